Background: an optimization exercise with open tools, aiming at small area and a short achievable clock period. Do not read the settings as production practice.
At most, simulation tests tie the RTL to the original design; equivalence was not proved.
Order is by start time. A run may have started before the one above it ended, and the first run may already hold edits.
The series may have gaps, and a smaller design here may also do less where the tests do not look.
No functional check of the RTL was part of runs 5 to 8.
Power and IR drop assume default switching activity.

**design.v**
```verilog
`default_nettype none
module data_memory_bytelane #(
    parameter int XLEN        = 32,
    parameter int DEPTH_WORDS = 64,
    parameter int AW          = $clog2(DEPTH_WORDS)
) (
    input  logic            clk,
    input  logic            rst,
    input  logic            req_rd,
    input  logic            req_wr,
    input  logic [2:0]      funct3,
    input  logic [XLEN-1:0] addr,
    input  logic [XLEN-1:0] wdata,
    output logic            ready,
    output logic [XLEN-1:0] rdata,
    output logic            rvalid,
    output logic            fault
);
    localparam logic [0:0]    S_CLEAR   = 1'b0;
    localparam logic [0:0]    S_RUN     = 1'b1;
    localparam logic [AW-1:0] LAST_WORD = AW'(DEPTH_WORDS - 1);
    logic [XLEN-1:0] mem [DEPTH_WORDS];
    logic [0:0]    r_state;
    logic [0:0]    w_state_next;
    logic [AW-1:0] r_clr_cnt;
    logic          w_clr_we;
    always_ff @(posedge clk or posedge rst) begin
        if (rst) begin
            r_state   <= S_CLEAR;
            r_clr_cnt <= '0;
        end else begin
            r_state <= w_state_next;
            if (r_state == S_CLEAR) begin
                r_clr_cnt <= r_clr_cnt + 1'b1;
            end
        end
    end
    always_comb begin
        w_state_next = r_state;
        case (r_state)
            S_CLEAR: if (r_clr_cnt == LAST_WORD) w_state_next = S_RUN;
            S_RUN:   w_state_next = S_RUN;
            default: w_state_next = S_CLEAR;
        endcase
    end
    always_comb begin
        ready    = 1'b0;
        w_clr_we = 1'b0;
        case (r_state)
            S_CLEAR: w_clr_we = 1'b1;
            S_RUN:   ready    = 1'b1;
            default: w_clr_we = 1'b1;
        endcase
    end
    logic [AW-1:0]   w_idx;
    logic [1:0]      w_lane;
    logic            w_accept;
    logic            w_bad;
    logic            w_fault;
    logic            w_load_ok;
    logic            w_store_ok;
    logic [3:0]      w_be;
    logic [XLEN-1:0] w_wdata_rep;
    assign w_idx    = addr[AW+1:2];
    assign w_lane   = addr[1:0];
    assign w_accept = ready && (req_rd || req_wr);
    always_comb begin
        w_bad = 1'b0;
        if (req_rd && req_wr) begin
            w_bad = 1'b1;
        end
        if (req_rd && (funct3 == 3'b011 || funct3 == 3'b110 || funct3 == 3'b111)) begin
            w_bad = 1'b1;
        end
        if (req_wr && (funct3[2] || funct3[1:0] == 2'b11)) begin
            w_bad = 1'b1;
        end
        if (funct3[1:0] == 2'b01 && addr[0]) begin
            w_bad = 1'b1;
        end
        if (funct3[1:0] == 2'b10 && addr[1:0] != 2'b00) begin
            w_bad = 1'b1;
        end
        if (|addr[XLEN-1:AW+2]) begin
            w_bad = 1'b1;
        end
    end
    assign w_fault    = w_accept && w_bad;
    assign w_load_ok  = w_accept && !w_bad && req_rd;
    assign w_store_ok = w_accept && !w_bad && req_wr;
    always_comb begin
        w_be        = 4'b0000;
        w_wdata_rep = wdata;
        case (funct3[1:0])
            2'b00: begin
                w_be[w_lane] = 1'b1;
                w_wdata_rep  = {4{wdata[7:0]}};
            end
            2'b01: begin
                w_be        = addr[1] ? 4'b1100 : 4'b0011;
                w_wdata_rep = {2{wdata[15:0]}};
            end
            2'b10: begin
                w_be        = 4'b1111;
                w_wdata_rep = wdata;
            end
            default: begin
                w_be        = 4'b0000;
                w_wdata_rep = wdata;
            end
        endcase
    end
    always_ff @(posedge clk) begin
        if (w_clr_we) begin
            mem[r_clr_cnt] <= '0;
        end else if (w_store_ok) begin
            for (int k = 0; k < 4; k++) begin
                if (w_be[k]) begin
                    mem[w_idx][8*k +: 8] <= w_wdata_rep[8*k +: 8];
                end
            end
        end
    end
    logic            r_p_load;
    logic            r_p_fault;
    logic [2:0]      r_p_f3;
    logic [1:0]      r_p_lane;
    logic [XLEN-1:0] r_p_word;
    always_ff @(posedge clk or posedge rst) begin
        if (rst) begin
            r_p_load  <= 1'b0;
            r_p_fault <= 1'b0;
            r_p_f3    <= 3'b000;
            r_p_lane  <= 2'b00;
            r_p_word  <= '0;
        end else begin
            r_p_load  <= w_load_ok;
            r_p_fault <= w_fault;
            if (w_load_ok) begin
                r_p_f3   <= funct3;
                r_p_lane <= w_lane;
                r_p_word <= mem[w_idx];
            end
        end
    end
    logic [7:0]      w_byte;
    logic [15:0]     w_half;
    logic [XLEN-1:0] w_ext;
    assign w_byte = r_p_word[8*r_p_lane +: 8];
    assign w_half = r_p_lane[1] ? r_p_word[31:16] : r_p_word[15:0];
    always_comb begin
        w_ext = r_p_word;
        case (r_p_f3)
            3'b000:  w_ext = {{24{w_byte[7]}}, w_byte};
            3'b100:  w_ext = {24'd0, w_byte};
            3'b001:  w_ext = {{16{w_half[15]}}, w_half};
            3'b101:  w_ext = {16'd0, w_half};
            default: w_ext = r_p_word;
        endcase
    end
    always_ff @(posedge clk or posedge rst) begin
        if (rst) begin
            rdata  <= '0;
            rvalid <= 1'b0;
            fault  <= 1'b0;
        end else begin
            rvalid <= r_p_load;
            fault  <= r_p_fault;
            if (r_p_fault) begin
                rdata <= '0;
            end else if (r_p_load) begin
                rdata <= w_ext;
            end
        end
    end
endmodule
`default_nettype wire
```
**run.sh**
```bash
#!/bin/bash
# synth_recipe.tcl (not shown) runs the flow's synth.tcl, then flattens the netlist and writes it again
# the make line also repeats each setting of config.mk as NAME=value (left out here)
make -C /OpenROAD-flow-scripts/flow DESIGN_CONFIG=/design/flow/config.mk WORK_HOME=/design/flow/orfs CLKGATE_MAP_FILE= SYNTH_SCRIPT=/design/flow/synth_recipe.tcl finish
```
**config.mk**
```make
export PLATFORM = sky130hd
export DESIGN_NAME = data_memory_bytelane
export DESIGN_NICKNAME = data_memory_bytelane
export VERILOG_FILES = /design/flow/design.v
export SDC_FILE = /design/flow/constraint.sdc
export NUM_CORES = 4
export LEC_CHECK = 0
export CAP_MARGIN = 20
export CORE_MARGIN = 2
export CORE_UTILIZATION = 40
export SLEW_MARGIN = 20
```
**constraint.sdc**
```tcl
create_clock -name core_clock -period 5.5 [get_ports {clk}]
set_input_delay 1.1000 -clock core_clock [delete_from_list [all_inputs] [get_ports {clk}]]
set_output_delay 1.1000 -clock core_clock [all_outputs]
set_load 0.01 [all_outputs]
```
==> reports/results.ini, run 1 <==
[yosys]
seq_area_frac_synth_pct=76.0
synth_most_common_cell=edfxtp_1
syn_area_per_cell_um2=18.5
ys_top_cells_by_count=edfxtp_1, mux2i_1, nor2_1
yosysUniqueCellTypes=66
netlist_top_cells_area=edfxtp_1, mux4_2, mux2i_1
mappedNetlistNets=4599
yosys.area.top_type=edfxtp_1
synth_edf_count=2048
synth_top_area_share_pct=73.6
ys.flop_type=edfxtp_1
ys_seq_elements=2128
synthesis.area_um2=83600
synthCells=4527
async_reset_ff_share_pct=3.76
synthesis.yosys.warnings=1

[setup_path]
cpPeakStageDelay_ns=0.96
r2r-start=r_state$_DFF_PP0_
cp_top_family=simple AND/OR/NAND/NOR gates
critPathArrivalTime_ns=5.61
crit_path_start=addr[12]
cp_max_fo=16
cp_slowest_cell=nor4_2
required_ns=6.09
path_class=in2reg
cp-start-kind=input pin
r2r-end=mem[39][4]$_DFFE_PP_
path_cells=clkdlybuf4s50_1, nor4_2, nand4_1, and4bb_1, buf_4, a21boi_1, o21ai_4, buf_4, nor3_1, buf_4
endpoint_kind=register
crit_buf_inv=4
worst-path-stages=10
r2r_setup_slack_ns=0.98
rr_worst_depth=7
critPathCapture=mem[39][4]$_DFFE_PP_
cp_common_cell=buf_4

[timing]
setup_violations=0
relSlewSlack_pct=13.1
hold_viol=0
rsz0062_at_grt=no
post-route-period-util_pct=91.3
clock.fmax_ghz=0.199
period_minus_slack_ns=5.02
skew_ns=0.0444
tns_ns=0
drv_slew=0
worstMarginPinSlew_ns=1.29

[cells_and_area]
area_growth_pct=17.4
nets=5030
seq_area_um2=63500
fillCellCount=17200
fin_cells=7929
multi_input_area_um2=19200
drive_above_1_share_pct=21.5
fin_util_pct=47.3

[clocking]
cts_max_level=4
postCtsSetupBuffers=0
cts_buffer_depth=3
cts_tree=done
clkLatencyLatePin_ns=0.85
cts_hold_buf=0
cts.reportedPaths.clkPinSlew_ns=0.06
cts.root.buffer_cell=clkbuf_16
cts_made_buffers=208
post_cts_resized=0
cts_sinks=2128

[global_route]
track_usage_pct=21.2
grt_pass1_vias=44700
grt_overflow=0
grt_pass1_wl_mm=325
grt_max_degree=97
antenna_found_initial=12

[power_and_ir_drop]
pwr-share-clk_pct=43.6
switchingPower_mw=6.69
pwr-share-comb_pct=2.9
vdd_drop_max_mv=0.267
power_frac_seq_pct=53.5
p_per_area_nw_per_um2=333
power.internal_mw=26.0
p_leak_nw=29.1
switching_share_pct=20.5

[die]
ios=106
fp.dieH_um=461
die_w_um=461
initial_utilization_pct=40.3
core-area_um2=207000
dieArea_um2=213000
row_count=167

[placed_design]
io_buffers=105
gp_congestion=0.912
dp_hpwl_mm=148
place_inst=7536

[route]
drtAntennaViolNets=0
vias=44800
viasPerCell=5.64
dr.pass1.iters=5
avgRoutedWirePerCell_um=28.6
drt-initial-drc-count=4885
wirelength_mm=227
drc=0

[status]
status=finished clean

[job]
max_cap_viol_count=0

[worst_hold_path]
min_path_type=reg2reg

-- final cells by class --
| class | instances | area share, % |
|---|---|---|
| Clock buffer | 258 | 5.56 |
| Sequential cell | 2128 | 64.7 |
| Multi-Input combinational cell | 2091 | 19.5 |
| Tap cell | 2788 | 3.55 |
| Inverter | 11 | 0.0446 |
| Timing Repair Buffer | 518 | 5.17 |
| Clock inverter | 126 | 1.41 |
| Antenna cell | 9 | 0.0229 |
-- worst min path at each step --
stage / start / end / cells after the start
after floorplan: r_p_fault$_DFF_PP0_ / fault$_DFF_PP0_ / 0
after global placement: rdata[29]$_DFFE_PP0P_ / rdata[29]$_DFFE_PP0P_ / 2
after detailed placement: rdata[24]$_DFFE_PP0P_ / rdata[24]$_DFFE_PP0P_ / 2
after CTS: rdata[24]$_DFFE_PP0P_ / rdata[24]$_DFFE_PP0P_ / 2
after global routing: rdata[28]$_DFFE_PP0P_ / rdata[28]$_DFFE_PP0P_ / 2
final: rdata[28]$_DFFE_PP0P_ / rdata[28]$_DFFE_PP0P_ / 2
-- cells in the final DEF (no fill, tap or decap), types with 64 or more instances in the layout --
cell type	n
nor2b_1	117
nor2_1	251
o21ai_0	68
a21oi_1	112
dfrtp_1	80
mux2i_1	400
mux4_2	256
buf_12	73
a211oi_1	130
buf_4	339
nand3_1	68
clkdlybuf4s50_1	102
clkbuf_16	211
a22oi_1	224
edfxtp_1	2048
a31oi_1	64
-- per-layer routing --
| metal | wire length (µm) | vias to the layer above | share of wire, % | GRT usage, % |
|---|---|---|---|---|
| met1 | 91600 | 23300 | 40 | 28.4 |
| li1 | - | 19300 | - | - |
| met5 | 0 | - | 0 | 0 |
| met4 | 11300 | 0 | 5.0 | 10.0 |
| met3 | 15500 | 356 | 6.8 | 3.75 |
| met2 | 108000 | 1752 | 48 | 33.9 |
-- flip-flops by register name (all words and copies together) (netlist names) --
signal / flops
r_p_f3: 3
rvalid: 1
r_p_load: 1
r_p_lane: 2
mem: 2048
r_p_word: 32
rdata: 32
r_state: 1
r_p_fault: 1
r_clr_cnt: 6
fault: 1
-- cells by family after synthesis --
group,after synthesis,synth area share (%)
simple gates,636,3.80
buf+inv,308,1.64
xor+xnor,6,0.0629
mux,699,12.3
fa+ha+maj,1,0.0150
flops,2128,76.0
compound gates,749,6.25
-- worst reg2reg max path, cell delays in order (launching register included) --
cell and delay [ns]:
dfrtp_1 0.79, inv_1 0.57, nor2_1 0.93, a21boi_1 0.47, o21ai_4 0.84, buf_4 0.40, nor3_1 0.10, buf_4 0.19
-- power groups by stage --
stage / Combinational [mW] / Clock [mW] / Sequential [mW]
finish: 0.939 / 14.3 / 17.5
global route: 0.984 / 15.1 / 17.5
CTS: 0.940 / 14.5 / 17.5
detailed placement: 0.939 / 0 / 17.8
global placement: 0.936 / 0 / 17.8
floorplan: 0.573 / 0 / 17.8
-- stage by stage --
step           hold WS, ns  setup WS [ns]  area (µm²)  total power, mW
6_report             0.491          0.481       98200             32.7
5_1_grt              0.518          0.629       98200             33.6
4_1_cts              0.492          0.515       98100             32.9
3_5_place_dp         0.478         -0.382       91300             18.8
3_3_place_gp         0.476         -0.919       91300             18.8
2_1_floorplan        0.408          0.835       83600             18.4
==> run 2: changes to the inputs <==
==> design.v (replaced) <==
`default_nettype none
module data_memory_bytelane #(
    parameter int XLEN        = 32,
    parameter int DEPTH_WORDS = 64,
    parameter int AW          = $clog2(DEPTH_WORDS)
) (
    input  logic            clk,
    input  logic            rst,
    input  logic            req_rd,
    input  logic            req_wr,
    input  logic [2:0]      funct3,
    input  logic [XLEN-1:0] addr,
    input  logic [XLEN-1:0] wdata,
    output logic            ready,
    output logic [XLEN-1:0] rdata,
    output logic            rvalid,
    output logic            fault
);
    localparam logic [AW-1:0] LAST_WORD = AW'(DEPTH_WORDS - 1);
    localparam int            HW        = AW / 2;           
    localparam int            NLO       = 1 << HW;
    localparam int            NHI       = 1 << (AW - HW);
    logic          r_ready;
    logic          r_clr;
    logic [AW-1:0] r_clr_cnt;
    logic          w_clr;
    logic          r_run;
    always_ff @(posedge clk or posedge rst) begin
        if (rst) begin
            r_ready   <= 1'b0;
            r_clr     <= 1'b1;
            r_clr_cnt <= '0;
        end else if (r_clr) begin
            r_clr_cnt <= r_clr_cnt + 1'b1;
            if (r_clr_cnt == LAST_WORD) begin
                r_ready <= 1'b1;
                r_clr   <= 1'b0;
            end
        end
    end
    assign ready = r_ready;
    assign w_clr = r_clr;
    assign r_run = !r_clr;
    logic r_par;
    always_ff @(posedge clk or posedge rst) begin
        if (rst) r_par <= 1'b0;
        else     r_par <= !r_par;
    end
    logic            w_accept;
    logic            w_bad;
    logic            w_fault;
    logic            w_load_ok;
    logic            w_store_ok;
    logic [1:0]      w_lane;
    logic [AW-1:0]   w_idx;
    logic [3:0]      w_be;
    logic [XLEN-1:0] w_wdata_rep;
    assign w_lane   = addr[1:0];
    assign w_idx    = addr[AW+1:2];
    assign w_accept = r_run && (req_rd || req_wr);
    always_comb begin
        w_bad = 1'b0;
        if (req_rd && req_wr) w_bad = 1'b1;
        if (req_rd && (funct3 == 3'b011 || funct3 == 3'b110 || funct3 == 3'b111)) w_bad = 1'b1;
        if (req_wr && (funct3[2] || funct3[1:0] == 2'b11)) w_bad = 1'b1;
        if (funct3[1:0] == 2'b01 && addr[0]) w_bad = 1'b1;
        if (funct3[1:0] == 2'b10 && addr[1:0] != 2'b00) w_bad = 1'b1;
        if (|addr[XLEN-1:AW+2]) w_bad = 1'b1;
    end
    assign w_fault    = w_accept && w_bad;
    assign w_load_ok  = w_accept && !w_bad && req_rd;
    assign w_store_ok = w_accept && !w_bad && req_wr;
    always_comb begin
        w_be        = 4'b0000;
        w_wdata_rep = wdata;
        case (funct3[1:0])
            2'b00: begin
                w_be[w_lane] = 1'b1;
                w_wdata_rep  = {4{wdata[7:0]}};
            end
            2'b01: begin
                w_be        = w_lane[1] ? 4'b1100 : 4'b0011;
                w_wdata_rep = {2{wdata[15:0]}};
            end
            default: begin
                w_be        = 4'b1111;
                w_wdata_rep = wdata;
            end
        endcase
        if (!w_store_ok) w_be = 4'b0000;
        if (w_clr)       w_be = 4'b1111;
    end
    logic [3:0] w_b0;
    logic       w_b1l1;
    logic       w_b1l3;
    logic       w_b23;
    logic [3:0] w_sg1;    
    logic [3:0] w_sg23;   
    always_comb begin
        w_b0   = 4'b0000;
        w_b1l1 = 1'b0;
        w_b1l3 = 1'b0;
        w_b23  = 1'b0;
        w_sg1  = 4'b0000;
        w_sg23 = 4'b0000;
        case (funct3[1:0])
            2'b00: begin
                w_b0[w_lane] = 1'b1;
                if (!funct3[2]) begin
                    w_sg1[w_lane]  = 1'b1;
                    w_sg23[w_lane] = 1'b1;
                end
            end
            2'b01: begin
                w_b0[{w_lane[1], 1'b0}] = 1'b1;
                w_b1l1 = !w_lane[1];
                w_b1l3 = w_lane[1];
                if (!funct3[2]) w_sg23[{w_lane[1], 1'b1}] = 1'b1;
            end
            default: begin
                w_b0[0] = 1'b1;
                w_b1l1  = 1'b1;
                w_b23   = 1'b1;
            end
        endcase
        if (!w_load_ok) begin
            w_b0   = 4'b0000;
            w_b1l1 = 1'b0;
            w_b1l3 = 1'b0;
            w_b23  = 1'b0;
            w_sg1  = 4'b0000;
            w_sg23 = 4'b0000;
        end
    end
    logic                   r_a_load;
    logic                   r_a_fault;
    logic [DEPTH_WORDS-1:0] r_a_row_n;    
    logic [3:0]             r_a_be_n;     
    logic [NLO-1:0]         r_b_lo;       
    logic [NHI-1:0]         r_b_hi;
    logic [XLEN-1:0]        r_a_col;
    logic [3:0]             r_a_b0;
    logic                   r_a_b1l1;
    logic                   r_a_b1l3;
    logic                   r_a_b23;
    logic [3:0]             r_a_sg1;
    logic [3:0]             r_a_sg23;
    always_ff @(posedge clk or posedge rst) begin
        if (rst) begin
            r_a_load  <= 1'b0;
            r_a_fault <= 1'b0;
        end else begin
            r_a_load  <= w_load_ok;
            r_a_fault <= w_fault;
        end
    end
    always_ff @(posedge clk) begin
        for (int i = 0; i < DEPTH_WORDS; i++) begin
            r_a_row_n[i] <= !(w_clr || w_idx == AW'(i));
        end
        for (int i = 0; i < NLO; i++) begin
            r_b_lo[i] <= w_clr || w_idx[HW-1:0] == HW'(i);
        end
        for (int i = 0; i < NHI; i++) begin
            r_b_hi[i] <= w_clr || w_idx[AW-1:HW] == (AW-HW)'(i);
        end
        r_a_be_n <= ~w_be;
        for (int b = 0; b < XLEN; b++) begin
            r_a_col[b] <= w_be[b/8] ? ((!w_clr && w_wdata_rep[b]) ^ !r_par) : 1'b1;
        end
        r_a_b0   <= w_b0;
        r_a_b1l1 <= w_b1l1;
        r_a_b1l3 <= w_b1l3;
        r_a_b23  <= w_b23;
        r_a_sg1  <= w_sg1;
        r_a_sg23 <= w_sg23;
    end
    logic [DEPTH_WORDS-1:0][XLEN-1:0] mem;
    for (genvar i = 0; i < DEPTH_WORDS; i++) begin : g_word
        logic [3:0] w_sel;
        logic       w_nsel;
        assign w_sel  = ~({4{r_a_row_n[i]}} | r_a_be_n);
        assign w_nsel = !(r_b_hi[i / NLO] && r_b_lo[i % NLO]);
        for (genvar b = 0; b < XLEN; b++) begin : g_bit
            always_ff @(posedge clk) begin
                mem[i][b] <= !((mem[i][b] | w_sel[b/8]) & (w_nsel | r_a_col[b]));
            end
        end
    end
    logic [XLEN-1:0] w_raw;
    logic [XLEN-1:0] w_word;
    for (genvar b = 0; b < XLEN; b++) begin : g_rd
        logic [DEPTH_WORDS/2-1:0] w_l1;
        for (genvar p = 0; p < DEPTH_WORDS / 2; p++) begin : g_pair
            dm_rd_pair u_pair (
                .m0 (mem[2*p][b]),   .rn0(r_a_row_n[2*p]),
                .m1 (mem[2*p+1][b]), .rn1(r_a_row_n[2*p+1]),
                .y  (w_l1[p])
            );
        end
        dm_or32_n u_or (.a(w_l1), .y(w_raw[b]));
    end
    assign w_word = w_raw ^ {XLEN{r_par}};
    logic [XLEN-1:0] w_ext;
    logic            w_fill1;
    logic            w_fill23;
    always_comb begin
        w_fill1  = 1'b0;
        w_fill23 = 1'b0;
        for (int k = 0; k < 4; k++) begin
            w_fill1  = w_fill1  | (r_a_sg1[k]  & w_word[8*k+7]);
            w_fill23 = w_fill23 | (r_a_sg23[k] & w_word[8*k+7]);
        end
        w_ext[7:0] = '0;
        for (int k = 0; k < 4; k++) begin
            w_ext[7:0] = w_ext[7:0] | ({8{r_a_b0[k]}} & w_word[8*k +: 8]);
        end
        w_ext[15:8]  = ({8{r_a_b1l1}} & w_word[15:8]) | ({8{r_a_b1l3}} & w_word[31:24])
                     | {8{w_fill1}};
        w_ext[23:16] = ({8{r_a_b23}} & w_word[23:16]) | {8{w_fill23}};
        w_ext[31:24] = ({8{r_a_b23}} & w_word[31:24]) | {8{w_fill23}};
    end
    always_ff @(posedge clk or posedge rst) begin
        if (rst) begin
            rdata  <= '0;
            rvalid <= 1'b0;
            fault  <= 1'b0;
        end else begin
            rvalid <= r_a_load;
            fault  <= r_a_fault;
            if (r_a_load || r_a_fault) begin
                rdata <= w_ext;
            end
        end
    end
endmodule
`default_nettype wire
`default_nettype none
module dm_rd_pair (
    input  logic m0,
    input  logic rn0,
    input  logic m1,
    input  logic rn1,
    output logic y
);
    assign y = !((m0 | rn0) & (m1 | rn1));
endmodule
module dm_nor2 (
    input  logic a,
    input  logic b,
    output logic y
);
    assign y = !(a | b);
endmodule
module dm_nand2 (
    input  logic a,
    input  logic b,
    output logic y
);
    assign y = !(a & b);
endmodule
module dm_or32_n (
    input  logic [31:0] a,
    output logic        y
);
    logic [15:0] l1;
    logic [7:0]  l2;
    logic [3:0]  l3;
    logic [1:0]  l4;
    for (genvar i = 0; i < 16; i++) begin : g_l1
        dm_nor2 u (.a(a[2*i]), .b(a[2*i+1]), .y(l1[i]));
    end
    for (genvar i = 0; i < 8; i++) begin : g_l2
        dm_nand2 u (.a(l1[2*i]), .b(l1[2*i+1]), .y(l2[i]));
    end
    for (genvar i = 0; i < 4; i++) begin : g_l3
        dm_nor2 u (.a(l2[2*i]), .b(l2[2*i+1]), .y(l3[i]));
    end
    for (genvar i = 0; i < 2; i++) begin : g_l4
        dm_nand2 u (.a(l3[2*i]), .b(l3[2*i+1]), .y(l4[i]));
    end
    dm_nor2 u_l5 (.a(l4[0]), .b(l4[1]), .y(y));
endmodule
`default_nettype wire
--- a/config.mk
+++ b/config.mk
@@ -7,5 +7,7 @@
 export LEC_CHECK = 0
 export CAP_MARGIN = 20
 export CORE_MARGIN = 2
-export CORE_UTILIZATION = 40
+export CORE_UTILIZATION = 55
+export SETUP_SLACK_MARGIN = 3.0
 export SLEW_MARGIN = 20
+export SYNTH_HIERARCHICAL = 1
==> reports/results.ini, run 2 <==
[route]
drt-initial-drc-count=8498
wirelength_mm=285
viasPerCell=6.97
drtAntennaViolNets=0
vias=67900
drc=0
dr.pass1.iters=6
avgRoutedWirePerCell_um=29.2

[global_route]
track_usage_pct=39.7
grt_pass1_vias=62700
grt_overflow=0
grt_pass1_wl_mm=410
grt_max_degree=65
antenna_found_initial=21

[cells_and_area]
reg_top3=mem: 2048 flops, r_a_row_n: 64 flops
drive_above_1_share_pct=15.1
area_growth_pct=19.2
fin_cells=9746
layout_common_cells=o22ai_1, dfxtp_1, nor2_1
largest_reg_flops=2048
final_common_cell=o22ai_1
fin_util_pct=66.0
nets=7869
top_register=mem

[setup_path]
path_class=reg2out
crit_buf_inv=1
cp_max_fo=2
endpoint_kind=output port
path_cells=buf_6
required_ns=4.40
cp_top_family=flip-flops
cpPeakStageDelay_ns=0.51
cp-start-kind=register
cp_slowest_cell=dfrtp_2
critPathArrivalTime_ns=1.52

[power_and_ir_drop]
power_frac_seq_pct=50.6
p_leak_nw=32.7
vdd_drop_max_mv=0.498
pwr-share-clk_pct=48.1
pwr-share-comb_pct=1.3
switchingPower_mw=6.65
p_per_area_nw_per_um2=362
switching_share_pct=20.9
power.internal_mw=25.2

[timing]
rsz0062_at_grt=yes
post-route-period-util_pct=47.6
period_minus_slack_ns=2.62
relSlewSlack_pct=16.3
drv_slew=0
clock.fmax_ghz=0.382
worstMarginPinSlew_ns=1.26
hold_viol=0
tns_ns=0
setup_violations=0
skew_ns=0.0297

[yosys]
async_reset_ff_share_pct=2.02
synth_top_area_share_pct=59.1
yosys.area.top_type=dfxtp_1
synthCells=7626
seq_area_frac_synth_pct=60.6
ys.flop_type=dfxtp_1
mappedNetlistNets=7698
ys_top_cells_by_count=o22ai_1, dfxtp_1, nor2_1
synth_most_common_cell=o22ai_1
netlist_top_cells_area=dfxtp_1, o22ai_1, nor2_1
yosysUniqueCellTypes=50
synth_edf_count=0
ys_seq_elements=2224
synthesis.area_um2=73800
synthesis.yosys.warnings=7
syn_area_per_cell_um2=9.68

[clocking]
cts.reportedPaths.clkPinSlew_ns=0.07
cts_hold_buf=0
clkLatencyLatePin_ns=0.84
cts_max_level=4
cts_tree=done
cts.root.buffer_cell=clkbuf_16
cts_sinks=2224
cts_made_buffers=214
cts_buffer_depth=3

[worst_hold_path]
min_path_type=reg2reg

[die]
initial_utilization_pct=55.4
row_count=134
dieArea_um2=137000
die_w_um=370
fp.dieH_um=370
ios=106
core-area_um2=133000

[job]
max_cap_viol_count=0

[placed_design]
place_inst=9059
io_buffers=105
dp_hpwl_mm=166
gp_congestion=0.973

[status]
status=finished clean

==> run 2: cell types whose count changed after synthesis, moves of 202 or more <==
| cell | previous run | this run |
|---|---|---|
| a22oi_1 | 224 | 22 |
| clkbuf_1 | 143 | 439 |
| dfxtp_1 | 0 | 2179 |
| edfxtp_1 | 2048 | 0 |
| mux2i_1 | 400 | 16 |
| mux4_2 | 256 | 0 |
| nand2_1 | 54 | 536 |
| nor2_1 | 270 | 967 |
| o22ai_1 | 33 | 3080 |
==> run 2: power by group through the flow <==
| stage | clock (mW) | sequential (mW) | combinational, mW |
|---|---|---|---|
| after floorplan | 0 | 16.5 | 0.142 |
| after global placement | 0 | 16.6 | 0.304 |
| after detailed placement | 0 | 16.6 | 0.307 |
| after CTS | 15.4 | 16.1 | 0.376 |
| after global routing | 16.1 | 16.1 | 0.419 |
| final | 15.3 | 16.1 | 0.406 |
==> run 2: cell type report <==
cell class                 instances  area (µm²)
clock inverter                    73         888
timing repair buffer             460        4820
fill                           10700       45300
tap                             1768        2210
clock buffer                     321        6510
sequential                      2224       45100
multi-input combinational       4856       28200
inverter                          41         156
antenna                            3        7.51
==> run 2: repair_timing <==
action | CTS | global route
setup buffers | 212 | 71
setup endpoints to repair | 186 | 89
pin swaps | 9 | 62
cloned | 0 | 2
gates resized for setup | 427 | 215
==> run 2: cells by family (layout without fill, tap and decap cells) <==
kind of cell,after synthesis,in the layout,share of synthesized area [%]
compound gates,3210,3210,27.3
flops,2224,2224,60.6
simple gates,1574,1574,8.30
buf+inv,546,895,2.84
xor+xnor,54,54,0.641
mux,17,17,0.232
fa+ha+maj,1,1,0.0170
other cells,0,3,0
==> run 2: modules after synthesis (local to each module, per instance), a selection <==
module	cells inside	area [µm²]
data_memory_bytelane	5610	63700
dm_rd_pair	1	6.26
dm_nand2	1	3.75
dm_nor2	1	3.75
==> run 2: metrics by stage <==
step / instance area [µm²] / hold WS, ns / setup WS [ns] / power (mW)
CTS: 86400 / 0.436 / 2.89 / 31.9
floorplan: 73900 / 0.367 / 3.02 / 16.7
global route: 88000 / 0.440 / 2.88 / 32.6
detailed placement: 76000 / 0.428 / 1.86 / 16.9
finish: 88000 / 0.432 / 2.88 / 31.9
global placement: 75800 / 0.417 / 1.85 / 16.9
==> run 2: per-layer routing <==
layer	GRT usage [%]	vias up	share of wire [%]
li1	-	29800	-
met1	54.9	33200	40
met4	20.5	28	5.1
met3	12.4	758	13
met5	0	-	0.058
met2	55.4	4200	41
==> run 2: path summary, 6_finish.rpt <==
kind / slack, ns / from / cells past startpoint / endpoint
worst max-delay path: 2.88 / rdata[8]$_DFFE_PP0P_ / 1 / rdata[8]
worst min-delay path: 0.43 / mem[257]$_DFF_P_ / 1 / mem[257]$_DFF_P_
worst max register to register: 2.89 / r_a_row_n[49]$_DFF_P_ / 11 / rdata[30]$_DFFE_PP0P_
worst min register to register: 0.43 / mem[257]$_DFF_P_ / 1 / mem[257]$_DFF_P_
max in group asynchronous: 4.08 / rst / 3 / rdata[2]$_DFFE_PP0P_
min in group asynchronous: 0.53 / rst / 2 / fault$_DFF_PP0_
==> run 3: changes to the inputs <==
--- a/config.mk
+++ b/config.mk
@@ -7,7 +7,7 @@
 export LEC_CHECK = 0
 export CAP_MARGIN = 20
 export CORE_MARGIN = 2
-export CORE_UTILIZATION = 55
+export CORE_UTILIZATION = 40
 export SETUP_SLACK_MARGIN = 3.0
 export SLEW_MARGIN = 20
 export SYNTH_HIERARCHICAL = 1
==> reports/results.ini, run 3 <==
[timing]
clock.fmax_ghz=0.379
period_minus_slack_ns=2.64
hold_viol=0
relSlewSlack_pct=14.7
drv_slew=0
worstMarginPinSlew_ns=1.28
skew_ns=0.0495
holdWs_ns=0.434
setup_violations=0
rsz0062_at_grt=yes
post-route-period-util_pct=47.9
tns_ns=0

[yosys]
ys_seq_elements=2224
synthesis.area_um2=73800
yosys.area.top_type=dfxtp_1
async_reset_ff_share_pct=2.02
synthCells=7626
synth_most_common_cell=o22ai_1
ys_top_cells_by_count=o22ai_1, dfxtp_1, nor2_1
ys.flop_type=dfxtp_1
netlist_top_cells_area=dfxtp_1, o22ai_1, nor2_1
yosysUniqueCellTypes=50
seq_area_frac_synth_pct=60.6
syn_area_per_cell_um2=9.68
synth_top_area_share_pct=59.1
synthesis.yosys.warnings=7
mappedNetlistNets=7698
synth_edf_count=0

[cells_and_area]
area_growth_pct=20.9
stdcell_area_um2=89300
top_register=mem
final_common_cell=o22ai_1
fin_util_pct=48.7
largest_reg_flops=2048
layout_common_cells=o22ai_1, dfxtp_1, nor2_1
nets=7932
reg_top3=mem: 2048 flops, r_a_row_n: 64 flops
fillCellCount=16700
drive_above_1_share_pct=15.6

[setup_path]
path_cells=buf_6
r2r_setup_slack_ns=2.92
critPathCapture=rdata[6]
r2r-start=r_a_row_n[15]$_DFF_P_
cp_top_family=flip-flops
cpPeakStageDelay_ns=0.50
endpoint_kind=output port
worst-path-stages=1
required_ns=4.40
crit_buf_inv=1
cp-start-kind=register
r2r-end=rdata[16]$_DFFE_PP0P_
cp_max_fo=2
crit_path_start=rdata[6]$_DFFE_PP0P_
path_class=reg2out
critPathArrivalTime_ns=1.54
rr_worst_depth=11
cp_slowest_cell=dfrtp_2

[die]
ios=106
die_w_um=434
core-area_um2=183000
row_count=157
fp.dieH_um=434
dieArea_um2=188000
initial_utilization_pct=40.3

[clocking]
cts_hold_buf=0
cts_sinks=2224
clkLatencyLatePin_ns=0.88
cts_made_buffers=216
cts_tree=done
cts_max_level=4
cts_buffer_depth=3
cts.root.buffer_cell=clkbuf_16
cts.reportedPaths.clkPinSlew_ns=0.06

[route]
viasPerCell=6.45
avgRoutedWirePerCell_um=27.4
drt-initial-drc-count=8110
drtAntennaViolNets=0
drc=0
dr.pass1.iters=6
vias=67800
wirelength_mm=288

[power_and_ir_drop]
p_per_area_nw_per_um2=359
p_leak_nw=32.8
vdd_drop_max_mv=0.317
power.total_mw=32.0

[status]
status=finished clean

[global_route]
antenna_found_initial=3
grt_pass1_vias=63500
grt_pass1_wl_mm=414
grt_overflow=0
track_usage_pct=29.0
grt_max_degree=65

[placed_design]
dp_hpwl_mm=169
io_buffers=105
placed_area_um2=76900
gp_congestion=0.977

[worst_hold_path]
min_path_type=reg2reg

[job]
max_cap_viol_count=0

## run 3: changes by cell type in the layout (fill, tap and decap cells not counted), moves of 7 or more
| cell | delta |
|---|---|
| clkbuf_8 | -7 |
| a21oi_2 | +15 |
| buf_4 | +81 |
| clkinv_2 | -7 |
| nand2_1 | +24 |
| buf_12 | -16 |
| nor2_2 | -19 |
| clkbuf_1 | +18 |
| nand2_2 | -21 |
| a21oi_1 | -16 |
| nor2_4 | +16 |
## run 3: worst min-delay path by stage
stage,start,end,slack [ns],depth (start not counted)
2_1_floorplan,r_a_load$_DFF_PP0_,rvalid$_DFF_PP0_,0.37,0
4_1_cts,mem[673]$_DFF_P_,mem[673]$_DFF_P_,0.44,1
5_1_grt,mem[986]$_DFF_P_,mem[986]$_DFF_P_,0.44,1
6_report,mem[1182]$_DFF_P_,mem[1182]$_DFF_P_,0.43,1
3_5_place_dp,mem[1069]$_DFF_P_,mem[1069]$_DFF_P_,0.43,1
3_3_place_gp,mem[1834]$_DFF_P_,mem[1834]$_DFF_P_,0.42,1
## run 3: final cells by class
cell class | count | area [µm²] | share of cell area, %
flip-flops and latches | 2224 | 45200 | 50.6
multi-input cells | 4856 | 28400 | 31.8
clock buffers | 327 | 6350 | 7.11
diodes | 4 | 10.0 | 0.0112
well taps | 2464 | 3080 | 3.45
inverters | 41 | 154 | 0.172
clock inverters | 78 | 1130 | 1.26
repair buffers | 521 | 5020 | 5.62
## run 3: metrics by stage
| stage | std cells | worst slack (ns) |
|---|---|---|
| global route | 10500 | 2.84 |
| floorplan | 7626 | 3.02 |
| detailed placement | 9750 | 1.90 |
| finish | 10500 | 2.86 |
| CTS | 10400 | 2.83 |
| global placement | 9744 | 1.87 |
## run 3: kinds of logic (layout without fill, tap and decap cells)
group                    count (synthesis)  count (layout)  synth area share [%]
adder cells (fa/ha/maj)                  1               1                0.0170
AND/OR/NAND/NOR                       1574            1574                  8.30
AO/OA/AOI/OAI                         3210            3210                  27.3
other                                    0               4                     0
flip-flops                            2224            2224                  60.6
XOR/XNOR                                54              54                 0.641
buffers and inverters                  546             967                  2.84
multiplexers                            17              17                 0.232
## run 3: report_power, final
part           switching [mW]  internal [mW]
logic                   0.251          0.158
registers              0.0647           16.1
clock network            6.57           8.91
total                    6.88           25.2
## run 3: per-module statistics from Yosys, one instance, submodules excluded, a selection
module	area (µm²)	flip-flops and latches
dm_nand2	3.75	0
data_memory_bytelane	63700	2224
dm_rd_pair	6.26	0
dm_nor2	3.75	0
## run 3: timing repair
| item | in CTS | in global routing |
|---|---|---|
| endpoints found under the hold margin | 0 | 0 |
| endpoints found under the setup margin | 509 | 109 |
| gates cloned | 1 | 2 |
| setup buffers | 213 | 138 |
| pin swaps | 3 | 76 |
| resized for setup | 461 | 211 |
## run 3: routing by layer
| layer | share of wire (%) | track usage (%) | up-vias |
|---|---|---|---|
| met1 | 39 | 37.3 | 33300 |
| met2 | 44 | 43.7 | 3850 |
| met5 | 0 | 0 | - |
| li1 | - | - | 29900 |
| met4 | 6.6 | 18.4 | 0 |
| met3 | 10 | 7.02 | 742 |
==> run 4: changes to the inputs <==
--- a/config.mk
+++ b/config.mk
@@ -8,6 +8,9 @@
 export CAP_MARGIN = 20
 export CORE_MARGIN = 2
 export CORE_UTILIZATION = 40
+export CTS_BUF_LIST = sky130_fd_sc_hd__clkbuf_16
+export CTS_CLUSTER_DIAMETER = 60
+export CTS_CLUSTER_SIZE = 22
 export SETUP_SLACK_MARGIN = 3.0
 export SLEW_MARGIN = 20
 export SYNTH_HIERARCHICAL = 1
==> reports/results.ini, run 4 <==
[route]
avgRoutedWirePerCell_um=27.6
vias=67100
wirelength_mm=284
viasPerCell=6.51
drtAntennaViolNets=0
dr.pass1.iters=10
drt-initial-drc-count=7992
drc=0

[clocking]
cts_tree=done
cts.root.buffer_cell=clkbuf_16
cts_max_level=4
cts.reportedPaths.clkPinSlew_ns=0.09
clkLatencyLatePin_ns=0.84
cts_buffer_depth=3
cts_sinks=2224
cts_hold_buf=0
cts_made_buffers=145

[cells_and_area]
nets=7799
reg_top3=mem: 2048 flops, r_a_row_n: 64 flops
drive_above_1_share_pct=12.9
stdcell_area_um2=86100
multi_input_area_um2=28100
final_common_cell=o22ai_1
largest_reg_flops=2048
top_register=mem
area_growth_pct=16.6
layout_common_cells=o22ai_1, dfxtp_1, nor2_1
fillCellCount=17000
seq_area_um2=45200
fin_cells=10300

[global_route]
grt_overflow=0
antenna_found_initial=5
grt_pass1_vias=62400
grt_max_degree=65
track_usage_pct=28.8
grt_pass1_wl_mm=411

[timing]
rsz0062_at_grt=yes
skew_ns=0.0426
post-route-period-util_pct=47.5
clock.fmax_ghz=0.383
worstMarginPinSlew_ns=1.26
setup_violations=0
hold_viol=0
holdWs_ns=0.436
period_minus_slack_ns=2.61
tns_ns=0
relSlewSlack_pct=15.8
drv_slew=0

[die]
fp.dieH_um=434
row_count=157
core-area_um2=183000
initial_utilization_pct=40.3
dieArea_um2=188000
ios=106
die_w_um=434

[yosys]
synth_top_area_share_pct=59.1
synthCells=7626
seq_area_frac_synth_pct=60.6
synthesis.area_um2=73800
async_reset_ff_share_pct=2.02
synth_most_common_cell=o22ai_1
synthesis.yosys.warnings=7
synth_edf_count=0
syn_area_per_cell_um2=9.68
ys_top_cells_by_count=o22ai_1, dfxtp_1, nor2_1
ys_seq_elements=2224
mappedNetlistNets=7698
yosys.area.top_type=dfxtp_1
netlist_top_cells_area=dfxtp_1, o22ai_1, nor2_1
yosysUniqueCellTypes=50
ys.flop_type=dfxtp_1

[placed_design]
io_buffers=105
dp_hpwl_mm=169
gp_congestion=0.977
placed_area_um2=76900
place_inst=9750

[power_and_ir_drop]
p_per_area_nw_per_um2=329
vdd_drop_max_mv=0.284
p_leak_nw=31.4
power.total_mw=28.3

[setup_path]
cpPeakStageDelay_ns=0.43
cp_slowest_cell=dfxtp_4
path_cells=buf_4, buf_8, o22ai_1, nor2_1, nand2_1, nor2_4, nand2_1, nor2_4, xor2_1, nand2_1, a21oi_1
cp_max_fo=18
critPathArrivalTime_ns=3.37
path_class=reg2reg
cp-start-kind=register
required_ns=6.25
rr_worst_depth=11
cp_common_cell=nand2_1
endpoint_kind=register

[worst_hold_path]
min_path_type=reg2reg
holdPathStages=1

[job]
max_cap_viol_count=0

[status]
status=finished clean

==> run 4: Yosys stat by module, one instance, submodules excluded, a selection <==
module | flip-flops and latches | times used
dm_rd_pair | 0 | 1024
dm_nand2 | 0 | 320
data_memory_bytelane | 2224 | 1
dm_nor2 | 0 | 672
==> run 4: through the flow <==
stage	worst slack [ns]	utilization (%)
2_1_floorplan	3.02	-
3_3_place_gp	1.87	41.8
3_5_place_dp	1.90	41.9
4_1_cts	2.86	46.3
5_1_grt	2.87	47.0
6_report	2.89	47.0
==> run 4: cells by family after synthesis <==
logic type	Yosys count	share of synthesized area, %
AO/OA/AOI/OAI	3210	27.3
flip-flops	2224	60.6
AND/OR/NAND/NOR	1574	8.30
buffers and inverters	546	2.84
XOR/XNOR	54	0.641
multiplexers	17	0.232
adder cells (fa/ha/maj)	1	0.0170
==> run 4: cell type report <==
type	instances	share of cell area [%]
Clock buffer	146	4.24
Timing Repair Buffer	459	5.44
Tap cell	2464	3.58
Antenna cell	3	0.00872
Sequential cell	2224	52.4
Multi-Input combinational cell	4856	32.6
Inverter	41	0.179
Clock inverter	111	1.48
==> run 4: final timing paths <==
path / startpoint / to / slack (ns)
setup / recovery: r_a_row_n[13]$_DFF_P_ / rdata[26]$_DFFE_PP0P_ / 2.89
hold / removal: mem[1912]$_DFF_P_ / mem[1912]$_DFF_P_ / 0.44
setup reg to reg: r_a_row_n[13]$_DFF_P_ / rdata[26]$_DFFE_PP0P_ / 2.89
hold reg to reg: mem[1912]$_DFF_P_ / mem[1912]$_DFF_P_ / 0.44
max in group asynchronous: rst / rdata[1]$_DFFE_PP0P_ / 4.10
min in group asynchronous: rst / r_ready$_DFFE_PP0P_ / 0.77
==> run 4: layer usage <==
layer	up-vias	GRT usage, %	share of wire (%)
met3	741	6.00	9.5
met4	2	18.0	6.9
met1	33100	37.6	40
met5	-	0	0.0032
li1	29600	-	-
met2	3676	43.6	44
==> run 4: worst max-delay path: cells and delay by family (launching register included) <==
family / cells / cell delay [ns]
AOI/OAI and AO/OA: 2 / 0.36
xor gates and xnor gates: 1 / 0.16
buffers and inverters: 2 / 0.32
DFF: 1 / 0.43
and+or+nand+nor: 6 / 1.23
==> run 4: power breakdown <==
group          internal (mW)  leakage (nW)  switching [mW]
Combinational          0.151          10.1           0.243
Clock                   5.60          2.45            6.22
Sequential              16.1          18.9          0.0658
Total                   21.8          31.4            6.52
==> run 4: what timing repair did <==
item                                    in CTS  in global routing
endpoints found under the setup margin     501                128
pin swaps                                   25                 38
setup buffers                              216                 75
cloned                                       0                  1
resized for setup                          447                127
==> run 5: changes to the inputs <==
--- a/design.v
+++ b/design.v
@@ -187,7 +187,7 @@
             end
         end
     end
-    logic [XLEN-1:0] w_raw;
+    logic [XLEN-1:0] w_raw_n;
     logic [XLEN-1:0] w_word;
     for (genvar b = 0; b < XLEN; b++) begin : g_rd
         logic [DEPTH_WORDS/2-1:0] w_l1;
@@ -198,27 +198,27 @@
                 .y  (w_l1[p])
             );
         end
-        dm_or32_n u_or (.a(w_l1), .y(w_raw[b]));
-    end
-    assign w_word = w_raw ^ {XLEN{r_par}};
+        dm_or32 u_or (.a(w_l1), .y(w_raw_n[b]));
+    end
+    assign w_word = w_raw_n ^ {XLEN{!r_par}};
     logic [XLEN-1:0] w_ext;
+    logic [3:0]      w_sign;
     logic            w_fill1;
-    logic            w_fill23;
-    always_comb begin
-        w_fill1  = 1'b0;
-        w_fill23 = 1'b0;
-        for (int k = 0; k < 4; k++) begin
-            w_fill1  = w_fill1  | (r_a_sg1[k]  & w_word[8*k+7]);
-            w_fill23 = w_fill23 | (r_a_sg23[k] & w_word[8*k+7]);
-        end
+    logic            w_fill2;
+    logic            w_fill3;
+    assign w_sign = {w_word[31], w_word[23], w_word[15], w_word[7]};
+    dm_fill u_fill1 (.sg(r_a_sg1),  .s(w_sign), .y(w_fill1));
+    dm_fill u_fill2 (.sg(r_a_sg23), .s(w_sign), .y(w_fill2));
+    dm_fill u_fill3 (.sg(r_a_sg23), .s(w_sign), .y(w_fill3));
+    always_comb begin
         w_ext[7:0] = '0;
         for (int k = 0; k < 4; k++) begin
             w_ext[7:0] = w_ext[7:0] | ({8{r_a_b0[k]}} & w_word[8*k +: 8]);
         end
         w_ext[15:8]  = ({8{r_a_b1l1}} & w_word[15:8]) | ({8{r_a_b1l3}} & w_word[31:24])
                      | {8{w_fill1}};
-        w_ext[23:16] = ({8{r_a_b23}} & w_word[23:16]) | {8{w_fill23}};
-        w_ext[31:24] = ({8{r_a_b23}} & w_word[31:24]) | {8{w_fill23}};
+        w_ext[23:16] = ({8{r_a_b23}} & w_word[23:16]) | {8{w_fill2}};
+        w_ext[31:24] = ({8{r_a_b23}} & w_word[31:24]) | {8{w_fill3}};
     end
     always_ff @(posedge clk or posedge rst) begin
         if (rst) begin
@@ -245,6 +245,13 @@
 );
     assign y = !((m0 | rn0) & (m1 | rn1));
 endmodule
+module dm_fill (
+    input  logic [3:0] sg,
+    input  logic [3:0] s,
+    output logic       y
+);
+    assign y = |(sg & s);
+endmodule
 module dm_nor2 (
     input  logic a,
     input  logic b,
@@ -259,26 +266,31 @@
 );
     assign y = !(a & b);
 endmodule
-module dm_or32_n (
+module dm_nand4 (
+    input  logic a,
+    input  logic b,
+    input  logic c,
+    input  logic d,
+    output logic y
+);
+    assign y = !(a & b & c & d);
+endmodule
+module dm_or32 (
     input  logic [31:0] a,
     output logic        y
 );
     logic [15:0] l1;
-    logic [7:0]  l2;
-    logic [3:0]  l3;
-    logic [1:0]  l4;
+    logic [3:0]  l2;
+    logic [1:0]  l3;
     for (genvar i = 0; i < 16; i++) begin : g_l1
         dm_nor2 u (.a(a[2*i]), .b(a[2*i+1]), .y(l1[i]));
     end
-    for (genvar i = 0; i < 8; i++) begin : g_l2
-        dm_nand2 u (.a(l1[2*i]), .b(l1[2*i+1]), .y(l2[i]));
-    end
-    for (genvar i = 0; i < 4; i++) begin : g_l3
+    for (genvar i = 0; i < 4; i++) begin : g_l2
+        dm_nand4 u (.a(l1[4*i]), .b(l1[4*i+1]), .c(l1[4*i+2]), .d(l1[4*i+3]), .y(l2[i]));
+    end
+    for (genvar i = 0; i < 2; i++) begin : g_l3
         dm_nor2 u (.a(l2[2*i]), .b(l2[2*i+1]), .y(l3[i]));
     end
-    for (genvar i = 0; i < 2; i++) begin : g_l4
-        dm_nand2 u (.a(l3[2*i]), .b(l3[2*i+1]), .y(l4[i]));
-    end
-    dm_nor2 u_l5 (.a(l4[0]), .b(l4[1]), .y(y));
+    dm_nand2 u_l4 (.a(l3[0]), .b(l3[1]), .y(y));
 endmodule
 `default_nettype wire
--- a/config.mk
+++ b/config.mk
@@ -8,9 +8,7 @@
 export CAP_MARGIN = 20
 export CORE_MARGIN = 2
 export CORE_UTILIZATION = 40
-export CTS_BUF_LIST = sky130_fd_sc_hd__clkbuf_16
-export CTS_CLUSTER_DIAMETER = 60
-export CTS_CLUSTER_SIZE = 22
 export SETUP_SLACK_MARGIN = 3.0
 export SLEW_MARGIN = 20
 export SYNTH_HIERARCHICAL = 1
+export TNS_END_PERCENT = 5
==> reports/results.ini, run 5 <==
[die]
dieArea_um2=186000
fp.dieH_um=431
die_w_um=431
core-area_um2=181000
initial_utilization_pct=40.3
ios=106
row_count=156

[cells_and_area]
top_register=mem
largest_reg_flops=2048
area_growth_pct=19.0
final_common_cell=o22ai_1
nets=7496
layout_common_cells=o22ai_1, dfxtp_1, nor2_1
drive_above_1_share_pct=12.9
reg_top3=mem: 2048 flops, r_a_row_n: 64 flops
fin_cells=9977
fillCellCount=16500

[yosys]
seq_area_frac_synth_pct=61.3
ys_top_cells_by_count=o22ai_1, dfxtp_1, nor2_1
synth_top_area_share_pct=59.7
synthesis.yosys.warnings=7
yosysUniqueCellTypes=47
synthCells=7325
syn_area_per_cell_um2=9.97
netlist_top_cells_area=dfxtp_1, o22ai_1, nor2_1
synth_edf_count=0
yosys.area.top_type=dfxtp_1
mappedNetlistNets=7397
async_reset_ff_share_pct=2.02
ys.flop_type=dfxtp_1
synth_most_common_cell=o22ai_1
synthesis.area_um2=73000
ys_seq_elements=2224

[global_route]
track_usage_pct=28.2
grt_use_met1_pct=38.4
use_met3_pct=5.36
use_met2_pct=41.7
grt_pass1_vias=61700
grt_overflow=0
grt_max_degree=65
antenna_found_initial=9
grt_pass1_wl_mm=402
top_usage_layer=met2

[setup_path]
cp_max_fo=8
r2r-end=rdata[8]$_DFFE_PP0P_
cp_top_family=simple AND/OR/NAND/NOR gates
path_cells=clkbuf_16, o22ai_1, nor2_1, nand4_1, nor2_2, nand2_1, a221o_1, o21ai_0, a21oi_1
cp_slowest_cell=nand4_1
endpoint_kind=register
r2r-start=r_a_row_n[18]$_DFF_P_
crit_buf_inv=1
cpPeakStageDelay_ns=0.51
cp-start-kind=register
r2r_setup_slack_ns=2.71
worst-path-stages=9
critPathArrivalTime_ns=3.52
required_ns=6.23
rr_worst_depth=9
path_class=reg2reg

[clocking]
cts_made_buffers=212
cts_max_level=4
cts_buffer_depth=3
cts_tree=done
cts.reportedPaths.clkPinSlew_ns=0.06
cts_hold_buf=0
cts_sinks=2224
cts.root.buffer_cell=clkbuf_16
clkLatencyLatePin_ns=0.86

[placed_design]
gp_congestion=0.955
place_inst=9449
dp_hpwl_mm=177
pre_cts_slack_ns=1.73
io_buffers=105

[route]
wirelength_mm=280
drc=0
viasPerCell=6.65
drtAntennaViolNets=0
vias=66400
avgRoutedWirePerCell_um=28.1
dr.pass1.iters=8
drt-initial-drc-count=8478

[power_and_ir_drop]
power.total_mw=32.2
p_leak_nw=30.6
vdd_drop_max_mv=0.325
p_per_area_nw_per_um2=370

[timing]
hold_viol=0
skew_ns=0.0336
post-route-period-util_pct=50.7
rsz0062_at_grt=yes
period_minus_slack_ns=2.79
worstMarginPinSlew_ns=1.24
drv_slew=0
clock.fmax_ghz=0.359
relSlewSlack_pct=17.4
holdWs_ns=0.367
worst_slack_ns=2.71
setup_violations=0
tns_ns=0

[worst_hold_path]
min_path_type=reg2reg
holdPathStages=0
hold-path-endpoint=rvalid$_DFF_PP0_
worstHoldStart=r_a_load$_DFF_PP0_

[job]
max_cap_viol_count=0

[status]
status=finished clean

-- run 5: cell count changes after synthesis, moves of 11 or more --
cell,change
mux2i_1,+24
inv_1,-25
xor2_1,-16
clkbuf_1,+16
nand2_1,-357
nand2b_1,-11
o22ai_1,+13
nand4_1,+127
a21oi_1,+52
nor2_1,-75
-- run 5: cells by family after synthesis --
family                   count (synthesis)  synth area share, %
AO/OA/AOI/OAI                         3254                 27.8
XOR/XNOR                                31                0.372
adder cells (fa/ha/maj)                  1               0.0171
buffers and inverters                  521                 2.73
flip-flops                            2224                 61.3
multiplexers                            41                0.564
AND/OR/NAND/NOR                       1253                 7.20
-- run 5: metrics by stage --
step                      cell area, µm²  utilization, %
after floorplan                    73000               -
after global placement             76400            42.2
after detailed placement           76600            42.3
after CTS                          85100            47.0
after global routing               86900            48.0
final                              86900            48.0
-- run 5: area by class of cell --
type                    instances  area, µm²  share of cell area (%)
multi-input cells            4581      27300                    31.4
clock buffers                 302       6250                    7.19
inverters                      14       56.3                  0.0648
repair buffers                391       3950                    4.54
diodes                          3       7.51                 0.00864
well taps                    2370       2970                    3.41
flip-flops and latches       2224      45100                    51.9
clock inverters                92       1280                    1.47
-- run 5: worst max path at each step --
stage,startpoint,to,slack [ns]
final,r_a_row_n[18]$_DFF_P_,rdata[8]$_DFFE_PP0P_,2.71
after global routing,r_a_row_n[18]$_DFF_P_,rdata[20]$_DFFE_PP0P_,2.72
after CTS,r_a_row_n[52]$_DFF_P_,rdata[15]$_DFFE_PP0P_,2.73
after detailed placement,r_a_row_n[52]$_DFF_P_,rdata[14]$_DFFE_PP0P_,1.73
after global placement,r_a_row_n[4]$_DFF_P_,rdata[14]$_DFFE_PP0P_,1.61
after floorplan,addr[10],r_a_col[1]$_SDFF_PN1_,3.05
-- run 5: per-module statistics from Yosys, one instance, submodules excluded, excerpt --
module,area (µm²),flip-flops and latches
dm_nand2,3.75,0
data_memory_bytelane,63500,2224
dm_rd_pair,6.26,0
dm_nand4,6.26,0
dm_nor2,3.75,0
dm_fill,18.8,0
-- run 5: repair_timing --
| action | 4_1_cts | 5_1_grt |
|---|---|---|
| gates cloned | 4 | 11 |
| resized for setup | 285 | 204 |
| pin swaps | 39 | 110 |
| setup endpoints to repair | 99 | 107 |
| setup buffers | 29 | 87 |
-- run 5: metal layers --
layer	wire length [µm]	up-vias	part of all wire [%]
met5	0	-	0
met4	18200	0	6.5
met3	27200	747	9.7
met2	121000	3768	43
met1	114000	32800	41
li1	-	29100	-
-- run 5: report_power, final --
| part | internal [mW] | switching, mW |
|---|---|---|
| combinational | 0.134 | 0.226 |
| sequential | 16.1 | 0.0535 |
| clock | 9.22 | 6.44 |
| total | 25.4 | 6.72 |
==> run 6: changes to the inputs <==
--- a/config.mk
+++ b/config.mk
@@ -8,6 +8,9 @@
 export CAP_MARGIN = 20
 export CORE_MARGIN = 2
 export CORE_UTILIZATION = 40
+export CTS_BUF_LIST = sky130_fd_sc_hd__clkbuf_16
+export CTS_CLUSTER_DIAMETER = 60
+export CTS_CLUSTER_SIZE = 30
 export SETUP_SLACK_MARGIN = 3.0
 export SLEW_MARGIN = 20
 export SYNTH_HIERARCHICAL = 1
==> reports/results.ini, run 6 <==
[timing]
relSlewSlack_pct=17.4
rsz0062_at_grt=yes
period_minus_slack_ns=2.84
hold_viol=0
worstMarginPinSlew_ns=1.24
setup_violations=0
clock.fmax_ghz=0.352
skew_ns=0.0479
tns_ns=0
drv_slew=0
post-route-period-util_pct=51.7

[setup_path]
cp_max_fo=9
required_ns=6.13
r2r_setup_slack_ns=2.66
path_cells=buf_12, o22ai_1, nor2_2, nand4_1, nor2_2, nand2_2, xnor2_4, a22oi_2, nand2_2, a221oi_2, a21oi_1
r2r-start=r_a_row_n[28]$_DFF_P_
endpoint_kind=register
crit_buf_inv=1
r2r-end=rdata[15]$_DFFE_PP0P_
path_class=reg2reg
rr_worst_depth=11
cpPeakStageDelay_ns=0.48
cp_slowest_cell=nand4_1
cp-start-kind=register
cp_top_family=simple AND/OR/NAND/NOR gates
critPathArrivalTime_ns=3.48

[cells_and_area]
nets=7409
final_common_cell=o22ai_1
seq_area_um2=45100
drive_above_1_share_pct=11.4
largest_reg_flops=2048
area_growth_pct=15.1
layout_common_cells=o22ai_1, dfxtp_1, nor2_1
fillCellCount=16800
top_register=mem
multi_input_area_um2=27200
reg_top3=mem: 2048 flops, r_a_row_n: 64 flops
fin_util_pct=46.4

[route]
avgRoutedWirePerCell_um=28.3
dr.pass1.iters=8
drt-initial-drc-count=8412
drc=0
viasPerCell=6.70
vias=65800
wirelength_mm=278
drtAntennaViolNets=0

[die]
die_w_um=431
row_count=156
ios=106
core-area_um2=181000
initial_utilization_pct=40.3
dieArea_um2=186000
fp.dieH_um=431

[power_and_ir_drop]
vdd_drop_max_mv=0.295
p_per_area_nw_per_um2=334
p_leak_nw=29.1

[job]
max_cap_viol_count=0

[yosys]
synth_top_area_share_pct=59.7
synth_edf_count=0
synthesis.yosys.warnings=7
seq_area_frac_synth_pct=61.3
ys_seq_elements=2224
async_reset_ff_share_pct=2.02
synthesis.area_um2=73000
yosys.area.top_type=dfxtp_1
yosysUniqueCellTypes=47
ys.flop_type=dfxtp_1
netlist_top_cells_area=dfxtp_1, o22ai_1, nor2_1
ys_top_cells_by_count=o22ai_1, dfxtp_1, nor2_1
mappedNetlistNets=7397
synthCells=7325
synth_most_common_cell=o22ai_1
syn_area_per_cell_um2=9.97

[clocking]
cts_made_buffers=134
cts.root.buffer_cell=clkbuf_16
cts_buffer_depth=3
cts_tree=done
clkLatencyLatePin_ns=0.83
cts.reportedPaths.clkPinSlew_ns=0.11
cts_sinks=2224
cts_max_level=4

[worst_hold_path]
hold-path-endpoint=rvalid$_DFF_PP0_
holdPathStages=0
min_path_type=reg2reg
worstHoldStart=r_a_load$_DFF_PP0_

[placed_design]
gp_congestion=0.955
dp_hpwl_mm=177
io_buffers=105

[global_route]
antenna_found_initial=8
grt_pass1_vias=61100
grt_pass1_wl_mm=402
grt_max_degree=65
grt_overflow=0
track_usage_pct=28.2

[status]
status=finished clean

run 6: area by class of cell:
cell class	instances	area share [%]
Timing Repair Buffer	382	4.67
Antenna cell	3	0.00893
Sequential cell	2224	53.7
Tap cell	2370	3.53
Clock buffer	137	4.08
Multi-Input combinational cell	4581	32.4
Inverter	14	0.0640
Clock inverter	105	1.59
run 6: per-module statistics from Yosys, one instance, submodules excluded, a selection:
module | cells inside | times used | area [µm²] | flops+latches
dm_nor2 | 1 | 576 | 3.75 | 0
dm_rd_pair | 1 | 1024 | 6.26 | 0
data_memory_bytelane | 5556 | 1 | 63500 | 2224
dm_nand2 | 1 | 32 | 3.75 | 0
dm_nand4 | 1 | 128 | 6.26 | 0
dm_fill | 3 | 3 | 18.8 | 0
run 6: logic make-up (layout without fill, tap and decap cells):
kind of cell	after synthesis	count (layout)	synth area share [%]
adder cells (fa/ha/maj)	1	1	0.0171
AND/OR/NAND/NOR	1253	1254	7.20
buffers and inverters	521	638	2.73
XOR/XNOR	31	31	0.372
multiplexers	41	41	0.564
flip-flops	2224	2224	61.3
AO/OA/AOI/OAI	3254	3254	27.8
other	0	3	0
run 6: per-stage QoR:
stage | hold slack, ns | worst slack (ns) | power [mW] | area [µm²] | instances
3_3_place_gp | 0.354 | 1.61 | 16.9 | 76400 | 9444
2_1_floorplan | 0.346 | 3.05 | 16.7 | 73000 | 7325
3_5_place_dp | 0.358 | 1.73 | 16.9 | 76600 | 9449
5_1_grt | 0.395 | 2.66 | 28.8 | 84100 | 9816
6_report | 0.372 | 2.66 | 28.1 | 84100 | 9816
4_1_cts | 0.375 | 2.82 | 28.1 | 82900 | 9760
run 6: worst reg2reg max path: stages, from the launching register on:
cell and delay, ns:
dfxtp_4 0.40, buf_12 0.14, o22ai_1 0.11, nor2_2 0.21, nand4_1 0.48, nor2_2 0.31, nand2_2 0.15, xnor2_4 0.22
a22oi_2 0.21, nand2_2 0.10, a221oi_2 0.22, a21oi_1 0.11
run 6: what timing repair did:
action,in CTS,in global routing
endpoints found under the setup margin,104,110
hold buffers,0,0
setup buffers,61,47
resized for setup,366,116
cloned,8,6
pin swaps,66,94
run 6: how the worst max path moves through the flow:
stage	startpoint	endpoint	slack [ns]	cells after the start
final	r_a_row_n[28]$_DFF_P_	rdata[15]$_DFFE_PP0P_	2.66	11
after global routing	r_a_row_n[28]$_DFF_P_	rdata[15]$_DFFE_PP0P_	2.66	11
after CTS	r_a_row_n[62]$_DFF_P_	rdata[15]$_DFFE_PP0P_	2.82	11
after detailed placement	r_a_row_n[52]$_DFF_P_	rdata[14]$_DFFE_PP0P_	1.73	11
after global placement	r_a_row_n[4]$_DFF_P_	rdata[14]$_DFFE_PP0P_	1.61	11
after floorplan	addr[10]	r_a_col[1]$_SDFF_PN1_	3.05	6
run 6: routing by layer:
layer,track usage (%),vias to the layer above,part of all wire (%)
li1,-,28800,-
met1,38.6,32600,41
met2,41.9,3666,43
met3,5.48,711,9.7
met4,15.6,2,6.1
met5,0,-,0.0047
run 6: power by group:
group | switching (mW) | internal (mW) | leakage (nW) | total (mW)
clock network | 6.21 | 5.38 | 2.31 | 11.6
logic | 0.227 | 0.134 | 7.93 | 0.362
registers | 0.0521 | 16.1 | 18.9 | 16.1
total | 6.49 | 21.6 | 29.1 | 28.1
==> run 7: changes to the inputs <==
--- a/design.v
+++ b/design.v
@@ -134,7 +134,8 @@
     end
     logic                   r_a_load;
     logic                   r_a_fault;
-    logic [DEPTH_WORDS-1:0] r_a_row_n;    
+    logic [NLO-1:0]         r_a_lo_n;     
+    logic [NHI-1:0]         r_a_hi_n;
     logic [3:0]             r_a_be_n;     
     logic [NLO-1:0]         r_b_lo;       
     logic [NHI-1:0]         r_b_hi;
@@ -155,8 +156,11 @@
         end
     end
     always_ff @(posedge clk) begin
-        for (int i = 0; i < DEPTH_WORDS; i++) begin
-            r_a_row_n[i] <= !(w_clr || w_idx == AW'(i));
+        for (int i = 0; i < NLO; i++) begin
+            r_a_lo_n[i] <= !(w_clr || w_idx[HW-1:0] == HW'(i));
+        end
+        for (int i = 0; i < NHI; i++) begin
+            r_a_hi_n[i] <= !(w_clr || w_idx[AW-1:HW] == (AW-HW)'(i));
         end
         for (int i = 0; i < NLO; i++) begin
             r_b_lo[i] <= w_clr || w_idx[HW-1:0] == HW'(i);
@@ -176,11 +180,13 @@
         r_a_sg23 <= w_sg23;
     end
     logic [DEPTH_WORDS-1:0][XLEN-1:0] mem;
+    logic [DEPTH_WORDS-1:0] w_row_n;      
     for (genvar i = 0; i < DEPTH_WORDS; i++) begin : g_word
         logic [3:0] w_sel;
         logic       w_nsel;
-        assign w_sel  = ~({4{r_a_row_n[i]}} | r_a_be_n);
-        assign w_nsel = !(r_b_hi[i / NLO] && r_b_lo[i % NLO]);
+        assign w_sel      = ~({4{r_a_hi_n[i / NLO] | r_a_lo_n[i % NLO]}} | r_a_be_n);
+        assign w_nsel     = !(r_b_hi[i / NLO] && r_b_lo[i % NLO]);
+        assign w_row_n[i] = w_nsel;
         for (genvar b = 0; b < XLEN; b++) begin : g_bit
             always_ff @(posedge clk) begin
                 mem[i][b] <= !((mem[i][b] | w_sel[b/8]) & (w_nsel | r_a_col[b]));
@@ -193,8 +199,8 @@
         logic [DEPTH_WORDS/2-1:0] w_l1;
         for (genvar p = 0; p < DEPTH_WORDS / 2; p++) begin : g_pair
             dm_rd_pair u_pair (
-                .m0 (mem[2*p][b]),   .rn0(r_a_row_n[2*p]),
-                .m1 (mem[2*p+1][b]), .rn1(r_a_row_n[2*p+1]),
+                .m0 (mem[2*p][b]),   .rn0(w_row_n[2*p]),
+                .m1 (mem[2*p+1][b]), .rn1(w_row_n[2*p+1]),
                 .y  (w_l1[p])
             );
         end
--- a/config.mk
+++ b/config.mk
@@ -10,8 +10,7 @@
 export CORE_UTILIZATION = 40
 export CTS_BUF_LIST = sky130_fd_sc_hd__clkbuf_16
 export CTS_CLUSTER_DIAMETER = 60
-export CTS_CLUSTER_SIZE = 30
+export CTS_CLUSTER_SIZE = 22
 export SETUP_SLACK_MARGIN = 3.0
 export SLEW_MARGIN = 20
 export SYNTH_HIERARCHICAL = 1
-export TNS_END_PERCENT = 5
==> reports/results.ini, run 7 <==
[die]
fp.dieH_um=429
initial_utilization_pct=40.3
die_w_um=429
row_count=155
ios=106
core-area_um2=179000
dieArea_um2=184000

[timing]
worstMarginPinSlew_ns=1.27
relSlewSlack_pct=15.3
post-route-period-util_pct=53.1
worst_slack_ns=2.58
setup_violations=0
period_minus_slack_ns=2.92
clock.fmax_ghz=0.342
holdWs_ns=0.372
drv_slew=0
tns_ns=0
rsz0062_at_grt=yes
hold_viol=0
skew_ns=0.0481

[yosys]
seq_area_frac_synth_pct=60.6
ys_seq_elements=2176
synth_simple_gate_area_share_pct=7.61
syn_area_per_cell_um2=9.86
synthCells=7326
synth-xor-area-share_pct=0.679
synth_compound_area_share_pct=27.9
synth_fa_ha_area_share_pct=0.0173
yosys.area.top_type=dfxtp_1
netlist_top_cells_area=dfxtp_1, o22ai_1, nor2_1
synth_top_area_share_pct=59.1
synth_most_common_cell=o22ai_1
yosysUniqueCellTypes=46
synth_comb_area_leader=compound AO/OA/AOI/OAI gates
mappedNetlistNets=7398
synthesis.yosys.warnings=7
synthesis.area_um2=72200
muxShareOfSynthArea_pct=0.237
async_reset_ff_share_pct=2.07
synth_edf_count=0
ys_top_cells_by_count=o22ai_1, dfxtp_1, nor2_1
ys.flop_type=dfxtp_1

[clocking]
cts.reportedPaths.clkPinSlew_ns=0.10
cts_sinks=2176
cts_max_level=4
clkLatencyLatePin_ns=0.84
cts_made_buffers=132
cts_buffer_depth=3
cts_tree=done
cts.root.buffer_cell=clkbuf_16

[setup_path]
r2r-start=r_b_lo[3]$_DFF_P_
required_ns=6.19
r2r_setup_slack_ns=2.58
cp-start-kind=register
rr_worst_depth=13
r2r-end=rdata[12]$_DFFE_PP0P_
path_class=reg2reg
endpoint_kind=register
cp_max_fo=7
critPathArrivalTime_ns=3.61

[cells_and_area]
fin_util_pct=48.7
nets=7654
multi_input_area_um2=29200
fillCellCount=16100
drive_above_1_share_pct=14.9
area_growth_pct=20.8
largest_reg_flops=2048
stdcell_area_um2=87200
layout_common_cells=o22ai_1, dfxtp_1, nor2_1
final_common_cell=o22ai_1
reg_top3=mem: 2048 flops, r_a_col: 32 flops, rdata: 32 flops
seq_area_um2=43900
fin_cells=10000
top_register=mem

[global_route]
track_usage_pct=30.1
grt_pass1_vias=62800
antenna_found_initial=11
grt_pass1_wl_mm=421
grt_max_degree=65
grt_overflow=0

[route]
wirelength_mm=293
drc=0
drtAntennaViolNets=0
drt-initial-drc-count=9206
vias=68000
avgRoutedWirePerCell_um=29.3
viasPerCell=6.79
dr.pass1.iters=7

[placed_design]
pre_cts_slack_ns=1.52
io_buffers=105
gp_congestion=0.900
dp_hpwl_mm=167
placed_area_um2=75500
place_inst=9397

[power_and_ir_drop]
p_per_area_nw_per_um2=310
p_leak_nw=31.2
vdd_drop_max_mv=0.242
power.total_mw=27.0

[worst_hold_path]
worstHoldStart=r_a_load$_DFF_PP0_
hold-path-endpoint=rvalid$_DFF_PP0_
min_path_type=reg2reg
holdPathStages=0

[status]
status=finished clean

[job]
max_cap_viol_count=0

## run 7: changes by cell type in the layout (fill, tap and decap cells not counted), sizes merged, moves of 17 or more
cell,delta
nor2,-17
buf,+232
dlygate4sd2,-33
or2,+37
dfxtp,-48
xnor2,+25
mux2i,-24
nand2,+51
a21oi,-22
## run 7: Yosys stat by module, one instance, submodules excluded, a selection
module / flops+latches / area, µm² / times used
data_memory_bytelane: 2176 / 62700 / 1
dm_fill: 0 / 18.8 / 3
dm_nand4: 0 / 6.26 / 128
dm_rd_pair: 0 / 6.26 / 1024
dm_nand2: 0 / 3.75 / 32
dm_nor2: 0 / 3.75 / 576
## run 7: worst max path at each step
stage	from	to	cells after the start	slack, ns
after floorplan	r_b_lo[4]$_DFF_P_	rdata[16]$_DFFE_PP0P_	14	3.00
after global placement	r_b_lo[0]$_DFF_P_	rdata[14]$_DFFE_PP0P_	12	1.55
after detailed placement	r_b_lo[0]$_DFF_P_	rdata[14]$_DFFE_PP0P_	12	1.52
after CTS	r_b_hi[7]$_DFF_P_	rdata[26]$_DFFE_PP0P_	13	2.84
after global routing	r_b_lo[0]$_DFF_P_	rdata[12]$_DFFE_PP0P_	13	2.60
final	r_b_lo[3]$_DFF_P_	rdata[12]$_DFFE_PP0P_	13	2.58
## run 7: cell families (layout without fill, tap and decap cells)
family | Yosys count | in the layout
other | 0 | 6
AND/OR/NAND/NOR | 1293 | 1356
multiplexers | 17 | 17
adder cells (fa/ha/maj) | 1 | 1
flip-flops | 2176 | 2176
buffers and inverters | 561 | 834
AO/OA/AOI/OAI | 3222 | 3222
XOR/XNOR | 56 | 56
## run 7: layout make-up
cell class              instances  share of cell area, %
multi-input cells            4652                   33.4
inverters                      30                  0.130
diodes                          6                 0.0172
flip-flops and latches       2176                   50.3
well taps                    2355                   3.38
clock inverters                76                  0.776
clock buffers                 138                   3.96
repair buffers                590                   8.01
## run 7: metal layers
layer | track usage, % | share of wire (%)
met5 | 0.260 | 0.030
met3 | 9.08 | 11
met4 | 16.3 | 6.6
met1 | 38.5 | 39
met2 | 45.4 | 43
## run 7: worst max-delay path: stages (launching register included)
cell,delay (ns)
dfxtp_4,0.46
nand2_4,0.14
buf_12,0.13
buf_12,0.13
o22ai_4,0.06
nor2_1,0.15
nand4_1,0.32
nor2_4,0.32
nand2_4,0.12
xnor2_4,0.18
a22oi_2,0.23
nand2_2,0.11
nor2b_4,0.27
a21oi_2,0.11
## run 7: repair_timing
item	4_1_cts	5_1_grt
setup endpoints to repair	114	87
resized for setup	738	82
setup buffers	247	66
hold buffers	0	0
pin swaps	226	103
cloned	83	9
## run 7: power breakdown
group          switching, mW  leakage [nW]  internal, mW
Sequential            0.0564          18.5          15.8
Combinational          0.397          10.7         0.255
Clock                   5.74          2.04          4.84
==> run 8: changes to the inputs <==
--- a/config.mk
+++ b/config.mk
@@ -10,7 +10,7 @@
 export CORE_UTILIZATION = 40
 export CTS_BUF_LIST = sky130_fd_sc_hd__clkbuf_16
 export CTS_CLUSTER_DIAMETER = 60
-export CTS_CLUSTER_SIZE = 22
+export CTS_CLUSTER_SIZE = 30
 export SETUP_SLACK_MARGIN = 3.0
 export SLEW_MARGIN = 20
 export SYNTH_HIERARCHICAL = 1
==> reports/results.ini, run 8 <==
[timing]
relSlewSlack_pct=21.4
hold_viol=0
setup_violations=0
clock.fmax_ghz=0.349
rsz0062_at_grt=yes
period_minus_slack_ns=2.87
tns_ns=0
skew_ns=0.0409
post-route-period-util_pct=52.1
drv_slew=0
worstMarginPinSlew_ns=1.18

[setup_path]
critPathArrivalTime_ns=3.55
required_ns=6.18
endpoint_kind=register
path_class=reg2reg
r2r_setup_slack_ns=2.63
crit_buf_inv=2
cp_slowest_cell=dfxtp_4
r2r-end=rdata[12]$_DFFE_PP0P_
cp-start-kind=register
cp_max_fo=10
r2r-start=r_b_hi[7]$_DFF_P_
cp_common_cell=buf_12
rr_worst_depth=13
cp_top_family=simple AND/OR/NAND/NOR gates
cpPeakStageDelay_ns=0.37
path_cells=buf_12, nand2_8, buf_12, o22ai_1, nor2_1, nand4_1, nor2_4, nand2_4, xnor2_4, a22oi_2, nand2_2, nor2b_4, a21oi_2

[die]
row_count=155
core-area_um2=179000
dieArea_um2=184000
ios=106
initial_utilization_pct=40.3
fp.dieH_um=429
die_w_um=429

[status]
status=finished clean

[power_and_ir_drop]
p_per_area_nw_per_um2=320
p_leak_nw=30.8
vdd_drop_max_mv=0.257

[yosys]
mappedNetlistNets=7398
ys.flop_type=dfxtp_1
synth_simple_gate_area_share_pct=7.61
seq_area_frac_synth_pct=60.6
synth_top_area_share_pct=59.1
async_reset_ff_share_pct=2.07
synthesis.area_um2=72200
synth_edf_count=0
synth_most_common_cell=o22ai_1
syn_area_per_cell_um2=9.86
synth_comb_area_leader=compound AO/OA/AOI/OAI gates
yosysUniqueCellTypes=46
muxShareOfSynthArea_pct=0.237
synth_compound_area_share_pct=27.9
synthCells=7326
yosys.area.top_type=dfxtp_1
synthesis.yosys.warnings=7
synth-xor-area-share_pct=0.679
netlist_top_cells_area=dfxtp_1, o22ai_1, nor2_1
ys_seq_elements=2176
ys_top_cells_by_count=o22ai_1, dfxtp_1, nor2_1
synth_fa_ha_area_share_pct=0.0173

[route]
avgRoutedWirePerCell_um=28.7
drc=0
wirelength_mm=286
drtAntennaViolNets=0
viasPerCell=6.74
dr.pass1.iters=8
vias=67200
drt-initial-drc-count=8550

[cells_and_area]
stdcell_area_um2=86500
nets=7576
final_common_cell=o22ai_1
fillCellCount=16200
top_register=mem
area_growth_pct=19.7
drive_above_1_share_pct=14.2
layout_common_cells=o22ai_1, dfxtp_1, nor2_1
largest_reg_flops=2048
reg_top3=mem: 2048 flops, r_a_col: 32 flops, rdata: 32 flops

[global_route]
grt_overflow=0
grt_max_degree=65
track_usage_pct=29.2
grt_pass1_wl_mm=410
grt_pass1_vias=61600
antenna_found_initial=9

[placed_design]
placed_area_um2=75500
gp_congestion=0.900
io_buffers=105
dp_hpwl_mm=167

[clocking]
cts_max_level=4
cts.root.buffer_cell=clkbuf_16
cts_made_buffers=130
cts.reportedPaths.clkPinSlew_ns=0.09
clkLatencyLatePin_ns=0.83
cts_hold_buf=0
cts_tree=done
cts_sinks=2176
cts_buffer_depth=3

[worst_hold_path]
hold-path-endpoint=rvalid$_DFF_PP0_
worstHoldStart=r_a_load$_DFF_PP0_
holdPathStages=0
min_path_type=reg2reg

[job]
max_cap_viol_count=0

-- run 8: changes by cell type in the layout (fill, tap and decap cells not counted), sizes merged --
cell and delta:
diode -2, inv +18, buf -68, clkbuf +6
clkinv +4, nand2 -5, clkinvlp -2, bufbuf -7
-- run 8: timing repair --
action / CTS / global route
setup buffers: 189 / 57
pin swaps: 157 / 120
resized for setup: 677 / 108
cloned: 68 / 14
setup endpoints to repair: 116 / 79
-- run 8: worst reg2reg max path, delay by kind of cell, from the launching register on --
kind | cells | cell delay [ns]
AOI/OAI and AO/OA | 3 | 0.41
DFF | 1 | 0.37
and+or+nand+nor | 7 | 1.46
xor gates and xnor gates | 1 | 0.17
buffers and inverters | 2 | 0.32
-- run 8: layer usage --
layer	GRT usage (%)	vias to the layer above	share of wire [%]	wire [µm]
li1	-	29200	-	-
met2	43.9	4055	43	124000
met4	16.6	8	6.4	18400
met3	7.07	889	11	31200
met5	0	-	0.019	54
met1	38.2	33100	39	113000
-- run 8: modules after synthesis (local to each module, per instance), a selection --
module | cells | flip-flops and latches | area, µm² | copies in the design
dm_nand4 | 1 | 0 | 6.26 | 128
dm_fill | 3 | 0 | 18.8 | 3
dm_rd_pair | 1 | 0 | 6.26 | 1024
dm_nand2 | 1 | 0 | 3.75 | 32
data_memory_bytelane | 5557 | 2176 | 62700 | 1
dm_nor2 | 1 | 0 | 3.75 | 576
-- run 8: final cells by class --
| type | count | area (µm²) | area share, % |
|---|---|---|---|
| Sequential cell | 2176 | 43900 | 50.8 |
| Multi-Input combinational cell | 4647 | 29000 | 33.5 |
| Inverter | 30 | 114 | 0.132 |
| Clock inverter | 96 | 1100 | 1.27 |
| Clock buffer | 140 | 3500 | 4.05 |
| Timing Repair Buffer | 519 | 5890 | 6.81 |
| Tap cell | 2355 | 2950 | 3.41 |
| Antenna cell | 4 | 10.0 | 0.0116 |
-- run 8: kinds of logic after synthesis --
group	after synthesis
flops	2176
compound gates	3222
mux	17
simple gates	1293
fa+ha+maj	1
xor+xnor	56
buf+inv	561
-- run 8: worst max path at each step --
stage,end,from,cells after the start,slack (ns)
floorplan,rdata[16]$_DFFE_PP0P_,r_b_lo[4]$_DFF_P_,14,3.00
global placement,rdata[14]$_DFFE_PP0P_,r_b_lo[0]$_DFF_P_,12,1.55
detailed placement,rdata[14]$_DFFE_PP0P_,r_b_lo[0]$_DFF_P_,12,1.52
CTS,rdata[15]$_DFFE_PP0P_,r_b_hi[2]$_DFF_P_,13,2.81
global route,rdata[12]$_DFFE_PP0P_,r_b_lo[3]$_DFF_P_,12,2.57
finish,rdata[12]$_DFFE_PP0P_,r_b_hi[7]$_DFF_P_,13,2.63
-- run 8: power by group --
| group | leakage [nW] | switching (mW) | internal, mW | total [mW] |
|---|---|---|---|---|
| Clock | 2.24 | 6.13 | 5.11 | 11.2 |
| Combinational | 10.0 | 0.369 | 0.222 | 0.591 |
| Sequential | 18.5 | 0.0646 | 15.8 | 15.8 |
-- run 8: metrics by stage --
| stage | power, mW | hold slack [ns] | util, % | std cells | setup WS, ns |
|---|---|---|---|---|---|
| 6_report | 27.7 | 0.372 | 48.3 | 9967 | 2.63 |
| 2_1_floorplan | 16.3 | 0.346 | - | 7326 | 3.00 |
| 3_5_place_dp | 16.5 | 0.355 | 42.2 | 9397 | 1.52 |
| 3_3_place_gp | 16.5 | 0.363 | 42.2 | 9397 | 1.55 |
| 4_1_cts | 27.6 | 0.374 | 47.6 | 9890 | 2.81 |
| 5_1_grt | 28.3 | 0.398 | 48.3 | 9966 | 2.57 |
==> run 9: changes to the inputs <==
--- a/design.v
+++ b/design.v
@@ -134,8 +134,7 @@
     end
     logic                   r_a_load;
     logic                   r_a_fault;
-    logic [NLO-1:0]         r_a_lo_n;     
-    logic [NHI-1:0]         r_a_hi_n;
+    logic [DEPTH_WORDS-1:0] r_a_row_n;    
     logic [3:0]             r_a_be_n;     
     logic [NLO-1:0]         r_b_lo;       
     logic [NHI-1:0]         r_b_hi;
@@ -156,11 +155,8 @@
         end
     end
     always_ff @(posedge clk) begin
-        for (int i = 0; i < NLO; i++) begin
-            r_a_lo_n[i] <= !(w_clr || w_idx[HW-1:0] == HW'(i));
-        end
-        for (int i = 0; i < NHI; i++) begin
-            r_a_hi_n[i] <= !(w_clr || w_idx[AW-1:HW] == (AW-HW)'(i));
+        for (int i = 0; i < DEPTH_WORDS; i++) begin
+            r_a_row_n[i] <= !(w_clr || w_idx == AW'(i));
         end
         for (int i = 0; i < NLO; i++) begin
             r_b_lo[i] <= w_clr || w_idx[HW-1:0] == HW'(i);
@@ -180,51 +176,60 @@
         r_a_sg23 <= w_sg23;
     end
     logic [DEPTH_WORDS-1:0][XLEN-1:0] mem;
-    logic [DEPTH_WORDS-1:0] w_row_n;      
     for (genvar i = 0; i < DEPTH_WORDS; i++) begin : g_word
         logic [3:0] w_sel;
         logic       w_nsel;
-        assign w_sel      = ~({4{r_a_hi_n[i / NLO] | r_a_lo_n[i % NLO]}} | r_a_be_n);
-        assign w_nsel     = !(r_b_hi[i / NLO] && r_b_lo[i % NLO]);
-        assign w_row_n[i] = w_nsel;
+        assign w_sel  = ~({4{r_a_row_n[i]}} | r_a_be_n);
+        assign w_nsel = !(r_b_hi[i / NLO] && r_b_lo[i % NLO]);
         for (genvar b = 0; b < XLEN; b++) begin : g_bit
             always_ff @(posedge clk) begin
                 mem[i][b] <= !((mem[i][b] | w_sel[b/8]) & (w_nsel | r_a_col[b]));
             end
         end
     end
-    logic [XLEN-1:0] w_raw_n;
+    logic [XLEN-1:0] w_raw;
     logic [XLEN-1:0] w_word;
     for (genvar b = 0; b < XLEN; b++) begin : g_rd
         logic [DEPTH_WORDS/2-1:0] w_l1;
         for (genvar p = 0; p < DEPTH_WORDS / 2; p++) begin : g_pair
             dm_rd_pair u_pair (
-                .m0 (mem[2*p][b]),   .rn0(w_row_n[2*p]),
-                .m1 (mem[2*p+1][b]), .rn1(w_row_n[2*p+1]),
+                .m0 (mem[2*p][b]),   .rn0(r_a_row_n[2*p]),
+                .m1 (mem[2*p+1][b]), .rn1(r_a_row_n[2*p+1]),
                 .y  (w_l1[p])
             );
         end
-        dm_or32 u_or (.a(w_l1), .y(w_raw_n[b]));
+        dm_or32_n u_or (.a(w_l1), .y(w_raw[b]));
+        dm_xor2 u_par (.a(w_raw[b]), .b(r_par), .y(w_word[b]));
     end
-    assign w_word = w_raw_n ^ {XLEN{!r_par}};
-    logic [XLEN-1:0] w_ext;
-    logic [3:0]      w_sign;
-    logic            w_fill1;
-    logic            w_fill2;
-    logic            w_fill3;
-    assign w_sign = {w_word[31], w_word[23], w_word[15], w_word[7]};
-    dm_fill u_fill1 (.sg(r_a_sg1),  .s(w_sign), .y(w_fill1));
-    dm_fill u_fill2 (.sg(r_a_sg23), .s(w_sign), .y(w_fill2));
-    dm_fill u_fill3 (.sg(r_a_sg23), .s(w_sign), .y(w_fill3));
-    always_comb begin
-        w_ext[7:0] = '0;
-        for (int k = 0; k < 4; k++) begin
-            w_ext[7:0] = w_ext[7:0] | ({8{r_a_b0[k]}} & w_word[8*k +: 8]);
-        end
-        w_ext[15:8]  = ({8{r_a_b1l1}} & w_word[15:8]) | ({8{r_a_b1l3}} & w_word[31:24])
-                     | {8{w_fill1}};
-        w_ext[23:16] = ({8{r_a_b23}} & w_word[23:16]) | {8{w_fill2}};
-        w_ext[31:24] = ({8{r_a_b23}} & w_word[31:24]) | {8{w_fill3}};
+    logic            w_hold;
+    logic [XLEN-1:0] w_d;
+    logic [3:1]      w_fa;
+    logic [3:1]      w_fb;
+    assign w_hold = !(r_a_load || r_a_fault);
+    dm_a22oi u_f1a (.a1(r_a_sg1[0]),  .a2(w_word[7]),  .b1(r_a_sg1[1]),  .b2(w_word[15]), .y(w_fa[1]));
+    dm_a22oi u_f1b (.a1(r_a_sg1[2]),  .a2(w_word[23]), .b1(r_a_sg1[3]),  .b2(w_word[31]), .y(w_fb[1]));
+    dm_a22oi u_f2a (.a1(r_a_sg23[0]), .a2(w_word[7]),  .b1(r_a_sg23[1]), .b2(w_word[15]), .y(w_fa[2]));
+    dm_a22oi u_f2b (.a1(r_a_sg23[2]), .a2(w_word[23]), .b1(r_a_sg23[3]), .b2(w_word[31]), .y(w_fb[2]));
+    dm_a22oi u_f3a (.a1(r_a_sg23[0]), .a2(w_word[7]),  .b1(r_a_sg23[1]), .b2(w_word[15]), .y(w_fa[3]));
+    dm_a22oi u_f3b (.a1(r_a_sg23[2]), .a2(w_word[23]), .b1(r_a_sg23[3]), .b2(w_word[31]), .y(w_fb[3]));
+    for (genvar k = 0; k < 8; k++) begin : g_ext
+        logic w_x0, w_z0, w_x1, w_x2, w_x3;
+        dm_a222oi u_x0 (.a1(w_hold), .a2(rdata[k]),
+                        .b1(r_a_b0[0]), .b2(w_word[k]),
+                        .c1(r_a_b0[1]), .c2(w_word[8+k]), .y(w_x0));
+        dm_a22oi  u_z0 (.a1(r_a_b0[2]), .a2(w_word[16+k]),
+                        .b1(r_a_b0[3]), .b2(w_word[24+k]), .y(w_z0));
+        dm_nand2  u_d0 (.a(w_x0), .b(w_z0), .y(w_d[k]));
+        dm_a222oi u_x1 (.a1(w_hold), .a2(rdata[8+k]),
+                        .b1(r_a_b1l1), .b2(w_word[8+k]),
+                        .c1(r_a_b1l3), .c2(w_word[24+k]), .y(w_x1));
+        dm_nand3  u_d1 (.a(w_x1), .b(w_fa[1]), .c(w_fb[1]), .y(w_d[8+k]));
+        dm_a22oi  u_x2 (.a1(w_hold), .a2(rdata[16+k]),
+                        .b1(r_a_b23), .b2(w_word[16+k]), .y(w_x2));
+        dm_nand3  u_d2 (.a(w_x2), .b(w_fa[2]), .c(w_fb[2]), .y(w_d[16+k]));
+        dm_a22oi  u_x3 (.a1(w_hold), .a2(rdata[24+k]),
+                        .b1(r_a_b23), .b2(w_word[24+k]), .y(w_x3));
+        dm_nand3  u_d3 (.a(w_x3), .b(w_fa[3]), .c(w_fb[3]), .y(w_d[24+k]));
     end
     always_ff @(posedge clk or posedge rst) begin
         if (rst) begin
@@ -234,9 +239,7 @@
         end else begin
             rvalid <= r_a_load;
             fault  <= r_a_fault;
-            if (r_a_load || r_a_fault) begin
-                rdata <= w_ext;
-            end
+            rdata  <= w_d;
         end
     end
 endmodule
@@ -251,13 +254,6 @@
 );
     assign y = !((m0 | rn0) & (m1 | rn1));
 endmodule
-module dm_fill (
-    input  logic [3:0] sg,
-    input  logic [3:0] s,
-    output logic       y
-);
-    assign y = |(sg & s);
-endmodule
 module dm_nor2 (
     input  logic a,
     input  logic b,
@@ -272,31 +268,61 @@
 );
     assign y = !(a & b);
 endmodule
-module dm_nand4 (
+module dm_nand3 (
     input  logic a,
     input  logic b,
     input  logic c,
-    input  logic d,
     output logic y
 );
-    assign y = !(a & b & c & d);
+    assign y = !(a & b & c);
+endmodule
+module dm_xor2 (
+    input  logic a,
+    input  logic b,
+    output logic y
+);
+    assign y = a ^ b;
+endmodule
+module dm_a22oi (
+    input  logic a1,
+    input  logic a2,
+    input  logic b1,
+    input  logic b2,
+    output logic y
+);
+    assign y = !((a1 & a2) | (b1 & b2));
 endmodule
-module dm_or32 (
+module dm_a222oi (
+    input  logic a1,
+    input  logic a2,
+    input  logic b1,
+    input  logic b2,
+    input  logic c1,
+    input  logic c2,
+    output logic y
+);
+    assign y = !((a1 & a2) | (b1 & b2) | (c1 & c2));
+endmodule
+module dm_or32_n (
     input  logic [31:0] a,
     output logic        y
 );
     logic [15:0] l1;
-    logic [3:0]  l2;
-    logic [1:0]  l3;
+    logic [7:0]  l2;
+    logic [3:0]  l3;
+    logic [1:0]  l4;
     for (genvar i = 0; i < 16; i++) begin : g_l1
         dm_nor2 u (.a(a[2*i]), .b(a[2*i+1]), .y(l1[i]));
     end
-    for (genvar i = 0; i < 4; i++) begin : g_l2
-        dm_nand4 u (.a(l1[4*i]), .b(l1[4*i+1]), .c(l1[4*i+2]), .d(l1[4*i+3]), .y(l2[i]));
+    for (genvar i = 0; i < 8; i++) begin : g_l2
+        dm_nand2 u (.a(l1[2*i]), .b(l1[2*i+1]), .y(l2[i]));
     end
-    for (genvar i = 0; i < 2; i++) begin : g_l3
+    for (genvar i = 0; i < 4; i++) begin : g_l3
         dm_nor2 u (.a(l2[2*i]), .b(l2[2*i+1]), .y(l3[i]));
     end
-    dm_nand2 u_l4 (.a(l3[0]), .b(l3[1]), .y(y));
+    for (genvar i = 0; i < 2; i++) begin : g_l4
+        dm_nand2 u (.a(l3[2*i]), .b(l3[2*i+1]), .y(l4[i]));
+    end
+    dm_nor2 u_l5 (.a(l4[0]), .b(l4[1]), .y(y));
 endmodule
 `default_nettype wire
--- a/config.mk
+++ b/config.mk
@@ -7,7 +7,7 @@
 export LEC_CHECK = 0
 export CAP_MARGIN = 20
 export CORE_MARGIN = 2
-export CORE_UTILIZATION = 40
+export CORE_UTILIZATION = 62
 export CTS_BUF_LIST = sky130_fd_sc_hd__clkbuf_16
 export CTS_CLUSTER_DIAMETER = 60
 export CTS_CLUSTER_SIZE = 30
==> reports/results.ini, run 9 <==
[route]
drtAntennaViolNets=0
drt-initial-drc-count=9149
viasPerCell=7.24
vias=66000
dr.pass1.iters=8
drc=0
avgRoutedWirePerCell_um=28.6
wirelength_mm=260

[yosys]
netlist_top_cells_area=dfxtp_1, o22ai_1, nor2_1
synthesis.yosys.warnings=7
synth_simple_gate_area_share_pct=7.94
synth_edf_count=0
synthCells=7504
syn_area_per_cell_um2=9.79
synth_most_common_cell=o22ai_1
ys.flop_type=dfxtp_1
yosysUniqueCellTypes=49
ys_top_cells_by_count=o22ai_1, dfxtp_1, nor2_1
synth-xor-area-share_pct=0.549
synth_fa_ha_area_share_pct=0.0324
muxShareOfSynthArea_pct=0.383
seq_area_frac_synth_pct=60.9
yosys.area.top_type=dfxtp_1
ys_seq_elements=2224
synth_top_area_share_pct=59.4
synthesis.area_um2=73500
mappedNetlistNets=7576
async_reset_ff_share_pct=2.02
synth_comb_area_leader=compound AO/OA/AOI/OAI gates
synth_compound_area_share_pct=27.6

[clocking]
cts_sinks=2224
cts.reportedPaths.clkPinSlew_ns=0.09
clkLatencyLatePin_ns=0.79
cts_made_buffers=144
cts_tree=done
cts_buffer_depth=3
cts_hold_buf=0
cts.root.buffer_cell=clkbuf_16
cts_max_level=4

[die]
ios=106
dieArea_um2=121000
row_count=126
die_w_um=348
core-area_um2=118000
fp.dieH_um=348
initial_utilization_pct=62.4

[setup_path]
required_ns=6.10
path_cells=clkdlybuf4s50_1, inv_1, o21ai_2, nand2_1
endpoint_kind=register
path_class=in2reg
cp_slowest_cell=o21ai_2
critPathArrivalTime_ns=3.15
cp_max_fo=9
cpPeakStageDelay_ns=0.95
cp-start-kind=input pin

[cells_and_area]
drive_above_1_share_pct=9.74
largest_reg_flops=2048
area_growth_pct=11.7
stdcell_area_um2=82000
final_common_cell=o22ai_1
layout_common_cells=o22ai_1, dfxtp_1, nor2_1
top_register=mem
nets=7534
reg_top3=mem: 2048 flops, r_a_row_n: 64 flops
fin_util_pct=69.7

[job]
max_cap_viol_count=0

[global_route]
grt_pass1_vias=60600
antenna_found_initial=9
grt_max_degree=65
grt_overflow=0
track_usage_pct=40.9
grt_pass1_wl_mm=380

[timing]
hold_viol=0
tns_ns=0
period_minus_slack_ns=2.55
rsz0062_at_grt=yes
post-route-period-util_pct=46.3
setup_violations=0
relSlewSlack_pct=15.8
clock.fmax_ghz=0.392
skew_ns=0.0319
drv_slew=0
worstMarginPinSlew_ns=1.26
worst_slack_ns=2.95
holdWs_ns=0.435

[placed_design]
dp_hpwl_mm=160
gp_congestion=0.939
placed_area_um2=75800
io_buffers=105
pre_cts_slack_ns=1.41

[power_and_ir_drop]
p_per_area_nw_per_um2=339
p_leak_nw=29.7
vdd_drop_max_mv=0.323

[worst_hold_path]
min_path_type=reg2reg

[status]
status=finished clean

==> run 9: cell count changes after synthesis, moves of 21 or more <==
cell / delta
a21oi_1: -48
or2_2: -40
xor2_1: +33
nor2_1: +74
a22oi_1: -21
clkbuf_1: -44
nand2_1: +337
inv_1: -21
xnor2_1: -43
a22oi_2: +30
mux2_2: +24
nand4_1: -129
dfxtp_1: +48
o22ai_1: -21
==> run 9: layer usage <==
metal / track usage (%) / share of wire (%) / vias to the layer above
met5: 0.120 / 0.035 / -
met4: 20.1 / 5.4 / 14
met3: 11.8 / 13 / 744
met2: 56.8 / 41 / 4281
met1: 58.2 / 40 / 31900
li1: - / - / 29000
==> run 9: what timing repair did <==
item / in CTS / in global routing
setup buffers: 30 / 35
gates resized for setup: 353 / 125
gates cloned: 0 / 1
pin swaps: 7 / 5
setup endpoints to repair: 119 / 81
==> run 9: worst max-delay path, delay by kind of cell <==
kind / cells / cell delay (ns)
compound gates: 1 / 0.95
buf+inv: 2 / 0.90
simple gates: 1 / 0.19
==> run 9: cell families after synthesis <==
family,Yosys count
AOI/OAI and AO/OA,3194
DFF,2224
and+or+nand+nor,1517
buffers and inverters,496
xor gates and xnor gates,46
muxes,25
adders and majority gates,2
==> run 9: per-module statistics from Yosys (local to each module, per instance), a selection <==
module / cell area, µm² / flops+latches
dm_a22oi: 12.5 / 0
dm_nor2: 3.75 / 0
dm_nand3: 5.00 / 0
dm_xor2: 8.76 / 0
dm_rd_pair: 6.26 / 0
data_memory_bytelane: 62400 / 2224
dm_nand2: 3.75 / 0
dm_a222oi: 10.0 / 0
==> run 9: cell type report <==
class | count | area, µm²
Sequential cell | 2224 | 45100
Antenna cell | 6 | 15.0
Clock buffer | 147 | 3680
Fill cell | 8949 | 35700
Multi-Input combinational cell | 4785 | 27200
Clock inverter | 102 | 1060
Inverter | 10 | 37.5
Timing Repair Buffer | 297 | 3010
Tap cell | 1536 | 1920
==> run 9: path summary, 6_finish.rpt <==
path                                   start                        to  slack, ns  depth (start not counted)
setup / recovery                     addr[4]     r_a_row_n[62]$_DFF_P_       2.95                          4
setup reg to reg           r_b_lo[1]$_DFF_P_          mem[302]$_DFF_P_       2.96                          3
min in group asynchronous                rst  r_clr_cnt[3]$_DFFE_PP0P_       0.86                          3
max in group asynchronous                rst           r_par$_DFF_PP0_       4.09                          3
hold / removal               mem[18]$_DFF_P_           mem[18]$_DFF_P_       0.44                          1
hold reg to reg              mem[18]$_DFF_P_           mem[18]$_DFF_P_       0.44                          1
==> run 9: metrics by stage <==
stage	total power [mW]	std cells
2_1_floorplan	16.6	7504
3_3_place_gp	16.8	8780
3_5_place_dp	16.8	8784
4_1_cts	27.8	9063
5_1_grt	28.4	9101
6_report	27.8	9107
==> run 9: power by group <==
part           internal (mW)  switching (mW)  leakage, nW  total (mW)
sequential              16.1          0.0358         18.9        16.1
clock                   5.46            5.92         2.31        11.4
combinational          0.107           0.229         8.52       0.336
==> run 10: changes to the inputs <==
--- a/config.mk
+++ b/config.mk
@@ -7,7 +7,7 @@
 export LEC_CHECK = 0
 export CAP_MARGIN = 20
 export CORE_MARGIN = 2
-export CORE_UTILIZATION = 62
+export CORE_UTILIZATION = 40
 export CTS_BUF_LIST = sky130_fd_sc_hd__clkbuf_16
 export CTS_CLUSTER_DIAMETER = 60
 export CTS_CLUSTER_SIZE = 30
==> reports/results.ini, run 10 <==
[setup_path]
cp_max_fo=2
critPathCapture=ready
path_class=reg2out
r2r-start=r_a_row_n[36]$_DFF_P_
crit_buf_inv=1
required_ns=4.40
worst-path-stages=1
cp_slowest_cell=dfrtp_2
r2r_setup_slack_ns=2.96
path_cells=buf_6
r2r-end=rdata[4]$_DFF_PP0_
crit_path_start=r_ready$_DFFE_PP0P_
cpPeakStageDelay_ns=0.52
critPathArrivalTime_ns=1.53
endpoint_kind=output port
cp-start-kind=register
rr_worst_depth=10
cp_top_family=flip-flops

[timing]
relSlewSlack_pct=21.6
hold_viol=0
tns_ns=0
post-route-period-util_pct=47.8
period_minus_slack_ns=2.63
drv_slew=0
setup_violations=0
clock.fmax_ghz=0.381
worstMarginPinSlew_ns=1.18
rsz0062_at_grt=yes
skew_ns=0.0493
holdWs_ns=0.436

[die]
dieArea_um2=187000
initial_utilization_pct=40.2
fp.dieH_um=433
core-area_um2=183000
ios=106
row_count=157
die_w_um=433

[route]
dr_wl_met2_mm=116
top_layer=met4
dr.pass1.iters=9
met1_length_mm=109
vias=64200
wirelength_mm=262
drtAntennaViolNets=0
viasPerCell=6.45
avgRoutedWirePerCell_um=26.3
dr_wl_met3_mm=21.7
drc=0
drt-initial-drc-count=7356

[yosys]
synth-xor-area-share_pct=0.549
muxShareOfSynthArea_pct=0.383
synthesis.area_um2=73500
synth_compound_area_share_pct=27.6
ys.flop_type=dfxtp_1
mappedNetlistNets=7576
synthCells=7504
synth_simple_gate_area_share_pct=7.94
synth_most_common_cell=o22ai_1
synth_top_area_share_pct=59.4
synth_comb_area_leader=compound AO/OA/AOI/OAI gates
netlist_top_cells_area=dfxtp_1, o22ai_1, nor2_1
seq_area_frac_synth_pct=60.9
async_reset_ff_share_pct=2.02
syn_area_per_cell_um2=9.79
ys_seq_elements=2224
synth_fa_ha_area_share_pct=0.0324
synthesis.yosys.warnings=7
yosys.area.top_type=dfxtp_1
yosysUniqueCellTypes=49
synth_edf_count=0
ys_top_cells_by_count=o22ai_1, dfxtp_1, nor2_1

[cells_and_area]
final_common_cell=o22ai_1
reg_top3=mem: 2048 flops, r_a_row_n: 64 flops
layout_common_cells=o22ai_1, dfxtp_1, nor2_1
drive_above_1_share_pct=10.7
nets=7522
area_growth_pct=13.9
fillCellCount=17100
largest_reg_flops=2048
fin_cells=9956
stdcell_area_um2=83700
top_register=mem

[global_route]
grt_overflow=0
antenna_found_initial=5
track_usage_pct=26.6
grt_max_degree=65
grt_pass1_vias=59700
grt_pass1_wl_mm=383

[clocking]
cts_made_buffers=142
cts_tree=done
cts.reportedPaths.clkPinSlew_ns=0.09
cts_max_level=4
cts_sinks=2224
cts.root.buffer_cell=clkbuf_16
clkLatencyLatePin_ns=0.84
cts_buffer_depth=3

[status]
status=finished clean

[placed_design]
gp_congestion=0.949
io_buffers=105
dp_hpwl_mm=168
placed_area_um2=76900
place_inst=9627

[job]
max_cap_viol_count=0

[worst_hold_path]
min_path_type=reg2reg
holdPathStages=1

run 10: cell count changes in the layout (fill, tap and decap cells not counted), sizes merged, moves of 2 or more:
cell | previous run | this run
clkinvlp | 15 | 11
buf | 225 | 213
inv | 54 | 70
clkbuf | 149 | 147
clkdlybuf4s50 | 66 | 68
clkinv | 35 | 42
diode | 6 | 3
run 10: worst min-delay path by stage:
stage / from / endpoint / slack [ns]
3_3_place_gp: mem[1755]$_DFF_P_ / mem[1755]$_DFF_P_ / 0.42
3_5_place_dp: mem[1010]$_DFF_P_ / mem[1010]$_DFF_P_ / 0.43
2_1_floorplan: r_a_fault$_DFF_PP0_ / fault$_DFF_PP0_ / 0.35
6_report: mem[100]$_DFF_P_ / mem[100]$_DFF_P_ / 0.44
4_1_cts: mem[1188]$_DFF_P_ / mem[1188]$_DFF_P_ / 0.44
5_1_grt: mem[673]$_DFF_P_ / mem[673]$_DFF_P_ / 0.45
run 10: timing repair:
item	CTS	global route
gates resized for setup	400	129
hold buffers	0	0
endpoints found under the setup margin	101	75
setup buffers	18	44
pin swaps	6	7
gates cloned	0	2
run 10: per-layer routing:
layer  global-route usage, %  up-vias
met4                    15.3        0
met1                    36.0    31700
li1                        -    29000
met5                       0        -
met2                    39.9     2965
met3                    4.74      521
run 10: area by class of cell:
cell class                 count  area, µm²  area share, %
tap                         2385       2980           3.57
timing repair buffer         288       3120           3.72
antenna                        3       7.51        0.00897
clock buffer                 142       3550           4.25
inverter                      10       37.5         0.0448
clock inverter               120       1480           1.77
sequential                  2224      45100           53.9
multi-input combinational   4784      27400           32.8
run 10: kinds of logic (layout without fill, tap and decap cells):
kind of cell,after synthesis,in the layout
compound gates,3194,3194
flops,2224,2224
simple gates,1517,1517
buf+inv,496,560
xor+xnor,46,46
mux,25,25
fa+ha+maj,2,2
other cells,0,3
run 10: modules after synthesis, one instance, submodules excluded, a selection:
module	cell area (µm²)	copies in the design	cells
dm_a22oi	12.5	30	1
dm_rd_pair	6.26	1024	1
dm_a222oi	10.0	16	1
data_memory_bytelane	62400	1	5378
dm_xor2	8.76	32	1
dm_nor2	3.75	672	1
dm_nand2	3.75	328	1
dm_nand3	5.00	24	1
run 10: per-stage QoR:
stage	util, %	setup WS, ns
6_report	45.8	2.87
5_1_grt	45.8	2.84
2_1_floorplan	-	3.02
3_3_place_gp	41.9	1.59
3_5_place_dp	42.1	1.51
4_1_cts	45.3	2.85
Power of run 10 is not shown: the default activity estimate is doubtful for this run.
==> run 11: changes to the inputs <==
==> flow/run.sh (new file) <==
#!/bin/bash
# Layout flow: the standard flow, with one extra step after placement
# that moves each output port's buffer next to the flip-flop driving it,
# so the flip-flop sees a short wire and the strong port buffer drives the
# long wire to the pin. Every tool's output goes to a log file here.
set -euo pipefail
cd "$(dirname "$0")/.."
bash standard.sh place > std_place.log 2>&1
R=orfs/results/${FLOW_PLATFORM}/data_memory_bytelane/base
export MOVE_DB_IN=$R/3_place.odb
export MOVE_DB_OUT=$R/3_place_moved.odb
OPENROAD=$(command -v openroad || echo ${FLOW_HOME}/../tools/install/OpenROAD/bin/openroad)
"$OPENROAD" -no_init -exit flow/move_out_bufs.tcl > move_out_bufs.log 2>&1
cp $R/3_place_moved.odb $R/3_place.odb
touch $R/3_place.odb
bash standard.sh finish > std_finish.log 2>&1
==> flow/move_out_bufs.tcl (new file) <==
# Move each output port buffer next to the register that drives it, then
# legalize the placement.
read_db $::env(MOVE_DB_IN)
set block [ord::get_db_block]
set moved 0
foreach bt [$block getBTerms] {
  if {[$bt getIoType] ne "OUTPUT"} continue
  set net [$bt getNet]
  set buf ""
  foreach it [$net getITerms] {
    if {[$it isOutputSignal]} { set buf [$it getInst] }
  }
  if {$buf eq ""} continue
  set src ""
  foreach it [$buf getITerms] {
    if {[$it isInputSignal]} {
      set inet [$it getNet]
      foreach it2 [$inet getITerms] {
        if {[$it2 isOutputSignal]} { set src [$it2 getInst] }
      }
    }
  }
  if {$src eq ""} continue
  set loc [$src getLocation]
  $buf setLocation [lindex $loc 0] [lindex $loc 1]
  $buf setPlacementStatus PLACED
  puts "moved [$buf getName] next to [$src getName] at $loc"
  incr moved
}
puts "moved $moved buffers"
detailed_placement
check_placement -verbose
write_db $::env(MOVE_DB_OUT)
==> standard.sh (new file) <==
#!/bin/bash
# synth_recipe.tcl (not shown) runs the flow's synth.tcl, then flattens the netlist and writes it again
# the make line also repeats each setting of config.mk as NAME=value (left out here)
make -C /OpenROAD-flow-scripts/flow DESIGN_CONFIG=/design/flow/config.mk WORK_HOME=/design/flow/orfs CLKGATE_MAP_FILE= SYNTH_SCRIPT=/design/flow/synth_recipe.tcl "${@:-finish}"
--- a/config.mk
+++ b/config.mk
@@ -7,7 +7,7 @@
 export LEC_CHECK = 0
 export CAP_MARGIN = 20
 export CORE_MARGIN = 2
-export CORE_UTILIZATION = 40
+export CORE_UTILIZATION = 62
 export CTS_BUF_LIST = sky130_fd_sc_hd__clkbuf_16
 export CTS_CLUSTER_DIAMETER = 60
 export CTS_CLUSTER_SIZE = 30
removed: run.sh
==> reports/results.ini, run 11 <==
[status]
status=finished clean

[timing]
clock.fmax_ghz=0.384
skew_ns=0.0269
relSlewSlack_pct=14.9
worstMarginPinSlew_ns=1.28
drv_slew=0
post-route-period-util_pct=47.3
tns_ns=0
hold_viol=0
holdWs_ns=0.436
setup_violations=0
period_minus_slack_ns=2.60
rsz0062_at_grt=yes

[route]
viasPerCell=7.25
avgRoutedWirePerCell_um=28.7
dr.pass1.iters=6
drtAntennaViolNets=0
vias=66000
drc=0
drt-initial-drc-count=8716
wirelength_mm=261

[global_route]
grt_pass1_vias=60600
grt_pass1_wl_mm=381
grt_max_degree=65
antenna_found_initial=8
track_usage_pct=41.1
grt_overflow=0

[yosys]
synthesis.area_um2=73500
ys_seq_elements=2224
mappedNetlistNets=7576
synth_edf_count=0
syn_area_per_cell_um2=9.79
synth_most_common_cell=o22ai_1
ys_top_cells_by_count=o22ai_1, dfxtp_1, nor2_1
async_reset_ff_share_pct=2.02
synthesis.yosys.warnings=7
netlist_top_cells_area=dfxtp_1, o22ai_1, nor2_1
yosysUniqueCellTypes=49
synthCells=7504
seq_area_frac_synth_pct=60.9
synth_top_area_share_pct=59.4
yosys.area.top_type=dfxtp_1
ys.flop_type=dfxtp_1

[power_and_ir_drop]
vdd_drop_max_mv=0.369
power.total_mw=27.9
p_per_area_nw_per_um2=341
p_leak_nw=29.7

[clocking]
cts_made_buffers=143
cts.root.buffer_cell=clkbuf_16
cts.reportedPaths.clkPinSlew_ns=0.09
cts_max_level=4
cts_sinks=2224
clkLatencyLatePin_ns=0.78
cts_buffer_depth=3
cts_hold_buf=0
cts_tree=done

[cells_and_area]
stdcell_area_um2=81800
layout_common_cells=o22ai_1, dfxtp_1, nor2_1
nets=7524
fin_cells=9101
final_common_cell=o22ai_1
drive_above_1_share_pct=9.28
area_growth_pct=11.3
reg_top3=mem: 2048 flops, r_a_row_n: 64 flops
top_register=mem
largest_reg_flops=2048
fillCellCount=9044

[setup_path]
endpoint_kind=register
required_ns=6.10
path_class=in2reg
cp_max_fo=9
r2r-start=r_b_lo[1]$_DFF_P_
crit_path_start=addr[4]
critPathArrivalTime_ns=3.20
cp-start-kind=input pin

[worst_hold_path]
min_path_type=reg2reg
worstHoldStart=mem[1453]$_DFF_P_

[die]
ios=106
initial_utilization_pct=62.4
dieArea_um2=121000
row_count=126
die_w_um=348
core-area_um2=118000
fp.dieH_um=348

[placed_design]
io_buffers=105
dp_hpwl_mm=160
placed_area_um2=75800
gp_congestion=0.939
place_inst=8784

[job]
max_cap_viol_count=0

==> run 11: cell count changes in the layout (fill, tap and decap cells not counted), moves of 19 or more <==
cell	change
buf_2	+21
buf_4	+21
buf_6	-29
dfrtp_1	+33
dfrtp_2	-32
nor2_1	+35
nor2_4	-19
==> run 11: Yosys stat by module, one instance, submodules excluded, excerpt <==
module                cells  copies in the design  flops+latches
dm_nand2                  1                   328              0
data_memory_bytelane   5378                     1           2224
dm_xor2                   1                    32              0
dm_nand3                  1                    24              0
dm_a22oi                  1                    30              0
dm_a222oi                 1                    16              0
dm_nor2                   1                   672              0
dm_rd_pair                1                  1024              0
==> run 11: power breakdown <==
group | leakage, nW | internal (mW) | switching, mW
registers | 18.9 | 16.1 | 0.0357
clock network | 2.36 | 5.58 | 5.86
logic | 8.45 | 0.107 | 0.231
==> run 11: final timing paths <==
check	cells past startpoint	end	slack, ns
setup / recovery	4	r_a_row_n[52]$_DFF_P_	2.90
hold / removal	1	mem[1453]$_DFF_P_	0.44
setup reg to reg	3	mem[310]$_DFF_P_	2.95
hold reg to reg	1	mem[1453]$_DFF_P_	0.44
max in group asynchronous	3	r_par$_DFF_PP0_	4.12
min in group asynchronous	3	r_clr_cnt[3]$_DFFE_PP0P_	0.86
==> run 11: cell type report <==
| class | instances | area, µm² | area share (%) |
|---|---|---|---|
| antenna | 4 | 10.0 | 0.0122 |
| clock buffer | 145 | 3630 | 4.44 |
| clock inverter | 109 | 1140 | 1.40 |
| inverter | 10 | 37.5 | 0.0459 |
| multi-input combinational | 4785 | 27200 | 33.3 |
| sequential | 2224 | 45000 | 55.0 |
| tap | 1536 | 1920 | 2.35 |
| timing repair buffer | 288 | 2780 | 3.40 |
==> run 11: timing repair <==
item                       CTS  global route
setup endpoints to repair  118            58
setup buffers               13            43
gates resized for setup    319           143
pin swaps                    7             7
gates cloned                 0             1
==> run 11: kinds of logic (layout without fill, tap and decap cells) <==
kind of cell | count (synthesis) | count (layout) | synth area share [%]
xor+xnor | 46 | 46 | 0.549
other cells | 0 | 4 | 0
fa+ha+maj | 2 | 2 | 0.0324
compound gates | 3194 | 3194 | 27.6
simple gates | 1517 | 1518 | 7.94
mux | 25 | 25 | 0.383
flops | 2224 | 2224 | 60.9
buf+inv | 496 | 552 | 2.59
==> run 11: routing by layer <==
metal  share of wire, %  global-route usage (%)  vias to the layer above
li1                   -                       -                    29000
met1                 40                    57.8                    32000
met2                 41                    57.1                     4244
met3                 14                    12.7                      743
met4                5.3                    20.2                       12
met5              0.031                       0                        -
==> run 11: critical path: stages <==
cell and delay [ns]:
clkdlybuf4s50_1 0.67, inv_1 0.23, o31ai_4 1.04, nand2_1 0.14
==> run 11: through the flow <==
step	setup slack (ns)	util, %
detailed placement	1.41	64.3
CTS	3.00	68.6
floorplan	3.02	-
global route	2.92	69.4
global placement	1.49	64.2
finish	2.90	69.4
==> run 12: changes to the inputs <==
==> run.sh (new file) <==
#!/bin/bash
# synth_recipe.tcl (not shown) runs the flow's synth.tcl, then flattens the netlist and writes it again
# the make line also repeats each setting of config.mk as NAME=value (left out here)
make -C /OpenROAD-flow-scripts/flow DESIGN_CONFIG=/design/flow/config.mk WORK_HOME=/design/flow/orfs CLKGATE_MAP_FILE= SYNTH_SCRIPT=/design/flow/synth_recipe.tcl finish
--- a/config.mk
+++ b/config.mk
@@ -7,10 +7,10 @@
 export LEC_CHECK = 0
 export CAP_MARGIN = 20
 export CORE_MARGIN = 2
-export CORE_UTILIZATION = 62
-export CTS_BUF_LIST = sky130_fd_sc_hd__clkbuf_16
-export CTS_CLUSTER_DIAMETER = 60
-export CTS_CLUSTER_SIZE = 30
+export CORE_UTILIZATION = 40
+export CTS_BUF_LIST = sky130_fd_sc_hd__clkbuf_8 sky130_fd_sc_hd__clkbuf_16
+export CTS_CLUSTER_DIAMETER = 50
+export CTS_CLUSTER_SIZE = 16
 export SETUP_SLACK_MARGIN = 3.0
 export SLEW_MARGIN = 20
 export SYNTH_HIERARCHICAL = 1
removed: flow/run.sh
removed: flow/move_out_bufs.tcl
removed: standard.sh
==> reports/results.ini, run 12 <==
[cells_and_area]
stdcell_area_um2=84600
final_common_cell=o22ai_1
largest_reg_flops=2048
layout_common_cells=o22ai_1, dfxtp_1, nor2_1
top_register=mem
multi_input_area_um2=27400
area_growth_pct=15.2
reg_top3=mem: 2048 flops, r_a_row_n: 64 flops
seq_area_um2=45100
fin_util_pct=46.3
nets=7565
fillCellCount=17000
drive_above_1_share_pct=10.9

[setup_path]
cpPeakStageDelay_ns=0.51
cp_max_fo=2
critPathArrivalTime_ns=1.52
path_class=reg2out
crit_buf_inv=1
path_cells=buf_6
cp_top_family=flip-flops
cp-start-kind=register
required_ns=4.40
endpoint_kind=output port
cp_slowest_cell=dfrtp_2

[yosys]
async_reset_ff_share_pct=2.02
synth_top_area_share_pct=59.4
yosys.area.top_type=dfxtp_1
synth_fa_ha_area_share_pct=0.0324
synth_comb_area_leader=compound AO/OA/AOI/OAI gates
synthCells=7504
ys_top_cells_by_count=o22ai_1, dfxtp_1, nor2_1
synthesis.area_um2=73500
yosysUniqueCellTypes=49
synth_most_common_cell=o22ai_1
synthesis.yosys.warnings=7
muxShareOfSynthArea_pct=0.383
synth-xor-area-share_pct=0.549
netlist_top_cells_area=dfxtp_1, o22ai_1, nor2_1
seq_area_frac_synth_pct=60.9
ys_seq_elements=2224
synth_compound_area_share_pct=27.6
synth_simple_gate_area_share_pct=7.94
synth_edf_count=0
syn_area_per_cell_um2=9.79
mappedNetlistNets=7576
ys.flop_type=dfxtp_1

[die]
core-area_um2=183000
fp.dieH_um=433
row_count=157
initial_utilization_pct=40.2
ios=106
die_w_um=433
dieArea_um2=187000

[route]
viasPerCell=6.43
drc=0
dr.pass1.iters=6
avgRoutedWirePerCell_um=26.3
vias=64300
wirelength_mm=263
drtAntennaViolNets=0
drt-initial-drc-count=7309

[clocking]
cts.reportedPaths.clkPinSlew_ns=0.07
clkLatencyLatePin_ns=0.87
cts_made_buffers=182
cts.root.buffer_cell=clkbuf_16
cts_hold_buf=0
cts_max_level=4
cts_sinks=2224
cts_buffer_depth=3
cts_tree=done

[timing]
setup_violations=0
post-route-period-util_pct=47.6
relSlewSlack_pct=24.3
tns_ns=0
drv_slew=0
rsz0062_at_grt=yes
worstMarginPinSlew_ns=1.14
hold_viol=0
skew_ns=0.0438
period_minus_slack_ns=2.62
clock.fmax_ghz=0.382

[global_route]
grt_pass1_wl_mm=385
antenna_found_initial=5
grt_pass1_vias=60100
track_usage_pct=26.7
grt_overflow=0
grt_max_degree=65

[placed_design]
dp_hpwl_mm=168
gp_congestion=0.949
io_buffers=105
placed_area_um2=76900

[status]
status=finished clean

[job]
max_cap_viol_count=0

[worst_hold_path]
min_path_type=reg2reg

## run 12: cell counts after synthesis
No cell type changed its count.
## run 12: metal layers
layer  track usage, %  up-vias  routed length [µm]
li1                 -    29000                   -
met1             36.0    31700              109000
met2             40.1     2995              116000
met3             4.98      543               22000
met4             15.2        0               15400
met5                0        -                   0
## run 12: cell type report
class | instances | share of cell area (%)
Clock buffer | 200 | 5.69
Tap cell | 2385 | 3.53
Antenna cell | 2 | 0.00592
Sequential cell | 2224 | 53.3
Clock inverter | 97 | 1.32
Multi-Input combinational cell | 4784 | 32.4
Timing Repair Buffer | 291 | 3.74
Inverter | 10 | 0.0444
## run 12: logic make-up (layout without fill, tap and decap cells)
| logic type | count (synthesis) | in the layout |
|---|---|---|
| AO/OA/AOI/OAI | 3194 | 3194 |
| adder cells (fa/ha/maj) | 2 | 2 |
| other | 0 | 2 |
| buffers and inverters | 496 | 598 |
| multiplexers | 25 | 25 |
| XOR/XNOR | 46 | 46 |
| AND/OR/NAND/NOR | 1517 | 1517 |
| flip-flops | 2224 | 2224 |
## run 12: final timing paths
| check | from | end | slack (ns) | cells past startpoint |
|---|---|---|---|---|
| setup / recovery | rdata[7]$_DFF_PP0_ | rdata[7] | 2.88 | 1 |
| hold / removal | mem[1160]$_DFF_P_ | mem[1160]$_DFF_P_ | 0.43 | 1 |
| setup reg to reg | r_a_row_n[36]$_DFF_P_ | rdata[4]$_DFF_PP0_ | 2.95 | 10 |
| hold reg to reg | mem[1160]$_DFF_P_ | mem[1160]$_DFF_P_ | 0.43 | 1 |
| max in group asynchronous | rst | r_clr$_DFF_PP1_ | 3.93 | 3 |
| min in group asynchronous | rst | rvalid$_DFF_PP0_ | 0.72 | 2 |
## run 12: worst reg2reg max path, cell delays in order, from the launching register on
cell     delay [ns]
dfxtp_1        0.39
buf_12         0.21
o22ai_1        0.18
nor2_1         0.25
nand2_1        0.21
nor2_2         0.38
nand2_1        0.14
nor2_1         0.16
xor2_1         0.33
a22oi_2        0.14
nand2_1        0.09
## run 12: what timing repair did
action	in CTS	in global routing
gates resized for setup	395	129
pin swaps	6	5
gates cloned	0	2
setup buffers	18	47
setup endpoints to repair	102	74
## run 12: modules after synthesis (local to each module, per instance), excerpt
module	area (µm²)	flops+latches
data_memory_bytelane	62400	2224
dm_a222oi	10.0	0
dm_a22oi	12.5	0
dm_nand3	5.00	0
dm_nor2	3.75	0
dm_rd_pair	6.26	0
dm_xor2	8.76	0
## run 12: through the flow
stage                     hold WS [ns]  setup slack, ns  instances
after detailed placement         0.428             1.51       9627
final                            0.432             2.88       9993
after floorplan                  0.354             3.02       7504
after global routing             0.442             2.84       9993
after CTS                        0.437             2.84       9942
after global placement           0.417             1.59       9610
Power of run 12 is not shown: the default activity estimate is doubtful for this run.
==> run 13: changes to the inputs <==
==> config.mk (replaced) <==
export PLATFORM = sky130hd
export DESIGN_NAME = data_memory_bytelane
export DESIGN_NICKNAME = data_memory_bytelane
export VERILOG_FILES = /design/flow/design.v
export SDC_FILE = /design/flow/constraint.sdc
export NUM_CORES = 4
export LEC_CHECK = 0
export CAP_MARGIN = 20
export CORE_MARGIN = 2
export CORE_UTILIZATION = 62
export CTS_BUF_LIST = sky130_fd_sc_hd__clkbuf_16
export CTS_CLUSTER_DIAMETER = 60
export CTS_CLUSTER_SIZE = 30
export SETUP_SLACK_MARGIN = 3.3
export SLEW_MARGIN = 20
export SYNTH_HIERARCHICAL = 1
==> reports/results.ini, run 13 <==
[route]
drt-initial-drc-count=10100
drc=0
wirelength_mm=285
dr.pass1.iters=10
drtAntennaViolNets=0
avgRoutedWirePerCell_um=30.1
vias=69600
viasPerCell=7.36

[cells_and_area]
final_common_cell=o22ai_1
stdcell_area_um2=88400
layout_common_cells=o22ai_1, dfxtp_1, nor2_1
area_growth_pct=20.4
reg_top3=mem: 2048 flops, r_a_row_n: 64 flops
largest_reg_flops=2048
nets=7877
drive_above_1_share_pct=19.0
fin_util_pct=75.1
top_register=mem

[setup_path]
cpPeakStageDelay_ns=0.51
critPathArrivalTime_ns=1.47
cp_max_fo=2
crit_path_start=rdata[12]$_DFF_PP0_
rr_worst_depth=11
endpoint_kind=output port
required_ns=4.40
r2r_setup_slack_ns=3.13
crit_buf_inv=1
r2r-start=r_a_row_n[1]$_DFF_P_
r2r-end=rdata[2]$_DFF_PP0_
path_class=reg2out
cp_top_family=flip-flops
cp_slowest_cell=dfrtp_2
critPathCapture=rdata[12]
path_cells=buf_6
worst-path-stages=1
cp-start-kind=register

[global_route]
grt_pass1_wl_mm=401
antenna_found_initial=12
grt_pass1_vias=63000
track_usage_pct=43.7
grt_overflow=0
grt_max_degree=65

[placed_design]
placed_area_um2=75300
dp_hpwl_mm=159
io_buffers=105
gp_congestion=0.986

[clocking]
cts_buffer_depth=3
cts.reportedPaths.clkPinSlew_ns=0.09
cts_hold_buf=0
clkLatencyLatePin_ns=0.83
cts_max_level=4
cts_made_buffers=144
cts.root.buffer_cell=clkbuf_16
cts_sinks=2224
cts_tree=done

[yosys]
async_reset_ff_share_pct=2.02
ys_top_cells_by_count=o22ai_1, dfxtp_1, nor2_1
synthesis.yosys.warnings=7
netlist_top_cells_area=dfxtp_1, o22ai_1, nor2_1
synth_most_common_cell=o22ai_1
synthCells=7504
yosysUniqueCellTypes=49
ys_seq_elements=2224
synthesis.area_um2=73500
synth_top_area_share_pct=59.4
yosys.area.top_type=dfxtp_1
mappedNetlistNets=7576
ys.flop_type=dfxtp_1
seq_area_frac_synth_pct=60.9
syn_area_per_cell_um2=9.79
synth_edf_count=0

[timing]
period_minus_slack_ns=2.57
clock.fmax_ghz=0.388
relSlewSlack_pct=16.1
drv_slew=0
setup_violations=0
holdWs_ns=0.436
rsz0062_at_grt=yes
hold_viol=0
post-route-period-util_pct=46.8
skew_ns=0.0442
tns_ns=0
worstMarginPinSlew_ns=1.26

[power_and_ir_drop]
vdd_drop_max_mv=0.367
p_leak_nw=32.5
p_per_area_nw_per_um2=321

[die]
ios=106
initial_utilization_pct=62.4
die_w_um=348
fp.dieH_um=348
core-area_um2=118000
row_count=126
dieArea_um2=121000

[worst_hold_path]
min_path_type=reg2reg

[job]
max_cap_viol_count=0

[status]
status=finished clean

-- run 13: cell counts after synthesis --
No cell type changed its count.
-- run 13: layer usage --
| layer | global-route usage [%] | part of all wire [%] | up-vias |
|---|---|---|---|
| li1 | - | - | 29700 |
| met1 | 60.9 | 38 | 33700 |
| met2 | 60.5 | 41 | 5220 |
| met3 | 12.4 | 14 | 969 |
| met4 | 25.1 | 6.3 | 18 |
| met5 | 0 | 0.044 | - |
-- run 13: where the power goes --
part	switching (mW)	internal, mW
Clock	6.10	5.73
Sequential	0.0473	16.1
Combinational	0.256	0.156
Total	6.40	21.9
-- run 13: metrics by stage --
stage | setup WS [ns] | cells | power [mW]
3_5_place_dp | 1.46 | 8708 | 16.8
6_report | 2.93 | 9455 | 28.3
5_1_grt | 2.90 | 9450 | 29.0
3_3_place_gp | 1.54 | 8700 | 16.8
2_1_floorplan | 3.07 | 7504 | 16.6
4_1_cts | 2.91 | 9255 | 28.2
-- run 13: timing repair --
item / 4_1_cts / 5_1_grt
setup buffers: 289 / 180
endpoints found under the setup margin: 905 / 294
gates resized for setup: 613 / 424
pin swaps: 61 / 292
cloned: 3 / 14
endpoints found under the hold margin: 0 / 0
-- run 13: cell type report --
cell class / instances / area, µm²
repair buffers: 638 / 7010
flip-flops and latches: 2224 / 45200
clock buffers: 146 / 3650
fillers: 8100 / 29400
inverters: 10 / 40.0
well taps: 1536 / 1920
multi-input cells: 4787 / 29300
clock inverters: 109 / 1320
diodes: 5 / 12.5
-- run 13: per-module statistics from Yosys (local to each module, per instance), excerpt --
module / times used / flops+latches / cell area [µm²] / cells
dm_xor2: 32 / 0 / 8.76 / 1
dm_a22oi: 30 / 0 / 12.5 / 1
dm_nor2: 672 / 0 / 3.75 / 1
dm_rd_pair: 1024 / 0 / 6.26 / 1
data_memory_bytelane: 1 / 2224 / 62400 / 5378
dm_nand3: 24 / 0 / 5.00 / 1
-- run 13: how the worst min path moves through the flow --
stage	start	endpoint	cells past startpoint
CTS	mem[1211]$_DFF_P_	mem[1211]$_DFF_P_	1
finish	mem[1899]$_DFF_P_	mem[1899]$_DFF_P_	1
floorplan	r_a_fault$_DFF_PP0_	fault$_DFF_PP0_	0
global placement	mem[66]$_DFF_P_	mem[66]$_DFF_P_	1
detailed placement	mem[1018]$_DFF_P_	mem[1018]$_DFF_P_	1
global route	mem[158]$_DFF_P_	mem[158]$_DFF_P_	1
-- run 13: logic make-up (layout without fill, tap and decap cells) --
kind of cell	after synthesis	after routing	share of synthesized area [%]
compound gates	3194	3194	27.6
xor+xnor	46	46	0.549
fa+ha+maj	2	2	0.0324
buf+inv	496	903	2.59
flops	2224	2224	60.9
mux	25	25	0.383
other cells	0	5	0
simple gates	1517	1520	7.94
==> run 14: changes to the inputs <==
--- a/design.v
+++ b/design.v
@@ -54,6 +54,7 @@
     logic [1:0]      w_lane;
     logic [AW-1:0]   w_idx;
     logic [3:0]      w_be;
+    logic [3:0]      w_lanes;      
     logic [XLEN-1:0] w_wdata_rep;
     assign w_lane   = addr[1:0];
     assign w_idx    = addr[AW+1:2];
@@ -71,24 +72,25 @@
     assign w_load_ok  = w_accept && !w_bad && req_rd;
     assign w_store_ok = w_accept && !w_bad && req_wr;
     always_comb begin
-        w_be        = 4'b0000;
+        w_lanes     = 4'b0000;
         w_wdata_rep = wdata;
         case (funct3[1:0])
             2'b00: begin
-                w_be[w_lane] = 1'b1;
-                w_wdata_rep  = {4{wdata[7:0]}};
+                w_lanes[w_lane] = 1'b1;
+                w_wdata_rep     = {4{wdata[7:0]}};
             end
             2'b01: begin
-                w_be        = w_lane[1] ? 4'b1100 : 4'b0011;
+                w_lanes     = w_lane[1] ? 4'b1100 : 4'b0011;
                 w_wdata_rep = {2{wdata[15:0]}};
             end
             default: begin
-                w_be        = 4'b1111;
+                w_lanes     = 4'b1111;
                 w_wdata_rep = wdata;
             end
         endcase
-        if (!w_store_ok) w_be = 4'b0000;
-        if (w_clr)       w_be = 4'b1111;
+        if (w_clr) w_lanes = 4'b1111;
+        w_be = w_store_ok ? w_lanes : 4'b0000;
+        if (w_clr) w_be = 4'b1111;
     end
     logic [3:0] w_b0;
     logic       w_b1l1;
@@ -145,6 +147,15 @@
     logic                   r_a_b23;
     logic [3:0]             r_a_sg1;
     logic [3:0]             r_a_sg23;
+    logic [NLO-1:0]         w_pre_lo;
+    logic [NHI-1:0]         w_pre_hi;
+    logic [DEPTH_WORDS-1:0] w_row_n_d;
+    dm_dec3 u_dec_lo (.a(w_idx[HW-1:0]),  .y(w_pre_lo));
+    dm_dec3 u_dec_hi (.a(w_idx[AW-1:HW]), .y(w_pre_hi));
+    for (genvar i = 0; i < DEPTH_WORDS; i++) begin : g_dec
+        dm_a21oi u_row (.a1(w_pre_hi[i / NLO]), .a2(w_pre_lo[i % NLO]), .b1(w_clr),
+                        .y(w_row_n_d[i]));
+    end
     always_ff @(posedge clk or posedge rst) begin
         if (rst) begin
             r_a_load  <= 1'b0;
@@ -155,18 +166,16 @@
         end
     end
     always_ff @(posedge clk) begin
-        for (int i = 0; i < DEPTH_WORDS; i++) begin
-            r_a_row_n[i] <= !(w_clr || w_idx == AW'(i));
-        end
+        r_a_row_n <= w_row_n_d;
         for (int i = 0; i < NLO; i++) begin
-            r_b_lo[i] <= w_clr || w_idx[HW-1:0] == HW'(i);
+            r_b_lo[i] <= w_clr || w_pre_lo[i];
         end
         for (int i = 0; i < NHI; i++) begin
-            r_b_hi[i] <= w_clr || w_idx[AW-1:HW] == (AW-HW)'(i);
+            r_b_hi[i] <= w_clr || (w_store_ok && w_pre_hi[i]);
         end
         r_a_be_n <= ~w_be;
         for (int b = 0; b < XLEN; b++) begin
-            r_a_col[b] <= w_be[b/8] ? ((!w_clr && w_wdata_rep[b]) ^ !r_par) : 1'b1;
+            r_a_col[b] <= w_lanes[b/8] ? ((!w_clr && w_wdata_rep[b]) ^ !r_par) : 1'b1;
         end
         r_a_b0   <= w_b0;
         r_a_b1l1 <= w_b1l1;
@@ -276,6 +285,43 @@
 );
     assign y = !(a & b & c);
 endmodule
+module dm_inv (
+    input  logic a,
+    output logic y
+);
+    assign y = !a;
+endmodule
+module dm_nor3 (
+    input  logic a,
+    input  logic b,
+    input  logic c,
+    output logic y
+);
+    assign y = !(a | b | c);
+endmodule
+module dm_a21oi (
+    input  logic a1,
+    input  logic a2,
+    input  logic b1,
+    output logic y
+);
+    assign y = !((a1 & a2) | b1);
+endmodule
+module dm_dec3 (
+    input  logic [2:0] a,
+    output logic [7:0] y
+);
+    logic [2:0] a_n;
+    for (genvar j = 0; j < 3; j++) begin : g_inv
+        dm_inv u (.a(a[j]), .y(a_n[j]));
+    end
+    for (genvar k = 0; k < 8; k++) begin : g_dec
+        dm_nor3 u (.a(k[0] ? a_n[0] : a[0]),
+                   .b(k[1] ? a_n[1] : a[1]),
+                   .c(k[2] ? a_n[2] : a[2]),
+                   .y(y[k]));
+    end
+endmodule
 module dm_xor2 (
     input  logic a,
     input  logic b,
--- a/config.mk
+++ b/config.mk
@@ -11,6 +11,6 @@
 export CTS_BUF_LIST = sky130_fd_sc_hd__clkbuf_16
 export CTS_CLUSTER_DIAMETER = 60
 export CTS_CLUSTER_SIZE = 30
-export SETUP_SLACK_MARGIN = 3.3
+export SETUP_SLACK_MARGIN = 3.0
 export SLEW_MARGIN = 20
 export SYNTH_HIERARCHICAL = 1
==> reports/results.ini, run 14 <==
[yosys]
yosys.area.top_type=dfxtp_1
synth_comb_area_leader=compound AO/OA/AOI/OAI gates
muxShareOfSynthArea_pct=0.232
synth_most_common_cell=o22ai_1
ys_seq_elements=2224
synth_top_area_share_pct=59.0
synth_fa_ha_area_share_pct=0.0169
yosysUniqueCellTypes=50
synthesis.yosys.warnings=7
seq_area_frac_synth_pct=60.5
synth_compound_area_share_pct=28.5
ys.flop_type=dfxtp_1
synthCells=7502
async_reset_ff_share_pct=2.02
netlist_top_cells_area=dfxtp_1, o22ai_1, nor2_1
mappedNetlistNets=7574
ys_top_cells_by_count=o22ai_1, dfxtp_1, nor2_1
synthesis.area_um2=73900
synth_simple_gate_area_share_pct=7.62
synth_edf_count=0
syn_area_per_cell_um2=9.85
synth-xor-area-share_pct=0.450

[setup_path]
required_ns=4.40
cp_top_family=flip-flops
path_class=reg2out
cp_slowest_cell=dfrtp_2
path_cells=buf_6
crit_buf_inv=1
endpoint_kind=output port
cp_max_fo=2
cp-start-kind=register
cpPeakStageDelay_ns=0.51
critPathArrivalTime_ns=1.48

[route]
dr_wl_met3_mm=31.1
dr.pass1.iters=7
vias=65800
dr_wl_met2_mm=104
met1_length_mm=106
drtAntennaViolNets=0
drc=0
avgRoutedWirePerCell_um=27.6
drt-initial-drc-count=8974
viasPerCell=7.20
wirelength_mm=252
top_layer=met5

[timing]
post-route-period-util_pct=47.0
drv_slew=0
relSlewSlack_pct=22.6
clock.fmax_ghz=0.387
setup_violations=0
skew_ns=0.0351
rsz0062_at_grt=yes
tns_ns=0
hold_viol=0
period_minus_slack_ns=2.58
worstMarginPinSlew_ns=1.16

[clocking]
cts_sinks=2224
cts_buffer_depth=3
cts_hold_buf=0
cts_made_buffers=144
cts_max_level=4
cts.reportedPaths.clkPinSlew_ns=0.09
clkLatencyLatePin_ns=0.83
cts_tree=done
cts.root.buffer_cell=clkbuf_16

[cells_and_area]
largest_reg_flops=2048
nets=7559
final_common_cell=o22ai_1
fin_cells=9131
fillCellCount=9130
area_growth_pct=11.9
drive_above_1_share_pct=10.7
top_register=mem
fin_util_pct=69.9
layout_common_cells=o22ai_1, dfxtp_1, nor2_1
reg_top3=mem: 2048 flops, r_a_row_n: 64 flops

[power_and_ir_drop]
switching_share_pct=23.5
vdd_drop_max_mv=0.397
p_per_area_nw_per_um2=345
switchingPower_mw=6.71
pwr-share-comb_pct=1.0
power_frac_seq_pct=58.3
power.total_mw=28.6
p_leak_nw=30.7
pwr-share-clk_pct=40.7
power.internal_mw=21.9

[placed_design]
io_buffers=105
gp_congestion=0.959
place_inst=8780
dp_hpwl_mm=157

[global_route]
grt_pass1_vias=59900
track_usage_pct=39.6
grt_pass1_wl_mm=374
grt_max_degree=76
grt_overflow=0
antenna_found_initial=3

[die]
fp.dieH_um=349
initial_utilization_pct=62.5
ios=106
row_count=126
dieArea_um2=122000
die_w_um=349
core-area_um2=118000

[worst_hold_path]
min_path_type=reg2reg

[job]
max_cap_viol_count=0

[status]
status=finished clean

## run 14: changes by cell type after synthesis, sizes merged, moves of 9 or more
cell,change
nand2,-105
a21oi,+59
nor3,+26
mux2,-24
a22oi,+23
a31oi,-16
mux2i,+16
inv,+13
o21ai,-12
nor2,-11
clkbuf,-9
or2,+9
## run 14: modules after synthesis, one instance, submodules excluded, excerpt
module | area, µm² | flip-flops and latches | cells inside | copies in the design
dm_nand3 | 5.00 | 0 | 1 | 24
data_memory_bytelane | 62100 | 2224 | 5290 | 1
dm_a22oi | 12.5 | 0 | 1 | 30
dm_nand2 | 3.75 | 0 | 1 | 328
dm_xor2 | 8.76 | 0 | 1 | 32
dm_nor2 | 3.75 | 0 | 1 | 672
dm_inv | 3.75 | 0 | 1 | 6
dm_a222oi | 10.0 | 0 | 1 | 16
dm_a21oi | 8.76 | 0 | 1 | 64
## run 14: repair_timing
item | CTS | global route
setup buffers | 29 | 67
resized for setup | 344 | 121
endpoints found under the setup margin | 120 | 123
pin swaps | 6 | 7
## run 14: worst paths after layout
check	startpoint	to	slack (ns)	cells past startpoint
setup / recovery	rdata[23]$_DFF_PP0_	rdata[23]	2.92	1
hold / removal	mem[603]$_DFF_P_	mem[603]$_DFF_P_	0.44	1
setup reg to reg	r_a_row_n[10]$_DFF_P_	rdata[8]$_DFF_PP0_	2.95	10
hold reg to reg	mem[603]$_DFF_P_	mem[603]$_DFF_P_	0.44	1
max in group asynchronous	rst	r_par$_DFF_PP0_	3.93	3
min in group asynchronous	rst	fault$_DFF_PP0_	0.67	2
## run 14: cell type report
cell class                 count  area [µm²]  share of cell area (%)
clock buffer                 145        3630                    4.39
multi-input combinational   4770       27600                    33.3
sequential                  2224       45100                    54.5
timing repair buffer         323        3190                    3.86
tap                         1536        1920                    2.32
inverter                      24        95.1                   0.115
antenna                        2        5.00                 0.00605
clock inverter               107        1210                    1.46
## run 14: cells by family (layout without fill, tap and decap cells)
| group | count (synthesis) | after routing |
|---|---|---|
| multiplexers | 17 | 17 |
| XOR/XNOR | 38 | 38 |
| other | 0 | 2 |
| flip-flops | 2224 | 2224 |
| AO/OA/AOI/OAI | 3284 | 3284 |
| buffers and inverters | 508 | 599 |
| adder cells (fa/ha/maj) | 1 | 1 |
| AND/OR/NAND/NOR | 1430 | 1430 |
## run 14: stage by stage
stage,area [µm²],worst slack (ns),hold WS (ns)
3_3_place_gp,76100,1.68,0.417
2_1_floorplan,73900,3.18,0.354
4_1_cts,81700,2.92,0.438
5_1_grt,82700,2.87,0.445
3_5_place_dp,76200,1.73,0.428
6_report,82700,2.92,0.436
## run 14: power groups by stage
| stage | clock network [mW] | logic [mW] | registers, mW |
|---|---|---|---|
| final | 11.6 | 0.291 | 16.7 |
| after global routing | 12.3 | 0.304 | 16.7 |
| after global placement | 0 | 0.261 | 17.0 |
| after floorplan | 0 | 0.389 | 16.5 |
| after detailed placement | 0 | 0.262 | 17.0 |
| after CTS | 11.6 | 0.265 | 16.6 |
## run 14: worst register-to-register path, cell delays in order, from the launching register on
cell	delay, ns
dfxtp_1	0.33
buf_6	0.31
o22ai_1	0.18
nor2_1	0.25
nand2_1	0.09
nor2_1	0.28
nand2_1	0.20
nor2_1	0.15
xor2_1	0.15
a222oi_1	0.37
nand3_1	0.11
## run 14: layer usage
layer  vias up  track usage, %
met3       545            9.37
met5         -               0
li1      29100               -
met2      4019            54.3
met4         2            17.6
met1     32100            58.9
==> run 15: changes to the inputs <==
==> flow/run.sh (new file) <==
#!/bin/bash
# Layout flow: the standard flow, with one extra step after placement
# that moves each output port's buffer next to the flip-flop driving it,
# so the flip-flop sees a short wire and the strong port buffer drives the
# long wire to the pin. Every tool's output goes to a log file here.
set -euo pipefail
cd "$(dirname "$0")/.."
bash standard.sh place > std_place.log 2>&1
R=orfs/results/${FLOW_PLATFORM}/data_memory_bytelane/base
export MOVE_DB_IN=$R/3_place.odb
export MOVE_DB_OUT=$R/3_place_moved.odb
OPENROAD=$(command -v openroad || echo ${FLOW_HOME}/../tools/install/OpenROAD/bin/openroad)
"$OPENROAD" -no_init -exit flow/move_out_bufs.tcl > move_out_bufs.log 2>&1
cp $R/3_place_moved.odb $R/3_place.odb
touch $R/3_place.odb
bash standard.sh finish > std_finish.log 2>&1
==> flow/move_out_bufs.tcl (new file) <==
# Move each output port buffer next to the register that drives it, then
# legalize the placement.
read_db $::env(MOVE_DB_IN)
set block [ord::get_db_block]
set moved 0
foreach bt [$block getBTerms] {
  if {[$bt getIoType] ne "OUTPUT"} continue
  set net [$bt getNet]
  set buf ""
  foreach it [$net getITerms] {
    if {[$it isOutputSignal]} { set buf [$it getInst] }
  }
  if {$buf eq ""} continue
  set src ""
  foreach it [$buf getITerms] {
    if {[$it isInputSignal]} {
      set inet [$it getNet]
      foreach it2 [$inet getITerms] {
        if {[$it2 isOutputSignal]} { set src [$it2 getInst] }
      }
    }
  }
  if {$src eq ""} continue
  set loc [$src getLocation]
  $buf setLocation [lindex $loc 0] [lindex $loc 1]
  $buf setPlacementStatus PLACED
  puts "moved [$buf getName] next to [$src getName] at $loc"
  incr moved
}
puts "moved $moved buffers"
detailed_placement
check_placement -verbose
write_db $::env(MOVE_DB_OUT)
==> standard.sh (new file) <==
#!/bin/bash
# synth_recipe.tcl (not shown) runs the flow's synth.tcl, then flattens the netlist and writes it again
# the make line also repeats each setting of config.mk as NAME=value (left out here)
make -C /OpenROAD-flow-scripts/flow DESIGN_CONFIG=/design/flow/config.mk WORK_HOME=/design/flow/orfs CLKGATE_MAP_FILE= SYNTH_SCRIPT=/design/flow/synth_recipe.tcl "${@:-finish}"
--- a/config.mk
+++ b/config.mk
@@ -11,6 +11,6 @@
 export CTS_BUF_LIST = sky130_fd_sc_hd__clkbuf_16
 export CTS_CLUSTER_DIAMETER = 60
 export CTS_CLUSTER_SIZE = 30
-export SETUP_SLACK_MARGIN = 3.0
+export SETUP_SLACK_MARGIN = 3.1
 export SLEW_MARGIN = 20
 export SYNTH_HIERARCHICAL = 1
removed: run.sh
==> reports/results.ini, run 15 <==
[route]
wirelength_mm=257
vias=66300
drt-initial-drc-count=9195
viasPerCell=7.22
avgRoutedWirePerCell_um=28.0
dr.pass1.iters=8
drc=0
drtAntennaViolNets=0

[global_route]
grt_pass1_wl_mm=375
antenna_found_initial=3
grt_overflow=0
grt_max_degree=76
grt_pass1_vias=60200
track_usage_pct=39.7

[setup_path]
worst-path-stages=1
r2r-start=r_b_lo[5]$_DFF_P_
path_class=reg2out
cp_slowest_cell=dfrtp_1
crit_path_start=rdata[23]$_DFF_PP0_
cpPeakStageDelay_ns=0.42
critPathArrivalTime_ns=1.34
cp_max_fo=2
cp-start-kind=register
endpoint_kind=output port
crit_buf_inv=1
path_cells=buf_6
required_ns=4.40
cp_top_family=flip-flops
rr_worst_depth=3

[die]
core-area_um2=118000
initial_utilization_pct=62.5
row_count=126
dieArea_um2=122000
fp.dieH_um=349
die_w_um=349
ios=106

[clocking]
cts.root.buffer_cell=clkbuf_16
cts_hold_buf=0
cts_sinks=2224
cts.reportedPaths.clkPinSlew_ns=0.08
cts_made_buffers=144
cts_max_level=4
clkLatencyLatePin_ns=0.78
cts_tree=done
cts_buffer_depth=3

[worst_hold_path]
min_path_type=reg2reg
holdPathStages=1
worstHoldStart=mem[603]$_DFF_P_

[placed_design]
io_buffers=105
pre_cts_slack_ns=1.73
dp_hpwl_mm=157
gp_congestion=0.959

[cells_and_area]
area_growth_pct=13.0
layout_common_cells=o22ai_1, dfxtp_1, nor2_1
largest_reg_flops=2048
reg_top3=mem: 2048 flops, r_a_row_n: 64 flops
drive_above_1_share_pct=11.6
final_common_cell=o22ai_1
fillCellCount=9034
top_register=mem
nets=7613

[timing]
setup_violations=0
post-route-period-util_pct=44.3
period_minus_slack_ns=2.44
clock.fmax_ghz=0.410
hold_viol=0
rsz0062_at_grt=yes
relSlewSlack_pct=21.3
tns_ns=0
skew_ns=0.0357
worst_slack_ns=3.06
drv_slew=0
worstMarginPinSlew_ns=1.18

[yosys]
yosysUniqueCellTypes=50
synth_most_common_cell=o22ai_1
synth_top_area_share_pct=59.0
yosys.area.top_type=dfxtp_1
async_reset_ff_share_pct=2.02
syn_area_per_cell_um2=9.85
ys_top_cells_by_count=o22ai_1, dfxtp_1, nor2_1
ys_seq_elements=2224
synthCells=7502
synthesis.area_um2=73900
synthesis.yosys.warnings=7
netlist_top_cells_area=dfxtp_1, o22ai_1, nor2_1
ys.flop_type=dfxtp_1
synth_edf_count=0
mappedNetlistNets=7574
seq_area_frac_synth_pct=60.5

[power_and_ir_drop]
vdd_drop_max_mv=0.359
p_leak_nw=31.2
p_per_area_nw_per_um2=339

[status]
status=finished clean

[job]
max_cap_viol_count=0

run 15: repair_timing:
action,CTS,global route
gates resized for setup,447,177
setup endpoints to repair,147,98
pin swaps,7,29
setup buffers,42,97
gates cloned,0,11
run 15: kinds of logic after synthesis:
| group | after synthesis | synth area share [%] |
|---|---|---|
| AND/OR/NAND/NOR | 1430 | 7.62 |
| XOR/XNOR | 38 | 0.450 |
| flip-flops | 2224 | 60.5 |
| multiplexers | 17 | 0.232 |
| adder cells (fa/ha/maj) | 1 | 0.0169 |
| AO/OA/AOI/OAI | 3284 | 28.5 |
| buffers and inverters | 508 | 2.65 |
run 15: worst paths after layout:
path	end	slack [ns]
min in group asynchronous	fault$_DFF_PP0_	0.73
max in group asynchronous	r_par$_DFF_PP0_	3.89
hold / removal	mem[603]$_DFF_P_	0.43
setup reg to reg	mem[1203]$_DFF_P_	3.06
hold reg to reg	mem[603]$_DFF_P_	0.43
setup / recovery	rdata[23]	3.06
run 15: metal layers:
layer,routed length [µm],track usage [%],vias to the layer above
met5,35,0.0785,-
met4,11900,17.1,6
met3,33800,10.6,616
met2,106000,54.9,4182
met1,105000,58.1,32200
li1,-,-,29300
run 15: layout make-up:
type                            instances  area [µm²]  area share (%)
Antenna cell                            1        2.50         0.00300
Clock buffer                          146        3650            4.37
Clock inverter                        105        1060            1.27
Inverter                               24        92.6           0.111
Multi-Input combinational cell       4770       27800            33.2
Sequential cell                      2224       45100            54.0
Tap cell                             1536        1920            2.30
Timing Repair Buffer                  377        3960            4.74
run 15: where the power goes:
group | internal [mW] | leakage [nW] | switching (mW) | total [mW]
logic | 0.126 | 9.91 | 0.183 | 0.308
registers | 16.1 | 19.0 | 0.571 | 16.7
clock network | 5.60 | 2.35 | 5.76 | 11.4
run 15: through the flow:
stage	power (mW)	hold slack, ns	area (µm²)	cells	util, %
final	28.3	0.434	83500	9183	70.7
after global placement	17.3	0.417	76100	8774	64.3
after CTS	28.3	0.438	81800	9073	69.2
after global routing	29.0	0.444	83500	9182	70.7
after floorplan	16.9	0.354	73900	7502	-
after detailed placement	17.3	0.428	76200	8780	64.4
run 15: per-module statistics from Yosys (local to each module, per instance), a selection:
module,cells,flip-flops and latches,area (µm²)
dm_rd_pair,1,0,6.26
dm_a22oi,1,0,12.5
dm_a21oi,1,0,8.76
dm_xor2,1,0,8.76
data_memory_bytelane,5290,2224,62100
dm_a222oi,1,0,10.0
dm_nor2,1,0,3.75
dm_inv,1,0,3.75
==> run 16: changes to the inputs <==
==> design.v: back to that of run 9 <==
==> run.sh (new file) <==
#!/bin/bash
# synth_recipe.tcl (not shown) runs the flow's synth.tcl, then flattens the netlist and writes it again
# the make line also repeats each setting of config.mk as NAME=value (left out here)
make -C /OpenROAD-flow-scripts/flow DESIGN_CONFIG=/design/flow/config.mk WORK_HOME=/design/flow/orfs CLKGATE_MAP_FILE= SYNTH_SCRIPT=/design/flow/synth_recipe.tcl finish
--- a/config.mk
+++ b/config.mk
@@ -9,8 +9,8 @@
 export CORE_MARGIN = 2
 export CORE_UTILIZATION = 62
 export CTS_BUF_LIST = sky130_fd_sc_hd__clkbuf_16
-export CTS_CLUSTER_DIAMETER = 60
+export CTS_CLUSTER_DIAMETER = 90
 export CTS_CLUSTER_SIZE = 30
-export SETUP_SLACK_MARGIN = 3.1
+export SETUP_SLACK_MARGIN = 3.0
 export SLEW_MARGIN = 20
 export SYNTH_HIERARCHICAL = 1
removed: flow/run.sh
removed: flow/move_out_bufs.tcl
removed: standard.sh
==> reports/results.ini, run 16 <==
[yosys]
synth_edf_count=0
synthesis.yosys.warnings=7
yosysUniqueCellTypes=49
ys_seq_elements=2224
async_reset_ff_share_pct=2.02
ys.flop_type=dfxtp_1
seq_area_frac_synth_pct=60.9
mappedNetlistNets=7576
synthesis.area_um2=73500
netlist_top_cells_area=dfxtp_1, o22ai_1, nor2_1
syn_area_per_cell_um2=9.79
synth_top_area_share_pct=59.4
yosys.area.top_type=dfxtp_1
ys_top_cells_by_count=o22ai_1, dfxtp_1, nor2_1
synthCells=7504
synth_most_common_cell=o22ai_1

[route]
drt-initial-drc-count=8940
viasPerCell=7.29
wirelength_mm=259
vias=65500
drc=0
drtAntennaViolNets=0
dr.pass1.iters=9
avgRoutedWirePerCell_um=28.8

[power_and_ir_drop]
power_frac_seq_pct=66.6
switchingPower_mw=5.12
pwr-share-clk_pct=32.0
p_leak_nw=28.7
vdd_drop_max_mv=0.345
p_per_area_nw_per_um2=303
power.internal_mw=19.1
pwr-share-comb_pct=1.4
switching_share_pct=21.2

[global_route]
grt_pass1_wl_mm=377
grt_pass1_vias=59600
grt_overflow=0
antenna_found_initial=9
grt_max_degree=65
track_usage_pct=40.6

[timing]
setup_violations=0
tns_ns=0
drv_slew=0
clock.fmax_ghz=0.398
period_minus_slack_ns=2.51
worstMarginPinSlew_ns=1.22
skew_ns=0.0409
rsz0062_at_grt=yes
hold_viol=0
post-route-period-util_pct=45.7
relSlewSlack_pct=18.9

[setup_path]
path_cells=buf_4, o22ai_1, nor2_1, nand2_1, nor2_4, nand2_1, nor2_1, xor2_2, a222oi_1, nand3_1
cp-start-kind=register
critPathArrivalTime_ns=3.11
cpPeakStageDelay_ns=0.43
endpoint_kind=register
cp_slowest_cell=dfxtp_4
cp_top_family=simple AND/OR/NAND/NOR gates
cp_max_fo=11
r2r-start=r_a_row_n[0]$_DFF_P_
crit_path_start=r_a_row_n[0]$_DFF_P_
path_class=reg2reg
crit_buf_inv=1
required_ns=6.10

[die]
die_w_um=348
fp.dieH_um=348
initial_utilization_pct=62.4
ios=106
row_count=126
dieArea_um2=121000
core-area_um2=118000

[cells_and_area]
layout_common_cells=o22ai_1, dfxtp_1, nor2_1
fin_cells=8978
drive_above_1_share_pct=8.35
nets=7496
top_register=mem
reg_top3=mem: 2048 flops, r_a_row_n: 64 flops
final_common_cell=o22ai_1
fillCellCount=9279
largest_reg_flops=2048
fin_util_pct=67.7
area_growth_pct=8.54

[placed_design]
io_buffers=105
dp_hpwl_mm=160
gp_congestion=0.939
place_inst=8784

[worst_hold_path]
min_path_type=reg2reg
worstHoldStart=mem[212]$_DFF_P_

[clocking]
cts_max_level=3
cts.root.buffer_cell=clkbuf_16
cts_hold_buf=0
cts_buffer_depth=3
cts_tree=done
cts_made_buffers=84
cts_sinks=2224
clkLatencyLatePin_ns=0.73
cts.reportedPaths.clkPinSlew_ns=0.11

[job]
max_cap_viol_count=0

[status]
status=finished clean

==> run 16: cell types whose count changed after synthesis, sizes merged, moves of 9 or more <==
cell	previous run	this run
a21oi	70	11
a22oi	54	31
a31oi	1	17
clkbuf	433	442
inv	22	9
mux2	1	25
mux2i	16	0
nand2	399	504
nor2	940	951
nor3	36	10
o21ai	18	30
or2	9	0
==> run 16: kinds of logic after synthesis <==
logic type	share of synthesized area, %
AOI/OAI and AO/OA	27.6
xor gates and xnor gates	0.549
adders and majority gates	0.0324
buffers and inverters	2.59
DFF	60.9
muxes	0.383
and+or+nand+nor	7.94
==> run 16: cell type report <==
cell class	instances	area, µm²	area share, %
flip-flops and latches	2224	45100	56.5
clock buffers	87	2180	2.73
multi-input cells	4785	27200	34.2
diodes	4	10.0	0.0126
repair buffers	319	3200	4.01
well taps	1536	1920	2.41
inverters	10	37.5	0.0471
clock inverters	13	80.1	0.100
==> run 16: per-layer routing <==
| metal | track usage (%) | vias to the layer above | routed length [µm] |
|---|---|---|---|
| met1 | 58.4 | 31900 | 105000 |
| met2 | 56.9 | 4120 | 107000 |
| met3 | 10.8 | 646 | 33700 |
| met4 | 18.5 | 14 | 13400 |
| met5 | 0 | - | 89 |
| li1 | - | 28800 | - |
==> run 16: power groups by stage <==
stage,clock network (mW),logic [mW],registers (mW)
after CTS,7.74,0.307,16.1
after global placement,0,0.301,16.5
after floorplan,0,0.127,16.5
final,7.74,0.338,16.1
after global routing,8.28,0.349,16.1
after detailed placement,0,0.302,16.5
==> run 16: stage by stage <==
stage	total power [mW]	hold WS, ns	instance area [µm²]	setup WS [ns]
after floorplan	16.6	0.354	73500	3.02
after global placement	16.8	0.417	75700	1.49
after detailed placement	16.8	0.428	75800	1.41
after CTS	24.2	0.439	78600	2.98
after global routing	24.7	0.443	79700	2.95
final	24.2	0.440	79700	2.99
==> run 16: path summary, 6_finish.rpt <==
check / to / slack, ns / cells after the start
worst max-delay path: rdata[15]$_DFF_PP0_ / 2.99 / 10
worst min-delay path: mem[212]$_DFF_P_ / 0.44 / 1
worst max register to register: rdata[15]$_DFF_PP0_ / 2.99 / 10
worst min register to register: mem[212]$_DFF_P_ / 0.44 / 1
max in group asynchronous: r_par$_DFF_PP0_ / 4.06 / 3
min in group asynchronous: rdata[2]$_DFF_PP0_ / 0.87 / 3
==> run 16: Yosys stat by module, one instance, submodules excluded, excerpt <==
module	cells	copies in the design	flops+latches	cell area (µm²)
data_memory_bytelane	5378	1	2224	62400
dm_a22oi	1	30	0	12.5
dm_a222oi	1	16	0	10.0
dm_xor2	1	32	0	8.76
dm_rd_pair	1	1024	0	6.26
dm_nand3	1	24	0	5.00
dm_nand2	1	328	0	3.75
dm_nor2	1	672	0	3.75
==> run 16: what timing repair did <==
action,in CTS,in global routing
hold endpoints to repair,0,0
setup endpoints to repair,131,75
setup buffers,34,52
gates cloned,1,2
pin swaps,8,6
gates resized for setup,334,151
==> run 16: worst register-to-register path, delay by kind of cell, from the launching register on <==
kind                      cells  cell delay [ns]
and+or+nand+nor               6             1.07
AOI/OAI and AO/OA             2             0.52
DFF                           1             0.43
buffers and inverters         1             0.21
xor gates and xnor gates      1             0.17
==> run 17: changes to the inputs <==
==> design.v: back to that of run 14 <==
==> flow/run.sh (new file) <==
#!/bin/bash
# Layout flow: the standard flow, with one extra step after placement
# that moves each output port's buffer next to the flip-flop driving it,
# so the flip-flop sees a short wire and the strong port buffer drives the
# long wire to the pin. Every tool's output goes to a log file here.
set -euo pipefail
cd "$(dirname "$0")/.."
bash standard.sh place > std_place.log 2>&1
R=orfs/results/${FLOW_PLATFORM}/data_memory_bytelane/base
export MOVE_DB_IN=$R/3_place.odb
export MOVE_DB_OUT=$R/3_place_moved.odb
OPENROAD=$(command -v openroad || echo ${FLOW_HOME}/../tools/install/OpenROAD/bin/openroad)
"$OPENROAD" -no_init -exit flow/move_out_bufs.tcl > move_out_bufs.log 2>&1
cp $R/3_place_moved.odb $R/3_place.odb
touch $R/3_place.odb
bash standard.sh finish > std_finish.log 2>&1
==> flow/move_out_bufs.tcl (new file) <==
# Move each output port buffer next to the register that drives it, then
# legalize the placement.
read_db $::env(MOVE_DB_IN)
set block [ord::get_db_block]
set moved 0
foreach bt [$block getBTerms] {
  if {[$bt getIoType] ne "OUTPUT"} continue
  set net [$bt getNet]
  set buf ""
  foreach it [$net getITerms] {
    if {[$it isOutputSignal]} { set buf [$it getInst] }
  }
  if {$buf eq ""} continue
  set src ""
  foreach it [$buf getITerms] {
    if {[$it isInputSignal]} {
      set inet [$it getNet]
      foreach it2 [$inet getITerms] {
        if {[$it2 isOutputSignal]} { set src [$it2 getInst] }
      }
    }
  }
  if {$src eq ""} continue
  set loc [$src getLocation]
  $buf setLocation [lindex $loc 0] [lindex $loc 1]
  $buf setPlacementStatus PLACED
  puts "moved [$buf getName] next to [$src getName] at $loc"
  incr moved
}
puts "moved $moved buffers"
detailed_placement
check_placement -verbose
write_db $::env(MOVE_DB_OUT)
==> standard.sh (new file) <==
#!/bin/bash
# synth_recipe.tcl (not shown) runs the flow's synth.tcl, then flattens the netlist and writes it again
# the make line also repeats each setting of config.mk as NAME=value (left out here)
make -C /OpenROAD-flow-scripts/flow DESIGN_CONFIG=/design/flow/config.mk WORK_HOME=/design/flow/orfs CLKGATE_MAP_FILE= SYNTH_SCRIPT=/design/flow/synth_recipe.tcl "${@:-finish}"
--- a/config.mk
+++ b/config.mk
@@ -11,6 +11,6 @@
 export CTS_BUF_LIST = sky130_fd_sc_hd__clkbuf_16
 export CTS_CLUSTER_DIAMETER = 90
 export CTS_CLUSTER_SIZE = 30
-export SETUP_SLACK_MARGIN = 3.0
+export SETUP_SLACK_MARGIN = 3.1
 export SLEW_MARGIN = 20
 export SYNTH_HIERARCHICAL = 1
removed: run.sh
==> reports/results.ini, run 17 <==
[clocking]
cts.root.buffer_cell=clkbuf_16
cts_hold_buf=0
clkLatencyLatePin_ns=0.74
cts_made_buffers=84
cts.reportedPaths.clkPinSlew_ns=0.12
cts_max_level=3
cts_buffer_depth=3
cts_tree=done
cts_sinks=2224

[cells_and_area]
layout_common_cells=o22ai_1, dfxtp_1, nor2_1
largest_reg_flops=2048
reg_top3=mem: 2048 flops, r_a_row_n: 64 flops
area_growth_pct=9.51
drive_above_1_share_pct=9.96
nets=7553
antennaDiodeCount=0
top_register=mem
final_common_cell=o22ai_1

[route]
met1_length_mm=105
dr.pass1.iters=9
drtAntennaViolNets=0
viasPerCell=7.25
top_layer=met5
avgRoutedWirePerCell_um=28.1
dr_wl_met3_mm=32.8
dr_wl_met2_mm=104
drc=0
wirelength_mm=254
drt-initial-drc-count=9080
vias=65500

[die]
row_count=126
dieArea_um2=122000
die_w_um=349
initial_utilization_pct=62.5
fp.dieH_um=349
ios=106
core-area_um2=118000

[yosys]
synthesis.area_um2=73900
ys_top_cells_by_count=o22ai_1, dfxtp_1, nor2_1
async_reset_ff_share_pct=2.02
ys.flop_type=dfxtp_1
mappedNetlistNets=7574
synth_top_area_share_pct=59.0
synthCells=7502
synth_most_common_cell=o22ai_1
yosysUniqueCellTypes=50
yosys.area.top_type=dfxtp_1
synth_edf_count=0
netlist_top_cells_area=dfxtp_1, o22ai_1, nor2_1
seq_area_frac_synth_pct=60.5
synthesis.yosys.warnings=7
syn_area_per_cell_um2=9.85
ys_seq_elements=2224

[timing]
post-route-period-util_pct=44.3
hold_viol=0
worstMarginPinSlew_ns=1.16
worst_slack_ns=3.06
period_minus_slack_ns=2.44
setup_violations=0
relSlewSlack_pct=22.6
rsz0062_at_grt=yes
clock.fmax_ghz=0.410
tns_ns=0
drv_slew=0
holdWs_ns=0.439
skew_ns=0.0361

[setup_path]
cp_max_fo=20
critPathArrivalTime_ns=3.04
cpPeakStageDelay_ns=0.41
cp_slowest_cell=a222oi_1
path_cells=buf_6, o22ai_1, nor2_1, nand2_1, nor2_2, nand2_1, nor2_1, xor2_1, a222oi_1, nand3_1
required_ns=6.10
endpoint_kind=register
path_class=reg2reg
cp-start-kind=register

[global_route]
track_usage_pct=39.3
grt_pass1_wl_mm=372
grt_overflow=0
grt_max_degree=76
grt_pass1_vias=59300
antenna_found_initial=3

[placed_design]
gp_congestion=0.959
pre_cts_slack_ns=1.73
dp_hpwl_mm=157
io_buffers=105

[power_and_ir_drop]
vdd_drop_max_mv=0.332
p_leak_nw=30.0
power.total_mw=24.8
p_per_area_nw_per_um2=306

[worst_hold_path]
min_path_type=reg2reg

[job]
max_cap_viol_count=0

[status]
status=finished clean

[run 17: cell count changes in the layout (fill, tap and decap cells not counted), moves of 16 or more]
cell,change
a21oi_2,+64
a22oi_1,+23
a31oi_1,-16
buf_4,+43
dfrtp_1,+33
dfrtp_2,-34
inv_1,+17
mux2_2,-24
mux2i_1,+16
nand2_1,-117
nor2_1,-38
nor2_2,+24
[run 17: path summary, 6_finish.rpt]
check,startpoint,cells after the start,slack (ns),endpoint
worst max register to register,r_a_row_n[55]$_DFF_P_,10,3.06,rdata[14]$_DFF_PP0_
max in group asynchronous,rst,3,3.87,r_par$_DFF_PP0_
worst max-delay path,r_a_row_n[55]$_DFF_P_,10,3.06,rdata[14]$_DFF_PP0_
worst min register to register,mem[1072]$_DFF_P_,1,0.44,mem[1072]$_DFF_P_
min in group asynchronous,rst,2,0.75,rvalid$_DFF_PP0_
worst min-delay path,mem[1072]$_DFF_P_,1,0.44,mem[1072]$_DFF_P_
[run 17: cell type report]
| type | instances | area (µm²) |
|---|---|---|
| clock buffer | 89 | 2230 |
| clock inverter | 13 | 70.1 |
| fill | 9383 | 37300 |
| inverter | 24 | 92.6 |
| multi-input combinational | 4770 | 27700 |
| sequential | 2224 | 45100 |
| tap | 1536 | 1920 |
| timing repair buffer | 377 | 3850 |
[run 17: Yosys stat by module, one instance, submodules excluded, a selection]
module      cell area, µm²  flip-flops and latches
dm_rd_pair            6.26                       0
dm_nand3              5.00                       0
dm_a21oi              8.76                       0
dm_xor2               8.76                       0
dm_inv                3.75                       0
dm_nor2               3.75                       0
dm_a222oi             10.0                       0
[run 17: per-layer routing]
layer	GRT usage (%)	vias to the layer above
met1	58.1	31900
met4	16.3	4
met3	9.78	544
met2	54.6	4046
li1	-	29000
met5	0	-
[run 17: cells by family after synthesis]
kind of cell    after synthesis  share of synthesized area, %
buf+inv                     508                          2.65
xor+xnor                     38                         0.450
compound gates             3284                          28.5
flops                      2224                          60.5
fa+ha+maj                     1                        0.0169
mux                          17                         0.232
simple gates               1430                          7.62
[run 17: critical path, delay by kind of cell (launching register included)]
family                 cells  cell delay [ns]
AO/OA/AOI/OAI              2             0.52
XOR/XNOR                   1             0.15
buffers and inverters      1             0.22
flip-flops                 1             0.36
AND/OR/NAND/NOR            6             1.04
[run 17: through the flow]
| step | instance area (µm²) | util, % | instances |
|---|---|---|---|
| 3_3_place_gp | 76100 | 64.3 | 8774 |
| 5_1_grt | 81000 | 68.5 | 9033 |
| 2_1_floorplan | 73900 | - | 7502 |
| 3_5_place_dp | 76200 | 64.4 | 8780 |
| 6_report | 81000 | 68.5 | 9033 |
| 4_1_cts | 79500 | 67.2 | 8934 |
[run 17: where the power goes]
| part | internal, mW | switching (mW) | total (mW) |
|---|---|---|---|
| logic | 0.127 | 0.182 | 0.309 |
| registers | 16.1 | 0.569 | 16.7 |
| clock network | 2.94 | 4.87 | 7.81 |
| total | 19.2 | 5.62 | 24.8 |
[run 17: repair_timing]
| item | 4_1_cts | 5_1_grt |
|---|---|---|
| pin swaps | 8 | 26 |
| setup endpoints to repair | 151 | 113 |
| setup buffers | 52 | 90 |
| cloned | 0 | 9 |
| resized for setup | 425 | 156 |
==> run 18: changes to the inputs <==
--- a/config.mk
+++ b/config.mk
@@ -9,8 +9,8 @@
 export CORE_MARGIN = 2
 export CORE_UTILIZATION = 62
 export CTS_BUF_LIST = sky130_fd_sc_hd__clkbuf_16
-export CTS_CLUSTER_DIAMETER = 90
-export CTS_CLUSTER_SIZE = 30
+export CTS_CLUSTER_DIAMETER = 80
+export CTS_CLUSTER_SIZE = 26
 export SETUP_SLACK_MARGIN = 3.1
 export SLEW_MARGIN = 20
 export SYNTH_HIERARCHICAL = 1
==> reports/results.ini, run 18 <==
[status]
status=finished clean

[placed_design]
place_inst=8780
dp_hpwl_mm=157
pre_cts_slack_ns=1.73
placed_area_um2=76200
gp_congestion=0.959
io_buffers=105

[route]
vias=65600
drtAntennaViolNets=0
avgRoutedWirePerCell_um=28.1
dr.pass1.iters=8
drt-initial-drc-count=9115
drc=0
viasPerCell=7.25
wirelength_mm=254

[cells_and_area]
top_register=mem
nets=7565
reg_top3=mem: 2048 flops, r_a_row_n: 64 flops
fin_cells=9053
antennaDiodeCount=0
largest_reg_flops=2048
layout_common_cells=o22ai_1, dfxtp_1, nor2_1
final_common_cell=o22ai_1
area_growth_pct=9.82
stdcell_area_um2=81200
fin_util_pct=68.7
drive_above_1_share_pct=10.2

[setup_path]
required_ns=6.15
rr_worst_depth=10
endpoint_kind=register
r2r-start=r_a_row_n[53]$_DFF_P_
path_class=reg2reg
cp-start-kind=register
critPathArrivalTime_ns=3.12
cp_max_fo=10
crit_path_start=r_a_row_n[53]$_DFF_P_

[timing]
skew_ns=0.0288
period_minus_slack_ns=2.46
worst_slack_ns=3.04
setup_violations=0
tns_ns=0
holdWs_ns=0.437
hold_viol=0
drv_slew=0
worstMarginPinSlew_ns=1.19
rsz0062_at_grt=yes
clock.fmax_ghz=0.406
post-route-period-util_pct=44.7
relSlewSlack_pct=20.8

[clocking]
cts.reportedPaths.clkPinSlew_ns=0.10
cts.root.buffer_cell=clkbuf_16
cts_buffer_depth=3
cts_tree=done
clkLatencyLatePin_ns=0.73
cts_max_level=3
cts_sinks=2224
cts_made_buffers=96

[yosys]
ys_seq_elements=2224
async_reset_ff_share_pct=2.02
ys_top_cells_by_count=o22ai_1, dfxtp_1, nor2_1
ys.flop_type=dfxtp_1
synth_compound_area_share_pct=28.5
synthesis.area_um2=73900
mappedNetlistNets=7574
synth_fa_ha_area_share_pct=0.0169
netlist_top_cells_area=dfxtp_1, o22ai_1, nor2_1
synth_edf_count=0
yosysUniqueCellTypes=50
synth_top_area_share_pct=59.0
synthCells=7502
muxShareOfSynthArea_pct=0.232
synth_comb_area_leader=compound AO/OA/AOI/OAI gates
seq_area_frac_synth_pct=60.5
syn_area_per_cell_um2=9.85
synth-xor-area-share_pct=0.450
synth_most_common_cell=o22ai_1
yosys.area.top_type=dfxtp_1
synthesis.yosys.warnings=7
synth_simple_gate_area_share_pct=7.62

[worst_hold_path]
holdPathStages=1
worstHoldStart=mem[603]$_DFF_P_
min_path_type=reg2reg

[die]
die_w_um=349
core-area_um2=118000
row_count=126
initial_utilization_pct=62.5
dieArea_um2=122000
ios=106
fp.dieH_um=349

[power_and_ir_drop]
power.total_mw=25.2
vdd_drop_max_mv=0.304
p_per_area_nw_per_um2=310
p_leak_nw=30.1

[job]
max_cap_viol_count=0

[global_route]
grt_overflow=0
grt_pass1_vias=59400
track_usage_pct=39.3
antenna_found_initial=2
grt_max_degree=76
grt_pass1_wl_mm=372

## run 18: changes by cell type in the layout (fill, tap and decap cells not counted), sizes merged
cell      before  now
clkbuf       102  107
clkinv         2    5
clkinvlp       0    4
buf          295  298
bufinv         0    1
inv           35   39
## run 18: worst max-delay path: stages, from the launching register on
cell     delay, ns
dfxtp_4       0.44
buf_4         0.20
o22ai_1       0.12
nor2_1        0.21
nand2_1       0.17
nor2_2        0.27
nand2_1       0.20
nor2_1        0.22
xor2_1        0.32
a22oi_2       0.14
nand2_1       0.09
## run 18: worst paths after layout
path                                 endpoint  slack, ns
setup reg to reg           rdata[6]$_DFF_PP0_       3.04
setup / recovery           rdata[6]$_DFF_PP0_       3.04
max in group asynchronous     r_par$_DFF_PP0_       3.86
min in group asynchronous     fault$_DFF_PP0_       0.77
hold reg to reg              mem[603]$_DFF_P_       0.44
hold / removal               mem[603]$_DFF_P_       0.44
## run 18: metal layers
| layer | track usage, % | up-vias | part of all wire, % |
|---|---|---|---|
| li1 | - | 29000 | - |
| met2 | 54.5 | 3935 | 41 |
| met1 | 58.6 | 32100 | 42 |
| met3 | 9.18 | 554 | 12 |
| met5 | 0 | - | 0.0091 |
| met4 | 16.1 | 4 | 4.6 |
## run 18: area by class of cell
type                       count  area (µm²)
sequential                  2224       45100
multi-input combinational   4770       27800
clock inverter                25         161
fill                        9333       37100
tap                         1536        1920
inverter                      24        92.6
clock buffer                  97        2430
timing repair buffer         377        3780
## run 18: report_power, final
group / leakage, nW / switching, mW / internal [mW]
logic: 9.80 / 0.183 / 0.126
clock network: 1.31 / 4.95 / 3.25
registers: 19.0 / 0.572 / 16.1
total: 30.1 / 5.70 / 19.5
## run 18: cells by family (layout without fill, tap and decap cells)
logic type | Yosys count | after routing
AO/OA/AOI/OAI | 3284 | 3284
flip-flops | 2224 | 2224
AND/OR/NAND/NOR | 1430 | 1430
buffers and inverters | 508 | 523
XOR/XNOR | 38 | 38
multiplexers | 17 | 17
adder cells (fa/ha/maj) | 1 | 1
## run 18: Yosys stat by module, one instance, submodules excluded, a selection
module / flip-flops and latches / times used / cell area [µm²]
dm_nor3: 0 / 16 / 10.0
dm_xor2: 0 / 32 / 8.76
dm_nand2: 0 / 328 / 3.75
data_memory_bytelane: 2224 / 1 / 62100
dm_inv: 0 / 6 / 3.75
dm_nor2: 0 / 672 / 3.75
dm_a222oi: 0 / 16 / 10.0
dm_a21oi: 0 / 64 / 8.76
dm_a22oi: 0 / 30 / 12.5
dm_nand3: 0 / 24 / 5.00
dm_rd_pair: 0 / 1024 / 6.26
## run 18: timing repair
action                                  in CTS  in global routing
pin swaps                                    8                 23
setup buffers                               47                 99
endpoints found under the setup margin     153                106
hold buffers                                 0                  0
gates cloned                                 0                  5
gates resized for setup                    434                153
==> run 19: changes to the inputs <==
--- a/config.mk
+++ b/config.mk
@@ -7,7 +7,7 @@
 export LEC_CHECK = 0
 export CAP_MARGIN = 20
 export CORE_MARGIN = 2
-export CORE_UTILIZATION = 62
+export CORE_UTILIZATION = 70
 export CTS_BUF_LIST = sky130_fd_sc_hd__clkbuf_16
 export CTS_CLUSTER_DIAMETER = 80
 export CTS_CLUSTER_SIZE = 26
==> reports/results.ini, run 19 <==
[status]
status=finished clean

[die]
row_count=119
dieArea_um2=108000
fp.dieH_um=329
core-area_um2=105000
ios=106
initial_utilization_pct=70.4
die_w_um=329

[route]
vias=67400
wirelength_mm=257
avgRoutedWirePerCell_um=28.9
dr.pass1.iters=9
viasPerCell=7.59
drc=0
drt-initial-drc-count=10200
drtAntennaViolNets=0

[power_and_ir_drop]
vdd_drop_max_mv=0.325
power.total_mw=25.1
p_leak_nw=30.2
p_per_area_nw_per_um2=309

[setup_path]
cp-start-kind=register
critPathArrivalTime_ns=3.21
cp_slowest_cell=dfxtp_1
path_cells=nand2_1, buf_8, o22ai_1
cp_max_fo=18
required_ns=6.16
path_class=reg2reg
rr_worst_depth=3
cpPeakStageDelay_ns=1.09
endpoint_kind=register

[yosys]
synthesis.yosys.warnings=7
yosys.area.top_type=dfxtp_1
ys_seq_elements=2224
ys_top_cells_by_count=o22ai_1, dfxtp_1, nor2_1
synth_edf_count=0
synth_top_area_share_pct=59.0
ys.flop_type=dfxtp_1
synthCells=7502
netlist_top_cells_area=dfxtp_1, o22ai_1, nor2_1
syn_area_per_cell_um2=9.85
synthesis.area_um2=73900
async_reset_ff_share_pct=2.02
synth_most_common_cell=o22ai_1
mappedNetlistNets=7574
seq_area_frac_synth_pct=60.5
yosysUniqueCellTypes=50

[timing]
setup_violations=0
skew_ns=0.0295
post-route-period-util_pct=46.3
period_minus_slack_ns=2.55
rsz0062_at_grt=yes
hold_viol=0
relSlewSlack_pct=17.1
tns_ns=0
worstMarginPinSlew_ns=1.24
drv_slew=0
holdWs_ns=0.439
clock.fmax_ghz=0.392

[clocking]
cts_buffer_depth=3
cts_hold_buf=0
cts.root.buffer_cell=clkbuf_16
cts_max_level=3
clkLatencyLatePin_ns=0.76
cts_tree=done
cts.reportedPaths.clkPinSlew_ns=0.10
cts_made_buffers=95
cts_sinks=2224

[global_route]
grt_max_degree=65
track_usage_pct=44.1
grt_pass1_vias=60500
grt_overflow=0
antenna_found_initial=8
grt_pass1_wl_mm=369

[job]
max_cap_viol_count=0

[cells_and_area]
largest_reg_flops=2048
final_common_cell=o22ai_1
layout_common_cells=o22ai_1, dfxtp_1, nor2_1
area_growth_pct=10.0
fillCellCount=7078
drive_above_1_share_pct=10.2
nets=7541
top_register=mem
reg_top3=mem: 2048 flops, r_a_row_n: 64 flops

[placed_design]
dp_hpwl_mm=156
gp_congestion=0.960
io_buffers=105

[worst_hold_path]
min_path_type=reg2reg
holdPathStages=1

-- run 19: cell counts after synthesis --
No cell type changed its count.
-- run 19: critical path: cells and delay by family (launching register included) --
kind	cells	cell delay, ns
compound gates	1	0.18
buf+inv	1	0.39
flops	1	1.09
simple gates	1	0.80
-- run 19: layer usage --
layer | track usage, % | part of all wire [%] | vias to the layer above
li1 | - | - | 29000
met1 | 62.5 | 38 | 32300
met2 | 61.7 | 42 | 5247
met3 | 12.4 | 15 | 775
met4 | 22.0 | 5.2 | 12
met5 | 0 | 0.033 | -
-- run 19: per-module statistics from Yosys, one instance, submodules excluded, a selection --
module	cells	copies in the design
data_memory_bytelane	5290	1
dm_a222oi	1	16
dm_nand2	1	328
dm_nand3	1	24
dm_nor2	1	672
dm_nor3	1	16
-- run 19: worst paths after layout --
| path | from | to | slack [ns] |
|---|---|---|---|
| worst max-delay path | r_b_lo[4]$_DFF_P_ | mem[1682]$_DFF_P_ | 2.95 |
| worst min-delay path | mem[2021]$_DFF_P_ | mem[2021]$_DFF_P_ | 0.44 |
| worst max register to register | r_b_lo[4]$_DFF_P_ | mem[1682]$_DFF_P_ | 2.95 |
| worst min register to register | mem[2021]$_DFF_P_ | mem[2021]$_DFF_P_ | 0.44 |
| max in group asynchronous | rst | r_par$_DFF_PP0_ | 3.96 |
| min in group asynchronous | rst | rvalid$_DFF_PP0_ | 0.88 |
-- run 19: repair_timing --
item	in CTS	in global routing
endpoints found under the setup margin	177	95
pin swaps	10	28
setup buffers	58	67
gates resized for setup	454	158
endpoints found under the hold margin	0	0
cloned	1	16
-- run 19: area by class of cell --
class	count	area (µm²)	area share [%]
Multi-Input combinational cell	4770	27900	34.3
Timing Repair Buffer	354	3950	4.86
Tap cell	1391	1740	2.14
Antenna cell	3	7.51	0.00923
Sequential cell	2224	45100	55.4
Clock buffer	97	2430	2.98
Inverter	24	91.3	0.112
Clock inverter	21	108	0.132
-- run 19: stage by stage --
stage                     std cells  utilization [%]  setup slack, ns  area (µm²)
after floorplan                7502                -             3.18       73900
after global placement         8616             72.2             1.74       75800
after detailed placement       8620             72.3             1.72       75900
after CTS                      8797             75.9             3.07       79700
after global routing           8882             77.5             3.04       81300
final                          8884             77.5             2.95       81300
-- run 19: cells by family after synthesis --
family / count (synthesis) / share of synthesized area, %
adder cells (fa/ha/maj): 1 / 0.0169
AND/OR/NAND/NOR: 1430 / 7.62
AO/OA/AOI/OAI: 3284 / 28.5
buffers and inverters: 508 / 2.65
multiplexers: 17 / 0.232
XOR/XNOR: 38 / 0.450
flip-flops: 2224 / 60.5
-- run 19: power breakdown --
part | switching (mW) | leakage, nW | internal [mW] | total [mW]
clock network | 4.92 | 1.30 | 3.19 | 8.11
registers | 0.530 | 19.0 | 16.1 | 16.6
logic | 0.229 | 9.98 | 0.130 | 0.358
total | 5.67 | 30.2 | 19.4 | 25.1
==> run 20: changes to the inputs <==
--- a/config.mk
+++ b/config.mk
@@ -7,10 +7,11 @@
 export LEC_CHECK = 0
 export CAP_MARGIN = 20
 export CORE_MARGIN = 2
-export CORE_UTILIZATION = 70
+export CORE_UTILIZATION = 62
 export CTS_BUF_LIST = sky130_fd_sc_hd__clkbuf_16
-export CTS_CLUSTER_DIAMETER = 80
-export CTS_CLUSTER_SIZE = 26
+export CTS_CLUSTER_DIAMETER = 90
+export CTS_CLUSTER_SIZE = 30
+export GPL_ROUTABILITY_DRIVEN = 0
 export SETUP_SLACK_MARGIN = 3.1
 export SLEW_MARGIN = 20
 export SYNTH_HIERARCHICAL = 1
==> reports/results.ini, run 20 <==
[timing]
worstMarginPinSlew_ns=1.19
relSlewSlack_pct=20.4
drv_slew=0
hold_viol=0
period_minus_slack_ns=2.50
setup_violations=0
rsz0062_at_grt=yes
worst_slack_ns=3.00
skew_ns=0.0429
post-route-period-util_pct=45.4
tns_ns=0
clock.fmax_ghz=0.400

[global_route]
grt_overflow=0
grt_max_degree=76
grt_pass1_vias=59600
track_usage_pct=39.6
grt_pass1_wl_mm=374
antenna_found_initial=2

[yosys]
synth_edf_count=0
netlist_top_cells_area=dfxtp_1, o22ai_1, nor2_1
yosys.area.top_type=dfxtp_1
ys.flop_type=dfxtp_1
ys_top_cells_by_count=o22ai_1, dfxtp_1, nor2_1
synth_top_area_share_pct=59.0
synthCells=7502
synthesis.yosys.warnings=7
syn_area_per_cell_um2=9.85
yosysUniqueCellTypes=50
mappedNetlistNets=7574
seq_area_frac_synth_pct=60.5
synth_most_common_cell=o22ai_1
synthesis.area_um2=73900
ys_seq_elements=2224
async_reset_ff_share_pct=2.02

[die]
dieArea_um2=122000
row_count=126
die_w_um=349
core-area_um2=118000
fp.dieH_um=349
ios=106
initial_utilization_pct=62.5

[clocking]
cts_tree=done
cts_hold_buf=0
cts_made_buffers=84
cts_sinks=2224
cts_max_level=3
clkLatencyLatePin_ns=0.74
cts.root.buffer_cell=clkbuf_16
cts.reportedPaths.clkPinSlew_ns=0.12
cts_buffer_depth=3

[placed_design]
pre_cts_slack_ns=1.92
dp_hpwl_mm=160
io_buffers=105
place_inst=8787

[setup_path]
endpoint_kind=register
r2r-start=r_a_row_n[5]$_DFF_P_
crit_path_start=r_a_row_n[5]$_DFF_P_
path_class=reg2reg
cp_max_fo=4
cp-start-kind=register
critPathArrivalTime_ns=3.12
required_ns=6.12

[route]
dr.pass1.iters=10
drt-initial-drc-count=8979
drtAntennaViolNets=0
viasPerCell=7.29
avgRoutedWirePerCell_um=28.3
vias=65700
wirelength_mm=255
drc=0

[power_and_ir_drop]
vdd_drop_max_mv=0.286
power.total_mw=24.8
p_per_area_nw_per_um2=306
p_leak_nw=29.9

[cells_and_area]
nets=7535
fillCellCount=9253
seq_area_um2=45100
layout_common_cells=o22ai_1, dfxtp_1, nor2_1
fin_cells=9017
drive_above_1_share_pct=9.64
top_register=mem
final_common_cell=o22ai_1
multi_input_area_um2=27700
area_growth_pct=9.27
reg_top3=mem: 2048 flops, r_a_row_n: 64 flops
largest_reg_flops=2048

[worst_hold_path]
worstHoldStart=mem[1086]$_DFF_P_
min_path_type=reg2reg

[job]
max_cap_viol_count=0

[status]
status=finished clean

==> run 20: repair_timing <==
| item | in CTS | in global routing |
|---|---|---|
| pin swaps | 10 | 16 |
| setup buffers | 58 | 62 |
| cloned | 0 | 6 |
| gates resized for setup | 447 | 123 |
| setup endpoints to repair | 253 | 122 |
==> run 20: area by class of cell <==
type | count | share of cell area (%)
inverter | 24 | 0.116
sequential | 2224 | 55.8
antenna | 2 | 0.00620
clock inverter | 15 | 0.125
clock buffer | 87 | 2.70
timing repair buffer | 359 | 4.54
tap | 1536 | 2.38
multi-input combinational | 4770 | 34.4
==> run 20: routing by layer <==
metal / vias up / track usage, % / wire length (µm)
met5: - / 0 / 11
met1: 32100 / 59.3 / 107000
li1: 29000 / - / -
met3: 479 / 8.95 / 32500
met4: 2 / 15.4 / 10400
met2: 4135 / 55.2 / 106000
==> run 20: kinds of logic (layout without fill, tap and decap cells) <==
kind of cell / count (synthesis) / after routing / synth area share [%]
buffers and inverters: 508 / 485 / 2.65
other: 0 / 2 / 0
DFF: 2224 / 2224 / 60.5
muxes: 17 / 17 / 0.232
adders and majority gates: 1 / 1 / 0.0169
and+or+nand+nor: 1430 / 1430 / 7.62
xor gates and xnor gates: 38 / 38 / 0.450
AOI/OAI and AO/OA: 3284 / 3284 / 28.5
==> run 20: power by group <==
group | total (mW) | leakage [nW] | internal, mW | switching, mW
Sequential | 16.7 | 19.0 | 16.1 | 0.578
Combinational | 0.303 | 9.74 | 0.124 | 0.179
Clock | 7.77 | 1.16 | 2.91 | 4.86
Total | 24.8 | 29.9 | 19.1 | 5.61
==> run 20: per-stage QoR <==
step / utilization (%) / hold WS (ns) / area, µm²
3_3_place_gp: 64.4 / 0.417 / 76100
6_report: 68.3 / 0.438 / 80800
2_1_floorplan: - / 0.354 / 73900
4_1_cts: 67.3 / 0.440 / 79600
3_5_place_dp: 64.5 / 0.428 / 76200
5_1_grt: 68.3 / 0.450 / 80800
==> run 20: modules after synthesis (local to each module, per instance), a selection <==
module / cells inside / cell area (µm²) / times used
dm_xor2: 1 / 8.76 / 32
dm_nor3: 1 / 10.0 / 16
dm_a22oi: 1 / 12.5 / 30
dm_nand3: 1 / 5.00 / 24
dm_a21oi: 1 / 8.76 / 64
dm_rd_pair: 1 / 6.26 / 1024
dm_inv: 1 / 3.75 / 6
dm_a222oi: 1 / 10.0 / 16
dm_nand2: 1 / 3.75 / 328
dm_nor2: 1 / 3.75 / 672
data_memory_bytelane: 5290 / 62100 / 1
==> run 20: path summary, 6_finish.rpt <==
path	to	slack, ns	cells past startpoint
setup reg to reg	rdata[9]$_DFF_PP0_	3.00	10
hold reg to reg	mem[1086]$_DFF_P_	0.44	1
min in group asynchronous	fault$_DFF_PP0_	0.79	2
max in group asynchronous	r_par$_DFF_PP0_	3.85	3
hold / removal	mem[1086]$_DFF_P_	0.44	1
setup / recovery	rdata[9]$_DFF_PP0_	3.00	10
==> run 20: critical path, cell delays in order (launching register included) <==
cell and delay (ns):
dfxtp_4 0.41, buf_4 0.13, o22ai_1 0.07, nor2_1 0.27, nand2_1 0.20, nor2_2 0.24, nand2_1 0.21, nor2_1 0.17
xor2_1 0.15, a222oi_1 0.40, nand3_1 0.13
==> run 21: changes to the inputs <==
--- a/config.mk
+++ b/config.mk
@@ -5,13 +5,12 @@
 export SDC_FILE = /design/flow/constraint.sdc
 export NUM_CORES = 4
 export LEC_CHECK = 0
-export CAP_MARGIN = 20
+export CAP_MARGIN = 5
 export CORE_MARGIN = 2
 export CORE_UTILIZATION = 62
 export CTS_BUF_LIST = sky130_fd_sc_hd__clkbuf_16
 export CTS_CLUSTER_DIAMETER = 90
 export CTS_CLUSTER_SIZE = 30
-export GPL_ROUTABILITY_DRIVEN = 0
 export SETUP_SLACK_MARGIN = 3.1
-export SLEW_MARGIN = 20
+export SLEW_MARGIN = 5
 export SYNTH_HIERARCHICAL = 1
==> reports/results.ini, run 21 <==
[status]
status=finished clean

[global_route]
grt_pass1_vias=59600
grt_overflow=0
track_usage_pct=39.3
grt_max_degree=76
use_met3_pct=10.0
top_usage_layer=met1
use_met2_pct=54.2
grt_use_met1_pct=58.1
antenna_found_initial=2
grt_pass1_wl_mm=372

[yosys]
synthesis.area_um2=73900
ys.flop_type=dfxtp_1
syn_area_per_cell_um2=9.85
async_reset_ff_share_pct=2.02
synth_most_common_cell=o22ai_1
ys_seq_elements=2224
seq_area_frac_synth_pct=60.5
synthesis.yosys.warnings=7
synth_edf_count=0
netlist_top_cells_area=dfxtp_1, o22ai_1, nor2_1
yosys.area.top_type=dfxtp_1
mappedNetlistNets=7574
yosysUniqueCellTypes=50
synthCells=7502
ys_top_cells_by_count=o22ai_1, dfxtp_1, nor2_1
synth_top_area_share_pct=59.0

[setup_path]
critPathArrivalTime_ns=3.28
cp_top_family=flip-flops
crit_path_start=r_b_lo[6]$_DFF_P_
r2r_setup_slack_ns=2.84
r2r-start=r_b_lo[6]$_DFF_P_
cpPeakStageDelay_ns=1.07
required_ns=6.12
crit_buf_inv=0
cp-start-kind=register
cp_slowest_cell=dfxtp_1
endpoint_kind=register
path_cells=nand2_1, o22ai_1
cp_max_fo=32
path_class=reg2reg
rr_worst_depth=2
worst-path-stages=2

[cells_and_area]
drive_above_1_share_pct=10.3
layout_common_cells=o22ai_1, dfxtp_1, nor2_1
fin_cells=9037
fillCellCount=9229
fin_util_pct=68.6
top_register=mem
stdcell_area_um2=81100
final_common_cell=o22ai_1
area_growth_pct=9.77
largest_reg_flops=2048
nets=7559
reg_top3=mem: 2048 flops, r_a_row_n: 64 flops

[clocking]
cts_made_buffers=84
cts_tree=done
cts.root.buffer_cell=clkbuf_16
cts_hold_buf=0
clkLatencyLatePin_ns=0.74
cts_max_level=3
cts_buffer_depth=3
cts.reportedPaths.clkPinSlew_ns=0.12
cts_sinks=2224

[job]
max_cap_viol_count=0

[timing]
relSlewSlack_pct=20.9
hold_viol=0
tns_ns=0
skew_ns=0.0420
clock.fmax_ghz=0.376
setup_violations=0
drv_slew=0
rsz0062_at_grt=yes
worstMarginPinSlew_ns=1.18
holdWs_ns=0.440
period_minus_slack_ns=2.66
post-route-period-util_pct=48.3

[placed_design]
io_buffers=105
placed_area_um2=76100
dp_hpwl_mm=157
gp_congestion=0.959
place_inst=8774

[die]
die_w_um=349
initial_utilization_pct=62.5
core-area_um2=118000
ios=106
fp.dieH_um=349
row_count=126
dieArea_um2=122000

[route]
drt-initial-drc-count=9193
drc=0
avgRoutedWirePerCell_um=28.5
drtAntennaViolNets=0
wirelength_mm=257
viasPerCell=7.28
vias=65800
dr.pass1.iters=9

[power_and_ir_drop]
p_per_area_nw_per_um2=305
p_leak_nw=30.0
vdd_drop_max_mv=0.320

[worst_hold_path]
worstHoldStart=mem[1448]$_DFF_P_
holdPathStages=1
min_path_type=reg2reg

-- run 21: path summary, 6_finish.rpt --
kind                                endpoint
max in group asynchronous    r_par$_DFF_PP0_
min in group asynchronous   rvalid$_DFF_PP0_
hold / removal             mem[1448]$_DFF_P_
hold reg to reg            mem[1448]$_DFF_P_
setup / recovery           mem[1237]$_DFF_P_
setup reg to reg           mem[1237]$_DFF_P_
-- run 21: cell type report --
| type | count | area [µm²] | area share, % |
|---|---|---|---|
| clock inverters | 12 | 78.8 | 0.0971 |
| diodes | 1 | 2.50 | 0.00308 |
| clock buffers | 87 | 2180 | 2.68 |
| inverters | 24 | 92.6 | 0.114 |
| multi-input cells | 4770 | 27800 | 34.2 |
| well taps | 1536 | 1920 | 2.37 |
| flip-flops and latches | 2224 | 45100 | 55.6 |
| repair buffers | 383 | 4000 | 4.93 |
-- run 21: modules after synthesis (local to each module, per instance), a selection --
module                times used  flops+latches  cell area (µm²)
data_memory_bytelane           1           2224            62100
dm_a22oi                      30              0             12.5
dm_nor3                       16              0             10.0
dm_a21oi                      64              0             8.76
dm_xor2                       32              0             8.76
dm_nand2                     328              0             3.75
dm_nor2                      672              0             3.75
dm_inv                         6              0             3.75
-- run 21: worst reg2reg max path, stage by stage, from the launching register on --
cell	delay, ns
dfxtp_1	1.07
nand2_1	1.01
o22ai_1	0.48
-- run 21: power by group --
part	total [mW]	switching [mW]	internal, mW
logic	0.315	0.186	0.129
clock network	7.74	4.86	2.89
registers	16.7	0.573	16.1
-- run 21: cell families (layout without fill, tap and decap cells) --
kind of cell,after synthesis,after routing,share of synthesized area [%]
compound gates,3284,3284,28.5
flops,2224,2224,60.5
simple gates,1430,1430,7.62
buf+inv,508,506,2.65
xor+xnor,38,38,0.450
mux,17,17,0.232
fa+ha+maj,1,1,0.0169
other cells,0,1,0
-- run 21: metal layers --
metal	vias up	wire length (µm)
met4	4	11400
li1	29000	-
met5	-	25
met1	32100	106000
met3	541	34100
met2	4184	106000
-- run 21: timing repair --
| action | in CTS | in global routing |
|---|---|---|
| resized for setup | 424 | 217 |
| endpoints found under the hold margin | 0 | 0 |
| cloned | 0 | 15 |
| pin swaps | 8 | 27 |
| setup endpoints to repair | 199 | 786 |
| setup buffers | 51 | 97 |
-- run 21: per-stage QoR --
stage | setup WS (ns) | total power, mW
3_5_place_dp | 1.69 | 17.3
3_3_place_gp | 1.68 | 17.3
2_1_floorplan | 3.18 | 16.9
4_1_cts | 3.00 | 24.7
6_report | 2.84 | 24.7
5_1_grt | 2.84 | 25.3

==> re-timing with driven ports <==
No port has a modelled driver above. Below, the same layouts with a new extraction and two added sets of constraints.
Step 1 sets driving cells, clkbuf_16 on the clock port and buf_2 on the other inputs (assumed; they add their load-dependent delay and slew).
Step 2 times the ports against the registers' clock, not the clock port: input delays grow and output delays shrink by t, the midpoint of the rising clock arrivals with the driver on.
Slacks: no drivers / after step 1 / after step 2; pairs: no drivers / after step 1.
run | t, ns | setup slack, ns | hold WS [ns] | clock arrival spread, ns | cell pins on the clock port's net
run 1 | 0.922 | 0.481 / 0.552 / -0.370 | 0.491 / 0.491 / 0.491 | 0.055 / 0.055 | 1
run 2 | 0.909 | 2.884 / 2.801 / 2.140 | 0.432 / 0.432 / 0.432 | 0.031 / 0.031 | 1
run 3 | 0.931 | 2.864 / 2.781 / 2.190 | 0.434 / 0.434 / 0.434 | 0.055 / 0.055 | 1
run 4 | 0.903 | 2.887 / 2.816 / 2.201 | 0.436 / 0.436 / 0.436 | 0.047 / 0.047 | 1
run 5 | 0.936 | 2.714 / 2.714 / 1.982 | 0.367 / 0.367 / 0.367 | 0.037 / 0.037 | 1
run 6 | 0.889 | 2.656 / 2.656 / 2.030 | 0.372 / 0.372 / 0.372 | 0.060 / 0.060 | 1
run 7 | 0.901 | 2.578 / 2.578 / 2.269 | 0.372 / 0.372 / 0.372 | 0.048 / 0.049 | 1
run 8 | 0.896 | 2.632 / 2.632 / 2.265 | 0.372 / 0.372 / 0.372 | 0.049 / 0.048 | 1
run 9 | 0.853 | 2.952 / 2.884 / 2.079 | 0.435 / 0.435 / 0.435 | 0.033 / 0.033 | 1
run 10 | 0.905 | 2.874 / 2.785 / 2.156 | 0.436 / 0.436 / 0.436 | 0.062 / 0.062 | 1
run 11 | 0.851 | 2.896 / 2.867 / 2.016 | 0.436 / 0.436 / 0.436 | 0.032 / 0.032 | 1
run 12 | 0.932 | 2.881 / 2.792 / 2.159 | 0.432 / 0.432 / 0.432 | 0.060 / 0.060 | 1
run 13 | 0.889 | 2.925 / 2.840 / 2.277 | 0.436 / 0.436 / 0.436 | 0.045 / 0.045 | 1
run 14 | 0.889 | 2.917 / 2.836 / 2.170 | 0.436 / 0.436 / 0.436 | 0.039 / 0.039 | 1
run 15 | 0.843 | 3.063 / 2.983 / 2.270 | 0.434 / 0.434 / 0.434 | 0.038 / 0.037 | 1
run 16 | 0.790 | 2.987 / 2.912 / 2.190 | 0.440 / 0.440 / 0.440 | 0.043 / 0.043 | 1
run 17 | 0.799 | 3.062 / 2.986 / 2.331 | 0.439 / 0.439 / 0.439 | 0.036 / 0.037 | 1
run 18 | 0.797 | 3.039 / 3.004 / 2.322 | 0.437 / 0.437 / 0.437 | 0.030 / 0.030 | 1
run 19 | 0.819 | 2.952 / 2.952 / 2.299 | 0.439 / 0.439 / 0.439 | 0.030 / 0.030 | 1
run 20 | 0.794 | 3.003 / 2.983 / 2.327 | 0.438 / 0.438 / 0.438 | 0.044 / 0.043 | 1
run 21 | 0.801 | 2.843 / 2.843 / 2.236 | 0.440 / 0.440 / 0.440 | 0.044 / 0.044 | 1
With both steps, setup timing fails in run 1, where it was met with ideal ports. The setup slack of run 11, which loses most, moves by -0.029 ns with the drivers and by -0.880 ns with both steps.
